This design comes from an exercise in tuning for small area, a short achievable clock period and few clock cycles per item on the open sky130 flow, not from production work. At most, simulation tests tie the RTL to the original design; equivalence was not proved. Order is by start time. A run may have started before the one above it ended, and the first run may already hold edits. Some runs may be left out. An edit can pass the tests and still lose a function that they never use. The RTL of runs 2 and 3 was laid out without a check of its function.

<file path="flow/design.v">
`timescale 1ns/1ns
module row_buffer (
    input  logic          clk,
    input  logic          arst_n,
    input  logic          row_wr,
    input  logic [287:0]  row_data,
    output logic          busy,
    output logic          win_valid,
    output logic [4:0]    win_col,
    output logic [80:0]   window
);
    localparam int K = 3;
    localparam int ROW_LEN = 32;
    localparam int N_COLS = ROW_LEN - K + 1;
    logic [3*288-1:0] rows;
    logic [3*288-1:0] src_rows;
    logic [1:0]     row_cnt;
    logic           active;
    logic           accept;
    logic           start;
    logic           last;
    logic           load;
    logic [4:0]     load_col;
    logic [80:0]    win_next;
    assign accept = row_wr && !active;
    assign start = accept && (row_cnt >= 2'(K - 1));
    assign last = (win_col == 5'(N_COLS - 1));
    assign load = start || (active && !last);
    assign load_col = start ? '0 : 5'(win_col + 1'b1);
    always_comb begin
        if (accept) begin
            src_rows = {row_data, rows[3*288-1:288]};
        end else begin
            src_rows = rows;
        end
    end
    always_comb begin
        win_next = '0;
        for (int c = 0; c < N_COLS; c++) begin
            if (load_col == 5'(c)) begin
                for (int r = 0; r < K; r++) begin
                    for (int t = 0; t < K; t++) begin
                        win_next[9*(3*r+t) +: 9] = src_rows[288*r + 9*(c+t) +: 9];
                    end
                end
            end
        end
    end
    always_ff @(posedge clk) begin
        if (accept) begin
            rows <= src_rows;
        end
        if (load) begin
            window <= win_next;
        end
    end
    always_ff @(posedge clk or negedge arst_n) begin
        if (!arst_n) begin
            row_cnt <= '0;
            active <= 1'b0;
            win_col <= '0;
        end else begin
            if (accept && (row_cnt < 2'(K))) begin
                row_cnt <= row_cnt + 2'd1;
            end
            if (start) begin
                active <= 1'b1;
            end else if (active && last) begin
                active <= 1'b0;
            end
            if (load) begin
                win_col <= load_col;
            end
        end
    end
    assign busy = active;
    assign win_valid = active;
endmodule
`timescale 1ns/1ns
module kernel_mac #(
    parameter logic [1:0] FILTER_ID = 2'd0
) (
    input  logic         clk,
    input  logic         arst_n,
    input  logic         weight_wr,
    input  logic [1:0]   weight_filter,
    input  logic [1:0]   weight_row,
    input  logic [26:0]  weight_taps,
    input  logic         win_valid,
    input  logic [4:0]   win_col,
    input  logic [80:0]  window,
    output logic         result_valid,
    output logic [4:0]   result_col,
    output logic [21:0]  result
);
    localparam int K = 3;
    logic [80:0]       weights;
    logic [9*18-1:0]   prods;
    logic              s1_valid;
    logic [4:0]        s1_col;
    logic signed [21:0] sum;
    logic              wr_hit;
    assign wr_hit = weight_wr && (weight_filter == FILTER_ID)
                    && (weight_row < 2'd3);
    always_ff @(posedge clk or negedge arst_n) begin
        if (!arst_n) begin
            weights <= '0;
        end else if (wr_hit) begin
            for (int r = 0; r < K; r++) begin
                if (weight_row == 2'(r)) begin
                    weights[27*r +: 27] <= weight_taps;
                end
            end
        end
    end
    always_ff @(posedge clk) begin
        s1_col <= win_col;
        for (int i = 0; i < K*K; i++) begin
            prods[18*i +: 18] <= $signed(window[9*i +: 9]) * $signed(weights[9*i +: 9]);
        end
    end
    always_comb begin
        sum = '0;
        for (int i = 0; i < K*K; i++) begin
            sum = sum + 22'($signed(prods[18*i +: 18]));
        end
    end
    always_ff @(posedge clk) begin
        result_col <= s1_col;
        result <= sum;
    end
    always_ff @(posedge clk or negedge arst_n) begin
        if (!arst_n) begin
            s1_valid <= 1'b0;
            result_valid <= 1'b0;
        end else begin
            s1_valid <= win_valid;
            result_valid <= s1_valid;
        end
    end
endmodule
`timescale 1ns/1ns
module conv_pe_top (
    input  logic          clk,
    input  logic          arst_n,
    input  logic          row_wr,
    input  logic [287:0]  row_data,
    input  logic          weight_wr,
    input  logic [1:0]    weight_filter,
    input  logic [1:0]    weight_row,
    input  logic [26:0]   weight_taps,
    output logic          busy,
    output logic          out_valid,
    output logic [4:0]    out_col,
    output logic [65:0]   out_data
);
    logic         win_valid;
    logic [4:0]   win_col;
    logic [80:0]  window;
    row_buffer u_rows (
        .clk       (clk),
        .arst_n    (arst_n),
        .row_wr    (row_wr),
        .row_data  (row_data),
        .busy      (busy),
        .win_valid (win_valid),
        .win_col   (win_col),
        .window    (window)
    );
    kernel_mac #(.FILTER_ID(2'd0)) u_mac0 (
        .clk           (clk),
        .arst_n        (arst_n),
        .weight_wr     (weight_wr),
        .weight_filter (weight_filter),
        .weight_row    (weight_row),
        .weight_taps   (weight_taps),
        .win_valid     (win_valid),
        .win_col       (win_col),
        .window        (window),
        .result_valid  (out_valid),
        .result_col    (out_col),
        .result        (out_data[21:0])
    );
    kernel_mac #(.FILTER_ID(2'd1)) u_mac1 (
        .clk           (clk),
        .arst_n        (arst_n),
        .weight_wr     (weight_wr),
        .weight_filter (weight_filter),
        .weight_row    (weight_row),
        .weight_taps   (weight_taps),
        .win_valid     (win_valid),
        .win_col       (win_col),
        .window        (window),
        .result_valid  (),
        .result_col    (),
        .result        (out_data[43:22])
    );
    kernel_mac #(.FILTER_ID(2'd2)) u_mac2 (
        .clk           (clk),
        .arst_n        (arst_n),
        .weight_wr     (weight_wr),
        .weight_filter (weight_filter),
        .weight_row    (weight_row),
        .weight_taps   (weight_taps),
        .win_valid     (win_valid),
        .win_col       (win_col),
        .window        (window),
        .result_valid  (),
        .result_col    (),
        .result        (out_data[65:44])
    );
endmodule
</file>
<file path="flow/constraint.sdc">
create_clock -name core_clock -period 8.0 [get_ports {clk}]
set_input_delay 1.6000 -clock core_clock [delete_from_list [all_inputs] [get_ports {clk}]]
set_output_delay 1.6000 -clock core_clock [all_outputs]
set_load 0.01 [all_outputs]
</file>
<file path="flow/run.sh">
#!/bin/bash
# synth_recipe.tcl (not shown) runs the flow's synth.tcl, then flattens the netlist and writes it again
# the make line also repeats each setting of config.mk as NAME=value (left out here)
make -C /OpenROAD-flow-scripts/flow DESIGN_CONFIG=/design/flow/config.mk WORK_HOME=/design/flow/orfs CLKGATE_MAP_FILE= SYNTH_SCRIPT=/design/flow/synth_recipe.tcl finish
</file>
<file path="flow/config.mk">
export PLATFORM = sky130hd
export DESIGN_NAME = conv_pe_top
export DESIGN_NICKNAME = conv_pe_top
export VERILOG_FILES = /design/flow/design.v
export SDC_FILE = /design/flow/constraint.sdc
export NUM_CORES = 4
export LEC_CHECK = 0
export CAP_MARGIN = 20
export CORE_MARGIN = 2
export CORE_UTILIZATION = 45
export PLACE_DENSITY = 0.6
export SLEW_MARGIN = 20
</file>
==> results of run 1 <==
-- stage by stage --
| step | setup slack, ns | cells | utilization, % |
|---|---|---|---|
| 2_1_floorplan | 0.422 | 17300 | - |
| 3_3_place_gp | 1.31 | 22200 | 47.9 |
| 3_5_place_dp | 1.28 | 22200 | 47.9 |
| 4_1_cts | 1.26 | 22600 | 49.8 |
| 5_1_grt | 0.672 | 22600 | 49.8 |
| 6_report | 1.20 | 22700 | 49.8 |
-- cells by family after synthesis --
| logic type | Yosys count | synth area share, % |
|---|---|---|
| AO/OA/AOI/OAI | 2247 | 9.29 |
| flip-flops | 1760 | 27.0 |
| AND/OR/NAND/NOR | 5112 | 13.9 |
| adder cells (fa/ha/maj) | 3394 | 34.8 |
| multiplexers | 576 | 3.59 |
| XOR/XNOR | 640 | 3.32 |
| buffers and inverters | 3534 | 8.06 |
-- cell type report --
type	count	area (µm²)	area share (%)
multi-input combinational	12000	111000	59.2
sequential	1760	46000	24.5
inverter	2728	10200	5.47
timing repair buffer	735	6710	3.58
tap	4994	6250	3.33
clock buffer	266	5820	3.11
clock inverter	128	1300	0.692
antenna	83	208	0.111
-- cell usage in the layout, fill, tap and decap left out, drive strengths merged, types with 265 or more instances in the layout --
| cell | count |
|---|---|
| a21oi | 414 |
| a22oi | 272 |
| and2 | 954 |
| buf | 358 |
| clkbuf | 266 |
| clkdlybuf4s50 | 377 |
| dfxtp | 562 |
| edfxtp | 945 |
| fa | 2241 |
| ha | 1153 |
| inv | 2746 |
| mux2 | 265 |
| mux2i | 311 |
| nand2 | 2919 |
| nor2 | 325 |
| o21ai | 298 |
| xnor2 | 526 |
-- registers in the layout, summed over array words and instances, names as in the netlist, 22 cells and up --
name and cells:
u_mac2.weights 81, u_mac0.prods 162, u_mac0.weights 81, u_mac1.prods 162
u_mac1.weights 81, u_rows.window 81, u_mac2.prods 162, u_rows.rows 864
u_mac2.result 22, u_mac0.result 22, u_mac1.result 22
-- worst max path at each step --
stage / start / end / slack (ns) / depth (start not counted)
after floorplan: row_wr / u_rows.window[24] / 0.42 / 13
final: u_mac2.prods[1] / u_mac2.result[21] / 1.20 / 27
after global routing: u_mac2.prods[1] / u_mac2.result[21] / 0.67 / 27
after global placement: u_mac2.prods[1] / u_mac2.result[21] / 1.31 / 27
after CTS: u_mac2.prods[1] / u_mac2.result[21] / 1.26 / 27
after detailed placement: u_mac2.prods[1] / u_mac2.result[21] / 1.28 / 27
-- layer usage --
| layer | track usage (%) | wire length [µm] |
|---|---|---|
| met5 | 0 | 140 |
| met4 | 25.0 | 56300 |
| met3 | 5.85 | 48800 |
| met2 | 51.4 | 283000 |
| met1 | 38.0 | 222000 |
==> out/metrics.yaml, run 1 <==
status: "complete, no violations"
whs_ns: 0.325
hold_violations: 0
remaining_drc_errors: 0
cap_violations: 0
cts-root-buf: "clkbuf_16"
rsz0062_at_grt: "false"
synth_warnings: 4
path_max_fanout: 4
report.final.slew_viol_count: 0
holdPathStages: 0
skew_ns: 0.105
min-delay-start: "u_mac0.s1_col[1]"
grt_pass1_vias: 131000
worstRegToRegCells: 27
path_common_cell: "fa_1"
start_util_pct: 45.2
synth_common_cells: "2,918 x nand2_1, 2,727 x inv_1, 2,241 x fa_1"
io_buffers: 395
crit_type: "reg2reg"
hp-class: "reg2reg"
syn_area_per_cell_um2: 9.86
grt_max_degree: 146
synth_seq_cells: 1760
yosys.cell_count.top_type: "nand2_1"
rows: 225
wirelength_mm: 610
end_kind: "flip-flop"
setup_viol: 0
pin_count: 396
die_w_um: 619
fillers: 35000
fp.dieH_um: 619
synth_area_leader_cell: "fa_1"
tightest_slew_ns: 1.29
htree_levels: 4
initialDrtViolationCount: 13700
layout-drive-gt1-share_pct: 6.44
cts_resized: 0
postCtsSetupRepairBufs: 0
postLayoutCellArea_um2: 187000
crit_required_ns: 8.88
routed_via_density: 5.69
gr-usage-all-layers_pct: 32.0
post-route-period-util_pct: 84.9
drt-pass1-iter-count: 11
synth-edff-count: 945
routed-via-count: 129000
async_reset_ff_share_pct: 14.4
yosys-top-cells-area: "fa_1 26%, edfxtp_1 17%, ha_1 8.5%, dfxtp_1 6.6%, nand2_1 6.4%"
min_delay_worst_endpoint: "u_mac0.result_col[1]"
place_hpwl_mm: 482
placed_cell_area_um2: 180000
arrival_ns: 7.67
synthFlopType: "edfxtp_1"
crit_buf_inv: 4
cp_slowest_cell: "o31ai_1"
antenna_found_initial: 70
ant_nets: 0
tns_ns: 0
yosysSeqAreaShare_pct: 27.0
synth_nets: 21000
cts_buffer_depth: 4
grt_overflow: 0
wl_per_cell_um: 26.9
reg2reg_slack_ns: 1.20
r2r_end: "u_mac2.result[21]"
clk_latency_ns: 0.99
die-area_um2: 383000
numCtsBuffers: 212
syn_inst: 17300
clk_pin_slew_ns: 0.06
slew_headroom_pct: 13.7
syn_to_final_growth_pct: 10.1
slowest_delay_ns: 0.51
design.core.area_um2: 376000
gp_congestion: 1.02
max_freq_mhz: 147
r2r_start: "u_mac2.prods[1]"
cp-start-kind: "flip-flop"
synth_cell_types: 100
synth.top_cell.area_share_pct: 26.4
hold_buffers: 0
final_nets: 21100
clock-sinks: 1760
critical-path-top-delay-family: "adder cells"
cts_tree: "built"
netlist_area_um2: 170000
fin_crit_ns: 6.80
grt_pass1_wl_mm: 895
Testbench counts, summed over its fixed seeds: cycles 9,448, results 9,120.
Power of run 1 is left out: the tool's default activity adds up to more than one toggle a clock period on the data nets, which glitch-free logic cannot reach.
## Run 2: large edit since run 1, in outline
flow/design.v: 212 -> 4768 lines; modules unchanged: 0
  row_buffer: edited, 77 -> 75 lines
  kernel_mac: edited, 62 -> 4629 lines, shown in part
  conv_pe_top: edited, 70 -> 61 lines
==> module row_buffer as of run 2 <==
module row_buffer (
    input  logic          clk,
    input  logic          arst_n,
    input  logic          row_wr,
    input  logic [287:0]  row_data,
    output logic          busy,
    output logic          win_valid,
    output logic [4:0]    win_col,
    output logic [80:0]   window
);
    localparam int ROW_LEN = 32;
    localparam int N_COLS = 30;
    logic [3*288-1:0] rows;
    logic [1:0]       row_cnt;
    logic             active;
    logic             accept;
    logic             start;
    logic             last;
    logic [28:0]      sel;
    logic [26:0]      col_next;
    logic             busy_q;
    assign last   = (win_col == 5'(N_COLS - 1));
    assign busy   = busy_q;
    assign accept = row_wr && !busy_q;
    assign start  = accept && (row_cnt == 2'd2);
    always_comb begin
        for (int c = 0; c < 29; c++) sel[c] = (win_col == 5'(c));
        col_next = '0;
        for (int c = 0; c < 29; c++) begin
            for (int r = 0; r < 3; r++) begin
                col_next[9*r +: 9] = col_next[9*r +: 9]
                    | (rows[288*r + 9*(c+3) +: 9] & {9{sel[c]}});
            end
        end
    end
    always_ff @(posedge clk) begin
        if (accept) begin
            rows <= {row_data, rows[3*288-1:288]};
        end
        if (start) begin
            for (int t = 0; t < 3; t++) begin
                window[9*(0+t) +: 9] <= rows[288*1 + 9*t +: 9];
                window[9*(3+t) +: 9] <= rows[288*2 + 9*t +: 9];
                window[9*(6+t) +: 9] <= row_data[9*t +: 9];
            end
        end else begin
            for (int r = 0; r < 3; r++) begin
                window[9*(3*r+0) +: 9] <= window[9*(3*r+1) +: 9];
                window[9*(3*r+1) +: 9] <= window[9*(3*r+2) +: 9];
                window[9*(3*r+2) +: 9] <= col_next[9*r +: 9];
            end
        end
    end
    always_ff @(posedge clk or negedge arst_n) begin
        if (!arst_n) begin
            row_cnt <= '0;
            active <= 1'b0;
            busy_q <= 1'b0;
            win_col <= '0;
        end else begin
            if (accept && (row_cnt != 2'd2)) begin
                row_cnt <= row_cnt + 2'd1;
            end
            busy_q <= start || (active && !last && (win_col != 5'(N_COLS - 2)));
            if (start) begin
                active <= 1'b1;
                win_col <= '0;
            end else if (active) begin
                if (last) active <= 1'b0;
                else win_col <= win_col + 5'd1;
            end
        end
    end
    assign win_valid = active;
endmodule
==> module kernel_mac, changes in run 2, first 62 of 4680 lines <==
@@ -1,62 +1,4629 @@
-module kernel_mac #(
-    parameter logic [1:0] FILTER_ID = 2'd0
-) (
-    input  logic         clk,
-    input  logic         arst_n,
-    input  logic         weight_wr,
-    input  logic [1:0]   weight_filter,
-    input  logic [1:0]   weight_row,
-    input  logic [26:0]  weight_taps,
-    input  logic         win_valid,
-    input  logic [4:0]   win_col,
-    input  logic [80:0]  window,
-    output logic         result_valid,
-    output logic [4:0]   result_col,
-    output logic [21:0]  result
+module kernel_mac (
+    input  logic        clk,
+    input  logic        arst_n,
+    input  logic [80:0] x,
+    input  logic [80:0] w,
+    input  logic        in_valid,
+    input  logic [4:0]  in_col,
+    output logic        out_valid,
+    output logic [4:0]  out_col,
+    output logic [21:0] result
 );
-    localparam int K = 3;
-    logic [80:0]       weights;
-    logic [9*18-1:0]   prods;
-    logic              s1_valid;
-    logic [4:0]        s1_col;
-    logic signed [21:0] sum;
-    logic              wr_hit;
-    assign wr_hit = weight_wr && (weight_filter == FILTER_ID)
-                    && (weight_row < 2'd3);
-    always_ff @(posedge clk or negedge arst_n) begin
-        if (!arst_n) begin
-            weights <= '0;
-        end else if (wr_hit) begin
-            for (int r = 0; r < K; r++) begin
-                if (weight_row == 2'(r)) begin
-                    weights[27*r +: 27] <= weight_taps;
-                end
-            end
-        end
-    end
+    logic [21:0] op_a, op_b;
+    logic [2:0] v_q;
+    logic [14:0] col_q;
+    logic pp1;
+    logic pp2;
+    logic pp3;
+    logic pp4;
+    logic pp5;
+    logic pp6;
+    logic pp7;
+    logic pp8;
+    logic pp9;
+    logic pp10;
+    logic pp11;
+    logic pp12;
==> module conv_pe_top as of run 2 <==
module conv_pe_top (
    input  logic          clk,
    input  logic          arst_n,
    input  logic          row_wr,
    input  logic [287:0]  row_data,
    input  logic          weight_wr,
    input  logic [1:0]    weight_filter,
    input  logic [1:0]    weight_row,
    input  logic [26:0]   weight_taps,
    output logic          busy,
    output logic          out_valid,
    output logic [4:0]    out_col,
    output logic [65:0]   out_data
);
    logic         win_valid;
    logic [4:0]   win_col;
    logic [80:0]  window;
    logic [242:0] weights;
    row_buffer u_rows (
        .clk       (clk),
        .arst_n    (arst_n),
        .row_wr    (row_wr),
        .row_data  (row_data),
        .busy      (busy),
        .win_valid (win_valid),
        .win_col   (win_col),
        .window    (window)
    );
    always_ff @(posedge clk or negedge arst_n) begin
        if (!arst_n) begin
            weights <= '0;
        end else if (weight_wr) begin
            for (int f = 0; f < 3; f++) begin
                for (int r = 0; r < 3; r++) begin
                    if (weight_filter == 2'(f) && weight_row == 2'(r)) begin
                        weights[81*f + 27*r +: 27] <= weight_taps;
                    end
                end
            end
        end
    end
    for (genvar f = 0; f < 3; f++) begin : g_mac
        logic       v;
        logic [4:0] col;
        kernel_mac u_mac (
            .clk       (clk),
            .arst_n    (arst_n),
            .x         (window),
            .w         (weights[81*f +: 81]),
            .in_valid  (win_valid),
            .in_col    (win_col),
            .out_valid (v),
            .out_col   (col),
            .result    (out_data[22*f +: 22])
        );
        if (f == 0) begin : g_ctl
            assign out_valid = v;
            assign out_col = col;
        end
    end
endmodule
removed: flow/run.sh
==> flow/flow/run.sh (new file) <==
#!/bin/bash
# Own layout flow: the standard layout, except that synthesis skips the
# generic ABC pass inside Yosys's "synth" fine stage (synth -noabc), so the
# hand-built full-adder trees in kernel_mac.sv reach extract_fa unchanged
# instead of being restructured first (which made extract_fa insert an
# inverter at most adder pins).  Everything else, registers included, is the
# standard synthesis script, and every later step is standard.sh unchanged.
set -euo pipefail
work=$(pwd)
sed 's/yosys synth -nofsm -noshare /yosys synth -nofsm -noshare -noabc /' \
    synth_recipe.tcl > "$work/noabc_synth.tcl"
grep -q -- '-noabc' "$work/noabc_synth.tcl"
bash standard.sh SYNTH_SCRIPT="$work/noabc_synth.tcl" finish > "$work/flow_make.log" 2>&1
==> flow/standard.sh (new file) <==
#!/bin/bash
# synth_recipe.tcl (not shown) runs the flow's synth.tcl, then flattens the netlist and writes it again
# the make line also repeats each setting of config.mk as NAME=value (left out here)
make -C /OpenROAD-flow-scripts/flow DESIGN_CONFIG=/design/flow/config.mk WORK_HOME=/design/flow/orfs CLKGATE_MAP_FILE= SYNTH_SCRIPT=/design/flow/synth_recipe.tcl "${@:-finish}"
==> run 2 against run 1 <==
  * Still clean
  * Flip-flop and latch count up 127
  * Core utilization rose by 1.1 points
  * Clock-buffer cell count is the same
  * Worst setup slack gained 2.7 ns
  * Maximum frequency up 68%
  * First-iteration DRC count down 33%
  * Clock skew rose by 0.052 ns
  * Worst hold slack got worse by 0.0034 ns
  * Critical path type is now reg2out
  * Critical endpoint is now out_data[21]
==> out/metrics.yaml, run 2 <==
slowest_delay_ns: 0.83  # was 0.51 ns
synth_common_cells: "2,076 x fa_1, 1,991 x nand2_1, 837 x edfxtp_1"  # was 2,918 x nand2_1, 2,727 x inv_1, 2,241 x fa_1
yosys.cell_count.top_type: "fa_1"  # was nand2_1
report.final.slew_viol_count: 0  # unchanged
numCtsBuffers: 199  # was 212
postCtsSetupRepairBufs: 0  # unchanged
r2r_start: "u_rows.window[63]"  # was u_mac2.prods[1]
routed_via_density: 5.99  # was 5.69
drt-pass1-iter-count: 8  # was 11
crit_buf_inv: 1  # was 4
reg2reg_slack_ns: 4.02  # was 1.20 ns
synthFlopType: "edfxtp_1"  # unchanged
antenna_found_initial: 27  # was 70
cts_tree: "built"  # unchanged
fin_crit_ns: 4.05  # was 6.80 ns
hold_buffers: 0  # unchanged
io_buffers: 395  # unchanged
synth_area_leader_cell: "fa_1"  # unchanged
synth_nets: 11100  # was 21,000
min_delay_worst_endpoint: "g_mac[0].u_mac.t1_q[41]"  # was u_mac0.result_col[1]
top_regs: "u_rows.rows (837), g_mac.u_mac.t0_q (486), weights (243)"
path_cells: "clkdlybuf4s50_1"
crit_required_ns: 6.40  # was 8.88 ns
hp-class: "reg2reg"  # unchanged
skew_ns: 0.157  # was 0.105 ns
gp_congestion: 0.978  # was 1.02
mostFrequentLayoutCells: "2,076 x fa_1, 1,990 x nand2_1, 837 x edfxtp_1, 740 x dfxtp_1, 439 x and2_1"  # was 2,915 x nand2_1, 2,727 x inv_1, 2,241 x fa_1, 1,153 x ha_1, 953 x and2_1
remaining_drc_errors: 0  # unchanged
syn_inst: 8553  # was 17,300
post-place-ws_ns: 3.48  # was 1.28 ns
arrival_ns: 2.45  # was 7.67 ns
yosys-top-cells-area: "fa_1 36%, edfxtp_1 22%, dfxtp_1 14%, nand2_1 6.6%, dfrtp_1 5.6%"  # was fa_1 26%, edfxtp_1 17%, ha_1 8.5%, dfxtp_1 6.6%, nand2_1 6.4%
post-route-period-util_pct: 50.6  # was 84.9%
synth_warnings: 3  # was 4
finalNonFillerCells: 12200  # was 22,700
status: "complete, no violations"  # unchanged
die_w_um: 507  # was 619 µm
top_register: "u_rows.rows"  # unchanged
rsz0062_at_grt: "false"  # unchanged
critical-path-top-delay-family: "flip-flops"  # was adder cells
htree_levels: 4  # unchanged
ant_nets: 0  # unchanged
design.core.area_um2: 252000  # was 376,000 µm²
hold_violations: 0  # unchanged
rows: 184  # was 225
max_freq_mhz: 247  # was 147 MHz
tightest_slew_ns: 1.28  # was 1.29 ns
largest_reg_flops: 837  # was 864
whs_ns: 0.322  # was 0.325 ns
synth.top_cell.area_share_pct: 36.5  # was 26.4%
min-delay-start: "g_mac[0].u_mac.t0_q[153]"  # was u_mac0.s1_col[1]
die-area_um2: 257000  # was 383,000 µm²
gr-usage-all-layers_pct: 32.2  # was 32.0%
end_kind: "output pin"  # was flip-flop
crit_type: "reg2out"  # was reg2reg
grt_max_degree: 203  # was 146
layout-drive-gt1-share_pct: 9.39  # was 6.44%
syn_to_final_growth_pct: 12.5  # was 10.1%
tns_ns: 0  # unchanged
holdPathStages: 0  # unchanged
grt_pass1_wl_mm: 581  # was 895 mm
start_util_pct: 45.3  # was 45.2%
initialDrtViolationCount: 9163  # was 13,700
r2r_end: "g_mac[1].u_mac.t0_q[33]"  # was u_mac2.result[21]
final_nets: 11300  # was 21,100
dp_cells: 11800  # was 22,200
clk_pin_slew_ns: 0.06  # about the same
cap_violations: 0  # unchanged
setup_viol: 0  # unchanged
routed-via-count: 73300  # was 129,000
cts_resized: 0  # unchanged
path_max_fanout: 1  # was 4
pin_count: 396  # unchanged
yosysSeqAreaShare_pct: 41.6  # was 27.0%
wl_per_cell_um: 33.4  # was 26.9 µm
grt_overflow: 0  # unchanged
netlist_area_um2: 114000  # was 170,000 µm²
cts_buffer_depth: 3  # was 4
synth_seq_cells: 1887  # was 1,760
fp.dieH_um: 507  # was 619 µm
worstRegToRegCells: 6  # was 27
cts-root-buf: "clkbuf_16"  # unchanged
wirelength_mm: 409  # was 610 mm
slew_headroom_pct: 14.9  # was 13.7%
clock-sinks: 1887  # was 1,760
mostFrequentLayoutCell: "fa_1"  # was nand2_1
cp_slowest_cell: "dfxtp_1"  # was o31ai_1
clk_latency_ns: 0.98  # was 0.99 ns
cp-start-kind: "flip-flop"  # unchanged
place_hpwl_mm: 296  # was 482 mm
syn_area_per_cell_um2: 13.3  # was 9.86 µm²
async_reset_ff_share_pct: 13.5  # was 14.4%
synth_cell_types: 72  # was 100
synth-edff-count: 837  # was 945
setup_slack_ns: 3.95  # was 1.20 ns
grt_pass1_vias: 79100  # was 131,000
fillers: 21200  # was 35,000
-- run 2: metrics by stage --
step	instance area, µm²	util, %
floorplan	114000	-
global placement	121000	48.1
detailed placement	121000	48.2
CTS	128000	50.9
global route	128000	50.9
finish	128000	51.0
-- run 2: cell type report --
class | count | area (µm²) | area share, %
Multi-Input combinational cell | 5844 | 63600 | 49.6
Sequential cell | 1887 | 47500 | 37.0
Clock buffer | 266 | 5610 | 4.37
Timing Repair Buffer | 514 | 4950 | 3.86
Tap cell | 3348 | 4190 | 3.27
Clock inverter | 109 | 1380 | 1.08
Inverter | 249 | 938 | 0.732
Antenna cell | 20 | 50.0 | 0.0390
-- run 2: per-layer routing --
| metal | vias up | global-route usage [%] | share of wire (%) |
|---|---|---|---|
| met1 | 38100 | 41.5 | 36 |
| met5 | - | 0.574 | 0.12 |
| li1 | 28100 | - | - |
| met4 | 26 | 20.0 | 7.8 |
| met3 | 1420 | 10.7 | 13 |
| met2 | 5682 | 47.1 | 43 |
-- run 2: cells by family (layout without fill, tap and decap cells) --
family,after synthesis,count (layout),synth area share (%)
buffers and inverters,822,1138,2.75
flip-flops,1887,1887,41.6
AO/OA/AOI/OAI,562,562,3.73
other,0,20,0
AND/OR/NAND/NOR,2666,2666,10.1
XOR/XNOR,58,58,0.446
adder cells (fa/ha/maj),2247,2247,38.3
multiplexers,311,311,3.05
-- run 2: how the worst max path moves through the flow --
stage / slack [ns] / cells after the start / startpoint / end
after global routing: 3.85 / 1 / g_mac[0].u_mac.result[21] / out_data[21]
after floorplan: -6.71 / 8 / row_wr / u_rows.window[49]
final: 3.95 / 1 / g_mac[0].u_mac.result[21] / out_data[21]
after CTS: 3.84 / 1 / g_mac[0].u_mac.result[21] / out_data[21]
after global placement: 3.52 / 5 / row_wr / u_rows.rows[769]
after detailed placement: 3.48 / 5 / row_wr / u_rows.rows[832]
Power of run 2 is left out for the same reason.
==> run 3: changes to the inputs <==
--- a/flow/design.v
+++ b/flow/design.v
@@ -1837,4 +1837,5 @@
     logic s1746;
     logic c1747;
+    logic [230:0] t0_q;
     logic s1748;
     logic c1749;
@@ -1977,5 +1978,4 @@
     logic s1886;
     logic c1887;
-    logic [161:0] t0_q;
     logic s1888;
     logic c1889;
@@ -2178,4 +2178,5 @@
     logic s2086;
     logic c2087;
+    logic [62:0] t1_q;
     logic s2088;
     logic c2089;
@@ -2218,5 +2219,4 @@
     logic s2126;
     logic c2127;
-    logic [48:0] t1_q;
     logic s2128;
     logic c2129;
@@ -4030,406 +4030,475 @@
     assign s1746 = c1533 ^ c1535 ^ c1537;
     assign c1747 = (c1533 & c1535) | (c1533 & c1537) | (c1535 & c1537);
-    assign s1748 = s1540 ^ s1222 ^ pp658;
-    assign c1749 = (s1540 & s1222) | (s1540 & pp658) | (s1222 & pp658);
-    assign s1750 = c1541 ^ s1542 ^ s1544;
-    assign c1751 = (c1541 & s1542) | (c1541 & s1544) | (s1542 & s1544);
-    assign s1752 = c1543 ^ c1545 ^ c1547;
-    assign c1753 = (c1543 & c1545) | (c1543 & c1547) | (c1545 & c1547);
-    assign s1754 = s1548 ^ s1550 ^ s1552;
-    assign c1755 = (s1548 & s1550) | (s1548 & s1552) | (s1550 & s1552);
-    assign s1756 = c1549 ^ c1551 ^ c1553;
-    assign c1757 = (c1549 & c1551) | (c1549 & c1553) | (c1551 & c1553);
-    assign s1758 = c1555 ^ s1556 ^ s1558;
-    assign c1759 = (c1555 & s1556) | (c1555 & s1558) | (s1556 & s1558);
-    assign s1760 = s1560 ^ s1562 ^ s1564;
-    assign c1761 = (s1560 & s1562) | (s1560 & s1564) | (s1562 & s1564);
-    assign s1762 = c1557 ^ c1559 ^ c1561;
-    assign c1763 = (c1557 & c1559) | (c1557 & c1561) | (c1559 & c1561);
-    assign s1764 = c1563 ^ c1565 ^ s1566;
-    assign c1765 = (c1563 & c1565) | (c1563 & s1566) | (c1565 & s1566);
-    assign s1766 = s1568 ^ s1570 ^ s1572;
-    assign c1767 = (s1568 & s1570) | (s1568 & s1572) | (s1570 & s1572);
-    assign s1768 = s1574 ^ s1576 ^ s1578;
-    assign c1769 = (s1574 & s1576) | (s1574 & s1578) | (s1576 & s1578);
-    assign s1770 = c1567 ^ c1569 ^ c1571;
-    assign c1771 = (c1567 & c1569) | (c1567 & c1571) | (c1569 & c1571);
-    assign s1772 = c1573 ^ c1575 ^ c1577;
-    assign c1773 = (c1573 & c1575) | (c1573 & c1577) | (c1575 & c1577);
-    assign s1774 = c1579 ^ s1580 ^ s1582;
-    assign c1775 = (c1579 & s1580) | (c1579 & s1582) | (s1580 & s1582);
-    assign s1776 = s1584 ^ s1586 ^ s1588;
-    assign c1777 = (s1584 & s1586) | (s1584 & s1588) | (s1586 & s1588);
-    assign s1778 = s1590 ^ s1592 ^ s1594;
-    assign c1779 = (s1590 & s1592) | (s1590 & s1594) | (s1592 & s1594);
-    assign s1780 = c1581 ^ c1583 ^ c1585;
-    assign c1781 = (c1581 & c1583) | (c1581 & c1585) | (c1583 & c1585);
-    assign s1782 = c1587 ^ c1589 ^ c1591;
-    assign c1783 = (c1587 & c1589) | (c1587 & c1591) | (c1589 & c1591);
-    assign s1784 = c1593 ^ c1595 ^ s1596;
-    assign c1785 = (c1593 & c1595) | (c1593 & s1596) | (c1595 & s1596);
-    assign s1786 = s1598 ^ s1600 ^ s1602;
-    assign c1787 = (s1598 & s1600) | (s1598 & s1602) | (s1600 & s1602);
-    assign s1788 = s1604 ^ s1606 ^ s1608;
-    assign c1789 = (s1604 & s1606) | (s1604 & s1608) | (s1606 & s1608);
-    assign s1790 = s1610 ^ s1612 ^ s1342;
-    assign c1791 = (s1610 & s1612) | (s1610 & s1342) | (s1612 & s1342);
-    assign s1792 = c1597 ^ c1599 ^ c1601;
-    assign c1793 = (c1597 & c1599) | (c1597 & c1601) | (c1599 & c1601);
-    assign s1794 = c1603 ^ c1605 ^ c1607;
-    assign c1795 = (c1603 & c1605) | (c1603 & c1607) | (c1605 & c1607);
-    assign s1796 = c1609 ^ c1611 ^ c1613;
-    assign c1797 = (c1609 & c1611) | (c1609 & c1613) | (c1611 & c1613);
-    assign s1798 = s1614 ^ s1616 ^ s1618;
-    assign c1799 = (s1614 & s1616) | (s1614 & s1618) | (s1616 & s1618);
-    assign s1800 = s1620 ^ s1622 ^ s1624;
-    assign c1801 = (s1620 & s1622) | (s1620 & s1624) | (s1622 & s1624);
-    assign s1802 = s1626 ^ s1628 ^ s1630;
-    assign c1803 = (s1626 & s1628) | (s1626 & s1630) | (s1628 & s1630);
-    assign s1804 = c1615 ^ c1617 ^ c1619;
-    assign c1805 = (c1615 & c1617) | (c1615 & c1619) | (c1617 & c1619);
-    assign s1806 = c1621 ^ c1623 ^ c1625;
-    assign c1807 = (c1621 & c1623) | (c1621 & c1625) | (c1623 & c1625);
-    assign s1808 = c1627 ^ c1629 ^ c1631;
-    assign c1809 = (c1627 & c1629) | (c1627 & c1631) | (c1629 & c1631);
-    assign s1810 = c1633 ^ c1635 ^ s1636;
-    assign c1811 = (c1633 & c1635) | (c1633 & s1636) | (c1635 & s1636);
-    assign s1812 = s1638 ^ s1640 ^ s1642;
-    assign c1813 = (s1638 & s1640) | (s1638 & s1642) | (s1640 & s1642);
-    assign s1814 = s1644 ^ s1646 ^ s1648;
-    assign c1815 = (s1644 & s1646) | (s1644 & s1648) | (s1646 & s1648);
-    assign s1816 = s1650 ^ s1652 ^ s1654;
-    assign c1817 = (s1650 & s1652) | (s1650 & s1654) | (s1652 & s1654);
-    assign s1818 = c1637 ^ c1639 ^ c1641;
-    assign c1819 = (c1637 & c1639) | (c1637 & c1641) | (c1639 & c1641);
-    assign s1820 = c1643 ^ c1645 ^ c1647;
-    assign c1821 = (c1643 & c1645) | (c1643 & c1647) | (c1645 & c1647);
-    assign s1822 = c1649 ^ c1651 ^ c1653;
-    assign c1823 = (c1649 & c1651) | (c1649 & c1653) | (c1651 & c1653);
-    assign s1824 = c1655 ^ c1657 ^ s1658;
-    assign c1825 = (c1655 & c1657) | (c1655 & s1658) | (c1657 & s1658);
-    assign s1826 = s1660 ^ s1662 ^ s1664;
-    assign c1827 = (s1660 & s1662) | (s1660 & s1664) | (s1662 & s1664);
-    assign s1828 = s1666 ^ s1668 ^ s1670;
-    assign c1829 = (s1666 & s1668) | (s1666 & s1670) | (s1668 & s1670);
-    assign s1830 = s1672 ^ s1674 ^ s1676;
-    assign c1831 = (s1672 & s1674) | (s1672 & s1676) | (s1674 & s1676);
-    assign s1832 = c1659 ^ c1661 ^ c1663;
-    assign c1833 = (c1659 & c1661) | (c1659 & c1663) | (c1661 & c1663);
-    assign s1834 = c1665 ^ c1667 ^ c1669;
-    assign c1835 = (c1665 & c1667) | (c1665 & c1669) | (c1667 & c1669);
-    assign s1836 = c1671 ^ c1673 ^ c1675;
-    assign c1837 = (c1671 & c1673) | (c1671 & c1675) | (c1673 & c1675);
-    assign s1838 = c1677 ^ s1678 ^ s1680;
-    assign c1839 = (c1677 & s1678) | (c1677 & s1680) | (s1678 & s1680);
-    assign s1840 = s1682 ^ s1684 ^ s1686;
-    assign c1841 = (s1682 & s1684) | (s1682 & s1686) | (s1684 & s1686);
-    assign s1842 = s1688 ^ s1690 ^ s1692;
-    assign c1843 = (s1688 & s1690) | (s1688 & s1692) | (s1690 & s1692);
-    assign s1844 = c1679 ^ c1681 ^ c1683;
-    assign c1845 = (c1679 & c1681) | (c1679 & c1683) | (c1681 & c1683);
-    assign s1846 = c1685 ^ c1687 ^ c1689;
-    assign c1847 = (c1685 & c1687) | (c1685 & c1689) | (c1687 & c1689);
-    assign s1848 = c1691 ^ c1693 ^ c1695;
-    assign c1849 = (c1691 & c1693) | (c1691 & c1695) | (c1693 & c1695);
-    assign s1850 = s1696 ^ s1698 ^ s1700;
-    assign c1851 = (s1696 & s1698) | (s1696 & s1700) | (s1698 & s1700);
-    assign s1852 = s1702 ^ s1704 ^ s1706;
-    assign c1853 = (s1702 & s1704) | (s1702 & s1706) | (s1704 & s1706);
-    assign s1854 = s1708 ^ s1710 ^ pp725;
-    assign c1855 = (s1708 & s1710) | (s1708 & pp725) | (s1710 & pp725);
-    assign s1856 = c1697 ^ c1699 ^ c1701;
-    assign c1857 = (c1697 & c1699) | (c1697 & c1701) | (c1699 & c1701);
-    assign s1858 = c1703 ^ c1705 ^ c1707;
-    assign c1859 = (c1703 & c1705) | (c1703 & c1707) | (c1705 & c1707);
-    assign s1860 = c1709 ^ c1711 ^ s1712;
-    assign c1861 = (c1709 & c1711) | (c1709 & s1712) | (c1711 & s1712);
-    assign s1862 = s1714 ^ s1716 ^ s1718;
-    assign c1863 = (s1714 & s1716) | (s1714 & s1718) | (s1716 & s1718);
-    assign s1864 = s1720 ^ s1722 ^ s1504;
-    assign c1865 = (s1720 & s1722) | (s1720 & s1504) | (s1722 & s1504);
-    assign s1866 = c1713 ^ c1715 ^ c1717;
-    assign c1867 = (c1713 & c1715) | (c1713 & c1717) | (c1715 & c1717);
-    assign s1868 = c1719 ^ c1721 ^ c1723;
-    assign c1869 = (c1719 & c1721) | (c1719 & c1723) | (c1721 & c1723);
-    assign s1870 = s1724 ^ s1726 ^ s1728;
-    assign c1871 = (s1724 & s1726) | (s1724 & s1728) | (s1726 & s1728);
-    assign s1872 = s1730 ^ s1732 ^ s1520;
-    assign c1873 = (s1730 & s1732) | (s1730 & s1520) | (s1732 & s1520);
-    assign s1874 = c1725 ^ c1727 ^ c1729;
-    assign c1875 = (c1725 & c1727) | (c1725 & c1729) | (c1727 & c1729);
-    assign s1876 = c1731 ^ c1733 ^ s1734;
-    assign c1877 = (c1731 & c1733) | (c1731 & s1734) | (c1733 & s1734);
-    assign s1878 = s1736 ^ s1738 ^ s1740;
-    assign c1879 = (s1736 & s1738) | (s1736 & s1740) | (s1738 & s1740);
-    assign s1880 = c1735 ^ c1737 ^ c1739;
-    assign c1881 = (c1735 & c1737) | (c1735 & c1739) | (c1737 & c1739);
-    assign s1882 = c1741 ^ s1742 ^ s1744;
-    assign c1883 = (c1741 & s1742) | (c1741 & s1744) | (s1742 & s1744);
-    assign s1884 = c1743 ^ c1745 ^ s1746;
-    assign c1885 = (c1743 & c1745) | (c1743 & s1746) | (c1745 & s1746);
-    assign s1886 = c1747 ^ c1539;
-    assign c1887 = c1747 & c1539;
     always_ff @(posedge clk) begin
         t0_q[0] <= s1216;
         t0_q[1] <= pp649;
-        t0_q[2] <= s1748;
-        t0_q[3] <= c1749;
-        t0_q[4] <= s1750;
-        t0_q[5] <= s1546;
-        t0_q[6] <= c1751;
-        t0_q[7] <= s1752;
-        t0_q[8] <= s1754;
-        t0_q[9] <= s1554;
-        t0_q[10] <= pp676;
-        t0_q[11] <= c1753;
-        t0_q[12] <= c1755;
-        t0_q[13] <= s1756;
-        t0_q[14] <= s1758;
-        t0_q[15] <= s1760;
-        t0_q[16] <= s1264;
-        t0_q[17] <= pp685;
-        t0_q[18] <= c1757;
-        t0_q[19] <= c1759;
-        t0_q[20] <= c1761;
-        t0_q[21] <= s1762;
-        t0_q[22] <= s1764;
-        t0_q[23] <= s1766;
-        t0_q[24] <= s1768;
-        t0_q[25] <= c1763;
-        t0_q[26] <= c1765;
-        t0_q[27] <= c1767;
-        t0_q[28] <= c1769;
-        t0_q[29] <= s1770;
-        t0_q[30] <= s1772;
-        t0_q[31] <= s1774;
-        t0_q[32] <= s1776;
-        t0_q[33] <= s1778;
-        t0_q[34] <= pp703;
-        t0_q[35] <= c1771;
-        t0_q[36] <= c1773;
-        t0_q[37] <= c1775;
-        t0_q[38] <= c1777;
-        t0_q[39] <= c1779;
-        t0_q[40] <= s1780;
-        t0_q[41] <= s1782;
-        t0_q[42] <= s1784;
-        t0_q[43] <= s1786;
-        t0_q[44] <= s1788;
-        t0_q[45] <= s1790;
-        t0_q[46] <= pp712;
-        t0_q[47] <= c1781;
-        t0_q[48] <= c1783;
-        t0_q[49] <= c1785;
-        t0_q[50] <= c1787;
-        t0_q[51] <= c1789;
-        t0_q[52] <= c1791;
-        t0_q[53] <= s1792;
-        t0_q[54] <= s1794;
-        t0_q[55] <= s1796;
-        t0_q[56] <= s1798;
-        t0_q[57] <= s1800;
-        t0_q[58] <= s1802;
-        t0_q[59] <= s1632;
-        t0_q[60] <= s1634;
-        t0_q[61] <= c1793;
-        t0_q[62] <= c1795;
-        t0_q[63] <= c1797;
-        t0_q[64] <= c1799;
-        t0_q[65] <= c1801;
-        t0_q[66] <= c1803;
-        t0_q[67] <= s1804;
-        t0_q[68] <= s1806;
-        t0_q[69] <= s1808;
-        t0_q[70] <= s1810;
-        t0_q[71] <= s1812;
-        t0_q[72] <= s1814;
-        t0_q[73] <= s1816;
-        t0_q[74] <= s1656;
-        t0_q[75] <= s1410;
-        t0_q[76] <= c1805;
-        t0_q[77] <= c1807;
-        t0_q[78] <= c1809;
-        t0_q[79] <= c1811;
-        t0_q[80] <= c1813;
-        t0_q[81] <= c1815;
-        t0_q[82] <= c1817;
-        t0_q[83] <= s1818;
-        t0_q[84] <= s1820;
-        t0_q[85] <= s1822;
-        t0_q[86] <= s1824;
-        t0_q[87] <= s1826;
-        t0_q[88] <= s1828;
-        t0_q[89] <= s1830;
-        t0_q[90] <= s1438;
-        t0_q[91] <= s1440;
-        t0_q[92] <= c1819;
-        t0_q[93] <= c1821;
-        t0_q[94] <= c1823;
-        t0_q[95] <= c1825;
-        t0_q[96] <= c1827;
-        t0_q[97] <= c1829;
-        t0_q[98] <= c1831;
-        t0_q[99] <= s1832;
-        t0_q[100] <= s1834;
-        t0_q[101] <= s1836;
-        t0_q[102] <= s1838;
-        t0_q[103] <= s1840;
-        t0_q[104] <= s1842;
-        t0_q[105] <= s1694;
-        t0_q[106] <= s1466;
-        t0_q[107] <= c1833;
-        t0_q[108] <= c1835;
-        t0_q[109] <= c1837;
-        t0_q[110] <= c1839;
-        t0_q[111] <= c1841;
-        t0_q[112] <= c1843;
-        t0_q[113] <= s1844;
-        t0_q[114] <= s1846;
-        t0_q[115] <= s1848;
-        t0_q[116] <= s1850;
-        t0_q[117] <= s1852;
-        t0_q[118] <= s1854;
-        t0_q[119] <= c1845;
-        t0_q[120] <= c1847;
-        t0_q[121] <= c1849;
-        t0_q[122] <= c1851;
-        t0_q[123] <= c1853;
-        t0_q[124] <= c1855;
-        t0_q[125] <= s1856;
-        t0_q[126] <= s1858;
-        t0_q[127] <= s1860;
-        t0_q[128] <= s1862;
-        t0_q[129] <= s1864;
-        t0_q[130] <= s1506;
-        t0_q[131] <= c1857;
-        t0_q[132] <= c1859;
-        t0_q[133] <= c1861;
-        t0_q[134] <= c1863;
-        t0_q[135] <= c1865;
-        t0_q[136] <= s1866;
-        t0_q[137] <= s1868;
-        t0_q[138] <= s1870;
-        t0_q[139] <= s1872;
-        t0_q[140] <= c1867;
-        t0_q[141] <= c1869;
-        t0_q[142] <= c1871;
-        t0_q[143] <= c1873;
-        t0_q[144] <= s1874;
-        t0_q[145] <= s1876;
-        t0_q[146] <= s1878;
-        t0_q[147] <= c1875;
-        t0_q[148] <= c1877;
-        t0_q[149] <= c1879;
-        t0_q[150] <= s1880;
-        t0_q[151] <= s1882;
-        t0_q[152] <= s1534;
-        t0_q[153] <= s1536;
-        t0_q[154] <= c1881;
-        t0_q[155] <= c1883;
-        t0_q[156] <= s1884;
-        t0_q[157] <= s1538;
-        t0_q[158] <= c1215;
-        t0_q[159] <= c1885;
-        t0_q[160] <= s1886;
-        t0_q[161] <= c1887;
+        t0_q[2] <= s1540;
+        t0_q[3] <= s1222;
+        t0_q[4] <= pp658;
+        t0_q[5] <= c1541;
+        t0_q[6] <= s1542;
+        t0_q[7] <= s1544;
+        t0_q[8] <= s1546;
+        t0_q[9] <= c1543;
+        t0_q[10] <= c1545;
+        t0_q[11] <= c1547;
+        t0_q[12] <= s1548;
+        t0_q[13] <= s1550;
+        t0_q[14] <= s1552;
+        t0_q[15] <= s1554;
+        t0_q[16] <= pp676;
+        t0_q[17] <= c1549;
+        t0_q[18] <= c1551;
+        t0_q[19] <= c1553;
+        t0_q[20] <= c1555;
+        t0_q[21] <= s1556;
+        t0_q[22] <= s1558;
+        t0_q[23] <= s1560;
+        t0_q[24] <= s1562;
+        t0_q[25] <= s1564;
+        t0_q[26] <= s1264;
+        t0_q[27] <= pp685;
+        t0_q[28] <= c1557;
+        t0_q[29] <= c1559;
+        t0_q[30] <= c1561;
+        t0_q[31] <= c1563;
+        t0_q[32] <= c1565;
+        t0_q[33] <= s1566;
+        t0_q[34] <= s1568;
+        t0_q[35] <= s1570;
+        t0_q[36] <= s1572;
+        t0_q[37] <= s1574;
+        t0_q[38] <= s1576;
+        t0_q[39] <= s1578;
+        t0_q[40] <= c1567;
+        t0_q[41] <= c1569;
+        t0_q[42] <= c1571;
+        t0_q[43] <= c1573;
+        t0_q[44] <= c1575;
+        t0_q[45] <= c1577;
+        t0_q[46] <= c1579;
+        t0_q[47] <= s1580;
+        t0_q[48] <= s1582;
+        t0_q[49] <= s1584;
+        t0_q[50] <= s1586;
+        t0_q[51] <= s1588;
+        t0_q[52] <= s1590;
+        t0_q[53] <= s1592;
+        t0_q[54] <= s1594;
+        t0_q[55] <= pp703;
+        t0_q[56] <= c1581;
+        t0_q[57] <= c1583;
+        t0_q[58] <= c1585;
+        t0_q[59] <= c1587;
+        t0_q[60] <= c1589;
+        t0_q[61] <= c1591;
+        t0_q[62] <= c1593;
+        t0_q[63] <= c1595;
+        t0_q[64] <= s1596;
+        t0_q[65] <= s1598;
+        t0_q[66] <= s1600;
+        t0_q[67] <= s1602;
+        t0_q[68] <= s1604;
+        t0_q[69] <= s1606;
+        t0_q[70] <= s1608;
+        t0_q[71] <= s1610;
+        t0_q[72] <= s1612;
+        t0_q[73] <= s1342;
+        t0_q[74] <= pp712;
+        t0_q[75] <= c1597;
+        t0_q[76] <= c1599;
+        t0_q[77] <= c1601;
+        t0_q[78] <= c1603;
+        t0_q[79] <= c1605;
+        t0_q[80] <= c1607;
+        t0_q[81] <= c1609;
+        t0_q[82] <= c1611;
+        t0_q[83] <= c1613;
+        t0_q[84] <= s1614;
+        t0_q[85] <= s1616;
+        t0_q[86] <= s1618;
+        t0_q[87] <= s1620;
+        t0_q[88] <= s1622;
+        t0_q[89] <= s1624;
+        t0_q[90] <= s1626;
+        t0_q[91] <= s1628;
+        t0_q[92] <= s1630;
+        t0_q[93] <= s1632;
+        t0_q[94] <= s1634;
+        t0_q[95] <= c1615;
+        t0_q[96] <= c1617;
+        t0_q[97] <= c1619;
+        t0_q[98] <= c1621;
+        t0_q[99] <= c1623;
+        t0_q[100] <= c1625;
+        t0_q[101] <= c1627;
+        t0_q[102] <= c1629;
+        t0_q[103] <= c1631;
+        t0_q[104] <= c1633;
+        t0_q[105] <= c1635;
+        t0_q[106] <= s1636;
+        t0_q[107] <= s1638;
+        t0_q[108] <= s1640;
+        t0_q[109] <= s1642;
+        t0_q[110] <= s1644;
+        t0_q[111] <= s1646;
+        t0_q[112] <= s1648;
+        t0_q[113] <= s1650;
+        t0_q[114] <= s1652;
+        t0_q[115] <= s1654;
+        t0_q[116] <= s1656;
+        t0_q[117] <= s1410;
+        t0_q[118] <= c1637;
+        t0_q[119] <= c1639;
+        t0_q[120] <= c1641;
+        t0_q[121] <= c1643;
+        t0_q[122] <= c1645;
+        t0_q[123] <= c1647;
+        t0_q[124] <= c1649;
+        t0_q[125] <= c1651;
+        t0_q[126] <= c1653;
+        t0_q[127] <= c1655;
+        t0_q[128] <= c1657;
+        t0_q[129] <= s1658;
+        t0_q[130] <= s1660;
+        t0_q[131] <= s1662;
+        t0_q[132] <= s1664;
+        t0_q[133] <= s1666;
+        t0_q[134] <= s1668;
+        t0_q[135] <= s1670;
+        t0_q[136] <= s1672;
+        t0_q[137] <= s1674;
+        t0_q[138] <= s1676;
+        t0_q[139] <= s1438;
+        t0_q[140] <= s1440;
+        t0_q[141] <= c1659;
+        t0_q[142] <= c1661;
+        t0_q[143] <= c1663;
+        t0_q[144] <= c1665;
+        t0_q[145] <= c1667;
+        t0_q[146] <= c1669;
+        t0_q[147] <= c1671;
+        t0_q[148] <= c1673;
+        t0_q[149] <= c1675;
+        t0_q[150] <= c1677;
+        t0_q[151] <= s1678;
+        t0_q[152] <= s1680;
+        t0_q[153] <= s1682;
+        t0_q[154] <= s1684;
+        t0_q[155] <= s1686;
+        t0_q[156] <= s1688;
+        t0_q[157] <= s1690;
+        t0_q[158] <= s1692;
+        t0_q[159] <= s1694;
+        t0_q[160] <= s1466;
+        t0_q[161] <= c1679;
+        t0_q[162] <= c1681;
+        t0_q[163] <= c1683;
+        t0_q[164] <= c1685;
+        t0_q[165] <= c1687;
+        t0_q[166] <= c1689;
+        t0_q[167] <= c1691;
+        t0_q[168] <= c1693;
+        t0_q[169] <= c1695;
+        t0_q[170] <= s1696;
+        t0_q[171] <= s1698;
+        t0_q[172] <= s1700;
+        t0_q[173] <= s1702;
+        t0_q[174] <= s1704;
+        t0_q[175] <= s1706;
+        t0_q[176] <= s1708;
+        t0_q[177] <= s1710;
+        t0_q[178] <= pp725;
+        t0_q[179] <= c1697;
+        t0_q[180] <= c1699;
+        t0_q[181] <= c1701;
+        t0_q[182] <= c1703;
+        t0_q[183] <= c1705;
+        t0_q[184] <= c1707;
+        t0_q[185] <= c1709;
+        t0_q[186] <= c1711;
+        t0_q[187] <= s1712;
+        t0_q[188] <= s1714;
+        t0_q[189] <= s1716;
+        t0_q[190] <= s1718;
+        t0_q[191] <= s1720;
+        t0_q[192] <= s1722;
+        t0_q[193] <= s1504;
+        t0_q[194] <= s1506;
+        t0_q[195] <= c1713;
+        t0_q[196] <= c1715;
+        t0_q[197] <= c1717;
+        t0_q[198] <= c1719;
+        t0_q[199] <= c1721;
+        t0_q[200] <= c1723;
+        t0_q[201] <= s1724;
+        t0_q[202] <= s1726;
+        t0_q[203] <= s1728;
+        t0_q[204] <= s1730;
+        t0_q[205] <= s1732;
+        t0_q[206] <= s1520;
+        t0_q[207] <= c1725;
+        t0_q[208] <= c1727;
+        t0_q[209] <= c1729;
+        t0_q[210] <= c1731;
+        t0_q[211] <= c1733;
+        t0_q[212] <= s1734;
+        t0_q[213] <= s1736;
+        t0_q[214] <= s1738;
+        t0_q[215] <= s1740;
+        t0_q[216] <= c1735;
+        t0_q[217] <= c1737;
+        t0_q[218] <= c1739;
+        t0_q[219] <= c1741;
+        t0_q[220] <= s1742;
+        t0_q[221] <= s1744;
+        t0_q[222] <= s1534;
+        t0_q[223] <= s1536;
+        t0_q[224] <= c1743;
+        t0_q[225] <= c1745;
+        t0_q[226] <= s1746;
+        t0_q[227] <= s1538;
+        t0_q[228] <= c1215;
+        t0_q[229] <= c1747;
+        t0_q[230] <= c1539;
     end
-    assign s1888 = t0_q[3] ^ t0_q[4] ^ t0_q[5];
-    assign c1889 = (t0_q[3] & t0_q[4]) | (t0_q[3] & t0_q[5]) | (t0_q[4] & t0_q[5]);
-    assign s1890 = t0_q[6] ^ t0_q[7] ^ t0_q[8];
-    assign c1891 = (t0_q[6] & t0_q[7]) | (t0_q[6] & t0_q[8]) | (t0_q[7] & t0_q[8]);
-    assign s1892 = t0_q[11] ^ t0_q[12] ^ t0_q[13];
-    assign c1893 = (t0_q[11] & t0_q[12]) | (t0_q[11] & t0_q[13]) | (t0_q[12] & t0_q[13]);
-    assign s1894 = t0_q[14] ^ t0_q[15] ^ t0_q[16];
-    assign c1895 = (t0_q[14] & t0_q[15]) | (t0_q[14] & t0_q[16]) | (t0_q[15] & t0_q[16]);
-    assign s1896 = t0_q[18] ^ t0_q[19] ^ t0_q[20];
-    assign c1897 = (t0_q[18] & t0_q[19]) | (t0_q[18] & t0_q[20]) | (t0_q[19] & t0_q[20]);
-    assign s1898 = t0_q[21] ^ t0_q[22] ^ t0_q[23];
-    assign c1899 = (t0_q[21] & t0_q[22]) | (t0_q[21] & t0_q[23]) | (t0_q[22] & t0_q[23]);
-    assign s1900 = t0_q[25] ^ t0_q[26] ^ t0_q[27];
-    assign c1901 = (t0_q[25] & t0_q[26]) | (t0_q[25] & t0_q[27]) | (t0_q[26] & t0_q[27]);
-    assign s1902 = t0_q[28] ^ t0_q[29] ^ t0_q[30];
-    assign c1903 = (t0_q[28] & t0_q[29]) | (t0_q[28] & t0_q[30]) | (t0_q[29] & t0_q[30]);
-    assign s1904 = t0_q[31] ^ t0_q[32] ^ t0_q[33];
-    assign c1905 = (t0_q[31] & t0_q[32]) | (t0_q[31] & t0_q[33]) | (t0_q[32] & t0_q[33]);
-    assign s1906 = t0_q[35] ^ t0_q[36] ^ t0_q[37];
-    assign c1907 = (t0_q[35] & t0_q[36]) | (t0_q[35] & t0_q[37]) | (t0_q[36] & t0_q[37]);
-    assign s1908 = t0_q[38] ^ t0_q[39] ^ t0_q[40];
-    assign c1909 = (t0_q[38] & t0_q[39]) | (t0_q[38] & t0_q[40]) | (t0_q[39] & t0_q[40]);
-    assign s1910 = t0_q[41] ^ t0_q[42] ^ t0_q[43];
-    assign c1911 = (t0_q[41] & t0_q[42]) | (t0_q[41] & t0_q[43]) | (t0_q[42] & t0_q[43]);
-    assign s1912 = t0_q[44] ^ t0_q[45] ^ t0_q[46];
-    assign c1913 = (t0_q[44] & t0_q[45]) | (t0_q[44] & t0_q[46]) | (t0_q[45] & t0_q[46]);
-    assign s1914 = t0_q[47] ^ t0_q[48] ^ t0_q[49];
-    assign c1915 = (t0_q[47] & t0_q[48]) | (t0_q[47] & t0_q[49]) | (t0_q[48] & t0_q[49]);
-    assign s1916 = t0_q[50] ^ t0_q[51] ^ t0_q[52];
-    assign c1917 = (t0_q[50] & t0_q[51]) | (t0_q[50] & t0_q[52]) | (t0_q[51] & t0_q[52]);
-    assign s1918 = t0_q[53] ^ t0_q[54] ^ t0_q[55];
-    assign c1919 = (t0_q[53] & t0_q[54]) | (t0_q[53] & t0_q[55]) | (t0_q[54] & t0_q[55]);
-    assign s1920 = t0_q[56] ^ t0_q[57] ^ t0_q[58];
-    assign c1921 = (t0_q[56] & t0_q[57]) | (t0_q[56] & t0_q[58]) | (t0_q[57] & t0_q[58]);
-    assign s1922 = t0_q[61] ^ t0_q[62] ^ t0_q[63];
-    assign c1923 = (t0_q[61] & t0_q[62]) | (t0_q[61] & t0_q[63]) | (t0_q[62] & t0_q[63]);
-    assign s1924 = t0_q[64] ^ t0_q[65] ^ t0_q[66];
-    assign c1925 = (t0_q[64] & t0_q[65]) | (t0_q[64] & t0_q[66]) | (t0_q[65] & t0_q[66]);
-    assign s1926 = t0_q[67] ^ t0_q[68] ^ t0_q[69];
-    assign c1927 = (t0_q[67] & t0_q[68]) | (t0_q[67] & t0_q[69]) | (t0_q[68] & t0_q[69]);
-    assign s1928 = t0_q[70] ^ t0_q[71] ^ t0_q[72];
-    assign c1929 = (t0_q[70] & t0_q[71]) | (t0_q[70] & t0_q[72]) | (t0_q[71] & t0_q[72]);
-    assign s1930 = t0_q[73] ^ t0_q[74] ^ t0_q[75];
-    assign c1931 = (t0_q[73] & t0_q[74]) | (t0_q[73] & t0_q[75]) | (t0_q[74] & t0_q[75]);
-    assign s1932 = t0_q[76] ^ t0_q[77] ^ t0_q[78];
-    assign c1933 = (t0_q[76] & t0_q[77]) | (t0_q[76] & t0_q[78]) | (t0_q[77] & t0_q[78]);
-    assign s1934 = t0_q[79] ^ t0_q[80] ^ t0_q[81];
-    assign c1935 = (t0_q[79] & t0_q[80]) | (t0_q[79] & t0_q[81]) | (t0_q[80] & t0_q[81]);
-    assign s1936 = t0_q[82] ^ t0_q[83] ^ t0_q[84];
-    assign c1937 = (t0_q[82] & t0_q[83]) | (t0_q[82] & t0_q[84]) | (t0_q[83] & t0_q[84]);
-    assign s1938 = t0_q[85] ^ t0_q[86] ^ t0_q[87];
-    assign c1939 = (t0_q[85] & t0_q[86]) | (t0_q[85] & t0_q[87]) | (t0_q[86] & t0_q[87]);
-    assign s1940 = t0_q[88] ^ t0_q[89] ^ t0_q[90];
-    assign c1941 = (t0_q[88] & t0_q[89]) | (t0_q[88] & t0_q[90]) | (t0_q[89] & t0_q[90]);
-    assign s1942 = t0_q[92] ^ t0_q[93] ^ t0_q[94];
-    assign c1943 = (t0_q[92] & t0_q[93]) | (t0_q[92] & t0_q[94]) | (t0_q[93] & t0_q[94]);
-    assign s1944 = t0_q[95] ^ t0_q[96] ^ t0_q[97];
-    assign c1945 = (t0_q[95] & t0_q[96]) | (t0_q[95] & t0_q[97]) | (t0_q[96] & t0_q[97]);
-    assign s1946 = t0_q[98] ^ t0_q[99] ^ t0_q[100];
-    assign c1947 = (t0_q[98] & t0_q[99]) | (t0_q[98] & t0_q[100]) | (t0_q[99] & t0_q[100]);
-    assign s1948 = t0_q[101] ^ t0_q[102] ^ t0_q[103];
-    assign c1949 = (t0_q[101] & t0_q[102]) | (t0_q[101] & t0_q[103]) | (t0_q[102] & t0_q[103]);
-    assign s1950 = t0_q[104] ^ t0_q[105] ^ t0_q[106];
-    assign c1951 = (t0_q[104] & t0_q[105]) | (t0_q[104] & t0_q[106]) | (t0_q[105] & t0_q[106]);
-    assign s1952 = t0_q[107] ^ t0_q[108] ^ t0_q[109];
-    assign c1953 = (t0_q[107] & t0_q[108]) | (t0_q[107] & t0_q[109]) | (t0_q[108] & t0_q[109]);
-    assign s1954 = t0_q[110] ^ t0_q[111] ^ t0_q[112];
-    assign c1955 = (t0_q[110] & t0_q[111]) | (t0_q[110] & t0_q[112]) | (t0_q[111] & t0_q[112]);
-    assign s1956 = t0_q[113] ^ t0_q[114] ^ t0_q[115];
-    assign c1957 = (t0_q[113] & t0_q[114]) | (t0_q[113] & t0_q[115]) | (t0_q[114] & t0_q[115]);
-    assign s1958 = t0_q[116] ^ t0_q[117] ^ t0_q[118];
-    assign c1959 = (t0_q[116] & t0_q[117]) | (t0_q[116] & t0_q[118]) | (t0_q[117] & t0_q[118]);
-    assign s1960 = t0_q[119] ^ t0_q[120] ^ t0_q[121];
-    assign c1961 = (t0_q[119] & t0_q[120]) | (t0_q[119] & t0_q[121]) | (t0_q[120] & t0_q[121]);
-    assign s1962 = t0_q[122] ^ t0_q[123] ^ t0_q[124];
-    assign c1963 = (t0_q[122] & t0_q[123]) | (t0_q[122] & t0_q[124]) | (t0_q[123] & t0_q[124]);
-    assign s1964 = t0_q[125] ^ t0_q[126] ^ t0_q[127];
-    assign c1965 = (t0_q[125] & t0_q[126]) | (t0_q[125] & t0_q[127]) | (t0_q[126] & t0_q[127]);
-    assign s1966 = t0_q[128] ^ t0_q[129] ^ t0_q[130];
-    assign c1967 = (t0_q[128] & t0_q[129]) | (t0_q[128] & t0_q[130]) | (t0_q[129] & t0_q[130]);
-    assign s1968 = t0_q[131] ^ t0_q[132] ^ t0_q[133];
-    assign c1969 = (t0_q[131] & t0_q[132]) | (t0_q[131] & t0_q[133]) | (t0_q[132] & t0_q[133]);
-    assign s1970 = t0_q[134] ^ t0_q[135] ^ t0_q[136];
-    assign c1971 = (t0_q[134] & t0_q[135]) | (t0_q[134] & t0_q[136]) | (t0_q[135] & t0_q[136]);
-    assign s1972 = t0_q[137] ^ t0_q[138] ^ t0_q[139];
-    assign c1973 = (t0_q[137] & t0_q[138]) | (t0_q[137] & t0_q[139]) | (t0_q[138] & t0_q[139]);
-    assign s1974 = t0_q[140] ^ t0_q[141] ^ t0_q[142];
-    assign c1975 = (t0_q[140] & t0_q[141]) | (t0_q[140] & t0_q[142]) | (t0_q[141] & t0_q[142]);
-    assign s1976 = t0_q[143] ^ t0_q[144] ^ t0_q[145];
-    assign c1977 = (t0_q[143] & t0_q[144]) | (t0_q[143] & t0_q[145]) | (t0_q[144] & t0_q[145]);
-    assign s1978 = t0_q[147] ^ t0_q[148] ^ t0_q[149];
-    assign c1979 = (t0_q[147] & t0_q[148]) | (t0_q[147] & t0_q[149]) | (t0_q[148] & t0_q[149]);
-    assign s1980 = t0_q[150] ^ t0_q[151] ^ t0_q[152];
-    assign c1981 = (t0_q[150] & t0_q[151]) | (t0_q[150] & t0_q[152]) | (t0_q[151] & t0_q[152]);
-    assign s1982 = t0_q[154] ^ t0_q[155] ^ t0_q[156];
-    assign c1983 = (t0_q[154] & t0_q[155]) | (t0_q[154] & t0_q[156]) | (t0_q[155] & t0_q[156]);
-    assign s1984 = c1889 ^ s1890 ^ t0_q[9];
-    assign c1985 = (c1889 & s1890) | (c1889 & t0_q[9]) | (s1890 & t0_q[9]);
+    assign s1748 = t0_q[2] ^ t0_q[3] ^ t0_q[4];
+    assign c1749 = (t0_q[2] & t0_q[3]) | (t0_q[2] & t0_q[4]) | (t0_q[3] & t0_q[4]);
+    assign s1750 = t0_q[5] ^ t0_q[6] ^ t0_q[7];
+    assign c1751 = (t0_q[5] & t0_q[6]) | (t0_q[5] & t0_q[7]) | (t0_q[6] & t0_q[7]);
+    assign s1752 = t0_q[9] ^ t0_q[10] ^ t0_q[11];
+    assign c1753 = (t0_q[9] & t0_q[10]) | (t0_q[9] & t0_q[11]) | (t0_q[10] & t0_q[11]);
+    assign s1754 = t0_q[12] ^ t0_q[13] ^ t0_q[14];
+    assign c1755 = (t0_q[12] & t0_q[13]) | (t0_q[12] & t0_q[14]) | (t0_q[13] & t0_q[14]);
+    assign s1756 = t0_q[17] ^ t0_q[18] ^ t0_q[19];
+    assign c1757 = (t0_q[17] & t0_q[18]) | (t0_q[17] & t0_q[19]) | (t0_q[18] & t0_q[19]);
+    assign s1758 = t0_q[20] ^ t0_q[21] ^ t0_q[22];
+    assign c1759 = (t0_q[20] & t0_q[21]) | (t0_q[20] & t0_q[22]) | (t0_q[21] & t0_q[22]);
+    assign s1760 = t0_q[23] ^ t0_q[24] ^ t0_q[25];
+    assign c1761 = (t0_q[23] & t0_q[24]) | (t0_q[23] & t0_q[25]) | (t0_q[24] & t0_q[25]);
+    assign s1762 = t0_q[28] ^ t0_q[29] ^ t0_q[30];
+    assign c1763 = (t0_q[28] & t0_q[29]) | (t0_q[28] & t0_q[30]) | (t0_q[29] & t0_q[30]);
+    assign s1764 = t0_q[31] ^ t0_q[32] ^ t0_q[33];
+    assign c1765 = (t0_q[31] & t0_q[32]) | (t0_q[31] & t0_q[33]) | (t0_q[32] & t0_q[33]);
+    assign s1766 = t0_q[34] ^ t0_q[35] ^ t0_q[36];
+    assign c1767 = (t0_q[34] & t0_q[35]) | (t0_q[34] & t0_q[36]) | (t0_q[35] & t0_q[36]);
+    assign s1768 = t0_q[37] ^ t0_q[38] ^ t0_q[39];
+    assign c1769 = (t0_q[37] & t0_q[38]) | (t0_q[37] & t0_q[39]) | (t0_q[38] & t0_q[39]);
+    assign s1770 = t0_q[40] ^ t0_q[41] ^ t0_q[42];
+    assign c1771 = (t0_q[40] & t0_q[41]) | (t0_q[40] & t0_q[42]) | (t0_q[41] & t0_q[42]);
+    assign s1772 = t0_q[43] ^ t0_q[44] ^ t0_q[45];
+    assign c1773 = (t0_q[43] & t0_q[44]) | (t0_q[43] & t0_q[45]) | (t0_q[44] & t0_q[45]);
+    assign s1774 = t0_q[46] ^ t0_q[47] ^ t0_q[48];
+    assign c1775 = (t0_q[46] & t0_q[47]) | (t0_q[46] & t0_q[48]) | (t0_q[47] & t0_q[48]);
+    assign s1776 = t0_q[49] ^ t0_q[50] ^ t0_q[51];
+    assign c1777 = (t0_q[49] & t0_q[50]) | (t0_q[49] & t0_q[51]) | (t0_q[50] & t0_q[51]);
+    assign s1778 = t0_q[52] ^ t0_q[53] ^ t0_q[54];
+    assign c1779 = (t0_q[52] & t0_q[53]) | (t0_q[52] & t0_q[54]) | (t0_q[53] & t0_q[54]);
+    assign s1780 = t0_q[56] ^ t0_q[57] ^ t0_q[58];
+    assign c1781 = (t0_q[56] & t0_q[57]) | (t0_q[56] & t0_q[58]) | (t0_q[57] & t0_q[58]);
+    assign s1782 = t0_q[59] ^ t0_q[60] ^ t0_q[61];
+    assign c1783 = (t0_q[59] & t0_q[60]) | (t0_q[59] & t0_q[61]) | (t0_q[60] & t0_q[61]);
+    assign s1784 = t0_q[62] ^ t0_q[63] ^ t0_q[64];
+    assign c1785 = (t0_q[62] & t0_q[63]) | (t0_q[62] & t0_q[64]) | (t0_q[63] & t0_q[64]);
+    assign s1786 = t0_q[65] ^ t0_q[66] ^ t0_q[67];
+    assign c1787 = (t0_q[65] & t0_q[66]) | (t0_q[65] & t0_q[67]) | (t0_q[66] & t0_q[67]);
+    assign s1788 = t0_q[68] ^ t0_q[69] ^ t0_q[70];
+    assign c1789 = (t0_q[68] & t0_q[69]) | (t0_q[68] & t0_q[70]) | (t0_q[69] & t0_q[70]);
+    assign s1790 = t0_q[71] ^ t0_q[72] ^ t0_q[73];
+    assign c1791 = (t0_q[71] & t0_q[72]) | (t0_q[71] & t0_q[73]) | (t0_q[72] & t0_q[73]);
+    assign s1792 = t0_q[75] ^ t0_q[76] ^ t0_q[77];
+    assign c1793 = (t0_q[75] & t0_q[76]) | (t0_q[75] & t0_q[77]) | (t0_q[76] & t0_q[77]);
+    assign s1794 = t0_q[78] ^ t0_q[79] ^ t0_q[80];
+    assign c1795 = (t0_q[78] & t0_q[79]) | (t0_q[78] & t0_q[80]) | (t0_q[79] & t0_q[80]);
+    assign s1796 = t0_q[81] ^ t0_q[82] ^ t0_q[83];
+    assign c1797 = (t0_q[81] & t0_q[82]) | (t0_q[81] & t0_q[83]) | (t0_q[82] & t0_q[83]);
+    assign s1798 = t0_q[84] ^ t0_q[85] ^ t0_q[86];
+    assign c1799 = (t0_q[84] & t0_q[85]) | (t0_q[84] & t0_q[86]) | (t0_q[85] & t0_q[86]);
+    assign s1800 = t0_q[87] ^ t0_q[88] ^ t0_q[89];
+    assign c1801 = (t0_q[87] & t0_q[88]) | (t0_q[87] & t0_q[89]) | (t0_q[88] & t0_q[89]);
+    assign s1802 = t0_q[90] ^ t0_q[91] ^ t0_q[92];
+    assign c1803 = (t0_q[90] & t0_q[91]) | (t0_q[90] & t0_q[92]) | (t0_q[91] & t0_q[92]);
+    assign s1804 = t0_q[95] ^ t0_q[96] ^ t0_q[97];
+    assign c1805 = (t0_q[95] & t0_q[96]) | (t0_q[95] & t0_q[97]) | (t0_q[96] & t0_q[97]);
+    assign s1806 = t0_q[98] ^ t0_q[99] ^ t0_q[100];
+    assign c1807 = (t0_q[98] & t0_q[99]) | (t0_q[98] & t0_q[100]) | (t0_q[99] & t0_q[100]);
+    assign s1808 = t0_q[101] ^ t0_q[102] ^ t0_q[103];
+    assign c1809 = (t0_q[101] & t0_q[102]) | (t0_q[101] & t0_q[103]) | (t0_q[102] & t0_q[103]);
+    assign s1810 = t0_q[104] ^ t0_q[105] ^ t0_q[106];
+    assign c1811 = (t0_q[104] & t0_q[105]) | (t0_q[104] & t0_q[106]) | (t0_q[105] & t0_q[106]);
+    assign s1812 = t0_q[107] ^ t0_q[108] ^ t0_q[109];
+    assign c1813 = (t0_q[107] & t0_q[108]) | (t0_q[107] & t0_q[109]) | (t0_q[108] & t0_q[109]);
+    assign s1814 = t0_q[110] ^ t0_q[111] ^ t0_q[112];
+    assign c1815 = (t0_q[110] & t0_q[111]) | (t0_q[110] & t0_q[112]) | (t0_q[111] & t0_q[112]);
+    assign s1816 = t0_q[113] ^ t0_q[114] ^ t0_q[115];
+    assign c1817 = (t0_q[113] & t0_q[114]) | (t0_q[113] & t0_q[115]) | (t0_q[114] & t0_q[115]);
+    assign s1818 = t0_q[118] ^ t0_q[119] ^ t0_q[120];
+    assign c1819 = (t0_q[118] & t0_q[119]) | (t0_q[118] & t0_q[120]) | (t0_q[119] & t0_q[120]);
+    assign s1820 = t0_q[121] ^ t0_q[122] ^ t0_q[123];
+    assign c1821 = (t0_q[121] & t0_q[122]) | (t0_q[121] & t0_q[123]) | (t0_q[122] & t0_q[123]);
+    assign s1822 = t0_q[124] ^ t0_q[125] ^ t0_q[126];
+    assign c1823 = (t0_q[124] & t0_q[125]) | (t0_q[124] & t0_q[126]) | (t0_q[125] & t0_q[126]);
+    assign s1824 = t0_q[127] ^ t0_q[128] ^ t0_q[129];
+    assign c1825 = (t0_q[127] & t0_q[128]) | (t0_q[127] & t0_q[129]) | (t0_q[128] & t0_q[129]);
+    assign s1826 = t0_q[130] ^ t0_q[131] ^ t0_q[132];
+    assign c1827 = (t0_q[130] & t0_q[131]) | (t0_q[130] & t0_q[132]) | (t0_q[131] & t0_q[132]);
+    assign s1828 = t0_q[133] ^ t0_q[134] ^ t0_q[135];
+    assign c1829 = (t0_q[133] & t0_q[134]) | (t0_q[133] & t0_q[135]) | (t0_q[134] & t0_q[135]);
+    assign s1830 = t0_q[136] ^ t0_q[137] ^ t0_q[138];
+    assign c1831 = (t0_q[136] & t0_q[137]) | (t0_q[136] & t0_q[138]) | (t0_q[137] & t0_q[138]);
+    assign s1832 = t0_q[141] ^ t0_q[142] ^ t0_q[143];
+    assign c1833 = (t0_q[141] & t0_q[142]) | (t0_q[141] & t0_q[143]) | (t0_q[142] & t0_q[143]);
+    assign s1834 = t0_q[144] ^ t0_q[145] ^ t0_q[146];
+    assign c1835 = (t0_q[144] & t0_q[145]) | (t0_q[144] & t0_q[146]) | (t0_q[145] & t0_q[146]);
+    assign s1836 = t0_q[147] ^ t0_q[148] ^ t0_q[149];
+    assign c1837 = (t0_q[147] & t0_q[148]) | (t0_q[147] & t0_q[149]) | (t0_q[148] & t0_q[149]);
+    assign s1838 = t0_q[150] ^ t0_q[151] ^ t0_q[152];
+    assign c1839 = (t0_q[150] & t0_q[151]) | (t0_q[150] & t0_q[152]) | (t0_q[151] & t0_q[152]);
+    assign s1840 = t0_q[153] ^ t0_q[154] ^ t0_q[155];
+    assign c1841 = (t0_q[153] & t0_q[154]) | (t0_q[153] & t0_q[155]) | (t0_q[154] & t0_q[155]);
+    assign s1842 = t0_q[156] ^ t0_q[157] ^ t0_q[158];
+    assign c1843 = (t0_q[156] & t0_q[157]) | (t0_q[156] & t0_q[158]) | (t0_q[157] & t0_q[158]);
+    assign s1844 = t0_q[161] ^ t0_q[162] ^ t0_q[163];
+    assign c1845 = (t0_q[161] & t0_q[162]) | (t0_q[161] & t0_q[163]) | (t0_q[162] & t0_q[163]);
+    assign s1846 = t0_q[164] ^ t0_q[165] ^ t0_q[166];
+    assign c1847 = (t0_q[164] & t0_q[165]) | (t0_q[164] & t0_q[166]) | (t0_q[165] & t0_q[166]);
+    assign s1848 = t0_q[167] ^ t0_q[168] ^ t0_q[169];
+    assign c1849 = (t0_q[167] & t0_q[168]) | (t0_q[167] & t0_q[169]) | (t0_q[168] & t0_q[169]);
+    assign s1850 = t0_q[170] ^ t0_q[171] ^ t0_q[172];
+    assign c1851 = (t0_q[170] & t0_q[171]) | (t0_q[170] & t0_q[172]) | (t0_q[171] & t0_q[172]);
+    assign s1852 = t0_q[173] ^ t0_q[174] ^ t0_q[175];
+    assign c1853 = (t0_q[173] & t0_q[174]) | (t0_q[173] & t0_q[175]) | (t0_q[174] & t0_q[175]);
+    assign s1854 = t0_q[176] ^ t0_q[177] ^ t0_q[178];
+    assign c1855 = (t0_q[176] & t0_q[177]) | (t0_q[176] & t0_q[178]) | (t0_q[177] & t0_q[178]);
+    assign s1856 = t0_q[179] ^ t0_q[180] ^ t0_q[181];
+    assign c1857 = (t0_q[179] & t0_q[180]) | (t0_q[179] & t0_q[181]) | (t0_q[180] & t0_q[181]);
+    assign s1858 = t0_q[182] ^ t0_q[183] ^ t0_q[184];
+    assign c1859 = (t0_q[182] & t0_q[183]) | (t0_q[182] & t0_q[184]) | (t0_q[183] & t0_q[184]);
+    assign s1860 = t0_q[185] ^ t0_q[186] ^ t0_q[187];
+    assign c1861 = (t0_q[185] & t0_q[186]) | (t0_q[185] & t0_q[187]) | (t0_q[186] & t0_q[187]);
+    assign s1862 = t0_q[188] ^ t0_q[189] ^ t0_q[190];
+    assign c1863 = (t0_q[188] & t0_q[189]) | (t0_q[188] & t0_q[190]) | (t0_q[189] & t0_q[190]);
+    assign s1864 = t0_q[191] ^ t0_q[192] ^ t0_q[193];
+    assign c1865 = (t0_q[191] & t0_q[192]) | (t0_q[191] & t0_q[193]) | (t0_q[192] & t0_q[193]);
+    assign s1866 = t0_q[195] ^ t0_q[196] ^ t0_q[197];
+    assign c1867 = (t0_q[195] & t0_q[196]) | (t0_q[195] & t0_q[197]) | (t0_q[196] & t0_q[197]);
+    assign s1868 = t0_q[198] ^ t0_q[199] ^ t0_q[200];
+    assign c1869 = (t0_q[198] & t0_q[199]) | (t0_q[198] & t0_q[200]) | (t0_q[199] & t0_q[200]);
+    assign s1870 = t0_q[201] ^ t0_q[202] ^ t0_q[203];
+    assign c1871 = (t0_q[201] & t0_q[202]) | (t0_q[201] & t0_q[203]) | (t0_q[202] & t0_q[203]);
+    assign s1872 = t0_q[204] ^ t0_q[205] ^ t0_q[206];
+    assign c1873 = (t0_q[204] & t0_q[205]) | (t0_q[204] & t0_q[206]) | (t0_q[205] & t0_q[206]);
+    assign s1874 = t0_q[207] ^ t0_q[208] ^ t0_q[209];
+    assign c1875 = (t0_q[207] & t0_q[208]) | (t0_q[207] & t0_q[209]) | (t0_q[208] & t0_q[209]);
+    assign s1876 = t0_q[210] ^ t0_q[211] ^ t0_q[212];
+    assign c1877 = (t0_q[210] & t0_q[211]) | (t0_q[210] & t0_q[212]) | (t0_q[211] & t0_q[212]);
+    assign s1878 = t0_q[213] ^ t0_q[214] ^ t0_q[215];
+    assign c1879 = (t0_q[213] & t0_q[214]) | (t0_q[213] & t0_q[215]) | (t0_q[214] & t0_q[215]);
+    assign s1880 = t0_q[216] ^ t0_q[217] ^ t0_q[218];
+    assign c1881 = (t0_q[216] & t0_q[217]) | (t0_q[216] & t0_q[218]) | (t0_q[217] & t0_q[218]);
+    assign s1882 = t0_q[219] ^ t0_q[220] ^ t0_q[221];
+    assign c1883 = (t0_q[219] & t0_q[220]) | (t0_q[219] & t0_q[221]) | (t0_q[220] & t0_q[221]);
+    assign s1884 = t0_q[224] ^ t0_q[225] ^ t0_q[226];
+    assign c1885 = (t0_q[224] & t0_q[225]) | (t0_q[224] & t0_q[226]) | (t0_q[225] & t0_q[226]);
+    assign s1886 = t0_q[229] ^ t0_q[230];
+    assign c1887 = t0_q[229] & t0_q[230];
+    assign s1888 = c1749 ^ s1750 ^ t0_q[8];
+    assign c1889 = (c1749 & s1750) | (c1749 & t0_q[8]) | (s1750 & t0_q[8]);
+    assign s1890 = c1751 ^ s1752 ^ s1754;
+    assign c1891 = (c1751 & s1752) | (c1751 & s1754) | (s1752 & s1754);
+    assign s1892 = c1753 ^ c1755 ^ s1756;
+    assign c1893 = (c1753 & c1755) | (c1753 & s1756) | (c1755 & s1756);
+    assign s1894 = s1758 ^ s1760 ^ t0_q[26];
+    assign c1895 = (s1758 & s1760) | (s1758 & t0_q[26]) | (s1760 & t0_q[26]);
+    assign s1896 = c1757 ^ c1759 ^ c1761;
+    assign c1897 = (c1757 & c1759) | (c1757 & c1761) | (c1759 & c1761);
+    assign s1898 = s1762 ^ s1764 ^ s1766;
+    assign c1899 = (s1762 & s1764) | (s1762 & s1766) | (s1764 & s1766);
+    assign s1900 = c1763 ^ c1765 ^ c1767;
+    assign c1901 = (c1763 & c1765) | (c1763 & c1767) | (c1765 & c1767);
+    assign s1902 = c1769 ^ s1770 ^ s1772;
+    assign c1903 = (c1769 & s1770) | (c1769 & s1772) | (s1770 & s1772);
+    assign s1904 = s1774 ^ s1776 ^ s1778;
+    assign c1905 = (s1774 & s1776) | (s1774 & s1778) | (s1776 & s1778);
+    assign s1906 = c1771 ^ c1773 ^ c1775;
+    assign c1907 = (c1771 & c1773) | (c1771 & c1775) | (c1773 & c1775);
+    assign s1908 = c1777 ^ c1779 ^ s1780;
+    assign c1909 = (c1777 & c1779) | (c1777 & s1780) | (c1779 & s1780);
+    assign s1910 = s1782 ^ s1784 ^ s1786;
+    assign c1911 = (s1782 & s1784) | (s1782 & s1786) | (s1784 & s1786);
+    assign s1912 = s1788 ^ s1790 ^ t0_q[74];
+    assign c1913 = (s1788 & s1790) | (s1788 & t0_q[74]) | (s1790 & t0_q[74]);
+    assign s1914 = c1781 ^ c1783 ^ c1785;
+    assign c1915 = (c1781 & c1783) | (c1781 & c1785) | (c1783 & c1785);
+    assign s1916 = c1787 ^ c1789 ^ c1791;
+    assign c1917 = (c1787 & c1789) | (c1787 & c1791) | (c1789 & c1791);
+    assign s1918 = s1792 ^ s1794 ^ s1796;
+    assign c1919 = (s1792 & s1794) | (s1792 & s1796) | (s1794 & s1796);
+    assign s1920 = s1798 ^ s1800 ^ s1802;
+    assign c1921 = (s1798 & s1800) | (s1798 & s1802) | (s1800 & s1802);
+    assign s1922 = c1793 ^ c1795 ^ c1797;
+    assign c1923 = (c1793 & c1795) | (c1793 & c1797) | (c1795 & c1797);
+    assign s1924 = c1799 ^ c1801 ^ c1803;
+    assign c1925 = (c1799 & c1801) | (c1799 & c1803) | (c1801 & c1803);
+    assign s1926 = s1804 ^ s1806 ^ s1808;
+    assign c1927 = (s1804 & s1806) | (s1804 & s1808) | (s1806 & s1808);
+    assign s1928 = s1810 ^ s1812 ^ s1814;
+    assign c1929 = (s1810 & s1812) | (s1810 & s1814) | (s1812 & s1814);
+    assign s1930 = s1816 ^ t0_q[116] ^ t0_q[117];
+    assign c1931 = (s1816 & t0_q[116]) | (s1816 & t0_q[117]) | (t0_q[116] & t0_q[117]);
+    assign s1932 = c1805 ^ c1807 ^ c1809;
+    assign c1933 = (c1805 & c1807) | (c1805 & c1809) | (c1807 & c1809);
+    assign s1934 = c1811 ^ c1813 ^ c1815;
+    assign c1935 = (c1811 & c1813) | (c1811 & c1815) | (c1813 & c1815);
+    assign s1936 = c1817 ^ s1818 ^ s1820;
+    assign c1937 = (c1817 & s1818) | (c1817 & s1820) | (s1818 & s1820);
+    assign s1938 = s1822 ^ s1824 ^ s1826;
+    assign c1939 = (s1822 & s1824) | (s1822 & s1826) | (s1824 & s1826);
+    assign s1940 = s1828 ^ s1830 ^ t0_q[139];
+    assign c1941 = (s1828 & s1830) | (s1828 & t0_q[139]) | (s1830 & t0_q[139]);
+    assign s1942 = c1819 ^ c1821 ^ c1823;
+    assign c1943 = (c1819 & c1821) | (c1819 & c1823) | (c1821 & c1823);
+    assign s1944 = c1825 ^ c1827 ^ c1829;
+    assign c1945 = (c1825 & c1827) | (c1825 & c1829) | (c1827 & c1829);
+    assign s1946 = c1831 ^ s1832 ^ s1834;
+    assign c1947 = (c1831 & s1832) | (c1831 & s1834) | (s1832 & s1834);
+    assign s1948 = s1836 ^ s1838 ^ s1840;
+    assign c1949 = (s1836 & s1838) | (s1836 & s1840) | (s1838 & s1840);
+    assign s1950 = s1842 ^ t0_q[159] ^ t0_q[160];
+    assign c1951 = (s1842 & t0_q[159]) | (s1842 & t0_q[160]) | (t0_q[159] & t0_q[160]);
+    assign s1952 = c1833 ^ c1835 ^ c1837;
+    assign c1953 = (c1833 & c1835) | (c1833 & c1837) | (c1835 & c1837);
+    assign s1954 = c1839 ^ c1841 ^ c1843;
+    assign c1955 = (c1839 & c1841) | (c1839 & c1843) | (c1841 & c1843);
+    assign s1956 = s1844 ^ s1846 ^ s1848;
+    assign c1957 = (s1844 & s1846) | (s1844 & s1848) | (s1846 & s1848);
+    assign s1958 = s1850 ^ s1852 ^ s1854;
+    assign c1959 = (s1850 & s1852) | (s1850 & s1854) | (s1852 & s1854);
+    assign s1960 = c1845 ^ c1847 ^ c1849;
+    assign c1961 = (c1845 & c1847) | (c1845 & c1849) | (c1847 & c1849);
+    assign s1962 = c1851 ^ c1853 ^ c1855;
+    assign c1963 = (c1851 & c1853) | (c1851 & c1855) | (c1853 & c1855);
+    assign s1964 = s1856 ^ s1858 ^ s1860;
+    assign c1965 = (s1856 & s1858) | (s1856 & s1860) | (s1858 & s1860);
+    assign s1966 = s1862 ^ s1864 ^ t0_q[194];
+    assign c1967 = (s1862 & s1864) | (s1862 & t0_q[194]) | (s1864 & t0_q[194]);
+    assign s1968 = c1857 ^ c1859 ^ c1861;
+    assign c1969 = (c1857 & c1859) | (c1857 & c1861) | (c1859 & c1861);
+    assign s1970 = c1863 ^ c1865 ^ s1866;
+    assign c1971 = (c1863 & c1865) | (c1863 & s1866) | (c1865 & s1866);
+    assign s1972 = s1868 ^ s1870 ^ s1872;
+    assign c1973 = (s1868 & s1870) | (s1868 & s1872) | (s1870 & s1872);
+    assign s1974 = c1867 ^ c1869 ^ c1871;
+    assign c1975 = (c1867 & c1869) | (c1867 & c1871) | (c1869 & c1871);
+    assign s1976 = c1873 ^ s1874 ^ s1876;
+    assign c1977 = (c1873 & s1874) | (c1873 & s1876) | (s1874 & s1876);
+    assign s1978 = c1875 ^ c1877 ^ c1879;
+    assign c1979 = (c1875 & c1877) | (c1875 & c1879) | (c1877 & c1879);
+    assign s1980 = s1880 ^ s1882 ^ t0_q[222];
+    assign c1981 = (s1880 & s1882) | (s1880 & t0_q[222]) | (s1882 & t0_q[222]);
+    assign s1982 = c1881 ^ c1883 ^ s1884;
+    assign c1983 = (c1881 & c1883) | (c1881 & s1884) | (c1883 & s1884);
+    assign s1984 = c1889 ^ s1890 ^ t0_q[15];
+    assign c1985 = (c1889 & s1890) | (c1889 & t0_q[15]) | (s1890 & t0_q[15]);
     assign s1986 = c1891 ^ s1892 ^ s1894;
     assign c1987 = (c1891 & s1892) | (c1891 & s1894) | (s1892 & s1894);
@@ -4438,6 +4507,6 @@
     assign s1990 = c1897 ^ c1899 ^ s1900;
     assign c1991 = (c1897 & c1899) | (c1897 & s1900) | (c1899 & s1900);
-    assign s1992 = s1902 ^ s1904 ^ t0_q[34];
-    assign c1993 = (s1902 & s1904) | (s1902 & t0_q[34]) | (s1904 & t0_q[34]);
+    assign s1992 = s1902 ^ s1904 ^ t0_q[55];
+    assign c1993 = (s1902 & s1904) | (s1902 & t0_q[55]) | (s1904 & t0_q[55]);
     assign s1994 = c1901 ^ c1903 ^ c1905;
     assign c1995 = (c1901 & c1903) | (c1901 & c1905) | (c1903 & c1905);
@@ -4448,6 +4517,6 @@
     assign s2000 = c1913 ^ s1914 ^ s1916;
     assign c2001 = (c1913 & s1914) | (c1913 & s1916) | (s1914 & s1916);
-    assign s2002 = s1918 ^ s1920 ^ t0_q[59];
-    assign c2003 = (s1918 & s1920) | (s1918 & t0_q[59]) | (s1920 & t0_q[59]);
+    assign s2002 = s1918 ^ s1920 ^ t0_q[93];
+    assign c2003 = (s1918 & s1920) | (s1918 & t0_q[93]) | (s1920 & t0_q[93]);
     assign s2004 = c1915 ^ c1917 ^ c1919;
     assign c2005 = (c1915 & c1917) | (c1915 & c1919) | (c1917 & c1919);
@@ -4484,14 +4553,14 @@
     assign s2036 = c1969 ^ c1971 ^ c1973;
     assign c2037 = (c1969 & c1971) | (c1969 & c1973) | (c1971 & c1973);
-    assign s2038 = s1974 ^ s1976 ^ t0_q[146];
-    assign c2039 = (s1974 & s1976) | (s1974 & t0_q[146]) | (s1976 & t0_q[146]);
+    assign s2038 = s1974 ^ s1976 ^ s1878;
+    assign c2039 = (s1974 & s1976) | (s1974 & s1878) | (s1976 & s1878);
     assign s2040 = c1975 ^ c1977 ^ s1978;
     assign c2041 = (c1975 & c1977) | (c1975 & s1978) | (c1977 & s1978);
     assign s2042 = c1979 ^ c1981 ^ s1982;
     assign c2043 = (c1979 & c1981) | (c1979 & s1982) | (c1981 & s1982);
-    assign s2044 = c1983 ^ t0_q[159] ^ t0_q[160];
-    assign c2045 = (c1983 & t0_q[159]) | (c1983 & t0_q[160]) | (t0_q[159] & t0_q[160]);
-    assign s2046 = c1985 ^ s1986 ^ t0_q[17];
-    assign c2047 = (c1985 & s1986) | (c1985 & t0_q[17]) | (s1986 & t0_q[17]);
+    assign s2044 = c1983 ^ c1885 ^ s1886;
+    assign c2045 = (c1983 & c1885) | (c1983 & s1886) | (c1885 & s1886);
+    assign s2046 = c1985 ^ s1986 ^ t0_q[27];
+    assign c2047 = (c1985 & s1986) | (c1985 & t0_q[27]) | (s1986 & t0_q[27]);
     assign s2048 = c1987 ^ s1988 ^ s1898;
     assign c2049 = (c1987 & s1988) | (c1987 & s1898) | (s1988 & s1898);
@@ -4502,6 +4571,6 @@
     assign s2054 = c1995 ^ c1997 ^ s1998;
     assign c2055 = (c1995 & c1997) | (c1995 & s1998) | (c1997 & s1998);
-    assign s2056 = s2000 ^ s2002 ^ t0_q[60];
-    assign c2057 = (s2000 & s2002) | (s2000 & t0_q[60]) | (s2002 & t0_q[60]);
+    assign s2056 = s2000 ^ s2002 ^ t0_q[94];
+    assign c2057 = (s2000 & s2002) | (s2000 & t0_q[94]) | (s2002 & t0_q[94]);
     assign s2058 = c1999 ^ c2001 ^ c2003;
     assign c2059 = (c1999 & c2001) | (c1999 & c2003) | (c2001 & c2003);
@@ -4530,135 +4599,149 @@
     assign s2082 = c2037 ^ c2039 ^ s2040;
     assign c2083 = (c2037 & c2039) | (c2037 & s2040) | (c2039 & s2040);
-    assign s2084 = c2041 ^ s2042 ^ t0_q[157];
-    assign c2085 = (c2041 & s2042) | (c2041 & t0_q[157]) | (s2042 & t0_q[157]);
-    assign s2086 = c2045 ^ t0_q[161];
-    assign c2087 = c2045 & t0_q[161];
-    assign s2088 = ~(t0_q[0] ^ t0_q[1]);
-    assign c2089 = t0_q[0] | t0_q[1];
-    assign s2090 = ~(s1984 ^ t0_q[10]);
-    assign c2091 = s1984 | t0_q[10];
-    assign s2092 = c2047 ^ s2048 ^ t0_q[24];
-    assign c2093 = (c2047 & s2048) | (c2047 & t0_q[24]) | (s2048 & t0_q[24]);
-    assign s2094 = ~(c2049 ^ s2050);
-    assign c2095 = c2049 | s2050;
-    assign s2096 = c2051 ^ s2052 ^ s1996;
-    assign c2097 = (c2051 & s2052) | (c2051 & s1996) | (s2052 & s1996);
-    assign s2098 = c2053 ^ s2054 ^ s2056;
-    assign c2099 = (c2053 & s2054) | (c2053 & s2056) | (s2054 & s2056);
-    assign s2100 = c2055 ^ c2057 ^ s2058;
-    assign c2101 = (c2055 & c2057) | (c2055 & s2058) | (c2057 & s2058);
-    assign s2102 = c2059 ^ c2061 ^ s2062;
-    assign c2103 = (c2059 & c2061) | (c2059 & s2062) | (c2061 & s2062);
-    assign s2104 = s2064 ^ s1940 ^ t0_q[91];
-    assign c2105 = (s2064 & s1940) | (s2064 & t0_q[91]) | (s1940 & t0_q[91]);
-    assign s2106 = c2063 ^ c2065 ^ s2066;
-    assign c2107 = (c2063 & c2065) | (c2063 & s2066) | (c2065 & s2066);
-    assign s2108 = ~(s2068 ^ s1950);
-    assign c2109 = s2068 | s1950;
-    assign s2110 = c2067 ^ c2069 ^ s2070;
-    assign c2111 = (c2067 & c2069) | (c2067 & s2070) | (c2069 & s2070);
-    assign s2112 = c2071 ^ c2073 ^ s2074;
-    assign c2113 = (c2071 & c2073) | (c2071 & s2074) | (c2073 & s2074);
-    assign s2114 = ~(s2076 ^ s1966);
-    assign c2115 = s2076 | s1966;
-    assign s2116 = c2075 ^ c2077 ^ s2078;
-    assign c2117 = (c2075 & c2077) | (c2075 & s2078) | (c2077 & s2078);
-    assign s2118 = ~(s2034 ^ s1972);
-    assign c2119 = s2034 | s1972;
-    assign s2120 = c2079 ^ s2080 ^ s2038;
-    assign c2121 = (c2079 & s2080) | (c2079 & s2038) | (s2080 & s2038);
-    assign s2122 = c2081 ^ s2082 ^ s1980;
-    assign c2123 = (c2081 & s2082) | (c2081 & s1980) | (s2082 & s1980);
-    assign s2124 = c2083 ^ s2084 ^ t0_q[158];
-    assign c2125 = (c2083 & s2084) | (c2083 & t0_q[158]) | (s2084 & t0_q[158]);
-    assign s2126 = c2085 ^ c2043 ^ s2044;
-    assign c2127 = (c2085 & c2043) | (c2085 & s2044) | (c2043 & s2044);
+    assign s2084 = c2041 ^ s2042 ^ t0_q[227];
+    assign c2085 = (c2041 & s2042) | (c2041 & t0_q[227]) | (s2042 & t0_q[227]);
+    assign s2086 = c2045 ^ c1887;
+    assign c2087 = c2045 & c1887;
     always_ff @(posedge clk) begin
-        t1_q[0] <= s2088;
-        t1_q[1] <= c2089;
-        t1_q[2] <= t0_q[2];
+        t1_q[0] <= t0_q[0];
+        t1_q[1] <= t0_q[1];
+        t1_q[2] <= s1748;
         t1_q[3] <= s1888;
-        t1_q[4] <= s2090;
-        t1_q[5] <= c2091;
+        t1_q[4] <= s1984;
+        t1_q[5] <= t0_q[16];
         t1_q[6] <= s2046;
-        t1_q[7] <= s2092;
-        t1_q[8] <= c2093;
-        t1_q[9] <= s2094;
-        t1_q[10] <= c2095;
-        t1_q[11] <= s2096;
-        t1_q[12] <= s1912;
-        t1_q[13] <= c2097;
-        t1_q[14] <= s2098;
-        t1_q[15] <= c2099;
-        t1_q[16] <= s2100;
-        t1_q[17] <= s2060;
-        t1_q[18] <= c2101;
-        t1_q[19] <= s2102;
-        t1_q[20] <= s2104;
-        t1_q[21] <= c2103;
-        t1_q[22] <= c2105;
-        t1_q[23] <= s2106;
-        t1_q[24] <= s2108;
-        t1_q[25] <= c2107;
-        t1_q[26] <= c2109;
-        t1_q[27] <= s2110;
-        t1_q[28] <= s2072;
-        t1_q[29] <= c2111;
-        t1_q[30] <= s2112;
-        t1_q[31] <= s2114;
-        t1_q[32] <= c2113;
-        t1_q[33] <= c2115;
-        t1_q[34] <= s2116;
-        t1_q[35] <= s2118;
-        t1_q[36] <= c2117;
-        t1_q[37] <= c2119;
-        t1_q[38] <= s2120;
-        t1_q[39] <= c2121;
-        t1_q[40] <= s2122;
-        t1_q[41] <= t0_q[153];
-        t1_q[42] <= c2123;
-        t1_q[43] <= s2124;
-        t1_q[44] <= c2125;
-        t1_q[45] <= s2126;
-        t1_q[46] <= c2127;
-        t1_q[47] <= s2086;
-        t1_q[48] <= c2087;
+        t1_q[7] <= c2047;
+        t1_q[8] <= s2048;
+        t1_q[9] <= s1768;
+        t1_q[10] <= c2049;
+        t1_q[11] <= s2050;
+        t1_q[12] <= c2051;
+        t1_q[13] <= s2052;
+        t1_q[14] <= s1996;
+        t1_q[15] <= s1912;
+        t1_q[16] <= c2053;
+        t1_q[17] <= s2054;
+        t1_q[18] <= s2056;
+        t1_q[19] <= c2055;
+        t1_q[20] <= c2057;
+        t1_q[21] <= s2058;
+        t1_q[22] <= s2060;
+        t1_q[23] <= c2059;
+        t1_q[24] <= c2061;
+        t1_q[25] <= s2062;
+        t1_q[26] <= s2064;
+        t1_q[27] <= s1940;
+        t1_q[28] <= t0_q[140];
+        t1_q[29] <= c2063;
+        t1_q[30] <= c2065;
+        t1_q[31] <= s2066;
+        t1_q[32] <= s2068;
+        t1_q[33] <= s1950;
+        t1_q[34] <= c2067;
+        t1_q[35] <= c2069;
+        t1_q[36] <= s2070;
+        t1_q[37] <= s2072;
+        t1_q[38] <= c2071;
+        t1_q[39] <= c2073;
+        t1_q[40] <= s2074;
+        t1_q[41] <= s2076;
+        t1_q[42] <= s1966;
+        t1_q[43] <= c2075;
+        t1_q[44] <= c2077;
+        t1_q[45] <= s2078;
+        t1_q[46] <= s2034;
+        t1_q[47] <= s1972;
+        t1_q[48] <= c2079;
+        t1_q[49] <= s2080;
+        t1_q[50] <= s2038;
+        t1_q[51] <= c2081;
+        t1_q[52] <= s2082;
+        t1_q[53] <= s1980;
+        t1_q[54] <= t0_q[223];
+        t1_q[55] <= c2083;
+        t1_q[56] <= s2084;
+        t1_q[57] <= t0_q[228];
+        t1_q[58] <= c2085;
+        t1_q[59] <= c2043;
+        t1_q[60] <= s2044;
+        t1_q[61] <= s2086;
+        t1_q[62] <= c2087;
     end
-    assign s2128 = ~(t1_q[1] ^ t1_q[2]);
-    assign c2129 = t1_q[1] | t1_q[2];
-    assign s2130 = ~(t1_q[5] ^ t1_q[6]);
-    assign c2131 = t1_q[5] | t1_q[6];
-    assign s2132 = ~(t1_q[8] ^ t1_q[9]);
-    assign c2133 = t1_q[8] | t1_q[9];
-    assign s2134 = t1_q[10] ^ t1_q[11] ^ t1_q[12];
-    assign c2135 = (t1_q[10] & t1_q[11]) | (t1_q[10] & t1_q[12]) | (t1_q[11] & t1_q[12]);
-    assign s2136 = ~(t1_q[13] ^ t1_q[14]);
-    assign c2137 = t1_q[13] | t1_q[14];
-    assign s2138 = t1_q[15] ^ t1_q[16] ^ t1_q[17];
-    assign c2139 = (t1_q[15] & t1_q[16]) | (t1_q[15] & t1_q[17]) | (t1_q[16] & t1_q[17]);
-    assign s2140 = t1_q[18] ^ t1_q[19] ^ t1_q[20];
-    assign c2141 = (t1_q[18] & t1_q[19]) | (t1_q[18] & t1_q[20]) | (t1_q[19] & t1_q[20]);
-    assign s2142 = t1_q[21] ^ t1_q[22] ^ t1_q[23];
-    assign c2143 = (t1_q[21] & t1_q[22]) | (t1_q[21] & t1_q[23]) | (t1_q[22] & t1_q[23]);
-    assign s2144 = t1_q[25] ^ t1_q[26] ^ t1_q[27];
-    assign c2145 = (t1_q[25] & t1_q[26]) | (t1_q[25] & t1_q[27]) | (t1_q[26] & t1_q[27]);
-    assign s2146 = t1_q[29] ^ t1_q[30] ^ t1_q[31];
-    assign c2147 = (t1_q[29] & t1_q[30]) | (t1_q[29] & t1_q[31]) | (t1_q[30] & t1_q[31]);
-    assign s2148 = t1_q[32] ^ t1_q[33] ^ t1_q[34];
-    assign c2149 = (t1_q[32] & t1_q[33]) | (t1_q[32] & t1_q[34]) | (t1_q[33] & t1_q[34]);
-    assign s2150 = t1_q[36] ^ t1_q[37] ^ t1_q[38];
-    assign c2151 = (t1_q[36] & t1_q[37]) | (t1_q[36] & t1_q[38]) | (t1_q[37] & t1_q[38]);
-    assign s2152 = t1_q[39] ^ t1_q[40] ^ t1_q[41];
-    assign c2153 = (t1_q[39] & t1_q[40]) | (t1_q[39] & t1_q[41]) | (t1_q[40] & t1_q[41]);
-    assign s2154 = ~(t1_q[42] ^ t1_q[43]);
-    assign c2155 = t1_q[42] | t1_q[43];
-    assign s2156 = ~(t1_q[44] ^ t1_q[45]);
-    assign c2157 = t1_q[44] | t1_q[45];
-    assign s2158 = ~(t1_q[46] ^ t1_q[47]);
-    assign c2159 = t1_q[46] | t1_q[47];
+    assign s2088 = ~(t1_q[0] ^ t1_q[1]);
+    assign c2089 = t1_q[0] | t1_q[1];
+    assign s2090 = ~(t1_q[4] ^ t1_q[5]);
+    assign c2091 = t1_q[4] | t1_q[5];
+    assign s2092 = t1_q[7] ^ t1_q[8] ^ t1_q[9];
+    assign c2093 = (t1_q[7] & t1_q[8]) | (t1_q[7] & t1_q[9]) | (t1_q[8] & t1_q[9]);
+    assign s2094 = ~(t1_q[10] ^ t1_q[11]);
+    assign c2095 = t1_q[10] | t1_q[11];
+    assign s2096 = t1_q[12] ^ t1_q[13] ^ t1_q[14];
+    assign c2097 = (t1_q[12] & t1_q[13]) | (t1_q[12] & t1_q[14]) | (t1_q[13] & t1_q[14]);
+    assign s2098 = t1_q[16] ^ t1_q[17] ^ t1_q[18];
+    assign c2099 = (t1_q[16] & t1_q[17]) | (t1_q[16] & t1_q[18]) | (t1_q[17] & t1_q[18]);
+    assign s2100 = t1_q[19] ^ t1_q[20] ^ t1_q[21];
+    assign c2101 = (t1_q[19] & t1_q[20]) | (t1_q[19] & t1_q[21]) | (t1_q[20] & t1_q[21]);
+    assign s2102 = t1_q[23] ^ t1_q[24] ^ t1_q[25];
+    assign c2103 = (t1_q[23] & t1_q[24]) | (t1_q[23] & t1_q[25]) | (t1_q[24] & t1_q[25]);
+    assign s2104 = t1_q[26] ^ t1_q[27] ^ t1_q[28];
+    assign c2105 = (t1_q[26] & t1_q[27]) | (t1_q[26] & t1_q[28]) | (t1_q[27] & t1_q[28]);
+    assign s2106 = t1_q[29] ^ t1_q[30] ^ t1_q[31];
+    assign c2107 = (t1_q[29] & t1_q[30]) | (t1_q[29] & t1_q[31]) | (t1_q[30] & t1_q[31]);
+    assign s2108 = ~(t1_q[32] ^ t1_q[33]);
+    assign c2109 = t1_q[32] | t1_q[33];
+    assign s2110 = t1_q[34] ^ t1_q[35] ^ t1_q[36];
+    assign c2111 = (t1_q[34] & t1_q[35]) | (t1_q[34] & t1_q[36]) | (t1_q[35] & t1_q[36]);
+    assign s2112 = t1_q[38] ^ t1_q[39] ^ t1_q[40];
+    assign c2113 = (t1_q[38] & t1_q[39]) | (t1_q[38] & t1_q[40]) | (t1_q[39] & t1_q[40]);
+    assign s2114 = ~(t1_q[41] ^ t1_q[42]);
+    assign c2115 = t1_q[41] | t1_q[42];
+    assign s2116 = t1_q[43] ^ t1_q[44] ^ t1_q[45];
+    assign c2117 = (t1_q[43] & t1_q[44]) | (t1_q[43] & t1_q[45]) | (t1_q[44] & t1_q[45]);
+    assign s2118 = ~(t1_q[46] ^ t1_q[47]);
+    assign c2119 = t1_q[46] | t1_q[47];
+    assign s2120 = t1_q[48] ^ t1_q[49] ^ t1_q[50];
+    assign c2121 = (t1_q[48] & t1_q[49]) | (t1_q[48] & t1_q[50]) | (t1_q[49] & t1_q[50]);
+    assign s2122 = t1_q[51] ^ t1_q[52] ^ t1_q[53];
+    assign c2123 = (t1_q[51] & t1_q[52]) | (t1_q[51] & t1_q[53]) | (t1_q[52] & t1_q[53]);
+    assign s2124 = t1_q[55] ^ t1_q[56] ^ t1_q[57];
+    assign c2125 = (t1_q[55] & t1_q[56]) | (t1_q[55] & t1_q[57]) | (t1_q[56] & t1_q[57]);
+    assign s2126 = t1_q[58] ^ t1_q[59] ^ t1_q[60];
+    assign c2127 = (t1_q[58] & t1_q[59]) | (t1_q[58] & t1_q[60]) | (t1_q[59] & t1_q[60]);
+    assign s2128 = ~(c2089 ^ t1_q[2]);
+    assign c2129 = c2089 | t1_q[2];
+    assign s2130 = ~(c2091 ^ t1_q[6]);
+    assign c2131 = c2091 | t1_q[6];
+    assign s2132 = ~(c2093 ^ s2094);
+    assign c2133 = c2093 | s2094;
+    assign s2134 = c2095 ^ s2096 ^ t1_q[15];
+    assign c2135 = (c2095 & s2096) | (c2095 & t1_q[15]) | (s2096 & t1_q[15]);
+    assign s2136 = ~(c2097 ^ s2098);
+    assign c2137 = c2097 | s2098;
+    assign s2138 = c2099 ^ s2100 ^ t1_q[22];
+    assign c2139 = (c2099 & s2100) | (c2099 & t1_q[22]) | (s2100 & t1_q[22]);
+    assign s2140 = c2101 ^ s2102 ^ s2104;
+    assign c2141 = (c2101 & s2102) | (c2101 & s2104) | (s2102 & s2104);
+    assign s2142 = c2103 ^ c2105 ^ s2106;
+    assign c2143 = (c2103 & c2105) | (c2103 & s2106) | (c2105 & s2106);
+    assign s2144 = c2107 ^ c2109 ^ s2110;
+    assign c2145 = (c2107 & c2109) | (c2107 & s2110) | (c2109 & s2110);
+    assign s2146 = c2111 ^ s2112 ^ s2114;
+    assign c2147 = (c2111 & s2112) | (c2111 & s2114) | (s2112 & s2114);
+    assign s2148 = c2113 ^ c2115 ^ s2116;
+    assign c2149 = (c2113 & c2115) | (c2113 & s2116) | (c2115 & s2116);
+    assign s2150 = c2117 ^ c2119 ^ s2120;
+    assign c2151 = (c2117 & c2119) | (c2117 & s2120) | (c2119 & s2120);
+    assign s2152 = c2121 ^ s2122 ^ t1_q[54];
+    assign c2153 = (c2121 & s2122) | (c2121 & t1_q[54]) | (s2122 & t1_q[54]);
+    assign s2154 = ~(c2123 ^ s2124);
+    assign c2155 = c2123 | s2124;
+    assign s2156 = ~(c2125 ^ s2126);
+    assign c2157 = c2125 | s2126;
+    assign s2158 = ~(c2127 ^ t1_q[61]);
+    assign c2159 = c2127 | t1_q[61];
     assign s2160 = ~(c2129 ^ t1_q[3]);
     assign c2161 = c2129 | t1_q[3];
-    assign s2162 = ~(c2131 ^ t1_q[7]);
-    assign c2163 = c2131 | t1_q[7];
+    assign s2162 = ~(c2131 ^ s2092);
+    assign c2163 = c2131 | s2092;
     assign s2164 = ~(c2133 ^ s2134);
     assign c2165 = c2133 | s2134;
@@ -4669,12 +4752,12 @@
     assign s2170 = ~(c2139 ^ s2140);
     assign c2171 = c2139 | s2140;
-    assign s2172 = c2141 ^ s2142 ^ t1_q[24];
-    assign c2173 = (c2141 & s2142) | (c2141 & t1_q[24]) | (s2142 & t1_q[24]);
-    assign s2174 = c2143 ^ s2144 ^ t1_q[28];
-    assign c2175 = (c2143 & s2144) | (c2143 & t1_q[28]) | (s2144 & t1_q[28]);
+    assign s2172 = c2141 ^ s2142 ^ s2108;
+    assign c2173 = (c2141 & s2142) | (c2141 & s2108) | (s2142 & s2108);
+    assign s2174 = c2143 ^ s2144 ^ t1_q[37];
+    assign c2175 = (c2143 & s2144) | (c2143 & t1_q[37]) | (s2144 & t1_q[37]);
     assign s2176 = ~(c2145 ^ s2146);
     assign c2177 = c2145 | s2146;
-    assign s2178 = c2147 ^ s2148 ^ t1_q[35];
-    assign c2179 = (c2147 & s2148) | (c2147 & t1_q[35]) | (s2148 & t1_q[35]);
+    assign s2178 = c2147 ^ s2148 ^ s2118;
+    assign c2179 = (c2147 & s2148) | (c2147 & s2118) | (s2148 & s2118);
     assign s2180 = ~(c2149 ^ s2150);
     assign c2181 = c2149 | s2150;
@@ -4687,8 +4770,8 @@
     assign s2188 = ~(c2157 ^ s2158);
     assign c2189 = c2157 | s2158;
-    assign s2190 = ~(c2159 ^ t1_q[48]);
-    assign c2191 = c2159 | t1_q[48];
-    assign op_a = {c2191, c2189, c2187, c2185, c2183, c2181, c2179, c2177, c2175, c2173, c2171, c2169, c2167, c2165, s2164, c2163, s2162, s2130, c2161, s2160, s2128, t1_q[0]};
-    assign op_b = {1'b0, s2190, s2188, s2186, s2184, s2182, s2180, s2178, s2176, s2174, s2172, s2170, s2168, s2166, 1'b1, s2132, 1'b1, 1'b1, t1_q[4], 1'b1, 1'b1, 1'b1};
+    assign s2190 = ~(c2159 ^ t1_q[62]);
+    assign c2191 = c2159 | t1_q[62];
+    assign op_a = {c2191, c2189, c2187, c2185, c2183, c2181, c2179, c2177, c2175, c2173, c2171, c2169, c2167, c2165, s2164, c2163, s2162, s2130, c2161, s2160, s2128, s2088};
+    assign op_b = {1'b0, s2190, s2188, s2186, s2184, s2182, s2180, s2178, s2176, s2174, s2172, s2170, s2168, s2166, 1'b1, s2132, 1'b1, 1'b1, s2090, 1'b1, 1'b1, 1'b1};
     always_ff @(posedge clk) begin
         result <= ~(op_a + op_b);
==> flow/flow/run.sh (replaced) <==
#!/bin/bash
# Own layout flow: the standard layout (standard.sh) with two changes.
# 1. Synthesis skips the generic ABC pass inside Yosys's "synth" fine stage
#    (synth -noabc), so the hand-built full-adder trees in kernel_mac.sv reach
#    extract_fa unchanged instead of being restructured first (which made
#    extract_fa put an inverter at most adder pins).  Everything else,
#    registers included, is the standard synthesis script.
# 2. Port buffers are buf_2 cells instead of the delay cell
#    (clkdlybuf4s50_1) that buffer_ports picks by default.  Every input and
#    output port still gets its own buffer.
# Every tool's output goes to flow_make.log in the work folder; ORFS also
# keeps its per-step logs under orfs/logs.
set -euo pipefail
work=$(pwd)
sed 's/yosys synth -nofsm -noshare /yosys synth -nofsm -noshare -noabc /' \
    synth_recipe.tcl > "$work/noabc_synth.tcl"
grep -q -- '-noabc' "$work/noabc_synth.tcl"
bash standard.sh SYNTH_SCRIPT="$work/noabc_synth.tcl" \
    BUFFER_PORTS_ARGS="-buffer_cell sky130_fd_sc_hd__buf_2" \
    finish > "$work/flow_make.log" 2>&1
--- a/flow/config.mk
+++ b/flow/config.mk
@@ -8,5 +8,6 @@
 export CAP_MARGIN = 20
 export CORE_MARGIN = 2
-export CORE_UTILIZATION = 45
-export PLACE_DENSITY = 0.6
+export CORE_UTILIZATION = 60
+export PLACE_DENSITY = 0.7
+export SETUP_SLACK_MARGIN = 4.9
 export SLEW_MARGIN = 20
==> run 3 against run 2 <==
  * Non-clock buffer count increased by 29
  * Maximum frequency up 14%
  * Synthesized cell count up 3.5%
  * Worst hold slack gained 0.0038 ns
  * Critical path depth rose by 11
  * Still clean
  * Clock skew down 0.067 ns
  * Register-to-register slack better by 0.42 ns
  * Via count rose by 5.0%
==> out/metrics.yaml, run 3 <==
largest_reg_flops: 837  # unchanged
syn_inst: 8851  # was 8,553
crit_type: "reg2reg"  # was reg2out
fp.dieH_um: 450  # was 507 µm
cap_violations: 0  # unchanged
htree_levels: 4  # unchanged
grt_max_degree: 169  # was 203
clk_pin_slew_ns: 0.06  # about the same
die_w_um: 450  # was 507 µm
gp_congestion: 0.995  # was 0.978
wirelength_mm: 401  # was 409 mm
synth_warnings: 3  # unchanged
synth_area_leader_cell: "fa_1"  # unchanged
cts_buffer_depth: 3  # unchanged
crit_required_ns: 8.77  # was 6.40 ns
fin_crit_ns: 3.56  # was 4.05 ns
place_hpwl_mm: 283  # was 296 mm
tns_ns: 0  # unchanged
critical-path-top-delay-family: "adder cells"  # was flip-flops
synthFlopType: "dfxtp_1"  # was edfxtp_1
pin_count: 396  # unchanged
tightest_slew_ns: 1.27  # was 1.28 ns
top_regs: "u_rows.rows (837), g_mac.u_mac.t0_q (693), weights (243)"  # was u_rows.rows (837), g_mac.u_mac.t0_q (486), weights (243)
cts_tree: "built"  # unchanged
cts-root-buf: "clkbuf_16"  # unchanged
start_util_pct: 60.4  # was 45.3%
routed-via-count: 77000  # was 73,300
synthAdderAreaFrac_pct: 36.7  # was 38.3%
gr-usage-all-layers_pct: 40.6  # was 32.2%
setup_viol: 0  # unchanged
io_buffers: 395  # unchanged
grt_pass1_vias: 83500  # was 79,100
r2r_start: "g_mac[0].u_mac.t1_q[20]"  # was u_rows.window[63]
rsz0062_at_grt: "true"  # was false
synth-edff-count: 837  # unchanged
syn_area_per_cell_um2: 13.5  # was 13.3 µm²
status: "complete, no violations"  # unchanged
synthXorXnorAreaFrac_pct: 0.389  # was 0.446%
yosys.cell_count.top_type: "fa_1"  # unchanged
top_register: "u_rows.rows"  # unchanged
syn_to_final_growth_pct: 10.9  # was 12.5%
synthMuxAreaShare_pct: 2.79  # was 3.05%
die-area_um2: 202000  # was 257,000 µm²
crit_buf_inv: 2  # was 1
netlist_area_um2: 119000  # was 114,000 µm²
wl_per_cell_um: 33.8  # was 33.4 µm
rows: 163  # was 184
hp-class: "reg2reg"  # unchanged
path_cells: "fa_1 > fa_1 > inv_1 > ha_1 > inv_2 > ha_4 > or4b_4 > a211oi_4 > o21bai_4 > a21oi_4 > a2111oi_4 > a311o_1"  # was clkdlybuf4s50_1
synth_comb_area_leader: "adder cells"  # unchanged
synth_nets: 11400  # was 11,100
antenna_found_initial: 34  # was 27
path_max_fanout: 3  # was 1
max_freq_mhz: 281  # was 247 MHz
mostFrequentLayoutCell: "fa_1"  # unchanged
slowest_delay_ns: 0.56  # was 0.83 ns
clk_latency_ns: 0.94  # was 0.98 ns
post-route-period-util_pct: 44.5  # was 50.6%
drt-pass1-iter-count: 10  # was 8
synth-simple-area-share_pct: 9.96  # was 10.1%
slew_headroom_pct: 15.7  # was 14.9%
synth_compound_area_share_pct: 3.52  # was 3.73%
synth_cell_types: 83  # was 72
end_kind: "flip-flop"  # was output pin
clock-sinks: 2136  # was 1,887
arrival_ns: 4.33  # was 2.45 ns
skew_ns: 0.0906  # was 0.157 ns
cp_slowest_cell: "or4b_4"  # was dfxtp_1
grt_overflow: 0  # unchanged
final_nets: 11600  # was 11,300
design.core.area_um2: 197000  # was 252,000 µm²
routed_via_density: 6.48  # was 5.99
cp-start-kind: "flip-flop"  # unchanged
report.final.slew_viol_count: 0  # unchanged
path_common_cell: "fa_1"
utilization_pct: 67.0  # was 51.0%
whs_ns: 0.326  # was 0.322 ns
min-delay-start: "g_mac[0].u_mac.col_q[5]"  # was g_mac[0].u_mac.t0_q[153]
mostFrequentLayoutCells: "2,070 x fa_1, 1,998 x nand2_1, 964 x dfxtp_1, 837 x edfxtp_1, 442 x and2_1"  # was 2,076 x fa_1, 1,990 x nand2_1, 837 x edfxtp_1, 740 x dfxtp_1, 439 x and2_1
async_reset_ff_share_pct: 11.9  # was 13.5%
yosys-top-cells-area: "fa_1 35%, edfxtp_1 21%, dfxtp_1 18%, nand2_1 6.3%, dfrtp_1 5.3%"  # was fa_1 36%, edfxtp_1 22%, dfxtp_1 14%, nand2_1 6.6%, dfrtp_1 5.6%
numCtsBuffers: 218  # was 199
yosysSeqAreaShare_pct: 43.9  # was 41.6%
layout-drive-gt1-share_pct: 15.2  # was 9.39%
initialDrtViolationCount: 10800  # was 9,163
crit_path_start: "g_mac[0].u_mac.t1_q[20]"  # was g_mac[0].u_mac.result[21]
synth.top_cell.area_share_pct: 34.8  # was 36.5%
ant_nets: 0  # unchanged
grt_pass1_wl_mm: 580  # was 581 mm
remaining_drc_errors: 0  # unchanged
synth_common_cells: "2,076 x fa_1, 2,002 x nand2_1, 1,044 x dfxtp_1"  # was 2,076 x fa_1, 1,991 x nand2_1, 837 x edfxtp_1
hold_violations: 0  # unchanged
synth_seq_cells: 2136  # was 1,887
-- run 3: cell count changes after synthesis, moves of 13 or more --
cell | previous run | this run
clkbuf_1 | 434 | 398
buf_2 | 26 | 44
a221oi_1 | 76 | 63
dfxtp_1 | 795 | 1044
nor2_1 | 90 | 75
a21o_1 | 20 | 3
buf_1 | 108 | 144
a22oi_1 | 115 | 158
a21oi_1 | 83 | 67
a22o_1 | 86 | 66
-- run 3: logic make-up after synthesis --
| logic type | count (synthesis) |
|---|---|
| AND/OR/NAND/NOR | 2718 |
| adder cells (fa/ha/maj) | 2250 |
| flip-flops | 2136 |
| buffers and inverters | 842 |
| AO/OA/AOI/OAI | 555 |
| multiplexers | 297 |
| XOR/XNOR | 53 |
-- run 3: area by class of cell --
class / count / area, µm²
timing repair buffer: 543 / 3330
tap: 2640 / 3300
fill: 13900 / 65100
clock inverter: 112 / 1320
clock buffer: 299 / 6090
sequential: 2136 / 52600
inverter: 247 / 927
multi-input combinational: 5873 / 64700
antenna: 27 / 67.6
-- run 3: repair_timing --
action,CTS,global route
resized for setup,188,105
setup buffers,23,16
endpoints found under the setup margin,459,310
pin swaps,93,69
cloned,0,1
hold buffers,0,0
-- run 3: final timing paths --
path | slack, ns | depth (start not counted) | endpoint
max | 4.44 | 12 | g_mac[0].u_mac.result[21]
min | 0.33 | 0 | g_mac[0].u_mac.col_q[10]
max reg2reg | 4.44 | 12 | g_mac[0].u_mac.result[21]
min reg2reg | 0.33 | 0 | g_mac[0].u_mac.col_q[10]
max in group asynchronous | 5.42 | 3 | weights[138]
min in group asynchronous | 0.68 | 1 | weights[72]
-- run 3: stage by stage --
stage / worst slack (ns) / instance area [µm²] / cells
floorplan: -7.44 / 119000 / 8851
global placement: 3.45 / 123000 / 11400
detailed placement: 3.48 / 123000 / 11400
CTS: 4.41 / 132000 / 11800
global route: 4.33 / 132000 / 11900
finish: 4.44 / 132000 / 11900
-- run 3: per-layer routing --
| layer | vias to the layer above | global-route usage (%) | share of wire [%] |
|---|---|---|---|
| li1 | 29100 | - | - |
| met1 | 39300 | 50.5 | 33 |
| met2 | 6678 | 58.4 | 43 |
| met3 | 1892 | 15.2 | 15 |
| met4 | 26 | 30.0 | 9.5 |
| met5 | - | 0.118 | 0.049 |
Power of run 3 is left out for the same reason.
==> run 4: changes to the inputs <==
--- a/flow/design.v
+++ b/flow/design.v
@@ -2178,5 +2178,4 @@
     logic s2086;
     logic c2087;
-    logic [62:0] t1_q;
     logic s2088;
     logic c2089;
@@ -2219,4 +2218,5 @@
     logic s2126;
     logic c2127;
+    logic [48:0] t1_q;
     logic s2128;
     logic c2129;
@@ -4603,145 +4603,131 @@
     assign s2086 = c2045 ^ c1887;
     assign c2087 = c2045 & c1887;
+    assign s2088 = ~(t0_q[0] ^ t0_q[1]);
+    assign c2089 = t0_q[0] | t0_q[1];
+    assign s2090 = ~(s1984 ^ t0_q[16]);
+    assign c2091 = s1984 | t0_q[16];
+    assign s2092 = c2047 ^ s2048 ^ s1768;
+    assign c2093 = (c2047 & s2048) | (c2047 & s1768) | (s2048 & s1768);
+    assign s2094 = ~(c2049 ^ s2050);
+    assign c2095 = c2049 | s2050;
+    assign s2096 = c2051 ^ s2052 ^ s1996;
+    assign c2097 = (c2051 & s2052) | (c2051 & s1996) | (s2052 & s1996);
+    assign s2098 = c2053 ^ s2054 ^ s2056;
+    assign c2099 = (c2053 & s2054) | (c2053 & s2056) | (s2054 & s2056);
+    assign s2100 = c2055 ^ c2057 ^ s2058;
+    assign c2101 = (c2055 & c2057) | (c2055 & s2058) | (c2057 & s2058);
+    assign s2102 = c2059 ^ c2061 ^ s2062;
+    assign c2103 = (c2059 & c2061) | (c2059 & s2062) | (c2061 & s2062);
+    assign s2104 = s2064 ^ s1940 ^ t0_q[140];
+    assign c2105 = (s2064 & s1940) | (s2064 & t0_q[140]) | (s1940 & t0_q[140]);
+    assign s2106 = c2063 ^ c2065 ^ s2066;
+    assign c2107 = (c2063 & c2065) | (c2063 & s2066) | (c2065 & s2066);
+    assign s2108 = ~(s2068 ^ s1950);
+    assign c2109 = s2068 | s1950;
+    assign s2110 = c2067 ^ c2069 ^ s2070;
+    assign c2111 = (c2067 & c2069) | (c2067 & s2070) | (c2069 & s2070);
+    assign s2112 = c2071 ^ c2073 ^ s2074;
+    assign c2113 = (c2071 & c2073) | (c2071 & s2074) | (c2073 & s2074);
+    assign s2114 = ~(s2076 ^ s1966);
+    assign c2115 = s2076 | s1966;
+    assign s2116 = c2075 ^ c2077 ^ s2078;
+    assign c2117 = (c2075 & c2077) | (c2075 & s2078) | (c2077 & s2078);
+    assign s2118 = ~(s2034 ^ s1972);
+    assign c2119 = s2034 | s1972;
+    assign s2120 = c2079 ^ s2080 ^ s2038;
+    assign c2121 = (c2079 & s2080) | (c2079 & s2038) | (s2080 & s2038);
+    assign s2122 = c2081 ^ s2082 ^ s1980;
+    assign c2123 = (c2081 & s2082) | (c2081 & s1980) | (s2082 & s1980);
+    assign s2124 = c2083 ^ s2084 ^ t0_q[228];
+    assign c2125 = (c2083 & s2084) | (c2083 & t0_q[228]) | (s2084 & t0_q[228]);
+    assign s2126 = c2085 ^ c2043 ^ s2044;
+    assign c2127 = (c2085 & c2043) | (c2085 & s2044) | (c2043 & s2044);
     always_ff @(posedge clk) begin
-        t1_q[0] <= t0_q[0];
-        t1_q[1] <= t0_q[1];
+        t1_q[0] <= s2088;
+        t1_q[1] <= c2089;
         t1_q[2] <= s1748;
         t1_q[3] <= s1888;
-        t1_q[4] <= s1984;
-        t1_q[5] <= t0_q[16];
+        t1_q[4] <= s2090;
+        t1_q[5] <= c2091;
         t1_q[6] <= s2046;
-        t1_q[7] <= c2047;
-        t1_q[8] <= s2048;
-        t1_q[9] <= s1768;
-        t1_q[10] <= c2049;
-        t1_q[11] <= s2050;
-        t1_q[12] <= c2051;
-        t1_q[13] <= s2052;
-        t1_q[14] <= s1996;
-        t1_q[15] <= s1912;
-        t1_q[16] <= c2053;
-        t1_q[17] <= s2054;
-        t1_q[18] <= s2056;
-        t1_q[19] <= c2055;
-        t1_q[20] <= c2057;
-        t1_q[21] <= s2058;
-        t1_q[22] <= s2060;
-        t1_q[23] <= c2059;
-        t1_q[24] <= c2061;
-        t1_q[25] <= s2062;
-        t1_q[26] <= s2064;
-        t1_q[27] <= s1940;
-        t1_q[28] <= t0_q[140];
-        t1_q[29] <= c2063;
-        t1_q[30] <= c2065;
-        t1_q[31] <= s2066;
-        t1_q[32] <= s2068;
-        t1_q[33] <= s1950;
-        t1_q[34] <= c2067;
-        t1_q[35] <= c2069;
-        t1_q[36] <= s2070;
-        t1_q[37] <= s2072;
-        t1_q[38] <= c2071;
-        t1_q[39] <= c2073;
-        t1_q[40] <= s2074;
-        t1_q[41] <= s2076;
-        t1_q[42] <= s1966;
-        t1_q[43] <= c2075;
-        t1_q[44] <= c2077;
-        t1_q[45] <= s2078;
-        t1_q[46] <= s2034;
-        t1_q[47] <= s1972;
-        t1_q[48] <= c2079;
-        t1_q[49] <= s2080;
-        t1_q[50] <= s2038;
-        t1_q[51] <= c2081;
-        t1_q[52] <= s2082;
-        t1_q[53] <= s1980;
-        t1_q[54] <= t0_q[223];
-        t1_q[55] <= c2083;
-        t1_q[56] <= s2084;
-        t1_q[57] <= t0_q[228];
-        t1_q[58] <= c2085;
-        t1_q[59] <= c2043;
-        t1_q[60] <= s2044;
-        t1_q[61] <= s2086;
-        t1_q[62] <= c2087;
+        t1_q[7] <= s2092;
+        t1_q[8] <= c2093;
+        t1_q[9] <= s2094;
+        t1_q[10] <= c2095;
+        t1_q[11] <= s2096;
+        t1_q[12] <= s1912;
+        t1_q[13] <= c2097;
+        t1_q[14] <= s2098;
+        t1_q[15] <= c2099;
+        t1_q[16] <= s2100;
+        t1_q[17] <= s2060;
+        t1_q[18] <= c2101;
+        t1_q[19] <= s2102;
+        t1_q[20] <= s2104;
+        t1_q[21] <= c2103;
+        t1_q[22] <= c2105;
+        t1_q[23] <= s2106;
+        t1_q[24] <= s2108;
+        t1_q[25] <= c2107;
+        t1_q[26] <= c2109;
+        t1_q[27] <= s2110;
+        t1_q[28] <= s2072;
+        t1_q[29] <= c2111;
+        t1_q[30] <= s2112;
+        t1_q[31] <= s2114;
+        t1_q[32] <= c2113;
+        t1_q[33] <= c2115;
+        t1_q[34] <= s2116;
+        t1_q[35] <= s2118;
+        t1_q[36] <= c2117;
+        t1_q[37] <= c2119;
+        t1_q[38] <= s2120;
+        t1_q[39] <= c2121;
+        t1_q[40] <= s2122;
+        t1_q[41] <= t0_q[223];
+        t1_q[42] <= c2123;
+        t1_q[43] <= s2124;
+        t1_q[44] <= c2125;
+        t1_q[45] <= s2126;
+        t1_q[46] <= c2127;
+        t1_q[47] <= s2086;
+        t1_q[48] <= c2087;
     end
-    assign s2088 = ~(t1_q[0] ^ t1_q[1]);
-    assign c2089 = t1_q[0] | t1_q[1];
-    assign s2090 = ~(t1_q[4] ^ t1_q[5]);
-    assign c2091 = t1_q[4] | t1_q[5];
-    assign s2092 = t1_q[7] ^ t1_q[8] ^ t1_q[9];
-    assign c2093 = (t1_q[7] & t1_q[8]) | (t1_q[7] & t1_q[9]) | (t1_q[8] & t1_q[9]);
-    assign s2094 = ~(t1_q[10] ^ t1_q[11]);
-    assign c2095 = t1_q[10] | t1_q[11];
-    assign s2096 = t1_q[12] ^ t1_q[13] ^ t1_q[14];
-    assign c2097 = (t1_q[12] & t1_q[13]) | (t1_q[12] & t1_q[14]) | (t1_q[13] & t1_q[14]);
-    assign s2098 = t1_q[16] ^ t1_q[17] ^ t1_q[18];
-    assign c2099 = (t1_q[16] & t1_q[17]) | (t1_q[16] & t1_q[18]) | (t1_q[17] & t1_q[18]);
-    assign s2100 = t1_q[19] ^ t1_q[20] ^ t1_q[21];
-    assign c2101 = (t1_q[19] & t1_q[20]) | (t1_q[19] & t1_q[21]) | (t1_q[20] & t1_q[21]);
-    assign s2102 = t1_q[23] ^ t1_q[24] ^ t1_q[25];
-    assign c2103 = (t1_q[23] & t1_q[24]) | (t1_q[23] & t1_q[25]) | (t1_q[24] & t1_q[25]);
-    assign s2104 = t1_q[26] ^ t1_q[27] ^ t1_q[28];
-    assign c2105 = (t1_q[26] & t1_q[27]) | (t1_q[26] & t1_q[28]) | (t1_q[27] & t1_q[28]);
-    assign s2106 = t1_q[29] ^ t1_q[30] ^ t1_q[31];
-    assign c2107 = (t1_q[29] & t1_q[30]) | (t1_q[29] & t1_q[31]) | (t1_q[30] & t1_q[31]);
-    assign s2108 = ~(t1_q[32] ^ t1_q[33]);
-    assign c2109 = t1_q[32] | t1_q[33];
-    assign s2110 = t1_q[34] ^ t1_q[35] ^ t1_q[36];
-    assign c2111 = (t1_q[34] & t1_q[35]) | (t1_q[34] & t1_q[36]) | (t1_q[35] & t1_q[36]);
-    assign s2112 = t1_q[38] ^ t1_q[39] ^ t1_q[40];
-    assign c2113 = (t1_q[38] & t1_q[39]) | (t1_q[38] & t1_q[40]) | (t1_q[39] & t1_q[40]);
-    assign s2114 = ~(t1_q[41] ^ t1_q[42]);
-    assign c2115 = t1_q[41] | t1_q[42];
-    assign s2116 = t1_q[43] ^ t1_q[44] ^ t1_q[45];
-    assign c2117 = (t1_q[43] & t1_q[44]) | (t1_q[43] & t1_q[45]) | (t1_q[44] & t1_q[45]);
-    assign s2118 = ~(t1_q[46] ^ t1_q[47]);
-    assign c2119 = t1_q[46] | t1_q[47];
-    assign s2120 = t1_q[48] ^ t1_q[49] ^ t1_q[50];
-    assign c2121 = (t1_q[48] & t1_q[49]) | (t1_q[48] & t1_q[50]) | (t1_q[49] & t1_q[50]);
-    assign s2122 = t1_q[51] ^ t1_q[52] ^ t1_q[53];
-    assign c2123 = (t1_q[51] & t1_q[52]) | (t1_q[51] & t1_q[53]) | (t1_q[52] & t1_q[53]);
-    assign s2124 = t1_q[55] ^ t1_q[56] ^ t1_q[57];
-    assign c2125 = (t1_q[55] & t1_q[56]) | (t1_q[55] & t1_q[57]) | (t1_q[56] & t1_q[57]);
-    assign s2126 = t1_q[58] ^ t1_q[59] ^ t1_q[60];
-    assign c2127 = (t1_q[58] & t1_q[59]) | (t1_q[58] & t1_q[60]) | (t1_q[59] & t1_q[60]);
-    assign s2128 = ~(c2089 ^ t1_q[2]);
-    assign c2129 = c2089 | t1_q[2];
-    assign s2130 = ~(c2091 ^ t1_q[6]);
-    assign c2131 = c2091 | t1_q[6];
-    assign s2132 = ~(c2093 ^ s2094);
-    assign c2133 = c2093 | s2094;
-    assign s2134 = c2095 ^ s2096 ^ t1_q[15];
-    assign c2135 = (c2095 & s2096) | (c2095 & t1_q[15]) | (s2096 & t1_q[15]);
-    assign s2136 = ~(c2097 ^ s2098);
-    assign c2137 = c2097 | s2098;
-    assign s2138 = c2099 ^ s2100 ^ t1_q[22];
-    assign c2139 = (c2099 & s2100) | (c2099 & t1_q[22]) | (s2100 & t1_q[22]);
-    assign s2140 = c2101 ^ s2102 ^ s2104;
-    assign c2141 = (c2101 & s2102) | (c2101 & s2104) | (s2102 & s2104);
-    assign s2142 = c2103 ^ c2105 ^ s2106;
-    assign c2143 = (c2103 & c2105) | (c2103 & s2106) | (c2105 & s2106);
-    assign s2144 = c2107 ^ c2109 ^ s2110;
-    assign c2145 = (c2107 & c2109) | (c2107 & s2110) | (c2109 & s2110);
-    assign s2146 = c2111 ^ s2112 ^ s2114;
-    assign c2147 = (c2111 & s2112) | (c2111 & s2114) | (s2112 & s2114);
-    assign s2148 = c2113 ^ c2115 ^ s2116;
-    assign c2149 = (c2113 & c2115) | (c2113 & s2116) | (c2115 & s2116);
-    assign s2150 = c2117 ^ c2119 ^ s2120;
-    assign c2151 = (c2117 & c2119) | (c2117 & s2120) | (c2119 & s2120);
-    assign s2152 = c2121 ^ s2122 ^ t1_q[54];
-    assign c2153 = (c2121 & s2122) | (c2121 & t1_q[54]) | (s2122 & t1_q[54]);
-    assign s2154 = ~(c2123 ^ s2124);
-    assign c2155 = c2123 | s2124;
-    assign s2156 = ~(c2125 ^ s2126);
-    assign c2157 = c2125 | s2126;
-    assign s2158 = ~(c2127 ^ t1_q[61]);
-    assign c2159 = c2127 | t1_q[61];
+    assign s2128 = ~(t1_q[1] ^ t1_q[2]);
+    assign c2129 = t1_q[1] | t1_q[2];
+    assign s2130 = ~(t1_q[5] ^ t1_q[6]);
+    assign c2131 = t1_q[5] | t1_q[6];
+    assign s2132 = ~(t1_q[8] ^ t1_q[9]);
+    assign c2133 = t1_q[8] | t1_q[9];
+    assign s2134 = t1_q[10] ^ t1_q[11] ^ t1_q[12];
+    assign c2135 = (t1_q[10] & t1_q[11]) | (t1_q[10] & t1_q[12]) | (t1_q[11] & t1_q[12]);
+    assign s2136 = ~(t1_q[13] ^ t1_q[14]);
+    assign c2137 = t1_q[13] | t1_q[14];
+    assign s2138 = t1_q[15] ^ t1_q[16] ^ t1_q[17];
+    assign c2139 = (t1_q[15] & t1_q[16]) | (t1_q[15] & t1_q[17]) | (t1_q[16] & t1_q[17]);
+    assign s2140 = t1_q[18] ^ t1_q[19] ^ t1_q[20];
+    assign c2141 = (t1_q[18] & t1_q[19]) | (t1_q[18] & t1_q[20]) | (t1_q[19] & t1_q[20]);
+    assign s2142 = t1_q[21] ^ t1_q[22] ^ t1_q[23];
+    assign c2143 = (t1_q[21] & t1_q[22]) | (t1_q[21] & t1_q[23]) | (t1_q[22] & t1_q[23]);
+    assign s2144 = t1_q[25] ^ t1_q[26] ^ t1_q[27];
+    assign c2145 = (t1_q[25] & t1_q[26]) | (t1_q[25] & t1_q[27]) | (t1_q[26] & t1_q[27]);
+    assign s2146 = t1_q[29] ^ t1_q[30] ^ t1_q[31];
+    assign c2147 = (t1_q[29] & t1_q[30]) | (t1_q[29] & t1_q[31]) | (t1_q[30] & t1_q[31]);
+    assign s2148 = t1_q[32] ^ t1_q[33] ^ t1_q[34];
+    assign c2149 = (t1_q[32] & t1_q[33]) | (t1_q[32] & t1_q[34]) | (t1_q[33] & t1_q[34]);
+    assign s2150 = t1_q[36] ^ t1_q[37] ^ t1_q[38];
+    assign c2151 = (t1_q[36] & t1_q[37]) | (t1_q[36] & t1_q[38]) | (t1_q[37] & t1_q[38]);
+    assign s2152 = t1_q[39] ^ t1_q[40] ^ t1_q[41];
+    assign c2153 = (t1_q[39] & t1_q[40]) | (t1_q[39] & t1_q[41]) | (t1_q[40] & t1_q[41]);
+    assign s2154 = ~(t1_q[42] ^ t1_q[43]);
+    assign c2155 = t1_q[42] | t1_q[43];
+    assign s2156 = ~(t1_q[44] ^ t1_q[45]);
+    assign c2157 = t1_q[44] | t1_q[45];
+    assign s2158 = ~(t1_q[46] ^ t1_q[47]);
+    assign c2159 = t1_q[46] | t1_q[47];
     assign s2160 = ~(c2129 ^ t1_q[3]);
     assign c2161 = c2129 | t1_q[3];
-    assign s2162 = ~(c2131 ^ s2092);
-    assign c2163 = c2131 | s2092;
+    assign s2162 = ~(c2131 ^ t1_q[7]);
+    assign c2163 = c2131 | t1_q[7];
     assign s2164 = ~(c2133 ^ s2134);
     assign c2165 = c2133 | s2134;
@@ -4752,12 +4738,12 @@
     assign s2170 = ~(c2139 ^ s2140);
     assign c2171 = c2139 | s2140;
-    assign s2172 = c2141 ^ s2142 ^ s2108;
-    assign c2173 = (c2141 & s2142) | (c2141 & s2108) | (s2142 & s2108);
-    assign s2174 = c2143 ^ s2144 ^ t1_q[37];
-    assign c2175 = (c2143 & s2144) | (c2143 & t1_q[37]) | (s2144 & t1_q[37]);
+    assign s2172 = c2141 ^ s2142 ^ t1_q[24];
+    assign c2173 = (c2141 & s2142) | (c2141 & t1_q[24]) | (s2142 & t1_q[24]);
+    assign s2174 = c2143 ^ s2144 ^ t1_q[28];
+    assign c2175 = (c2143 & s2144) | (c2143 & t1_q[28]) | (s2144 & t1_q[28]);
     assign s2176 = ~(c2145 ^ s2146);
     assign c2177 = c2145 | s2146;
-    assign s2178 = c2147 ^ s2148 ^ s2118;
-    assign c2179 = (c2147 & s2148) | (c2147 & s2118) | (s2148 & s2118);
+    assign s2178 = c2147 ^ s2148 ^ t1_q[35];
+    assign c2179 = (c2147 & s2148) | (c2147 & t1_q[35]) | (s2148 & t1_q[35]);
     assign s2180 = ~(c2149 ^ s2150);
     assign c2181 = c2149 | s2150;
@@ -4770,8 +4756,8 @@
     assign s2188 = ~(c2157 ^ s2158);
     assign c2189 = c2157 | s2158;
-    assign s2190 = ~(c2159 ^ t1_q[62]);
-    assign c2191 = c2159 | t1_q[62];
-    assign op_a = {c2191, c2189, c2187, c2185, c2183, c2181, c2179, c2177, c2175, c2173, c2171, c2169, c2167, c2165, s2164, c2163, s2162, s2130, c2161, s2160, s2128, s2088};
-    assign op_b = {1'b0, s2190, s2188, s2186, s2184, s2182, s2180, s2178, s2176, s2174, s2172, s2170, s2168, s2166, 1'b1, s2132, 1'b1, 1'b1, s2090, 1'b1, 1'b1, 1'b1};
+    assign s2190 = ~(c2159 ^ t1_q[48]);
+    assign c2191 = c2159 | t1_q[48];
+    assign op_a = {c2191, c2189, c2187, c2185, c2183, c2181, c2179, c2177, c2175, c2173, c2171, c2169, c2167, c2165, s2164, c2163, s2162, s2130, c2161, s2160, s2128, t1_q[0]};
+    assign op_b = {1'b0, s2190, s2188, s2186, s2184, s2182, s2180, s2178, s2176, s2174, s2172, s2170, s2168, s2166, 1'b1, s2132, 1'b1, 1'b1, t1_q[4], 1'b1, 1'b1, 1'b1};
     always_ff @(posedge clk) begin
         result <= ~(op_a + op_b);
--- a/flow/config.mk
+++ b/flow/config.mk
@@ -8,6 +8,6 @@
 export CAP_MARGIN = 20
 export CORE_MARGIN = 2
-export CORE_UTILIZATION = 60
-export PLACE_DENSITY = 0.7
-export SETUP_SLACK_MARGIN = 4.9
+export CORE_UTILIZATION = 55
+export PLACE_DENSITY = 0.68
+export SETUP_SLACK_MARGIN = 4.85
 export SLEW_MARGIN = 20
==> run 4 against run 3 <==
  * Core utilization fell by 5.8 points
  * Worst hold slack better by 0.0076 ns
  * Global-route usage down 3.1 points
  * Die area rose by 7.8%
  * Cell count increased by 0.81%
  * Register-to-register slack better by 0.37 ns
  * First-iteration DRC count is 7.2% lower
  * Critical path depth fell by 8
  * Highest routed layer unchanged
==> out/metrics.yaml, run 4 <==
antenna_found_initial: 50  # was 34
cp_slowest_cell: "dfxtp_2"  # was or4b_4
worstRegToRegCells: 4  # was 12
rows: 170  # was 163
report.final.slew_viol_count: 0  # unchanged
routed-via-count: 76300  # was 77,000
fin_crit_ns: 3.20  # was 3.56 ns
gr-usage-all-layers_pct: 37.5  # was 40.6%
hold_violations: 0  # unchanged
tightest_slew_ns: 1.22  # was 1.27 ns
max_freq_mhz: 313  # was 281 MHz
cp-start-kind: "flip-flop"  # unchanged
fillers: 16200  # was 13,900
path_common_cell: "fa_1"  # unchanged
synthMuxAreaShare_pct: 2.71  # was 2.79%
async_reset_ff_share_pct: 12.2  # was 11.9%
top_register: "u_rows.rows"  # unchanged
crit_required_ns: 8.73  # was 8.77 ns
clk_latency_ns: 0.94  # about the same
arrival_ns: 3.92  # was 4.33 ns
skew_ns: 0.127  # was 0.0906 ns
drt-pass1-iter-count: 8  # was 10
multiInputGateArea_um2: 63700  # was 64,700 µm²
grt_pass1_wl_mm: 575  # was 580 mm
synth_comb_area_leader: "adder cells"  # unchanged
yosys.cell_count.top_type: "fa_1"  # unchanged
numCtsBuffers: 217  # was 218
critical-path-top-delay-family: "adder cells"  # unchanged
cts-root-buf: "clkbuf_16"  # unchanged
synth_nets: 11300  # was 11,400
post-route-period-util_pct: 40.0  # was 44.5%
synth_warnings: 3  # unchanged
synth_area_leader_cell: "fa_1"  # unchanged
ant_nets: 0  # unchanged
synth.top_cell.area_share_pct: 35.2  # was 34.8%
remaining_drc_errors: 0  # unchanged
clk_pin_slew_ns: 0.07  # was 0.06 ns
die_w_um: 467  # was 450 µm
path_max_fanout: 27  # was 3
crit_type: "reg2reg"  # unchanged
cap_violations: 0  # unchanged
hp-class: "reg2reg"  # unchanged
synth_common_cells: "2,076 x fa_1, 1,990 x nand2_1, 1,002 x dfxtp_1"  # was 2,076 x fa_1, 2,002 x nand2_1, 1,044 x dfxtp_1
slowest_delay_ns: 1.06  # was 0.56 ns
layout-drive-gt1-share_pct: 14.3  # was 15.2%
initialDrtViolationCount: 10000  # was 10,800
path_depth: 4  # was 12
syn_area_per_cell_um2: 13.5  # about the same
regArea_um2: 51600  # was 52,600 µm²
rsz0062_at_grt: "true"  # unchanged
yosysSeqAreaShare_pct: 43.7  # was 43.9%
cts_buffer_depth: 3  # unchanged
synthAdderAreaFrac_pct: 37.0  # was 36.7%
synth_cell_types: 80  # was 83
path_cells: "nand2_1 > fa_1 > fa_1 > fa_1"  # was fa_1 > fa_1 > inv_1 > ha_1 > inv_2 > ha_4 > or4b_4 > a211oi_4 > o21bai_4 > a21oi_4 > a2111oi_4 > a311o_1
start_util_pct: 55.1  # was 60.4%
slew_headroom_pct: 18.5  # was 15.7%
crit_buf_inv: 0  # was 2
place_hpwl_mm: 287  # was 283 mm
tns_ns: 0  # unchanged
gp_congestion: 0.974  # was 0.995
grt_max_degree: 157  # was 169
synth_compound_area_share_pct: 3.51  # was 3.52%
holdPathStages: 0  # unchanged
yosys-top-cells-area: "fa_1 35%, edfxtp_1 21%, dfxtp_1 17%, nand2_1 6.3%, dfrtp_1 5.4%"  # was fa_1 35%, edfxtp_1 21%, dfxtp_1 18%, nand2_1 6.3%, dfrtp_1 5.3%
io_buffers: 395  # unchanged
top_regs: "u_rows.rows (837), g_mac.u_mac.t0_q (693), weights (243)"  # unchanged
syn_to_final_growth_pct: 11.0  # was 10.9%
die-area_um2: 218000  # was 202,000 µm²
grt_pass1_vias: 82700  # was 83,500
syn_inst: 8737  # was 8,851
final_nets: 11500  # was 11,600
mostFrequentLayoutCells: "2,069 x fa_1, 1,986 x nand2_1, 964 x dfxtp_1, 837 x edfxtp_1, 435 x and2_1"  # was 2,070 x fa_1, 1,998 x nand2_1, 964 x dfxtp_1, 837 x edfxtp_1, 442 x and2_1
synthXorXnorAreaFrac_pct: 0.393  # was 0.389%
status: "complete, no violations"  # unchanged
end_kind: "flip-flop"  # unchanged
synth_seq_cells: 2094  # was 2,136
routed_via_density: 6.37  # was 6.48
pin_count: 396  # unchanged
netlist_area_um2: 118000  # was 119,000 µm²
wirelength_mm: 399  # was 401 mm
fp.dieH_um: 467  # was 450 µm
mostFrequentLayoutCell: "fa_1"  # unchanged
grt_overflow: 0  # unchanged
design.core.area_um2: 214000  # was 197,000 µm²
setup_viol: 0  # unchanged
clock-sinks: 2094  # was 2,136
synth-simple-area-share_pct: 9.88  # was 9.96%
htree_levels: 4  # unchanged
wl_per_cell_um: 33.3  # was 33.8 µm
cts_tree: "built"  # unchanged
hold_buffers: 0  # unchanged
largest_reg_flops: 837  # unchanged
synth-edff-count: 837  # unchanged
synthFlopType: "dfxtp_1"  # unchanged
## run 4: cell count changes after synthesis, sizes merged, moves of 10 or more
cell | previous run | this run
nand2 | 2002 | 1990
a222oi | 6 | 16
nand2b | 12 | 24
a21o | 3 | 15
o22ai | 19 | 9
a32o | 7 | 17
a22oi | 158 | 135
clkbuf | 398 | 371
a221oi | 63 | 86
and2 | 448 | 437
nor2 | 77 | 99
dfxtp | 1044 | 1002
nand3 | 34 | 20
## run 4: per-stage QoR
step,utilization [%],worst slack (ns),hold slack (ns),instance area [µm²],instances
6_report,61.2,4.80,0.333,131000,12000
5_1_grt,61.1,4.77,0.340,131000,11900
4_1_cts,61.0,4.69,0.335,131000,11900
3_5_place_dp,57.2,3.20,0.318,122000,11500
3_3_place_gp,57.2,3.31,0.314,122000,11500
2_1_floorplan,-,-6.98,0.310,118000,8737
## run 4: what timing repair did
action,in CTS,in global routing
cloned,4,1
setup buffers,3,3
endpoints found under the hold margin,0,0
pin swaps,8,26
resized for setup,57,51
endpoints found under the setup margin,749,144
## run 4: layout make-up
class	count	share of cell area, %
antenna	35	0.0669
clock buffer	305	4.83
clock inverter	109	1.15
inverter	249	0.717
multi-input combinational	5819	48.7
sequential	2094	39.4
tap	2838	2.71
timing repair buffer	523	2.39
timing repair inverter	1	0.00382
## run 4: worst reg2reg max path: stages, from the launching register on
cell and delay, ns:
dfxtp_2 1.06, nand2_1 0.26, fa_1 0.57, fa_1 0.59
fa_1 0.51
## run 4: kinds of logic (layout without fill, tap and decap cells)
family / after synthesis / after routing
simple gates: 2697 / 2699
fa+ha+maj: 2247 / 2247
flops: 2094 / 2094
buf+inv: 826 / 1187
compound gates: 534 / 534
mux: 286 / 286
xor+xnor: 53 / 53
other cells: 0 / 35
## run 4: metal layers
layer / wire length, µm / share of wire, % / up-vias / GRT usage, %
li1: - / - / 28800 / -
met1: 136000 / 34 / 39300 / 47.1
met2: 180000 / 45 / 6287 / 56.7
met3: 53500 / 13 / 1940 / 12.6
met4: 29100 / 7.3 / 24 / 22.4
met5: 368 / 0.092 / - / 0.703
## run 4: path summary, 6_finish.rpt
check / startpoint / endpoint / slack (ns)
setup / recovery: u_rows.window[7] / g_mac[2].u_mac.t0_q[70] / 4.80
hold / removal: g_mac[1].u_mac.t0_q[223] / g_mac[1].u_mac.t1_q[41] / 0.33
setup reg to reg: u_rows.window[7] / g_mac[2].u_mac.t0_q[70] / 4.80
hold reg to reg: g_mac[1].u_mac.t0_q[223] / g_mac[1].u_mac.t1_q[41] / 0.33
max in group asynchronous: arst_n / u_rows.win_col[2] / 5.95
min in group asynchronous: arst_n / weights[235] / 0.71
Testbench counts for the RTL of run 4, summed over its fixed seeds: cycles 9,160, results 9,120.
Power of run 4 is left out for the same reason.
==> run 5: changes to the inputs <==
--- a/flow/flow/run.sh
+++ b/flow/flow/run.sh
@@ -1,4 +1,4 @@
 #!/bin/bash
-# Own layout flow: the standard layout (standard.sh) with two changes.
+# Own layout flow: the standard layout (standard.sh) with these changes.
 # 1. Synthesis skips the generic ABC pass inside Yosys's "synth" fine stage
 #    (synth -noabc), so the hand-built full-adder trees in kernel_mac.sv reach
@@ -9,4 +9,7 @@
 #    (clkdlybuf4s50_1) that buffer_ports picks by default.  Every input and
 #    output port still gets its own buffer.
+# 3. Clock tree synthesis clusters up to 20 sinks within 80 um per leaf buffer and adds
+#    no dummy loads (a balanced H-tree from the clock port as usual, every
+#    register reached through clock buffers).
 # Every tool's output goes to flow_make.log in the work folder; ORFS also
 # keeps its per-step logs under orfs/logs.
@@ -18,3 +21,4 @@
 bash standard.sh SYNTH_SCRIPT="$work/noabc_synth.tcl" \
     BUFFER_PORTS_ARGS="-buffer_cell sky130_fd_sc_hd__buf_2" \
+    CTS_ARGS="-sink_clustering_enable -repair_clock_nets -dont_use_dummy_load -sink_clustering_size 20 -sink_clustering_max_diameter 80" \
     finish > "$work/flow_make.log" 2>&1
==> run 5 against run 4 <==
  * Maximum frequency up 0.81%
  * Non-clock buffer count is 2 lower
  * Sequential share of layout area up 1.3 points
  * Cell area fell by 3.3%
  * Register-to-register slack better by 0.03 ns
  * Wire length decreased by 1.2%
  * Global-route usage shrank 0.45 points
  * Clock skew down 0.013 ns
  * Flip-flop and latch count unchanged
  * Area after synthesis unchanged
  * Worst setup slack better by 0.026 ns
==> out/metrics.yaml, run 5 <==
status: "complete, no violations"  # unchanged
slew_headroom_pct: 22.7  # was 18.5%
final_nets: 11400  # was 11,500
die-area_um2: 218000  # unchanged
cp-start-kind: "flip-flop"  # unchanged
ant_nets: 0  # unchanged
tightest_slew_ns: 1.16  # was 1.22 ns
slowest_delay_ns: 0.59  # was 1.06 ns
syn_area_per_cell_um2: 13.5  # unchanged
syn_to_final_growth_pct: 7.29  # was 11.0%
path_common_cell: "buf_4"  # was fa_1
synth-edff-count: 837  # unchanged
cts-root-buf: "clkbuf_16"  # unchanged
top_register: "u_rows.rows"  # unchanged
hold_violations: 0  # unchanged
rows: 170  # unchanged
design.core.area_um2: 214000  # unchanged
hp-class: "reg2reg"  # unchanged
remaining_drc_errors: 0  # unchanged
top_regs: "u_rows.rows (837), g_mac.u_mac.t0_q (693), weights (243)"  # unchanged
yosysSeqAreaShare_pct: 43.7  # unchanged
post-route-period-util_pct: 39.6  # was 40.0%
synthXorXnorAreaFrac_pct: 0.393  # unchanged
crit_buf_inv: 3  # was 0
numCtsBuffers: 140  # was 217
initialDrtViolationCount: 9730  # was 10,000
holdPathStages: 0  # unchanged
clk_latency_ns: 0.87  # was 0.94 ns
utilization_pct: 59.2  # was 61.2%
synthAdderAreaFrac_pct: 37.0  # unchanged
syn_inst: 8737  # unchanged
fp.dieH_um: 467  # unchanged
grt_pass1_vias: 81400  # was 82,700
synth_area_leader_cell: "fa_1"  # unchanged
grt_max_degree: 126  # was 157
hold_buffers: 0  # unchanged
yosys.cell_count.top_type: "fa_1"  # unchanged
synth_warnings: 3  # unchanged
synth_comb_area_leader: "adder cells"  # unchanged
htree_levels: 4  # unchanged
clock-sinks: 2094  # unchanged
clk_pin_slew_ns: 0.08  # was 0.07 ns
report.final.slew_viol_count: 0  # unchanged
layout-drive-gt1-share_pct: 12.2  # was 14.3%
gr-usage-all-layers_pct: 37.0  # was 37.5%
async_reset_ff_share_pct: 12.2  # unchanged
largest_reg_flops: 837  # unchanged
arrival_ns: 3.96  # was 3.92 ns
crit_required_ns: 8.79  # was 8.73 ns
synthMuxAreaShare_pct: 2.71  # unchanged
cts_buffer_depth: 3  # unchanged
netlist_area_um2: 118000  # unchanged
skew_ns: 0.114  # was 0.127 ns
synth_nets: 11300  # unchanged
mostFrequentLayoutCell: "fa_1"  # unchanged
synth_common_cells: "2,076 x fa_1, 1,990 x nand2_1, 1,002 x dfxtp_1"  # unchanged
io_buffers: 395  # unchanged
yosys-top-cells-area: "fa_1 35%, edfxtp_1 21%, dfxtp_1 17%, nand2_1 6.3%, dfrtp_1 5.4%"  # unchanged
cts_tree: "built"  # unchanged
start_util_pct: 55.1  # unchanged
drt-pass1-iter-count: 9  # was 8
min-delay-start: "g_mac[1].u_mac.t0_q[223]"  # unchanged
grt_pass1_wl_mm: 568  # was 575 mm
synth_seq_cells: 2094  # unchanged
min_delay_worst_endpoint: "g_mac[1].u_mac.t1_q[41]"  # unchanged
synth_cell_types: 80  # unchanged
routed_via_density: 6.40  # was 6.37
synth-simple-area-share_pct: 9.88  # unchanged
cp_slowest_cell: "nor2_2"  # was dfxtp_2
rsz0062_at_grt: "true"  # unchanged
wirelength_mm: 394  # was 399 mm
routed-via-count: 74900  # was 76,300
cap_violations: 0  # unchanged
place_hpwl_mm: 287  # unchanged
synth_compound_area_share_pct: 3.51  # unchanged
synth.top_cell.area_share_pct: 35.2  # unchanged
mostFrequentLayoutCells: "2,068 x fa_1, 1,986 x nand2_1, 971 x dfxtp_1, 837 x edfxtp_1, 435 x and2_1"  # was 2,069 x fa_1, 1,986 x nand2_1, 964 x dfxtp_1, 837 x edfxtp_1, 435 x and2_1
wl_per_cell_um: 33.7  # was 33.3 µm
worstRegToRegCells: 11  # was 4
reg2reg_slack_ns: 4.83  # was 4.80 ns
fin_crit_ns: 3.17  # was 3.20 ns
path_cells: "inv_1 > ha_1 > buf_4 > nand2_1 > nor2_2 > buf_4 > a22oi_2 > o21ai_1 > a2111oi_4 > nand4_1 > o22a_1"  # was nand2_1 > fa_1 > fa_1 > fa_1
max_freq_mhz: 315  # was 313 MHz
synthFlopType: "dfxtp_1"  # unchanged
gp_congestion: 0.974  # unchanged
die_w_um: 467  # unchanged
end_kind: "flip-flop"  # unchanged
r2r_end: "u_rows.window[19]"  # was g_mac[2].u_mac.t0_q[70]
critical-path-top-delay-family: "simple AND/OR/NAND/NOR gates"  # was adder cells
antenna_found_initial: 57  # was 50
crit_type: "reg2reg"  # unchanged
grt_overflow: 0  # unchanged
setup_viol: 0  # unchanged
path_max_fanout: 15  # was 27
r2r_start: "u_rows.win_col[0]"  # was u_rows.window[7]
pin_count: 396  # unchanged
## run 5: cell counts after synthesis
Identical to the previous run, type by type.
## run 5: layer usage
layer / share of wire (%) / track usage, % / routed length, µm / vias to the layer above
met4: 7.2 / 21.7 / 28300 / 46
met1: 34 / 46.1 / 135000 / 38600
met5: 0.10 / 0.242 / 399 / -
met3: 13 / 13.3 / 53000 / 1833
met2: 45 / 56.0 / 177000 / 6021
li1: - / - / - / 28400
## run 5: cell families after synthesis
group | after synthesis
AOI/OAI and AO/OA | 534
xor gates and xnor gates | 53
adders and majority gates | 2247
DFF | 2094
muxes | 286
and+or+nand+nor | 2697
buffers and inverters | 826
## run 5: worst max-delay path by stage
stage          slack (ns)  cells after the start                   endpoint                     from
6_report             4.83                     11          u_rows.window[19]        u_rows.win_col[0]
5_1_grt              4.81                     12  g_mac[0].u_mac.result[20]  g_mac[0].u_mac.t1_q[15]
4_1_cts              4.73                     12  g_mac[0].u_mac.result[18]  g_mac[0].u_mac.t1_q[15]
3_5_place_dp         3.20                      6           u_rows.rows[756]                   row_wr
3_3_place_gp         3.31                      6           u_rows.rows[644]                   row_wr
2_1_floorplan       -6.98                      7          u_rows.window[78]                   row_wr
## run 5: per-stage QoR
| stage | cell area (µm²) | hold WS (ns) | TNS [ns] | setup WS, ns | instances |
|---|---|---|---|---|---|
| after floorplan | 118000 | 0.310 | -6201.52 | -6.98 | 8737 |
| after global placement | 122000 | 0.314 | 0 | 3.31 | 11500 |
| after detailed placement | 122000 | 0.318 | 0 | 3.20 | 11500 |
| after CTS | 126000 | 0.338 | 0 | 4.73 | 11700 |
| after global routing | 127000 | 0.345 | 0 | 4.81 | 11700 |
| final | 127000 | 0.336 | 0 | 4.83 | 11700 |
## run 5: area by class of cell
cell class,count,area [µm²]
clock buffers,140,3500
repair buffers,521,3140
fillers,16600,87400
flip-flops and latches,2094,51600
repair inverters,1,5.00
diodes,32,80.1
well taps,2838,3550
multi-input cells,5818,63700
inverters,249,938
## run 5: what timing repair did
item                                    CTS  global route
endpoints found under the setup margin  730            57
gates cloned                              5             0
pin swaps                                 7            16
setup buffers                             2             2
resized for setup                        47            53
Power of run 5 is left out for the same reason.
==> run 6: changes to the inputs <==
--- a/flow/flow/run.sh
+++ b/flow/flow/run.sh
@@ -9,5 +9,5 @@
 #    (clkdlybuf4s50_1) that buffer_ports picks by default.  Every input and
 #    output port still gets its own buffer.
-# 3. Clock tree synthesis clusters up to 20 sinks within 80 um per leaf buffer and adds
+# 3. Clock tree synthesis clusters up to 25 sinks within 95 um per leaf buffer and adds
 #    no dummy loads (a balanced H-tree from the clock port as usual, every
 #    register reached through clock buffers).
@@ -21,4 +21,4 @@
 bash standard.sh SYNTH_SCRIPT="$work/noabc_synth.tcl" \
     BUFFER_PORTS_ARGS="-buffer_cell sky130_fd_sc_hd__buf_2" \
-    CTS_ARGS="-sink_clustering_enable -repair_clock_nets -dont_use_dummy_load -sink_clustering_size 20 -sink_clustering_max_diameter 80" \
+    CTS_ARGS="-sink_clustering_enable -repair_clock_nets -dont_use_dummy_load -sink_clustering_size 25 -sink_clustering_max_diameter 95" \
     finish > "$work/flow_make.log" 2>&1
==> run 6 against run 5 <==
  * Core utilization decreased by 0.41 points
  * Cell count decreased by 0.22%
  * Still clean on timing, DRC and antenna
  * Largest cell class unchanged
  * Maximum frequency increased by 0.21%
  * Critical endpoint is now g_mac[2].u_mac.t0_q[176]
  * Register-to-register slack hardly changed
  * Wire length is 0.28% lower
  * Critical path type unchanged
  * Cell area is 0.69% lower
  * Global-route usage shrank 0.11 points
  * Synthesized cell count unchanged
  * Die area unchanged
  * Via count rose by 0.18%
==> out/metrics.yaml, run 6 <==
status: "complete, no violations"  # unchanged
post-route-period-util_pct: 39.6  # about the same
cts-root-buf: "clkbuf_16"  # unchanged
drt-pass1-iter-count: 6  # was 9
mostFrequentLayoutCell: "fa_1"  # unchanged
grt_pass1_vias: 80800  # was 81,400
syn_area_per_cell_um2: 13.5  # unchanged
syn_to_final_growth_pct: 6.55  # was 7.29%
synth_area_leader_cell: "fa_1"  # unchanged
wl_per_cell_um: 33.7  # about the same
synth_seq_cells: 2094  # unchanged
design.core.area_um2: 214000  # unchanged
crit_buf_inv: 0  # was 3
fp.dieH_um: 467  # unchanged
rows: 170  # unchanged
die-area_um2: 218000  # unchanged
utilization_pct: 58.7  # was 59.2%
report.final.slew_viol_count: 0  # unchanged
crit_type: "reg2reg"  # unchanged
max_freq_mhz: 316  # was 315 MHz
slew_headroom_pct: 22.5  # was 22.7%
clk_pin_slew_ns: 0.10  # was 0.08 ns
place_hpwl_mm: 287  # unchanged
async_reset_ff_share_pct: 12.2  # unchanged
arrival_ns: 3.89  # was 3.96 ns
end_kind: "flip-flop"  # unchanged
pin_count: 396  # unchanged
top_regs: "u_rows.rows (837), g_mac.u_mac.t0_q (693), weights (243)"  # unchanged
rsz0062_at_grt: "true"  # unchanged
crit_required_ns: 8.73  # was 8.79 ns
yosys.cell_count.top_type: "fa_1"  # unchanged
gr-usage-all-layers_pct: 36.9  # was 37.0%
synthMuxAreaShare_pct: 2.71  # unchanged
setup_slack_ns: 4.84  # was 4.83 ns
io_buffers: 395  # unchanged
remaining_drc_errors: 0  # unchanged
synth_common_cells: "2,076 x fa_1, 1,990 x nand2_1, 1,002 x dfxtp_1"  # unchanged
critical-path-top-delay-family: "adder cells"  # was simple AND/OR/NAND/NOR gates
routed-via-count: 75000  # was 74,900
final_nets: 11400  # about the same
post-place-ws_ns: 3.20  # unchanged
multiInputGateArea_um2: 63700  # about the same
fillers: 16700  # was 16,600
numCtsBuffers: 103  # was 140
fin_crit_ns: 3.16  # was 3.17 ns
path_max_fanout: 27  # was 15
cp_slowest_cell: "dfxtp_2"  # was nor2_2
largest_reg_flops: 837  # unchanged
hold_violations: 0  # unchanged
synth-simple-area-share_pct: 9.88  # unchanged
yosysSeqAreaShare_pct: 43.7  # unchanged
synthFlopType: "dfxtp_1"  # unchanged
yosys-top-cells-area: "fa_1 35%, edfxtp_1 21%, dfxtp_1 17%, nand2_1 6.3%, dfrtp_1 5.4%"  # unchanged
synth-edff-count: 837  # unchanged
tightest_slew_ns: 1.16  # about the same
grt_overflow: 0  # unchanged
synth_cell_types: 80  # unchanged
ant_nets: 0  # unchanged
clock-sinks: 2094  # unchanged
hp-class: "reg2reg"  # unchanged
cts_buffer_depth: 3  # unchanged
synth_compound_area_share_pct: 3.51  # unchanged
wirelength_mm: 393  # was 394 mm
start_util_pct: 55.1  # unchanged
slowest_delay_ns: 1.11  # was 0.59 ns
path_cells: "nand2_1 > fa_1 > fa_1 > fa_1"  # was inv_1 > ha_1 > buf_4 > nand2_1 > nor2_2 > buf_4 > a22oi_2 > o21ai_1 > a2111oi_4 > nand4_1 > o22a_1
antenna_found_initial: 62  # was 57
synth_comb_area_leader: "adder cells"  # unchanged
grt_pass1_wl_mm: 566  # was 568 mm
htree_levels: 3  # was 4
regArea_um2: 51600  # about the same
initialDrtViolationCount: 10200  # was 9,730
cp-start-kind: "flip-flop"  # unchanged
mostFrequentLayoutCells: "2,066 x fa_1, 1,985 x nand2_1, 965 x dfxtp_1, 837 x edfxtp_1, 435 x and2_1"  # was 2,068 x fa_1, 1,986 x nand2_1, 971 x dfxtp_1, 837 x edfxtp_1, 435 x and2_1
top_register: "u_rows.rows"  # unchanged
synth_nets: 11300  # unchanged
cts_tree: "built"  # unchanged
die_w_um: 467  # unchanged
synth.top_cell.area_share_pct: 35.2  # unchanged
gp_congestion: 0.974  # unchanged
setup_viol: 0  # unchanged
grt_max_degree: 149  # was 126
cap_violations: 0  # unchanged
synthAdderAreaFrac_pct: 37.0  # unchanged
skew_ns: 0.107  # was 0.114 ns
hold_buffers: 0  # unchanged
path_common_cell: "fa_1"  # was buf_4
syn_inst: 8737  # unchanged
synth_warnings: 3  # unchanged
routed_via_density: 6.43  # was 6.40
synthXorXnorAreaFrac_pct: 0.393  # unchanged
layout-drive-gt1-share_pct: 11.9  # was 12.2%
netlist_area_um2: 118000  # unchanged
clk_latency_ns: 0.86  # was 0.87 ns
==> run 6: timing repair <==
action | CTS | global route
endpoints found under the hold margin | 0 | 0
setup endpoints to repair | 767 | 65
setup buffers | 2 | 5
gates cloned | 4 | 0
pin swaps | 5 | 22
gates resized for setup | 49 | 65
==> run 6: cell families after synthesis <==
logic type      after synthesis
mux                         286
fa+ha+maj                  2247
buf+inv                     826
flops                      2094
simple gates               2697
xor+xnor                     53
compound gates              534
==> run 6: stage by stage <==
| stage | setup TNS, ns | hold slack, ns | cells | cell area [µm²] |
|---|---|---|---|---|
| 2_1_floorplan | -6201.52 | 0.310 | 8737 | 118000 |
| 3_3_place_gp | 0 | 0.314 | 11500 | 122000 |
| 3_5_place_dp | 0 | 0.318 | 11500 | 122000 |
| 4_1_cts | 0 | 0.337 | 11600 | 125000 |
| 5_1_grt | 0 | 0.347 | 11600 | 126000 |
| 6_report | 0 | 0.338 | 11700 | 126000 |
==> run 6: layout make-up <==
cell class / instances / share of cell area, %
multi-input combinational: 5818 / 50.7
sequential: 2094 / 41.1
tap: 2838 / 2.82
timing repair buffer: 524 / 2.50
clock buffer: 103 / 2.05
inverter: 249 / 0.747
antenna: 40 / 0.0796
timing repair inverter: 1 / 0.00398
==> run 6: final timing paths <==
path,from,to,slack [ns],cells past startpoint
max,u_rows.window[32],g_mac[2].u_mac.t0_q[176],4.84,4
min,g_mac[2].u_mac.t0_q[223],g_mac[2].u_mac.t1_q[41],0.34,0
max reg2reg,u_rows.window[32],g_mac[2].u_mac.t0_q[176],4.84,4
min reg2reg,g_mac[2].u_mac.t0_q[223],g_mac[2].u_mac.t1_q[41],0.34,0
max in group asynchronous,arst_n,u_rows.win_col[2],5.87,2
min in group asynchronous,arst_n,weights[46],0.78,1
==> run 6: routing by layer <==
| layer | wire length [µm] | part of all wire, % | GRT usage [%] |
|---|---|---|---|
| met5 | 275 | 0.070 | 0 |
| met4 | 26600 | 6.8 | 20.6 |
| met2 | 179000 | 45 | 56.3 |
| met3 | 52100 | 13 | 12.0 |
| met1 | 136000 | 34 | 46.9 |
Power of run 6 is left out for the same reason.
==> run 7: changes to the inputs <==
--- a/flow/flow/run.sh
+++ b/flow/flow/run.sh
@@ -9,5 +9,5 @@
 #    (clkdlybuf4s50_1) that buffer_ports picks by default.  Every input and
 #    output port still gets its own buffer.
-# 3. Clock tree synthesis clusters up to 25 sinks within 95 um per leaf buffer and adds
+# 3. Clock tree synthesis clusters up to 20 sinks within 80 um per leaf buffer and adds
 #    no dummy loads (a balanced H-tree from the clock port as usual, every
 #    register reached through clock buffers).
@@ -21,4 +21,4 @@
 bash standard.sh SYNTH_SCRIPT="$work/noabc_synth.tcl" \
     BUFFER_PORTS_ARGS="-buffer_cell sky130_fd_sc_hd__buf_2" \
-    CTS_ARGS="-sink_clustering_enable -repair_clock_nets -dont_use_dummy_load -sink_clustering_size 25 -sink_clustering_max_diameter 95" \
+    CTS_ARGS="-sink_clustering_enable -repair_clock_nets -dont_use_dummy_load -sink_clustering_size 20 -sink_clustering_max_diameter 80" \
     finish > "$work/flow_make.log" 2>&1
--- a/flow/config.mk
+++ b/flow/config.mk
@@ -10,4 +10,4 @@
 export CORE_UTILIZATION = 55
 export PLACE_DENSITY = 0.68
-export SETUP_SLACK_MARGIN = 4.85
+export SETUP_SLACK_MARGIN = 4.92
 export SLEW_MARGIN = 20
==> run 7 against run 6 <==
  * Non-clock buffer count increased by 6
  * Maximum frequency increased by 1.1%
  * Worst setup slack improved by 0.033 ns
  * Area after synthesis did not move
  * First-iteration DRC count fell by 4.6%
  * Worst hold slack got worse by 0.0024 ns
  * Cell area is 0.94% higher
  * Synthesized cell count stayed put
  * Sequential share of layout area down 0.37 points
  * Cell count rose by 0.35%
  * Die area unchanged
  * Critical path type unchanged
  * Critical endpoint is now u_rows.busy_q
  * Highest routed layer unchanged
==> out/metrics.yaml, run 7 <==
async_reset_ff_share_pct: 12.2  # unchanged
synth_area_leader_cell: "fa_1"  # unchanged
hp-class: "reg2reg"  # unchanged
clk_pin_slew_ns: 0.08  # was 0.10 ns
gp_congestion: 0.974  # unchanged
mostFrequentLayoutCells: "2,056 x fa_1, 1,985 x nand2_1, 956 x dfxtp_1, 837 x edfxtp_1, 435 x and2_1"  # was 2,066 x fa_1, 1,985 x nand2_1, 965 x dfxtp_1, 837 x edfxtp_1, 435 x and2_1
syn_to_final_growth_pct: 7.54  # was 6.55%
setup_viol: 0  # unchanged
cts_buffer_depth: 3  # unchanged
clock-sinks: 2094  # unchanged
rsz0062_at_grt: "true"  # unchanged
synth_common_cells: "2,076 x fa_1, 1,990 x nand2_1, 1,002 x dfxtp_1"  # unchanged
end_kind: "flip-flop"  # unchanged
remaining_drc_errors: 0  # unchanged
yosys.cell_count.top_type: "fa_1"  # unchanged
final_nets: 11400  # about the same
tightest_slew_ns: 1.20  # was 1.16 ns
mostFrequentLayoutCell: "fa_1"  # unchanged
hold_buffers: 0  # unchanged
cp-start-kind: "flip-flop"  # unchanged
max_freq_mhz: 319  # was 316 MHz
multiInputGateArea_um2: 63900  # was 63,700 µm²
path_max_fanout: 18  # was 27
wirelength_mm: 395  # was 393 mm
rows: 170  # unchanged
place_hpwl_mm: 287  # unchanged
routed_via_density: 6.42  # was 6.43
post-route-period-util_pct: 39.1  # was 39.6%
ant_nets: 0  # unchanged
fillers: 16600  # was 16,700
wl_per_cell_um: 33.7  # about the same
synth_warnings: 3  # unchanged
gr-usage-all-layers_pct: 37.1  # was 36.9%
setup_slack_ns: 4.87  # was 4.84 ns
die-area_um2: 218000  # unchanged
synth_seq_cells: 2094  # unchanged
regArea_um2: 51700  # was 51,600 µm²
slew_headroom_pct: 20.2  # was 22.5%
top_regs: "u_rows.rows (837), g_mac.u_mac.t0_q (693), weights (243)"  # unchanged
whs_ns: 0.336  # was 0.338 ns
start_util_pct: 55.1  # unchanged
fin_crit_ns: 3.13  # was 3.16 ns
synthFlopType: "dfxtp_1"  # unchanged
report.final.slew_viol_count: 0  # unchanged
synth_cell_types: 80  # unchanged
syn_area_per_cell_um2: 13.5  # unchanged
grt_max_degree: 126  # was 149
synth_nets: 11300  # unchanged
htree_levels: 4  # was 3
crit_required_ns: 8.54  # was 8.73 ns
routed-via-count: 75200  # was 75,000
status: "complete, no violations"  # unchanged
io_buffers: 395  # unchanged
layout-drive-gt1-share_pct: 12.8  # was 11.9%
initialDrtViolationCount: 9743  # was 10,200
largest_reg_flops: 837  # unchanged
arrival_ns: 3.68  # was 3.89 ns
clk_latency_ns: 0.87  # was 0.86 ns
skew_ns: 0.116  # was 0.107 ns
post-place-ws_ns: 3.20  # unchanged
die_w_um: 467  # unchanged
grt_pass1_vias: 81300  # was 80,800
crit_type: "reg2reg"  # unchanged
drt-pass1-iter-count: 9  # was 6
cap_violations: 0  # unchanged
cts_tree: "built"  # unchanged
netlist_area_um2: 118000  # unchanged
synth-edff-count: 837  # unchanged
syn_inst: 8737  # unchanged
yosys-top-cells-area: "fa_1 35%, edfxtp_1 21%, dfxtp_1 17%, nand2_1 6.3%, dfrtp_1 5.4%"  # unchanged
numCtsBuffers: 140  # was 103
antenna_found_initial: 56  # was 62
top_register: "u_rows.rows"  # unchanged
pin_count: 396  # unchanged
yosysSeqAreaShare_pct: 43.7  # unchanged
grt_overflow: 0  # unchanged
synth.top_cell.area_share_pct: 35.2  # unchanged
hold_violations: 0  # unchanged
design.core.area_um2: 214000  # unchanged
cts-root-buf: "clkbuf_16"  # unchanged
fp.dieH_um: 467  # unchanged
grt_pass1_wl_mm: 568  # was 566 mm
[run 7: area by class of cell]
type	instances	share of cell area, %
Antenna cell	37	0.0730
Clock buffer	140	2.76
Inverter	249	0.740
Multi-Input combinational cell	5819	50.4
Sequential cell	2094	40.7
Tap cell	2838	2.80
Timing Repair Buffer	530	2.54
Timing Repair inverter	1	0.00394
[run 7: metrics by stage]
step	setup TNS [ns]	cell area [µm²]	instances	util [%]
2_1_floorplan	-6201.52	118000	8737	-
3_3_place_gp	0	122000	11500	57.2
3_5_place_dp	0	122000	11500	57.2
4_1_cts	0	126000	11700	59.1
5_1_grt	0	127000	11700	59.3
6_report	0	127000	11700	59.3
[run 7: timing repair]
action | 4_1_cts | 5_1_grt
setup buffers | 3 | 10
pin swaps | 28 | 58
endpoints found under the setup margin | 887 | 84
gates cloned | 6 | 0
resized for setup | 78 | 85
[run 7: logic make-up after synthesis]
| family | after synthesis | synth area share [%] |
|---|---|---|
| simple gates | 2697 | 9.88 |
| xor+xnor | 53 | 0.393 |
| flops | 2094 | 43.7 |
| buf+inv | 826 | 2.74 |
| fa+ha+maj | 2247 | 37.0 |
| mux | 286 | 2.71 |
| compound gates | 534 | 3.51 |
[run 7: worst paths after layout]
path / end / from / slack [ns] / depth (start not counted)
worst min-delay path: g_mac[1].u_mac.t1_q[41] / g_mac[1].u_mac.t0_q[223] / 0.34 / 0
max in group asynchronous: u_rows.win_col[2] / arst_n / 5.90 / 2
worst min register to register: g_mac[1].u_mac.t1_q[41] / g_mac[1].u_mac.t0_q[223] / 0.34 / 0
min in group asynchronous: weights[207] / arst_n / 0.76 / 1
worst max register to register: u_rows.busy_q / u_rows.win_col[4] / 4.87 / 4
worst max-delay path: u_rows.busy_q / u_rows.win_col[4] / 4.87 / 4
[run 7: worst max-delay path: stages, from the launching register on]
cell     delay [ns]
dfrtp_2        0.63
buf_4          0.40
nand2_2        0.38
o21ai_0        0.88
o21ai_0        0.51
[run 7: metal layers]
metal	routed length (µm)	track usage, %
met2	177000	56.1
met5	208	0.242
met3	53400	13.1
met1	135000	46.3
met4	28600	21.7
Power of run 7 is left out for the same reason.
==> run 8: changes to the inputs <==
--- a/flow/flow/run.sh
+++ b/flow/flow/run.sh
@@ -9,5 +9,5 @@
 #    (clkdlybuf4s50_1) that buffer_ports picks by default.  Every input and
 #    output port still gets its own buffer.
-# 3. Clock tree synthesis clusters up to 20 sinks within 80 um per leaf buffer and adds
+# 3. Clock tree synthesis clusters up to 25 sinks within 95 um per leaf buffer and adds
 #    no dummy loads (a balanced H-tree from the clock port as usual, every
 #    register reached through clock buffers).
@@ -21,4 +21,4 @@
 bash standard.sh SYNTH_SCRIPT="$work/noabc_synth.tcl" \
     BUFFER_PORTS_ARGS="-buffer_cell sky130_fd_sc_hd__buf_2" \
-    CTS_ARGS="-sink_clustering_enable -repair_clock_nets -dont_use_dummy_load -sink_clustering_size 20 -sink_clustering_max_diameter 80" \
+    CTS_ARGS="-sink_clustering_enable -repair_clock_nets -dont_use_dummy_load -sink_clustering_size 25 -sink_clustering_max_diameter 95" \
     finish > "$work/flow_make.log" 2>&1
==> run 8 against run 7 <==
  * Via count is 0.40% lower
  * Clock skew decreased by 0.0045 ns
  * Sequential share of layout area grew 0.33 points
  * Core utilization fell by 0.47 points
  * Area after synthesis did not move
  * Cell area shrank 0.79%
  * Synthesized cell count unchanged
  * Flip-flop and latch count unchanged
  * Register-to-register slack improved by 0.04 ns
  * Non-clock buffer count shrank 6
  * Critical path depth stayed put
  * Critical path type unchanged
  * Critical endpoint is now g_mac[1].u_mac.t0_q[168]
  * Largest cell class unchanged
==> out/metrics.yaml, run 8 <==
clk_latency_ns: 0.86  # was 0.87 ns
yosysSeqAreaShare_pct: 43.7  # unchanged
io_buffers: 395  # unchanged
wirelength_mm: 394  # was 395 mm
syn_inst: 8737  # unchanged
slowest_delay_ns: 1.07  # was 0.88 ns
synth_warnings: 3  # unchanged
routed_via_density: 6.43  # was 6.42
placed_cell_area_um2: 122000  # unchanged
clock-sinks: 2094  # unchanged
path_cells: "and2_1 > fa_1 > fa_1 > fa_1"  # was buf_4 > nand2_2 > o21ai_0 > o21ai_0
post-route-period-util_pct: 38.7  # was 39.1%
max_freq_mhz: 323  # was 319 MHz
synth_comb_area_leader: "adder cells"  # unchanged
synthXorXnorAreaFrac_pct: 0.393  # unchanged
synth_common_cells: "2,076 x fa_1, 1,990 x nand2_1, 1,002 x dfxtp_1"  # unchanged
routed-via-count: 74900  # was 75,200
crit_type: "reg2reg"  # unchanged
tightest_slew_ns: 1.13  # was 1.20 ns
numCtsBuffers: 103  # was 140
yosys.cell_count.top_type: "fa_1"  # unchanged
gp_congestion: 0.974  # unchanged
synth_cell_types: 80  # unchanged
antenna_found_initial: 60  # was 56
drt-pass1-iter-count: 9  # unchanged
final_nets: 11400  # about the same
synth_seq_cells: 2094  # unchanged
gr-usage-all-layers_pct: 36.9  # was 37.1%
report.final.slew_viol_count: 0  # unchanged
netlist_area_um2: 118000  # unchanged
synth_nets: 11300  # unchanged
mostFrequentLayoutCell: "fa_1"  # unchanged
cp_slowest_cell: "dfxtp_2"  # was o21ai_0
wl_per_cell_um: 33.8  # was 33.7 µm
pin_count: 396  # unchanged
synth-simple-area-share_pct: 9.88  # unchanged
slew_headroom_pct: 24.8  # was 20.2%
start_util_pct: 55.1  # unchanged
largest_reg_flops: 837  # unchanged
tns_ns: 0  # unchanged
grt_overflow: 0  # unchanged
synthFlopType: "dfxtp_1"  # unchanged
top_regs: "u_rows.rows (837), g_mac.u_mac.t0_q (693), weights (243)"  # unchanged
path_max_fanout: 28  # was 18
remaining_drc_errors: 0  # unchanged
synth.top_cell.area_share_pct: 35.2  # unchanged
syn_to_final_growth_pct: 6.69  # was 7.54%
rows: 170  # unchanged
synth-edff-count: 837  # unchanged
synthMuxAreaShare_pct: 2.71  # unchanged
grt_max_degree: 126  # unchanged
postLayoutCellArea_um2: 126000  # was 127,000 µm²
design.core.area_um2: 214000  # unchanged
die-area_um2: 218000  # unchanged
synth_area_leader_cell: "fa_1"  # unchanged
arrival_ns: 3.73  # was 3.68 ns
place_hpwl_mm: 287  # unchanged
cts-root-buf: "clkbuf_16"  # unchanged
mostFrequentLayoutCells: "2,047 x fa_1, 1,984 x nand2_1, 954 x dfxtp_1, 837 x edfxtp_1, 435 x and2_1"  # was 2,056 x fa_1, 1,985 x nand2_1, 956 x dfxtp_1, 837 x edfxtp_1, 435 x and2_1
htree_levels: 3  # was 4
setup_viol: 0  # unchanged
clk_pin_slew_ns: 0.10  # was 0.08 ns
ant_nets: 0  # unchanged
synthAdderAreaFrac_pct: 37.0  # unchanged
rsz0062_at_grt: "true"  # unchanged
hold_violations: 0  # unchanged
async_reset_ff_share_pct: 12.2  # unchanged
status: "complete, no violations"  # unchanged
end_kind: "flip-flop"  # unchanged
skew_ns: 0.112  # was 0.116 ns
hp-class: "reg2reg"  # unchanged
cts_buffer_depth: 3  # unchanged
grt_pass1_vias: 80900  # was 81,300
yosys-top-cells-area: "fa_1 35%, edfxtp_1 21%, dfxtp_1 17%, nand2_1 6.3%, dfrtp_1 5.4%"  # unchanged
cp-start-kind: "flip-flop"  # unchanged
die_w_um: 467  # unchanged
synth_compound_area_share_pct: 3.51  # unchanged
initialDrtViolationCount: 10100  # was 9,743
grt_pass1_wl_mm: 567  # was 568 mm
layout-drive-gt1-share_pct: 12.4  # was 12.8%
crit_buf_inv: 0  # was 1
syn_area_per_cell_um2: 13.5  # unchanged
critical-path-top-delay-family: "adder cells"  # was compound AO/OA/AOI/OAI gates
cap_violations: 0  # unchanged
path_common_cell: "fa_1"  # was o21ai_0
fin_crit_ns: 3.09  # was 3.13 ns
crit_required_ns: 8.63  # was 8.54 ns
cts_tree: "built"  # unchanged
fp.dieH_um: 467  # unchanged
top_register: "u_rows.rows"  # unchanged
==> run 8: changes by cell type in the layout (fill, tap and decap cells not counted), sizes merged <==
cell | previous run | this run
clkbuf | 140 | 103
diode | 37 | 26
buf | 527 | 521
==> run 8: layer usage <==
| metal | vias up | GRT usage [%] | wire [µm] |
|---|---|---|---|
| met5 | - | 0 | 322 |
| met4 | 48 | 20.6 | 28100 |
| met3 | 1842 | 11.8 | 52200 |
| met2 | 5995 | 56.5 | 178000 |
| met1 | 38700 | 47.0 | 136000 |
| li1 | 28300 | - | - |
==> run 8: repair_timing <==
item | 4_1_cts | 5_1_grt
cloned | 5 | 1
pin swaps | 27 | 44
resized for setup | 83 | 92
setup buffers | 3 | 3
hold buffers | 0 | 0
setup endpoints to repair | 919 | 115
==> run 8: cell type report <==
cell class / instances / area [µm²]
inverter: 249 / 938
multi-input combinational: 5819 / 63900
timing repair buffer: 524 / 3180
antenna: 26 / 65.1
timing repair inverter: 1 / 5.00
fill: 16700 / 88100
tap: 2838 / 3550
clock buffer: 103 / 2580
sequential: 2094 / 51700
==> run 8: worst paths after layout <==
kind,start,endpoint,slack (ns),cells past startpoint
max in group asynchronous,arst_n,u_rows.win_col[2],5.88,2
worst max register to register,u_rows.window[26],g_mac[1].u_mac.t0_q[168],4.91,4
min in group asynchronous,arst_n,weights[46],0.78,1
worst min register to register,g_mac[2].u_mac.t0_q[223],g_mac[2].u_mac.t1_q[41],0.34,0
worst min-delay path,g_mac[2].u_mac.t0_q[223],g_mac[2].u_mac.t1_q[41],0.34,0
worst max-delay path,u_rows.window[26],g_mac[1].u_mac.t0_q[168],4.91,4
==> run 8: through the flow <==
step	util (%)	hold WS (ns)	instances	setup slack [ns]
after floorplan	-	0.310	8737	-6.98
after global placement	57.2	0.314	11500	3.31
after detailed placement	57.2	0.318	11500	3.20
after CTS	58.6	0.337	11600	4.76
after global routing	58.8	0.347	11600	4.81
final	58.8	0.336	11700	4.91
==> run 8: cells by family (layout without fill, tap and decap cells) <==
group	Yosys count	in the layout
AND/OR/NAND/NOR	2697	2699
other	0	26
buffers and inverters	826	877
flip-flops	2094	2094
adder cells (fa/ha/maj)	2247	2247
multiplexers	286	286
XOR/XNOR	53	53
AO/OA/AOI/OAI	534	534
==> run 8: worst register-to-register path: stages, from the launching register on <==
cell     delay [ns]
dfxtp_2        1.07
and2_1         0.31
fa_1           0.42
fa_1           0.62
fa_1           0.51
Power of run 8 is left out for the same reason.

==> afterwards: timing with drivers on the ports <==
The results above use ideal ports. As a check the final layouts listed here were re-extracted and re-timed, cells and wires unchanged. Step 1, drivers: a clkbuf_16 drives clk and a buf_2 each remaining input, both assumed. Step 2 moves the port delays by t, midway between the first and last clock arrival at a register: inputs arrive t later, outputs are due t later. That takes back most of the time a late clock gives input paths. Slacks: ideal / step 1 / step 2; pairs: ideal / step 1.
run	t (ns)	setup WS [ns]	worst data-port slew with drivers (ns)
run 1	1.050	1.204 / 1.204 / 1.204	0.15
run 2	1.009	3.952 / 3.851 / 3.452	0.20
run 3	0.996	4.438 / 4.438 / 4.055	0.21
run 4	0.976	4.803 / 4.802 / 4.012	0.15
run 5	0.904	4.829 / 4.773 / 4.197	0.14
run 6	0.908	4.836 / 4.804 / 4.073	0.16
run 7	0.903	4.869 / 4.869 / 4.232	0.14
run 8	0.904	4.906 / 4.849 / 4.295	0.16
After both steps setup and hold are still met in every run listed. For run 4, which loses most, drivers alone change the setup slack by -0.001 ns; drivers and shift together by -0.791 ns.
